What follows belongs to an exercise in optimizing a design on an open flow for small area; a production flow would make more cautious choices. Where RTL was checked, it was by simulation tests only, not by an equivalence proof against the original. Runs are listed by start time; runs that overlapped did not see each other's results, and the first one shown may already differ from the original design. The series may have gaps, and a smaller design here may also do less where the tests do not look. The RTL of runs 3 and 4 was laid out without a check of its function. Power and IR drop assume default switching activity. No driver is modelled on the clock port, so clocking that relies on it looks cheaper here than on a real chip.

### flow/run.sh
#!/bin/bash
# synth_recipe.tcl (not shown) runs the flow's synth.tcl, then flattens the netlist and writes it again
# the make line also repeats each setting of config.mk as NAME=value (left out here)
make -C /OpenROAD-flow-scripts/flow DESIGN_CONFIG=/design/flow/config.mk WORK_HOME=/design/flow/orfs CLKGATE_MAP_FILE= SYNTH_SCRIPT=/design/flow/synth_recipe.tcl finish
### flow/config.mk
export PLATFORM = sky130hd
export DESIGN_NAME = fft_sequencer
export DESIGN_NICKNAME = fft_sequencer
export VERILOG_FILES = /design/flow/design.v
export SDC_FILE = /design/flow/constraint.sdc
export NUM_CORES = 4
export LEC_CHECK = 0
export CAP_MARGIN = 20
export CORE_MARGIN = 2
export CORE_UTILIZATION = 25
export PLACE_DENSITY = 0.5
export SLEW_MARGIN = 20
### flow/constraint.sdc
create_clock -name core_clock -period 10.0 [get_ports {clk}]
set_input_delay 2.0000 -clock core_clock [delete_from_list [all_inputs] [get_ports {clk}]]
set_output_delay 2.0000 -clock core_clock [all_outputs]
set_load 0.01 [all_outputs]
### flow/design.v
package fft_sequencer_pkg;
    localparam int unsigned LOG2N   = 5;
    localparam int unsigned N       = 1 << LOG2N;
    localparam int unsigned PAIRS   = N / 2;
    localparam int unsigned W       = 16;
    localparam int unsigned STAGE_W = 3;
    typedef enum logic [1:0] {
        IDLE  = 2'd0,
        LOAD  = 2'd1,
        RUN   = 2'd2,
        DRAIN = 2'd3
    } state_t;
endpackage
import fft_sequencer_pkg::*;
module fft_pair_index
#(
    parameter int unsigned LOG2N = fft_sequencer_pkg::LOG2N
) (
    input  logic [STAGE_W-1:0] stage,
    input  logic [LOG2N-2:0]   pair,
    output logic [LOG2N-1:0]   pair_i,
    output logic [LOG2N-1:0]   pair_j
);
    logic [LOG2N-1:0] sh;
    logic [LOG2N-1:0] bitv;
    logic [LOG2N-1:0] mask;
    logic [LOG2N-1:0] pw;
    always_comb begin
        sh     = (stage == '0) ? '0 : LOG2N'(stage - STAGE_W'(1));
        bitv   = LOG2N'(1) << sh;
        mask   = bitv - LOG2N'(1);
        pw     = LOG2N'(pair);
        pair_i = ((pw & ~mask) << 1) | (pw & mask);
        pair_j = pair_i | bitv;
    end
endmodule
import fft_sequencer_pkg::*;
module fft_sequencer
#(
    parameter int unsigned LOG2N = fft_sequencer_pkg::LOG2N,
    parameter int unsigned W     = fft_sequencer_pkg::W
) (
    input  logic               clk,
    input  logic               rst,
    input  logic               start,
    input  logic               in_valid,
    output logic               in_ready,
    input  logic [W-1:0]       in_re,
    input  logic [W-1:0]       in_im,
    output logic [STAGE_W-1:0] bf_stage,
    output logic [LOG2N-1:0]   bf_i,
    output logic [LOG2N-1:0]   bf_j,
    output logic [W-1:0]       bf_xir,
    output logic [W-1:0]       bf_xic,
    output logic [W-1:0]       bf_xjr,
    output logic [W-1:0]       bf_xjc,
    input  logic [W-1:0]       bf_yir,
    input  logic [W-1:0]       bf_yic,
    input  logic [W-1:0]       bf_yjr,
    input  logic [W-1:0]       bf_yjc,
    output logic               out_valid,
    input  logic               out_ready,
    output logic [W-1:0]       out_re,
    output logic [W-1:0]       out_im,
    output logic [LOG2N-1:0]   out_idx,
    output logic               busy,
    output logic               done
);
    localparam int unsigned NPTS   = 1 << LOG2N;
    localparam int unsigned NPAIRS = NPTS / 2;
    fft_sequencer_pkg::state_t state;
    fft_sequencer_pkg::state_t state_nxt;
    logic [LOG2N-1:0]     cnt, cnt_nxt;
    logic [STAGE_W-1:0]   stage, stage_nxt;
    logic [LOG2N-2:0]     pair, pair_nxt;
    logic                 done_nxt;
    logic [LOG2N-1:0]     pi, pj;
    logic [W-1:0] mem_re [NPTS];
    logic [W-1:0] mem_im [NPTS];
    fft_pair_index #(.LOG2N(LOG2N)) u_pair_index (
        .stage  (stage),
        .pair   (pair),
        .pair_i (pi),
        .pair_j (pj)
    );
    always_ff @(posedge clk) begin
        if (rst) begin
            state <= IDLE;
            cnt   <= '0;
            stage <= '0;
            pair  <= '0;
            done  <= 1'b0;
        end else begin
            state <= state_nxt;
            cnt   <= cnt_nxt;
            stage <= stage_nxt;
            pair  <= pair_nxt;
            done  <= done_nxt;
        end
    end
    always_ff @(posedge clk) begin
        if (!rst) begin
            if (state == LOAD && in_valid) begin
                mem_re[cnt] <= in_re;
                mem_im[cnt] <= in_im;
            end
            if (state == RUN) begin
                mem_re[pi] <= bf_yir;
                mem_im[pi] <= bf_yic;
                mem_re[pj] <= bf_yjr;
                mem_im[pj] <= bf_yjc;
            end
        end
    end
    always_comb begin
        state_nxt = state;
        cnt_nxt   = cnt;
        stage_nxt = stage;
        pair_nxt  = pair;
        done_nxt  = 1'b0;
        unique case (state)
            IDLE: begin
                if (start) begin
                    state_nxt = LOAD;
                    cnt_nxt   = '0;
                end
            end
            LOAD: begin
                if (in_valid) begin
                    cnt_nxt = cnt + LOG2N'(1);
                    if (cnt == LOG2N'(NPTS - 1)) begin
                        state_nxt = RUN;
                        stage_nxt = STAGE_W'(1);
                        pair_nxt  = '0;
                    end
                end
            end
            RUN: begin
                if (pair == (LOG2N-1)'(NPAIRS - 1)) begin
                    pair_nxt = '0;
                    if (stage == STAGE_W'(LOG2N)) begin
                        state_nxt = DRAIN;
                        stage_nxt = '0;
                        cnt_nxt   = '0;
                    end else begin
                        stage_nxt = stage + STAGE_W'(1);
                    end
                end else begin
                    pair_nxt = pair + (LOG2N-1)'(1);
                end
            end
            DRAIN: begin
                if (out_ready) begin
                    if (cnt == LOG2N'(NPTS - 1)) begin
                        state_nxt = IDLE;
                        cnt_nxt   = '0;
                        done_nxt  = 1'b1;
                    end else begin
                        cnt_nxt = cnt + LOG2N'(1);
                    end
                end
            end
            default: state_nxt = IDLE;
        endcase
    end
    always_comb begin
        in_ready  = (state == LOAD);
        out_valid = (state == DRAIN);
        busy      = (state != IDLE);
        bf_stage  = (state == RUN) ? stage : '0;
        bf_i      = (state == RUN) ? pi : '0;
        bf_j      = (state == RUN) ? pj : '0;
        bf_xir    = mem_re[pi];
        bf_xic    = mem_im[pi];
        bf_xjr    = mem_re[pj];
        bf_xjc    = mem_im[pj];
        out_re    = mem_re[cnt];
        out_im    = mem_im[cnt];
        out_idx   = cnt;
    end
endmodule
==> results of run 1 <==
## final cells by class
class	instances	area, µm²	area share (%)
diodes	17	42.5	0.0515
clock buffers	150	3220	3.90
clock inverters	67	708	0.858
inverters	21	81.3	0.0985
multi-input cells	5942	37700	45.6
flip-flops and latches	1044	31200	37.8
well taps	3762	4710	5.70
repair buffers	514	4960	6.01
## per-layer routing
layer / vias to the layer above / routed length [µm] / GRT usage [%]
met1: 34500 / 145000 / 33.6
met2: 6490 / 164000 / 37.6
met3: 1295 / 55600 / 7.47
met4: 10 / 28400 / 17.0
li1: 28600 / - / -
met5: - / 69 / 0
## worst reg2reg max path, cell delays in order, from the launching register on
cell,delay (ns)
dfxtp_1,0.48
or2_2,0.41
ha_1,0.40
inv_1,0.29
nand2_1,0.15
nor2_1,0.17
inv_1,0.10
ha_1,0.37
nand2b_4,0.39
and2_4,0.57
o21ai_4,0.30
buf_4,0.40
nor4_2,0.88
nand3_4,0.74
o21ai_4,0.23
buf_4,0.93
## layout by cell type, fill, tap and decap left out, drive strengths merged, types with 6 or more instances in the layout
cell,n
a311o,36
or3,86
clkbuf,150
nor3,250
dfxtp,20
a32oi,13
a21oi,1140
o31ai,86
o21ai,156
a211oi,71
a311oi,78
o211ai,25
mux4,325
diode,17
clkinv,46
o22ai,28
a221o,6
nand4,26
mux2i,242
bufinv,13
and3,82
nor4,40
inv,24
a31oi,168
nor2,1167
clkdlybuf4s50,217
ha,11
nand2,1255
mux2,74
a32o,10
a221oi,11
edfxtp,1024
o31a,37
a2111oi,11
buf,297
nand3,415
nand2b,7
and2,8
## flip-flops by register name, indices dropped and copies added (netlist names), named ones only
name	cells
mem_im	512
mem_re	512
cnt	5
pair	4
stage	3
state	2
done	1
## where the power goes
group | switching (mW) | internal [mW]
Sequential | 0.114 | 5.03
Clock | 2.04 | 2.60
Combinational | 4.38 | 2.52
Total | 6.53 | 10.2
## logic make-up after synthesis
kind of cell	share of synthesized area, %
buffers and inverters	5.55
xor gates and xnor gates	0.0245
muxes	14.8
AOI/OAI and AO/OA	15.9
DFF	43.6
adders and majority gates	0.207
and+or+nand+nor	19.9
## worst max-delay path by stage
stage	startpoint	endpoint	slack [ns]	cells past startpoint
after global routing	stage[0]	bf_xic[0]	0.68	17
after global placement	stage[0]	bf_xjr[6]	1.89	16
after detailed placement	stage[0]	bf_xic[0]	1.81	17
after CTS	stage[0]	bf_xic[0]	0.94	17
after floorplan	stage[1]	mem_im[16][0]	3.91	12
final	stage[0]	bf_xir[2]	0.78	15
## metrics by stage
step / utilization [%] / setup WS, ns / instance area [µm²]
2_1_floorplan: - / 3.91 / 71500
3_3_place_gp: 27.5 / 1.89 / 78300
3_5_place_dp: 27.5 / 1.81 / 78400
4_1_cts: 28.9 / 0.943 / 82300
5_1_grt: 29.0 / 0.679 / 82500
6_report: 29.0 / 0.776 / 82600
==> results.ini, run 1 <==
[timing]
final_hold_viol_count = 0
tightest_slew_ns = 1.28
setup_tns_ns = 0
period_needed_ns = 9.22
slew_violations = 0
post-route-period-util_pct = 92.2
rsz0062_at_grt = false
relSlewSlack_pct = 14.4
fmax_ghz = 0.108
fin_skew_ns = 0.0354
setup_viol = 0
whs_ns = 0.574

[worst_hold_path]
min-delay-start = state[1]
min_to = state[1]
holdPathStages = 2
hp-class = flip-flop to flip-flop

[detailed_routing]
via_per_inst = 6.16
first_pass_iters = 7
route.vias.total = 70900
ant_nets = 0
drt-initial-drc-count = 12700
drc = 0
wl_mm = 393
post_drt_wl_per_cell_um = 34.1

[logic_synthesis]
syn_nets = 8046
post-synth-top-area-cell = edfxtp_1
synth.most_common_cell = nand2_1
ys_seq_area_share_pct = 43.6
ys_warn_count = 2
synth_top_area_share_pct = 43.0
synth_edf_count = 1024
postSynthCellCount = 7934
async_flop_share_pct = 0
synth_common_cells = 1254 x nand2_1, 1165 x nor2_1, 1136 x a21oi_1
synth_area_leaders = edfxtp_1 43%, mux4_2 10%, a21oi_1 8.0%
ys_ff_latch = 1044
dominantRegCellSynth = edfxtp_1
yosysUniqueCellTypes = 83
synth.avg_cell_area_um2 = 9.01
synth_area_um2 = 71500

[clock_tree]
cts_hold_buf = 0
clock_latency_ns = 0.81
cts.repair.resized = 0
cts_buffers = 120
cts_setup_buffers = 0
ctsHtreeMaxLevel = 3
cts_root_buf = clkbuf_16
clkTransAtPathRegs_ns = 0.06
clock-sinks = 1044
cts_tree = built
clock_path_buffers = 3

[critical_path]
crit_family = simple AND/OR/NAND/NOR gates
rr_endpoint = mem_im[25][11]
cp_max_fo = 27
crit_chain = or2_2 -> ha_1 -> inv_1 -> nand2_1 -> nor2_1 -> inv_1 -> ha_1 -> nand2_1 -> o211a_4 -> nand2b_4 -> buf_4 -> o21ai_0 -> nor4_1 -> buf_4 -> clkdlybuf4s50_1
slowest_delay_ns = 0.92
crit_buf_inv = 5
cp.arrival_ns = 7.22
rr_worst_depth = 15
crit_slowest_cell = nand2b_4
cp-start-kind = flip-flop
cp.required_ns = 8.00
r2r_start = stage[0]
critPathCaptureType = output pin
worstSetupPathType = flip-flop to output pin
r2r_slack_ns = 2.73

[layout]
fillers = 29400
drive_gt1_share_pct = 13.2
nets = 7755
area.growth.synth_to_final_pct = 15.5
stdcell_count = 11500

[global_route]
overflow = 0
grt_usage_pct = 26.0
grt_pass1_wl_mm = 536
grt_pass1_vias = 64500
antenna_found_initial = 24
grt_max_degree = 147

[die]
rows = 196
fp.dieW_um = 539
die-area_um2 = 290000
die_h_um = 539
ioPinCount = 219
start_util_pct = 25.1
core_area_um2 = 285000

[outcome]
status = complete, no violations

[placed_design]
port-buffer-count = 218
dp_cells = 11300
dp_hpwl_mm = 231
gp_congestion = 0.935

[pwr]
ir_drop_mv = 0.332
powerDensity_nw_per_um2 = 202
p_total_mw = 16.7
p_leak_nw = 26.9

[flow_run]
cap_violations = 0

==> inputs of run 2 (changes only) <==
--- a/flow/design.v
+++ b/flow/design.v
@@ -76,6 +76,6 @@
     logic                 done_nxt;
     logic [LOG2N-1:0]     pi, pj;
-    logic [W-1:0] mem_re [NPTS];
-    logic [W-1:0] mem_im [NPTS];
+    logic [2*W-1:0] qa [NPAIRS];
+    logic [2*W-1:0] qc [NPAIRS];
     fft_pair_index #(.LOG2N(LOG2N)) u_pair_index (
         .stage  (stage),
@@ -99,15 +99,45 @@
         end
     end
+    logic run, load, drain;
+    logic blk;                   
+    logic [2*W-1:0] dtap;        
+    logic [2*W-1:0] a_in, c_in, yi;
+    logic en_a, en_c;
+    assign run   = (state == RUN);
+    assign load  = (state == LOAD);
+    assign drain = (state == DRAIN);
+    assign yi    = {bf_yir, bf_yic};
+    always_comb begin
+        case (stage)
+            3'd1:    blk = pair[0];
+            3'd2:    blk = pair[1];
+            3'd3:    blk = pair[2];
+            3'd4:    blk = pair[3];
+            default: blk = 1'b0;
+        endcase
+        case (stage)
+            3'd1:    dtap = qc[0];
+            3'd2:    dtap = qc[1];
+            3'd3:    dtap = qc[3];
+            default: dtap = qc[7];
+        endcase
+        a_in = load ? {in_re, in_im} : (blk ? dtap : yi);
+        c_in = load ? {in_re, in_im} : {bf_yjr, bf_yjc};
+        en_a = run | (load & in_valid & ~cnt[0]) | (drain & out_ready & ~cnt[LOG2N-1]);
+        en_c = run | (load & in_valid &  cnt[0]) | (drain & out_ready &  cnt[LOG2N-1]);
+    end
     always_ff @(posedge clk) begin
-        if (!rst) begin
-            if (state == LOAD && in_valid) begin
-                mem_re[cnt] <= in_re;
-                mem_im[cnt] <= in_im;
-            end
-            if (state == RUN) begin
-                mem_re[pi] <= bf_yir;
-                mem_im[pi] <= bf_yic;
-                mem_re[pj] <= bf_yjr;
-                mem_im[pj] <= bf_yjc;
+        if (en_a) begin
+            qa[0] <= a_in;
+            for (int k = 1; k < NPAIRS; k++) qa[k] <= qa[k-1];
+        end
+        if (en_c) begin
+            qc[0] <= c_in;
+            for (int k = 1; k < NPAIRS; k++) begin
+                if (run && blk && ((k == 1 && stage == 3'd1) || (k == 2 && stage == 3'd2) ||
+                                   (k == 4 && stage == 3'd3) || (k == 8 && stage == 3'd4)))
+                    qc[k] <= yi;
+                else
+                    qc[k] <= qc[k-1];
             end
         end
@@ -165,16 +195,13 @@
     end
     always_comb begin
-        in_ready  = (state == LOAD);
-        out_valid = (state == DRAIN);
+        in_ready  = load;
+        out_valid = drain;
         busy      = (state != IDLE);
-        bf_stage  = (state == RUN) ? stage : '0;
-        bf_i      = (state == RUN) ? pi : '0;
-        bf_j      = (state == RUN) ? pj : '0;
-        bf_xir    = mem_re[pi];
-        bf_xic    = mem_im[pi];
-        bf_xjr    = mem_re[pj];
-        bf_xjc    = mem_im[pj];
-        out_re    = mem_re[cnt];
-        out_im    = mem_im[cnt];
+        bf_stage  = run ? stage : '0;
+        bf_i      = run ? pi : '0;
+        bf_j      = run ? pj : '0;
+        {bf_xir, bf_xic} = qa[NPAIRS-1];
+        {bf_xjr, bf_xjc} = qc[NPAIRS-1];
+        {out_re, out_im} = cnt[LOG2N-1] ? qc[NPAIRS-1] : qa[NPAIRS-1];
         out_idx   = cnt;
     end
==> results.ini, run 2 <==
[logic_synthesis]
synth_common_cells = 1024 x edfxtp_1, 160 x mux2_2, 49 x nand2_1
postSynthCellCount = 1619  ; -80%
synth_area_leaders = edfxtp_1 87%, mux2_2 5.1%, a221o_1 0.93%
ys_warn_count = 4  ; +2
ys_seq_area_share_pct = 87.6  ; +44 points
post-synth-top-area-cell = edfxtp_1
synth.avg_cell_area_um2 = 21.9  ; +140%
synth_area_um2 = 35500  ; -50%
synth_top_area_share_pct = 86.7  ; +44 points
synth.most_common_cell = edfxtp_1
async_flop_share_pct = 0  ; unchanged
dominantRegCellSynth = edfxtp_1
synth_edf_count = 1024  ; unchanged
yosysUniqueCellTypes = 47  ; -43%
ys_ff_latch = 1039  ; -0.48%
syn_nets = 1730  ; -78%

[global_route]
antenna_found_initial = 11  ; -54%
grt_pass1_vias = 16300  ; -75%
overflow = 0  ; unchanged
grt_usage_pct = 9.76  ; -16 points
grt_pass1_wl_mm = 106  ; -80%
grt_max_degree = 173  ; +18%

[detailed_routing]
top_layer_used = met5
wl_met1_mm = 31.6  ; -78%
wl_met2_mm = 34.2  ; -79%
drt-initial-drc-count = 1337  ; -90%
via_per_inst = 4.05  ; -34%
wl_met3_mm = 4.93  ; -91%
first_pass_iters = 5  ; -2
post_drt_wl_per_cell_um = 18.6  ; -45%
ant_nets = 0  ; unchanged
route.vias.total = 15800  ; -78%
wl_mm = 72.4  ; -82%
drc = 0  ; unchanged

[timing]
rsz0062_at_grt = false
relSlewSlack_pct = 27.6  ; +13 points
final_hold_viol_count = 0  ; unchanged
period_needed_ns = 5.27  ; -3.95 ns
fin_skew_ns = 0.0501  ; +0.0147 ns
slew_violations = 0  ; unchanged
setup_viol = 0  ; unchanged
post-route-period-util_pct = 52.7  ; -40 points
tightest_slew_ns = 1.09  ; -0.190 ns
fmax_ghz = 0.190  ; +75%

[die]
die_h_um = 381  ; -29%
ioPinCount = 219  ; unchanged
die-area_um2 = 145000  ; -50%
core_area_um2 = 141000  ; -50%
rows = 138  ; -30%
start_util_pct = 25.1  ; about the same
fp.dieW_um = 381  ; -29%

[layout]
stdcell_count = 3892  ; -66%
multi_input_area_um2 = 4130  ; -89%
final-seq-area_um2 = 31100  ; -0.38%
drive_gt1_share_pct = 17.5  ; +4.4 points
area.growth.synth_to_final_pct = 22.9
fillers = 13700  ; -54%
design_area_um2 = 43600  ; -47%
finish.utilization_pct = 30.9  ; +1.9 points
final_cell_mix = 1024 x edfxtp_1, 218 x clkdlybuf4s50_1, 160 x mux2_2
largest_registers = qa x512, qc x512, cnt x5
nets = 2025  ; -74%
mostFrequentLayoutCell = edfxtp_1

[clock_tree]
clock-sinks = 1039  ; -0.48%
cts.repair.resized = 0  ; unchanged
cts_tree = built
cts_setup_buffers = 0  ; unchanged
cts_hold_buf = 0  ; unchanged
ctsHtreeMaxLevel = 3  ; unchanged
cts_buffers = 104  ; -13%
clock_path_buffers = 3  ; unchanged
cts_root_buf = clkbuf_16
clock_latency_ns = 0.70  ; -0.11 ns
clkTransAtPathRegs_ns = 0.07  ; about the same

[pwr]
powerDensity_nw_per_um2 = 309  ; +53%
ir_drop_mv = 0.278  ; -16%
p_leak_nw = 13.9  ; -48%
p_total_mw = 13.5  ; -19%

[critical_path]
crit_slowest_cell = dfxtp_1
crit_family = buffers and inverters
cp_max_fo = 16  ; -41%
slowest_delay_ns = 0.66  ; -0.26 ns
cp_common_cell = a21oi_1
critPathCaptureType = output pin
rr_worst_depth = 6  ; -9
cp.arrival_ns = 3.27  ; -3.95 ns
cp.required_ns = 8.00  ; about the same
worstSetupPathType = flip-flop to output pin
rr_endpoint = qc[0][16]
cp-start-kind = flip-flop
crit_buf_inv = 2  ; -3
crit_chain = nor3b_4 -> inv_1 -> ha_1 -> nand2b_1 -> a21oi_1 -> a21oi_1 -> a21oi_1 -> clkdlybuf4s50_1
r2r_start = state[0]
r2r_slack_ns = 6.13  ; +3.40 ns

[worst_hold_path]
hp-class = flip-flop to flip-flop
min-delay-start = qa[13][21]
holdPathStages = 0  ; -2
min_to = qa[14][21]

[placed_design]
post_dp_cell_area_um2 = 40100  ; -49%
dp_cells = 3698  ; -67%
dp_hpwl_mm = 40.5  ; -82%
gp_congestion = 0.759  ; -19%
port-buffer-count = 218  ; unchanged

[outcome]
status = complete, no violations

[flow_run]
cap_violations = 0  ; unchanged

-- run 2: changes by cell type in the layout (fill, tap and decap cells not counted), sizes merged, moves of 275 or more --
cell	delta
a21oi	-1124
mux4	-325
buf	-275
nand3	-408
nand2	-1206
nor2	-1152
-- run 2: worst max path at each step --
| stage | from | cells after the start | endpoint | slack [ns] |
|---|---|---|---|---|
| 2_1_floorplan | out_ready | 2 | qa[0][0] | -1.13 |
| 3_3_place_gp | out_ready | 5 | qc[1][17] | 4.84 |
| 3_5_place_dp | out_ready | 5 | qc[2][16] | 4.78 |
| 4_1_cts | stage[1] | 8 | bf_j[3] | 4.72 |
| 5_1_grt | stage[1] | 8 | bf_j[3] | 4.53 |
| 6_report | stage[1] | 8 | bf_j[3] | 4.73 |
-- run 2: cell families (layout without fill, tap and decap cells) --
group / after synthesis / after routing / share of synthesized area [%]
other cells: 0 / 2 / 0
xor+xnor: 2 / 2 / 0.0494
mux: 162 / 162 / 5.14
flops: 1039 / 1039 / 87.6
buf+inv: 95 / 476 / 1.06
compound gates: 173 / 173 / 3.80
fa+ha+maj: 10 / 10 / 0.353
simple gates: 138 / 138 / 2.03
-- run 2: metal layers --
metal	vias to the layer above	GRT usage, %
met2	504	15.5
li1	7078	-
met5	-	0
met1	8018	12.8
met4	16	3.36
met3	134	2.69
-- run 2: worst register-to-register path, cell delays in order, from the launching register on --
cell	delay, ns
dfxtp_1	0.34
inv_1	0.12
ha_1	0.18
clkinv_1	0.65
nand3_4	0.64
buf_12	0.62
buf_4	0.90
-- run 2: power breakdown --
part / internal (mW) / switching (mW) / leakage, nW
Sequential: 7.07 / 0.439 / 9.51
Clock: 2.27 / 1.66 / 1.68
Combinational: 0.624 / 1.43 / 2.69
Total: 9.96 / 3.53 / 13.9
-- run 2: area by class of cell --
cell class	instances	share of cell area, %
antenna	2	0.0115
clock buffer	130	6.29
clock inverter	62	1.67
inverter	44	0.379
multi-input combinational	485	9.47
sequential	1039	71.2
tap	1890	5.43
timing repair buffer	240	5.51
-- run 2: metrics by stage --
step / hold WS (ns) / setup WS (ns) / TNS [ns]
after global routing: 0.393 / 4.53 / 0
after CTS: 0.379 / 4.72 / 0
final: 0.397 / 4.73 / 0
after global placement: 0.400 / 4.84 / 0
after detailed placement: 0.405 / 4.78 / 0
after floorplan: 0.400 / -1.13 / -580.36
==> inputs of run 3 (changes only) <==
--- a/flow/design.v
+++ b/flow/design.v
@@ -103,5 +103,5 @@
     logic [2*W-1:0] dtap;        
     logic [2*W-1:0] a_in, c_in, yi;
-    logic en_a, en_c;
+    logic en_a, en_c0, en_c;
     assign run   = (state == RUN);
     assign load  = (state == LOAD);
@@ -117,13 +117,14 @@
         endcase
         case (stage)
-            3'd1:    dtap = qc[0];
             3'd2:    dtap = qc[1];
             3'd3:    dtap = qc[3];
-            default: dtap = qc[7];
+            3'd4:    dtap = qc[7];
+            default: dtap = qc[0];
         endcase
-        a_in = load ? {in_re, in_im} : (blk ? dtap : yi);
-        c_in = load ? {in_re, in_im} : {bf_yjr, bf_yjc};
-        en_a = run | (load & in_valid & ~cnt[0]) | (drain & out_ready & ~cnt[LOG2N-1]);
-        en_c = run | (load & in_valid &  cnt[0]) | (drain & out_ready &  cnt[LOG2N-1]);
+        a_in   = (run && !blk) ? yi : dtap;
+        c_in   = load ? {in_re, in_im} : {bf_yjr, bf_yjc};
+        en_a   = run | (load & in_valid &  cnt[0]) | (drain & out_ready & ~cnt[LOG2N-1]);
+        en_c0  = run | (load & in_valid);
+        en_c   = run | (load & in_valid & ~cnt[0]) | (drain & out_ready &  cnt[LOG2N-1]);
     end
     always_ff @(posedge clk) begin
@@ -132,6 +133,6 @@
             for (int k = 1; k < NPAIRS; k++) qa[k] <= qa[k-1];
         end
+        if (en_c0) qc[0] <= c_in;
         if (en_c) begin
-            qc[0] <= c_in;
             for (int k = 1; k < NPAIRS; k++) begin
                 if (run && blk && ((k == 1 && stage == 3'd1) || (k == 2 && stage == 3'd2) ||
--- a/flow/config.mk
+++ b/flow/config.mk
@@ -9,4 +9,6 @@
 export CORE_MARGIN = 2
 export CORE_UTILIZATION = 25
+export CTS_BUF_LIST = sky130_fd_sc_hd__clkbuf_4 sky130_fd_sc_hd__clkbuf_8
+export CTS_CLUSTER_SIZE = 30
 export PLACE_DENSITY = 0.5
 export SLEW_MARGIN = 20
==> results.ini, run 3 <==
[outcome]
status = complete, no violations

[critical_path]
worstSetupPathType = flip-flop to output pin
crit_family = buffers and inverters
cp.arrival_ns = 3.42  ; +0.15 ns
critPathCaptureType = output pin
cp.required_ns = 8.00  ; about the same
crit_slowest_cell = clkdlybuf4s50_1
crit_buf_inv = 2  ; unchanged
crit_chain = nor3b_4 -> inv_1 -> ha_1 -> nor2b_1 -> o21ai_0 -> a21oi_1 -> clkdlybuf4s50_1
cp_max_fo = 13  ; -3
cp-start-kind = flip-flop
slowest_delay_ns = 0.64  ; -0.02 ns

[global_route]
grt_pass1_wl_mm = 101  ; -5.0%
grt_pass1_vias = 15800  ; -2.8%
busiest_layer = met2
grt_use_met3_pct = 3.30  ; +0.61 points
met1_usage_pct = 12.6  ; -0.26 points
grt_max_degree = 174  ; +0.58%
use_met2_pct = 13.9  ; -1.6 points
antenna_found_initial = 14  ; +3
overflow = 0  ; unchanged
grt_usage_pct = 9.46  ; -0.31 points

[logic_synthesis]
synth_edf_count = 1024  ; unchanged
synth-xor-area-share_pct = 0.0249  ; -0.025 points
synth_top_area_share_pct = 87.3  ; +0.55 points
synth_common_cells = 1024 x edfxtp_1, 220 x mux2_2, 32 x a221o_1, 32 x a22o_1, 25 x clkbuf_1
syn_nets = 1618  ; -6.5%
synth.avg_cell_area_um2 = 23.4  ; +6.8%
yosys.area_share.simple_pct = 1.05  ; -0.98 points
async_flop_share_pct = 0  ; unchanged
yosysUniqueCellTypes = 51  ; +8.5%
postSynthCellCount = 1507  ; -6.9%
ys_ff_latch = 1039  ; unchanged
dominantRegCellSynth = edfxtp_1
synth.most_common_cell = edfxtp_1
synth_area_um2 = 35200  ; -0.62%
synth-compound-area-share_pct = 2.54  ; -1.3 points
synth_comb_area_leader = multiplexers
ys_warn_count = 4  ; unchanged
synthMuxAreaShare_pct = 7.24  ; +2.1 points
post-synth-top-area-cell = edfxtp_1
synth_area_leaders = edfxtp_1 87%, mux2_2 7.0%, a221o_1 0.91%
ys_seq_area_share_pct = 88.1  ; +0.55 points
synth_adder_area_share_pct = 0.355  ; +0.0022 points

[placed_design]
port-buffer-count = 218  ; unchanged
gp_congestion = 0.704  ; -7.2%
dp_hpwl_mm = 38.0  ; -6.2%
pre_cts_ws_ns = 5.18  ; +0.402 ns

[timing]
post-route-period-util_pct = 54.2  ; +1.5 points
fmax_ghz = 0.185  ; -2.8%
relSlewSlack_pct = 27.6  ; +0.033 points
rsz0062_at_grt = false
final_hold_viol_count = 0  ; unchanged
setup_tns_ns = 0  ; unchanged
setup_viol = 0  ; unchanged
fin_skew_ns = 0.0418  ; -0.00830 ns
tightest_slew_ns = 1.09  ; -0.000501 ns
period_needed_ns = 5.42  ; +0.149 ns
slew_violations = 0  ; unchanged
layout_setup_ws_ns = 4.58  ; -0.149 ns

[die]
die_h_um = 379  ; -0.31%
die-area_um2 = 144000  ; -0.62%
start_util_pct = 25.2  ; +0.12 points
core_area_um2 = 140000  ; -1.1%
rows = 137  ; -0.72%
fp.dieW_um = 379  ; -0.31%
ioPinCount = 219  ; unchanged

[detailed_routing]
post_drt_wl_per_cell_um = 17.7  ; -5.0%
via_per_inst = 3.98  ; -1.6%
drt-initial-drc-count = 1343  ; +0.45%
drc = 0  ; unchanged
wl_mm = 68.6  ; -5.3%
ant_nets = 0  ; unchanged
route.vias.total = 15400  ; -1.9%
first_pass_iters = 6  ; +1

[clock_tree]
cts_buffers = 173  ; +66%
cts_tree = built
clkTransAtPathRegs_ns = 0.06  ; about the same
ctsHtreeMaxLevel = 4  ; +1
clock_latency_ns = 0.84  ; +0.14 ns
clock_path_buffers = 3  ; unchanged
cts_setup_buffers = 0  ; unchanged
clock-sinks = 1039  ; unchanged
cts_hold_buf = 0  ; unchanged
cts.repair.resized = 0  ; unchanged
cts_root_buf = clkbuf_8

[layout]
mostFrequentLayoutCell = edfxtp_1
final_cell_mix = 1024 x edfxtp_1, 220 x mux2_2, 218 x clkdlybuf4s50_1
fillers = 13500  ; -1.6%
area.growth.synth_to_final_pct = 22.8
largest_registers = qa x512, qc x512, cnt x5
drive_gt1_share_pct = 26.2  ; +8.7 points
nets = 1985  ; -2.0%

[pwr]
powerDensity_nw_per_um2 = 302  ; -2.3%
p_leak_nw = 13.6  ; -1.7%
ir_drop_mv = 0.263  ; -5.4%

[flow_run]
cap_violations = 0  ; unchanged

[worst_hold_path]
hp-class = flip-flop to flip-flop

## run 3: path summary, 6_finish.rpt
check | startpoint | endpoint | slack [ns] | depth (start not counted)
worst max-delay path | stage[1] | bf_i[3] | 4.58 | 7
worst max register to register | stage[2] | qc[8][9] | 6.19 | 6
worst min-delay path | qa[12][22] | qa[13][22] | 0.38 | 0
worst min register to register | qa[12][22] | qa[13][22] | 0.38 | 0
## run 3: area by class of cell
| cell class | count | area (µm²) | area share, % |
|---|---|---|---|
| diodes | 5 | 12.5 | 0.0289 |
| well taps | 1876 | 2350 | 5.43 |
| repair buffers | 237 | 2400 | 5.55 |
| flip-flops and latches | 1039 | 31100 | 71.8 |
| multi-input cells | 411 | 4070 | 9.40 |
| inverters | 12 | 45.0 | 0.104 |
| clock inverters | 79 | 591 | 1.36 |
| clock buffers | 221 | 2750 | 6.35 |
## run 3: logic make-up after synthesis
kind of cell / Yosys count
AO/OA/AOI/OAI: 106
AND/OR/NAND/NOR: 67
buffers and inverters: 57
adder cells (fa/ha/maj): 10
multiplexers: 227
flip-flops: 1039
XOR/XNOR: 1
## run 3: worst reg2reg max path: stages (launching register included)
cell,delay [ns]
dfxtp_1,0.65
inv_1,0.20
ha_2,0.24
a32oi_1,0.79
nand3b_1,0.66
buf_4,0.57
mux2_2,0.45
## run 3: metrics by stage
| stage | instances | hold WS, ns | total power, mW | util [%] | area (µm²) |
|---|---|---|---|---|---|
| 2_1_floorplan | 1507 | 0.400 | 8.58 | - | 35300 |
| 5_1_grt | 3876 | 0.396 | 13.8 | 31.0 | 43300 |
| 4_1_cts | 3875 | 0.383 | 13.4 | 31.0 | 43300 |
| 3_3_place_gp | 3575 | 0.401 | 9.48 | 28.6 | 39900 |
| 6_report | 3880 | 0.384 | 13.1 | 31.0 | 43300 |
| 3_5_place_dp | 3575 | 0.405 | 9.60 | 28.6 | 39900 |
## run 3: per-layer routing
metal | routed length [µm] | part of all wire (%) | vias up
met5 | 90 | 0.13 | -
met3 | 5250 | 7.6 | 163
met2 | 30500 | 44 | 492
met1 | 31000 | 45 | 7877
met4 | 1780 | 2.6 | 14
li1 | - | - | 6903
## run 3: power by group
| group | internal, mW | switching [mW] | leakage, nW |
|---|---|---|---|
| clock network | 1.96 | 1.68 | 1.76 |
| logic | 0.628 | 1.27 | 2.37 |
| registers | 7.08 | 0.473 | 9.51 |
| total | 9.67 | 3.42 | 13.6 |
==> inputs of run 4 (changes only) <==
==> flow/flow/run.sh (new file) <==
#!/bin/bash
# Standard layout with two changes: the port buffers use the smallest buffer cell, and
# clock tree synthesis adds no dummy loads. Each tool's output goes to the ORFS logs
# under orfs/logs; make's own output goes to standard.log here.
set -euo pipefail
cat >> config.mk <<'EOC'
export BUFFER_PORTS_ARGS = -buffer_cell sky130_fd_sc_hd__buf_1
export CTS_ARGS = -sink_clustering_enable -repair_clock_nets -dont_use_dummy_load -buf_list {sky130_fd_sc_hd__clkbuf_4 sky130_fd_sc_hd__clkbuf_8} -sink_clustering_size 30
EOC
bash standard.sh > standard.log 2>&1
==> flow/standard.sh (new file) <==
#!/bin/bash
# synth_recipe.tcl (not shown) runs the flow's synth.tcl, then flattens the netlist and writes it again
# the make line also repeats each setting of config.mk as NAME=value (left out here)
make -C /OpenROAD-flow-scripts/flow DESIGN_CONFIG=/design/flow/config.mk WORK_HOME=/design/flow/orfs CLKGATE_MAP_FILE= SYNTH_SCRIPT=/design/flow/synth_recipe.tcl "${@:-finish}"
--- a/flow/config.mk
+++ b/flow/config.mk
@@ -13,2 +13,4 @@
 export PLACE_DENSITY = 0.5
 export SLEW_MARGIN = 20
+export BUFFER_PORTS_ARGS = -buffer_cell sky130_fd_sc_hd__buf_1
+export CTS_ARGS = -sink_clustering_enable -repair_clock_nets -dont_use_dummy_load -buf_list {sky130_fd_sc_hd__clkbuf_4 sky130_fd_sc_hd__clkbuf_8} -sink_clustering_size 30
removed: flow/run.sh
==> results.ini, run 4 <==
[detailed_routing]
first_pass_iters = 5  ; -1
ant_nets = 0  ; unchanged
via_per_inst = 4.03  ; +1.2%
post_drt_wl_per_cell_um = 18.5  ; +4.5%
route.vias.total = 15100  ; -2.2%
drc = 0  ; unchanged
wl_mm = 69.3  ; +1.1%
drt-initial-drc-count = 1296  ; -3.5%

[logic_synthesis]
synth-xor-area-share_pct = 0.0249  ; unchanged
yosys.area_share.simple_pct = 1.05  ; unchanged
yosysUniqueCellTypes = 51  ; unchanged
ys_ff_latch = 1039  ; unchanged
synth.avg_cell_area_um2 = 23.4  ; unchanged
synth_adder_area_share_pct = 0.355  ; unchanged
ys_seq_area_share_pct = 88.1  ; unchanged
synth_area_um2 = 35200  ; unchanged
post-synth-top-area-cell = edfxtp_1
postSynthCellCount = 1507  ; unchanged
synth.most_common_cell = edfxtp_1
synth-compound-area-share_pct = 2.54  ; unchanged
synth_edf_count = 1024  ; unchanged
ys_warn_count = 4  ; unchanged
syn_nets = 1618  ; unchanged
synthMuxAreaShare_pct = 7.24  ; unchanged
dominantRegCellSynth = edfxtp_1
async_flop_share_pct = 0  ; unchanged
synth_area_leaders = edfxtp_1 87%, mux2_2 7.0%, a221o_1 0.91%
synth_top_area_share_pct = 87.3  ; unchanged
synth_common_cells = 1024 x edfxtp_1, 220 x mux2_2, 32 x a221o_1, 32 x a22o_1, 25 x clkbuf_1
synth_comb_area_leader = multiplexers

[clock_tree]
cts_root_buf = clkbuf_8
clock-sinks = 1039  ; unchanged
cts_hold_buf = 0  ; unchanged
cts_buffers = 170  ; -1.7%
cts.repair.resized = 0  ; unchanged
cts_tree = built
clock_path_buffers = 3  ; unchanged
cts_setup_buffers = 0  ; unchanged
ctsHtreeMaxLevel = 4  ; unchanged
clock_latency_ns = 0.84  ; about the same
clkTransAtPathRegs_ns = 0.06  ; about the same

[global_route]
grt_pass1_vias = 15800  ; -0.29%
antenna_found_initial = 19  ; +5
overflow = 0  ; unchanged
grt_pass1_wl_mm = 101  ; +0.57%
grt_max_degree = 169  ; -2.9%
grt_usage_pct = 9.57  ; +0.12 points

[pwr]
ir_drop_mv = 0.213  ; -19%
powerDensity_nw_per_um2 = 299  ; -1.2%
p_leak_nw = 12.5  ; -8.2%
p_total_mw = 12.2  ; -6.6%

[critical_path]
rr_worst_depth = 6  ; unchanged
slowest_delay_ns = 0.61  ; -0.03 ns
cp.required_ns = 8.00  ; about the same
cp-start-kind = flip-flop
r2r_start = state[1]
r2r_slack_ns = 6.14  ; -0.05 ns
cp.arrival_ns = 3.83  ; +0.41 ns
crit_family = buffers and inverters
rr_endpoint = qc[7][29]
worstSetupPathType = flip-flop to output pin
critPathCaptureType = output pin
cp_max_fo = 34  ; +21
crit_chain = nor3b_4 -> buf_4 -> inv_1 -> ha_1 -> and4b_1 -> o21ai_0 -> nand2_1 -> o21a_1 -> buf_1
crit_buf_inv = 3  ; +1
crit_slowest_cell = dfxtp_1

[timing]
fmax_ghz = 0.172  ; -7.1%
setup_viol = 0  ; unchanged
tightest_slew_ns = 1.13  ; +0.0439 ns
fin_skew_ns = 0.0957  ; +0.0540 ns
period_needed_ns = 5.83  ; +0.412 ns
slew_violations = 0  ; unchanged
final_hold_viol_count = 0  ; unchanged
post-route-period-util_pct = 58.3  ; +4.1 points
rsz0062_at_grt = false
relSlewSlack_pct = 24.7  ; -2.9 points

[die]
fp.dieW_um = 379  ; unchanged
start_util_pct = 25.2  ; unchanged
die-area_um2 = 144000  ; unchanged
ioPinCount = 219  ; unchanged
rows = 137  ; unchanged
die_h_um = 379  ; unchanged
core_area_um2 = 140000  ; unchanged

[outcome]
status = complete, no violations

[layout]
final_cell_mix = 1024 x edfxtp_1, 220 x mux2_2, 218 x buf_1
mostFrequentLayoutCell = edfxtp_1
finish.utilization_pct = 29.3  ; -1.7 points
design_area_um2 = 40900  ; -5.5%
nets = 1984  ; -0.050%
drive_gt1_share_pct = 22.9  ; -3.3 points
area.growth.synth_to_final_pct = 16.1
largest_registers = qa x512, qc x512, cnt x5

[worst_hold_path]
holdPathStages = 0  ; unchanged
hp-class = flip-flop to flip-flop
min_to = qa[6][16]
min-delay-start = qa[5][16]

[placed_design]
post_dp_cell_area_um2 = 38600  ; -3.4%
dp_hpwl_mm = 39.1  ; +2.9%
port-buffer-count = 218  ; unchanged
gp_congestion = 0.719  ; +2.1%

[flow_run]
cap_violations = 0  ; unchanged

run 4: cell counts after synthesis:
Identical to the previous run, type by type.
run 4: worst register-to-register path: cells and delay by family, from the launching register on:
family	cells	cell delay (ns)
adders and majority gates	1	0.69
buffers and inverters	3	1.89
AOI/OAI and AO/OA	1	0.49
DFF	1	0.33
and+or+nand+nor	1	0.08
run 4: stage by stage:
step	instances	hold WS, ns	worst slack [ns]	setup TNS, ns
after floorplan	1507	0.400	-15.85	-8010.18
after global placement	3577	0.400	4.98	0
after detailed placement	3577	0.405	4.95	0
after CTS	3747	0.364	4.08	0
after global routing	3748	0.367	3.99	0
final	3752	0.366	4.17	0
run 4: how the worst max path moves through the flow:
stage                        start  slack (ns)        end  cells after the start
after floorplan           in_valid      -15.85  qc[10][0]                      2
after global routing      stage[1]        3.99    bf_j[3]                      9
after detailed placement  in_valid        4.95  qc[4][28]                      5
after CTS                 stage[1]        4.08    bf_j[3]                      9
after global placement    in_valid        4.98  qc[2][28]                      5
final                     stage[1]        4.17    bf_j[3]                      9
run 4: kinds of logic after synthesis:
group | count (synthesis)
AO/OA/AOI/OAI | 106
XOR/XNOR | 1
adder cells (fa/ha/maj) | 10
buffers and inverters | 57
flip-flops | 1039
multiplexers | 227
AND/OR/NAND/NOR | 67
run 4: power breakdown:
group          switching (mW)  internal [mW]  leakage [nW]
combinational            1.27          0.449          1.80
sequential              0.479           7.08          9.51
clock                    1.45           1.49          1.22
total                    3.20           9.02          12.5
run 4: metal layers:
layer	global-route usage (%)	up-vias	share of wire [%]
met5	0	-	0.17
met4	4.22	20	3.1
met3	3.32	187	6.8
met2	14.1	472	44
met1	12.7	7670	45
li1	-	6763	-
run 4: final cells by class:
type | count | area (µm²)
Antenna cell | 5 | 12.5
Clock buffer | 170 | 2340
Fill cell | 13600 | 98800
Inverter | 12 | 45.0
Multi-Input combinational cell | 411 | 4070
Sequential cell | 1039 | 31100
Tap cell | 1876 | 2350
Timing Repair Buffer | 239 | 1040
==> inputs of run 5 (changes only) <==
==> flow/design.v (replaced) <==
package fft_sequencer_pkg;
    localparam int unsigned LOG2N   = 5;
    localparam int unsigned N       = 1 << LOG2N;
    localparam int unsigned PAIRS   = N / 2;
    localparam int unsigned W       = 16;
    localparam int unsigned STAGE_W = 3;
    typedef enum logic [1:0] {
        IDLE  = 2'd0,
        LOAD  = 2'd1,
        RUN   = 2'd2,
        DRAIN = 2'd3
    } state_t;
endpackage
import fft_sequencer_pkg::*;
module fft_pair_index
#(
    parameter int unsigned LOG2N = fft_sequencer_pkg::LOG2N
) (
    input  logic [STAGE_W-1:0] stage,
    input  logic [LOG2N-2:0]   pair,
    output logic [LOG2N-1:0]   pair_i,
    output logic [LOG2N-1:0]   pair_j
);
    logic [LOG2N-1:0] bitv;
    logic [LOG2N-1:0] mask;
    logic [LOG2N-1:0] pw;
    always_comb begin
        for (int k = 0; k < LOG2N; k++) begin
            bitv[k] = (stage == STAGE_W'(k + 1));
            mask[k] = (stage > STAGE_W'(k + 1));
        end
        pw     = (stage == '0) ? '0 : LOG2N'(pair);
        pair_i = ((pw & ~mask) << 1) | (pw & mask);
        pair_j = pair_i | bitv;
    end
endmodule
import fft_sequencer_pkg::*;
module fft_sequencer
#(
    parameter int unsigned LOG2N = fft_sequencer_pkg::LOG2N,
    parameter int unsigned W     = fft_sequencer_pkg::W
) (
    input  logic               clk,
    input  logic               rst,
    input  logic               start,
    input  logic               in_valid,
    output logic               in_ready,
    input  logic [W-1:0]       in_re,
    input  logic [W-1:0]       in_im,
    output logic [STAGE_W-1:0] bf_stage,
    output logic [LOG2N-1:0]   bf_i,
    output logic [LOG2N-1:0]   bf_j,
    output logic [W-1:0]       bf_xir,
    output logic [W-1:0]       bf_xic,
    output logic [W-1:0]       bf_xjr,
    output logic [W-1:0]       bf_xjc,
    input  logic [W-1:0]       bf_yir,
    input  logic [W-1:0]       bf_yic,
    input  logic [W-1:0]       bf_yjr,
    input  logic [W-1:0]       bf_yjc,
    output logic               out_valid,
    input  logic               out_ready,
    output logic [W-1:0]       out_re,
    output logic [W-1:0]       out_im,
    output logic [LOG2N-1:0]   out_idx,
    output logic               busy,
    output logic               done
);
    localparam int unsigned NPTS   = 1 << LOG2N;
    localparam int unsigned NPAIRS = NPTS / 2;
    fft_sequencer_pkg::state_t state;
    fft_sequencer_pkg::state_t state_nxt;
    logic [LOG2N-1:0]     cnt, cnt_nxt;
    logic [STAGE_W-1:0]   stage, stage_nxt;
    logic                 done_nxt;
    logic [LOG2N-1:0]     pi, pj;
    logic                 run, load, drain, step, last;
    logic [2*W-1:0] qa [NPAIRS];
    logic [2*W-1:0] qc [NPAIRS];
    fft_pair_index #(.LOG2N(LOG2N)) u_pair_index (
        .stage  (stage),
        .pair   (cnt[LOG2N-2:0]),
        .pair_i (pi),
        .pair_j (pj)
    );
    assign run   = (state == RUN);
    assign load  = (state == LOAD);
    assign drain = (state == DRAIN);
    assign step  = run | (load & in_valid) | (drain & out_ready);
    assign last  = (cnt == LOG2N'(NPTS - 1));
    always_ff @(posedge clk) begin
        if (rst) begin
            state <= IDLE;
            cnt   <= '0;
            stage <= '0;
            done  <= 1'b0;
        end else begin
            state <= state_nxt;
            cnt   <= cnt_nxt;
            stage <= stage_nxt;
            done  <= done_nxt;
        end
    end
    always_comb begin
        state_nxt = state;
        stage_nxt = stage;
        cnt_nxt   = cnt;
        if (step) begin
            cnt_nxt[LOG2N-2:0] = cnt[LOG2N-2:0] + (LOG2N-1)'(1);
            cnt_nxt[LOG2N-1]   = cnt[LOG2N-1] ^ (!run && (&cnt[LOG2N-2:0]));
        end
        done_nxt  = drain && out_ready && last;
        unique case (state)
            IDLE:  if (start) state_nxt = LOAD;
            LOAD:  if (in_valid && last) begin
                       state_nxt = RUN;
                       stage_nxt = STAGE_W'(1);
                   end
            RUN:   if (&cnt[LOG2N-2:0]) begin
                       if (stage == STAGE_W'(LOG2N)) begin
                           state_nxt = DRAIN;
                           stage_nxt = '0;
                       end else begin
                           stage_nxt = stage + STAGE_W'(1);
                       end
                   end
            DRAIN: if (out_ready && last) state_nxt = IDLE;
            default: state_nxt = IDLE;
        endcase
    end
    logic blk;                   
    logic [2*W-1:0] dtap;        
    logic [2*W-1:0] a_in, c_in, yi;
    logic en_a, en_c0, en_c;
    assign yi = {bf_yir, bf_yic};
    always_comb begin
        case (stage)
            3'd1:    blk = cnt[0];
            3'd2:    blk = cnt[1];
            3'd3:    blk = cnt[2];
            3'd4:    blk = cnt[3];
            default: blk = 1'b0;
        endcase
        case (stage)
            3'd2:    dtap = qc[1];
            3'd3:    dtap = qc[3];
            3'd4:    dtap = qc[7];
            default: dtap = qc[0];
        endcase
        a_in  = (run && !blk) ? yi : dtap;
        c_in  = load ? {in_re, in_im} : {bf_yjr, bf_yjc};
        en_a  = run | (load & in_valid &  cnt[0]) | (drain & out_ready & ~cnt[LOG2N-1]);
        en_c0 = run | (load & in_valid);
        en_c  = run | (load & in_valid & ~cnt[0]) | (drain & out_ready &  cnt[LOG2N-1]);
    end
    always_ff @(posedge clk) begin
        if (en_a) begin
            qa[0] <= a_in;
            for (int k = 1; k < NPAIRS; k++) qa[k] <= qa[k-1];
        end
        if (en_c0) qc[0] <= c_in;
        if (en_c) begin
            for (int k = 1; k < NPAIRS; k++) begin
                if (run && blk && ((k == 1 && stage == 3'd1) || (k == 2 && stage == 3'd2) ||
                                   (k == 4 && stage == 3'd3) || (k == 8 && stage == 3'd4)))
                    qc[k] <= yi;
                else
                    qc[k] <= qc[k-1];
            end
        end
    end
    always_comb begin
        in_ready  = load;
        out_valid = drain;
        busy      = (state != IDLE);
        bf_stage  = stage;
        bf_i      = pi;
        bf_j      = pj;
        {bf_xir, bf_xic} = qa[NPAIRS-1];
        {bf_xjr, bf_xjc} = qc[NPAIRS-1];
        {out_re, out_im} = cnt[LOG2N-1] ? qc[NPAIRS-1] : qa[NPAIRS-1];
        out_idx   = cnt;
    end
endmodule
==> flow/flow/run.sh (replaced) <==
#!/bin/bash
# Standard layout with these changes: the port buffers use the smallest buffer cell, and
# clock tree synthesis adds no dummy loads and uses larger sink clusters. ORFS writes
# each tool's log under orfs/logs; make's output goes to standard.log here.
set -euo pipefail
cat >> config.mk <<'EOC'
export BUFFER_PORTS_ARGS = -buffer_cell sky130_fd_sc_hd__buf_1
export CTS_ARGS = -sink_clustering_enable -repair_clock_nets -dont_use_dummy_load -buf_list {sky130_fd_sc_hd__clkbuf_16} -sink_clustering_size 30 -sink_clustering_max_diameter 100
EOC
bash standard.sh > standard.log 2>&1
==> flow/config.mk (replaced) <==
export PLATFORM = sky130hd
export DESIGN_NAME = fft_sequencer
export DESIGN_NICKNAME = fft_sequencer
export VERILOG_FILES = /design/flow/design.v
export SDC_FILE = /design/flow/constraint.sdc
export NUM_CORES = 4
export LEC_CHECK = 0
export CAP_MARGIN = 20
export CORE_MARGIN = 2
export CORE_UTILIZATION = 25
export PLACE_DENSITY = 0.5
export SLEW_MARGIN = 20
export BUFFER_PORTS_ARGS = -buffer_cell sky130_fd_sc_hd__buf_1
export CTS_ARGS = -sink_clustering_enable -repair_clock_nets -dont_use_dummy_load -buf_list {sky130_fd_sc_hd__clkbuf_16} -sink_clustering_size 30 -sink_clustering_max_diameter 100
==> results.ini, run 5 <==
[layout]
largest_registers = qa x512, qc x512, cnt x5
finish.utilization_pct = 28.3  ; -0.96 points
stdcell_count = 3590  ; -4.3%
mostFrequentLayoutCell = edfxtp_1
area.growth.synth_to_final_pct = 12.6
nets = 1822  ; -8.2%
design_area_um2 = 39400  ; -3.6%
final_cell_mix = 1024 x edfxtp_1, 218 x buf_1, 187 x mux2_1
drive_gt1_share_pct = 7.36  ; -16 points

[clock_tree]
clock_latency_ns = 0.64  ; -0.20 ns
cts_hold_buf = 0  ; unchanged
cts_setup_buffers = 0  ; unchanged
cts_tree = built
cts_buffers = 44  ; -74%
cts.repair.resized = 0  ; unchanged
clock-sinks = 1035  ; -0.38%
clkTransAtPathRegs_ns = 0.10  ; +0.04 ns
clock_path_buffers = 3  ; unchanged
ctsHtreeMaxLevel = 2  ; -2
cts_root_buf = clkbuf_16

[die]
rows = 137  ; unchanged
core_area_um2 = 139000  ; -0.37%
die_h_um = 378  ; -0.33%
die-area_um2 = 143000  ; -0.65%
start_util_pct = 25.1  ; -0.074 points
fp.dieW_um = 378  ; -0.33%
ioPinCount = 219  ; unchanged

[detailed_routing]
post_drt_wl_per_cell_um = 17.8  ; -3.6%
via_per_inst = 3.93  ; -2.5%
ant_nets = 0  ; unchanged
wl_mm = 63.9  ; -7.7%
route.vias.total = 14100  ; -6.7%
drc = 0  ; unchanged
first_pass_iters = 6  ; +1
drt-initial-drc-count = 1253  ; -3.3%

[logic_synthesis]
dominantRegCellSynth = edfxtp_1
synth_adder_area_share_pct = 0.250  ; -0.10 points
ys_ff_latch = 1035  ; -0.38%
synth_comb_area_leader = multiplexers
synth_edf_count = 1024  ; unchanged
post-synth-top-area-cell = edfxtp_1
synth_top_area_share_pct = 87.8  ; +0.58 points
syn_nets = 1575  ; -2.7%
synth-compound-area-share_pct = 2.49  ; -0.051 points
synth_common_cells = 1024 x edfxtp_1, 187 x mux2_1, 37 x mux2_2
ys_seq_area_share_pct = 88.5  ; +0.36 points
synth-xor-area-share_pct = 0.125  ; +0.10 points
synth.most_common_cell = edfxtp_1
synth_area_um2 = 35000  ; -0.66%
synth_area_leaders = edfxtp_1 88%, mux2_1 6.0%, mux2_2 1.2%
synthMuxAreaShare_pct = 7.23  ; -0.0090 points
yosysUniqueCellTypes = 50  ; -2.0%
synth.avg_cell_area_um2 = 23.9  ; +2.0%
async_flop_share_pct = 0  ; unchanged
ys_warn_count = 4  ; unchanged
postSynthCellCount = 1467  ; -2.7%
yosys.area_share.simple_pct = 0.786  ; -0.26 points

[placed_design]
gp_congestion = 0.690  ; -4.1%
post_dp_cell_area_um2 = 38300  ; -0.62%
port-buffer-count = 218  ; unchanged
dp_hpwl_mm = 37.7  ; -3.6%
dp_cells = 3544  ; -0.92%

[flow_run]
cap_violations = 0  ; unchanged

[outcome]
status = complete, no violations

[timing]
relSlewSlack_pct = 29.8  ; +5.1 points
setup_viol = 0  ; unchanged
rsz0062_at_grt = false
fin_skew_ns = 0.0786  ; -0.0172 ns
final_hold_viol_count = 0  ; unchanged
slew_violations = 0  ; unchanged
period_needed_ns = 4.46  ; -1.37 ns
fmax_ghz = 0.224  ; +31%
tightest_slew_ns = 1.05  ; -0.0765 ns
setup_tns_ns = 0  ; unchanged
post-route-period-util_pct = 44.6  ; -14 points

[critical_path]
worstSetupPathType = flip-flop to output pin
slowest_delay_ns = 0.65  ; +0.04 ns
cp.required_ns = 8.00  ; about the same
critPathCaptureType = output pin
cp-start-kind = flip-flop
crit_buf_inv = 2  ; -1
crit_chain = nor3b_4 -> buf_4 -> o21a_1 -> buf_1
crit_family = buffers and inverters
crit_slowest_cell = dfxtp_1
cp.arrival_ns = 2.46  ; -1.37 ns
cp_max_fo = 36  ; +5.9%

[pwr]
p_total_mw = 11.2  ; -8.7%
ir_drop_mv = 0.234  ; +10%
p_leak_nw = 11.8  ; -5.6%
intPower_mw = 8.22  ; -8.8%
powerDensity_nw_per_um2 = 283  ; -5.3%
pwr-share-seq_pct = 67.2  ; +5.3 points
clkPwrFrac_pct = 18.1  ; -6.0 points
switchingPower_mw = 2.93  ; -8.5%
swShare_pct = 26.3  ; +0.064 points
combPwrFrac_pct = 14.7  ; +0.6 points

[global_route]
grt_pass1_wl_mm = 92.7  ; -8.6%
grt_usage_pct = 8.69  ; -0.88 points
grt_pass1_vias = 14000  ; -11%
antenna_found_initial = 17  ; -2
grt_max_degree = 175  ; +3.6%
overflow = 0  ; unchanged

[worst_hold_path]
hp-class = flip-flop to flip-flop

## run 5: cells by family after synthesis
kind of cell / after synthesis
multiplexers: 225
adder cells (fa/ha/maj): 7
XOR/XNOR: 5
AO/OA/AOI/OAI: 97
flip-flops: 1035
AND/OR/NAND/NOR: 47
buffers and inverters: 51
## run 5: worst paths after layout
kind	from	to	slack (ns)	cells after the start
min reg2reg	qc[13][10]	qc[14][10]	0.35	0
min	qc[13][10]	qc[14][10]	0.35	0
max reg2reg	state[0]	qa[11][14]	6.49	7
max	stage[2]	bf_i[4]	5.54	4
## run 5: worst register-to-register path: stages, from the launching register on
cell      delay, ns
dfxtp_1        0.35
inv_1          0.13
ha_1           0.16
buf_4          0.27
inv_1          0.32
o211ai_1       0.29
buf_12         0.43
buf_4          1.09
## run 5: power groups by stage
stage | sequential, mW | clock [mW] | combinational (mW)
6_report | 7.49 | 2.02 | 1.64
3_5_place_dp | 7.62 | 0 | 1.71
3_3_place_gp | 7.55 | 0 | 1.65
2_1_floorplan | 7.85 | 0 | 0.900
5_1_grt | 7.65 | 2.28 | 1.84
4_1_cts | 7.52 | 2.15 | 1.72
## run 5: area by class of cell
cell class,instances,area [µm²]
Fill cell,13700,99800
Clock buffer,44,1100
Tap cell,1876,2350
Multi-Input combinational cell,381,3900
Timing Repair Buffer,244,1070
Sequential cell,1035,31000
Antenna cell,2,5.00
Inverter,8,30.0
## run 5: per-stage QoR
| step | hold slack [ns] | worst slack (ns) |
|---|---|---|
| after floorplan | 0.400 | -17.37 |
| after global placement | 0.400 | 5.39 |
| after detailed placement | 0.405 | 5.35 |
| after CTS | 0.346 | 5.45 |
| after global routing | 0.361 | 5.36 |
| final | 0.351 | 5.54 |
## run 5: per-layer routing
| layer | wire length (µm) | vias to the layer above | track usage [%] | part of all wire (%) |
|---|---|---|---|---|
| met2 | 29200 | 291 | 13.4 | 46 |
| met3 | 3160 | 99 | 2.17 | 4.9 |
| li1 | - | 6395 | - | - |
| met1 | 30100 | 7287 | 12.2 | 47 |
| met4 | 1290 | 22 | 2.29 | 2.0 |
| met5 | 141 | - | 0 | 0.22 |
==> inputs of run 6 (changes only) <==
--- a/flow/flow/run.sh
+++ b/flow/flow/run.sh
@@ -6,5 +6,5 @@
 cat >> config.mk <<'EOC'
 export BUFFER_PORTS_ARGS = -buffer_cell sky130_fd_sc_hd__buf_1
-export CTS_ARGS = -sink_clustering_enable -repair_clock_nets -dont_use_dummy_load -buf_list {sky130_fd_sc_hd__clkbuf_16} -sink_clustering_size 30 -sink_clustering_max_diameter 100
+export CTS_ARGS = -sink_clustering_enable -repair_clock_nets -dont_use_dummy_load -buf_list {sky130_fd_sc_hd__clkbuf_16} -sink_clustering_size 25 -sink_clustering_max_diameter 80
 EOC
 bash standard.sh > standard.log 2>&1
--- a/flow/config.mk
+++ b/flow/config.mk
@@ -12,3 +12,3 @@
 export SLEW_MARGIN = 20
 export BUFFER_PORTS_ARGS = -buffer_cell sky130_fd_sc_hd__buf_1
-export CTS_ARGS = -sink_clustering_enable -repair_clock_nets -dont_use_dummy_load -buf_list {sky130_fd_sc_hd__clkbuf_16} -sink_clustering_size 30 -sink_clustering_max_diameter 100
+export CTS_ARGS = -sink_clustering_enable -repair_clock_nets -dont_use_dummy_load -buf_list {sky130_fd_sc_hd__clkbuf_16} -sink_clustering_size 25 -sink_clustering_max_diameter 80
==> results.ini, run 6 <==
[clock_tree]
ctsHtreeMaxLevel = 2  ; unchanged
clock_path_buffers = 3  ; unchanged
cts.repair.resized = 0  ; unchanged
clock_latency_ns = 0.67  ; +0.03 ns
cts_setup_buffers = 0  ; unchanged
clock-sinks = 1035  ; unchanged
cts_hold_buf = 0  ; unchanged
cts_root_buf = clkbuf_16
clkTransAtPathRegs_ns = 0.09  ; about the same
cts_tree = built
cts_buffers = 56  ; +27%

[placed_design]
port-buffer-count = 218  ; unchanged
gp_congestion = 0.690  ; unchanged
dp_hpwl_mm = 37.7  ; unchanged
post_dp_cell_area_um2 = 38300  ; unchanged

[pwr]
p_leak_nw = 12.0  ; +1.3%
ir_drop_mv = 0.282  ; +20%
powerDensity_nw_per_um2 = 287  ; +1.4%

[global_route]
antenna_found_initial = 17  ; unchanged
grt_usage_pct = 8.75  ; +0.055 points
grt_max_degree = 175  ; unchanged
grt_pass1_vias = 14100  ; +0.39%
grt_pass1_wl_mm = 93.2  ; +0.59%
overflow = 0  ; unchanged

[timing]
fmax_ghz = 0.223  ; -0.67%
period_needed_ns = 4.49  ; +0.0299 ns
rsz0062_at_grt = false
relSlewSlack_pct = 28.8  ; -0.97 points
setup_tns_ns = 0  ; unchanged
setup_viol = 0  ; unchanged
fin_skew_ns = 0.0693  ; -0.00930 ns
slew_violations = 0  ; unchanged
tightest_slew_ns = 1.07  ; +0.0146 ns
final_hold_viol_count = 0  ; unchanged
post-route-period-util_pct = 44.9  ; +0.30 points

[die]
ioPinCount = 219  ; unchanged
start_util_pct = 25.1  ; unchanged
core_area_um2 = 139000  ; unchanged
fp.dieW_um = 378  ; unchanged
die-area_um2 = 143000  ; unchanged
rows = 137  ; unchanged
die_h_um = 378  ; unchanged

[detailed_routing]
wl_met2_mm = 29.2  ; about the same
drc = 0  ; unchanged
wl_met1_mm = 30.2  ; +0.38%
via_per_inst = 3.92  ; -0.13%
drt-initial-drc-count = 1182  ; -5.7%
wl_mm = 64.3  ; +0.64%
wl_met3_mm = 3.32  ; +5.0%
post_drt_wl_per_cell_um = 17.9  ; +0.28%
ant_nets = 0  ; unchanged
first_pass_iters = 5  ; -1
route.vias.total = 14100  ; +0.23%
top_layer_used = met5

[logic_synthesis]
syn_nets = 1575  ; unchanged
dominantRegCellSynth = edfxtp_1
postSynthCellCount = 1467  ; unchanged
ys_ff_latch = 1035  ; unchanged
post-synth-top-area-cell = edfxtp_1
yosysUniqueCellTypes = 50  ; unchanged
synth_common_cells = 1024 x edfxtp_1, 187 x mux2_1, 37 x mux2_2
synth_adder_area_share_pct = 0.250  ; unchanged
synth_area_leaders = edfxtp_1 88%, mux2_1 6.0%, mux2_2 1.2%
yosys.area_share.simple_pct = 0.786  ; unchanged
synth_area_um2 = 35000  ; unchanged
synthMuxAreaShare_pct = 7.23  ; unchanged
synth.avg_cell_area_um2 = 23.9  ; unchanged
synth-compound-area-share_pct = 2.49  ; unchanged
ys_seq_area_share_pct = 88.5  ; unchanged
synth.most_common_cell = edfxtp_1
synth_edf_count = 1024  ; unchanged
synth_comb_area_leader = multiplexers
synth-xor-area-share_pct = 0.125  ; unchanged
ys_warn_count = 4  ; unchanged
async_flop_share_pct = 0  ; unchanged
synth_top_area_share_pct = 87.8  ; unchanged

[critical_path]
crit_slowest_cell = dfxtp_1
rr_worst_depth = 7  ; unchanged
r2r_slack_ns = 6.53  ; +0.04 ns
startpoint = stage[2]
cp.arrival_ns = 2.49  ; +0.03 ns
critPathCaptureType = output pin
cp_max_fo = 36  ; unchanged
rr_endpoint = qa[15][19]
crit_chain = nor3b_4 -> buf_4 -> o21a_1 -> buf_1
cp.required_ns = 8.00  ; about the same
slowest_delay_ns = 0.65  ; about the same
cp-start-kind = flip-flop
r2r_start = state[0]
worstSetupPathType = flip-flop to output pin
endpoint = bf_i[4]

[worst_hold_path]
min-delay-start = qc[8][8]
hp-class = flip-flop to flip-flop

[layout]
mostFrequentLayoutCell = edfxtp_1
final_cell_mix = 1024 x edfxtp_1, 218 x buf_1, 187 x mux2_1
nets = 1834  ; +0.66%
design_area_um2 = 39700  ; +0.77%
drive_gt1_share_pct = 8.00  ; +0.64 points
area.growth.synth_to_final_pct = 13.5
largest_registers = qa x512, qc x512, cnt x5

[flow_run]
cap_violations = 0  ; unchanged

[outcome]
status = complete, no violations

==> run 6: logic make-up after synthesis <==
| kind of cell | Yosys count |
|---|---|
| flip-flops | 1035 |
| multiplexers | 225 |
| AO/OA/AOI/OAI | 97 |
| buffers and inverters | 51 |
| AND/OR/NAND/NOR | 47 |
| adder cells (fa/ha/maj) | 7 |
| XOR/XNOR | 5 |
==> run 6: power by group <==
group          internal (mW)  switching, mW  total [mW]
Clock                  0.991           1.27        2.26
Combinational          0.399           1.24        1.64
Sequential              7.03          0.465        7.50
==> run 6: per-layer routing <==
| layer | vias up | global-route usage (%) |
|---|---|---|
| met5 | - | 0 |
| met4 | 22 | 2.75 |
| met3 | 111 | 2.18 |
| met2 | 297 | 13.4 |
| met1 | 7278 | 12.1 |
| li1 | 6419 | - |
==> run 6: final cells by class <==
| type | instances | area (µm²) |
|---|---|---|
| antenna | 3 | 7.51 |
| inverter | 8 | 30.0 |
| timing repair buffer | 244 | 1070 |
| fill | 13700 | 99500 |
| sequential | 1035 | 31000 |
| tap | 1876 | 2350 |
| multi-input combinational | 381 | 3900 |
| clock buffer | 56 | 1400 |
==> run 6: through the flow <==
stage / setup WS [ns] / cells / power, mW / util [%] / hold WS, ns
global placement: 5.39 / 3544 / 9.21 / 27.5 / 0.400
detailed placement: 5.35 / 3544 / 9.33 / 27.5 / 0.405
CTS: 5.43 / 3600 / 11.6 / 28.5 / 0.361
finish: 5.51 / 3603 / 11.4 / 28.5 / 0.366
global route: 5.35 / 3601 / 12.0 / 28.5 / 0.358
floorplan: -17.37 / 1467 / 8.75 / - / 0.400
==> run 6: how the worst min path moves through the flow <==
stage	cells past startpoint	end	slack, ns
6_report	0	qc[9][8]	0.37
5_1_grt	0	qc[3][29]	0.36
4_1_cts	0	qc[3][29]	0.36
2_1_floorplan	0	qa[10][0]	0.40
3_3_place_gp	0	qc[12][3]	0.40
3_5_place_dp	0	qa[10][12]	0.40
==> run 6: critical path: cells and delay by family, from the launching register on <==
family / cells / cell delay (ns)
AO/OA/AOI/OAI: 1 / 0.24
buffers and inverters: 2 / 0.73
flip-flops: 1 / 0.65
AND/OR/NAND/NOR: 1 / 0.26
==> inputs of run 7 (changes only) <==
--- a/flow/design.v
+++ b/flow/design.v
@@ -34,4 +34,50 @@
         pair_j = pair_i | bitv;
     end
+endmodule
+module fft_word_sel
+#(
+    parameter int unsigned WD = 32
+) (
+    input  logic [WD-1:0] hold,
+    input  logic [WD-1:0] sa,
+    input  logic [WD-1:0] sb,
+    input  logic [WD-1:0] q,
+    input  logic [WD-1:0] a,
+    input  logic [WD-1:0] b,
+    output logic [WD-1:0] y
+);
+    assign y = (hold & q) | (sa & a) | (sb & b);
+endmodule
+module fft_word_sel5
+#(
+    parameter int unsigned WD = 32
+) (
+    input  logic [WD-1:0] hold,
+    input  logic [WD-1:0] sa,
+    input  logic [WD-1:0] sb,
+    input  logic [WD-1:0] sc,
+    input  logic [WD-1:0] sd,
+    input  logic [WD-1:0] se,
+    input  logic [WD-1:0] q,
+    input  logic [WD-1:0] a,
+    input  logic [WD-1:0] b,
+    input  logic [WD-1:0] c,
+    input  logic [WD-1:0] d,
+    input  logic [WD-1:0] e,
+    output logic [WD-1:0] y
+);
+    assign y = (hold & q) | (sa & a) | (sb & b) | (sc & c) | (sd & d) | (se & e);
+endmodule
+module fft_word_sel2
+#(
+    parameter int unsigned WD = 32
+) (
+    input  logic [WD-1:0] hold,
+    input  logic [WD-1:0] sa,
+    input  logic [WD-1:0] q,
+    input  logic [WD-1:0] a,
+    output logic [WD-1:0] y
+);
+    assign y = (hold & q) | (sa & a);
 endmodule
 import fft_sequencer_pkg::*;
@@ -130,8 +176,12 @@
     end
     logic blk;                   
-    logic [2*W-1:0] dtap;        
-    logic [2*W-1:0] a_in, c_in, yi;
-    logic en_a, en_c0, en_c;
-    assign yi = {bf_yir, bf_yic};
+    logic [2*W-1:0] yi, yj, xin;
+    logic en_a, en_c;
+    logic a_hold, a_yi, a_t0, a_t1, a_t3, a_t7;
+    logic c0_hold, c0_in, c0_yj;
+    logic [3:0] e_yi;            
+    assign yi  = {bf_yir, bf_yic};
+    assign yj  = {bf_yjr, bf_yjc};
+    assign xin = {in_re, in_im};
     always_comb begin
         case (stage)
@@ -142,30 +192,55 @@
             default: blk = 1'b0;
         endcase
-        case (stage)
-            3'd2:    dtap = qc[1];
-            3'd3:    dtap = qc[3];
-            3'd4:    dtap = qc[7];
-            default: dtap = qc[0];
-        endcase
-        a_in  = (run && !blk) ? yi : dtap;
-        c_in  = load ? {in_re, in_im} : {bf_yjr, bf_yjc};
         en_a  = run | (load & in_valid &  cnt[0]) | (drain & out_ready & ~cnt[LOG2N-1]);
-        en_c0 = run | (load & in_valid);
         en_c  = run | (load & in_valid & ~cnt[0]) | (drain & out_ready &  cnt[LOG2N-1]);
-    end
+        a_yi   = run & !blk;
+        a_t1   = blk & (stage == 3'd2);
+        a_t3   = blk & (stage == 3'd3);
+        a_t7   = blk & (stage == 3'd4);
+        a_t0   = en_a & !a_yi & !a_t1 & !a_t3 & !a_t7;
+        a_hold = !en_a;
+        c0_in   = load & in_valid;
+        c0_yj   = run;
+        c0_hold = !(c0_in | c0_yj);
+        e_yi[0] = blk & (stage == 3'd1);
+        e_yi[1] = blk & (stage == 3'd2);
+        e_yi[2] = blk & (stage == 3'd3);
+        e_yi[3] = blk & (stage == 3'd4);
+    end
+    logic [2*W-1:0] qa_d [NPAIRS];
+    logic [2*W-1:0] qc_d [NPAIRS];
+    fft_word_sel #(.WD(2*W)) u_sel_c0 (
+        .hold({2*W{c0_hold}}), .sa({2*W{c0_in}}), .sb({2*W{c0_yj}}), .q(qc[0]), .a(xin), .b(yj), .y(qc_d[0])
+    );
+    for (genvar k = 1; k < NPAIRS; k++) begin : g_word
+        fft_word_sel2 #(.WD(2*W)) u_sel_a (
+            .hold({2*W{!en_a}}), .sa({2*W{en_a}}), .q(qa[k]), .a(qa[k-1]), .y(qa_d[k])
+        );
+        if (k == 1 || k == 2 || k == 4 || k == 8) begin : g_entry
+            localparam int unsigned E = (k == 1) ? 0 : (k == 2) ? 1 : (k == 4) ? 2 : 3;
+            fft_word_sel #(.WD(2*W)) u_sel_c (
+                .hold({2*W{!en_c}}), .sa({2*W{en_c & !e_yi[E]}}), .sb({2*W{e_yi[E]}}),
+                .q(qc[k]), .a(qc[k-1]), .b(yi), .y(qc_d[k])
+            );
+        end else begin : g_chain
+            fft_word_sel2 #(.WD(2*W)) u_sel_c (
+                .hold({2*W{!en_c}}), .sa({2*W{en_c}}), .q(qc[k]), .a(qc[k-1]), .y(qc_d[k])
+            );
+        end
+    end
+    fft_word_sel5 #(.WD(2*W)) u_sel_a0 (
+        .hold({2*W{a_hold}}), .sa({2*W{a_yi}}), .sb({2*W{a_t0}}), .sc({2*W{a_t1}}),
+        .sd({2*W{a_t3}}), .se({2*W{a_t7}}),
+        .q(qa[0]), .a(yi), .b(qc[0]), .c(qc[1]), .d(qc[3]), .e(qc[7]), .y(qa_d[0])
+    );
+    logic [2*W-1:0] out_w;
+    fft_word_sel2 #(.WD(2*W)) u_sel_out (
+        .hold({2*W{!cnt[LOG2N-1]}}), .sa({2*W{cnt[LOG2N-1]}}),
+        .q(qa[NPAIRS-1]), .a(qc[NPAIRS-1]), .y(out_w)
+    );
     always_ff @(posedge clk) begin
-        if (en_a) begin
-            qa[0] <= a_in;
-            for (int k = 1; k < NPAIRS; k++) qa[k] <= qa[k-1];
-        end
-        if (en_c0) qc[0] <= c_in;
-        if (en_c) begin
-            for (int k = 1; k < NPAIRS; k++) begin
-                if (run && blk && ((k == 1 && stage == 3'd1) || (k == 2 && stage == 3'd2) ||
-                                   (k == 4 && stage == 3'd3) || (k == 8 && stage == 3'd4)))
-                    qc[k] <= yi;
-                else
-                    qc[k] <= qc[k-1];
-            end
+        for (int k = 0; k < NPAIRS; k++) begin
+            qa[k] <= qa_d[k];
+            qc[k] <= qc_d[k];
         end
     end
@@ -179,5 +254,5 @@
         {bf_xir, bf_xic} = qa[NPAIRS-1];
         {bf_xjr, bf_xjc} = qc[NPAIRS-1];
-        {out_re, out_im} = cnt[LOG2N-1] ? qc[NPAIRS-1] : qa[NPAIRS-1];
+        {out_re, out_im} = out_w;
         out_idx   = cnt;
     end
--- a/flow/flow/run.sh
+++ b/flow/flow/run.sh
@@ -6,5 +6,5 @@
 cat >> config.mk <<'EOC'
 export BUFFER_PORTS_ARGS = -buffer_cell sky130_fd_sc_hd__buf_1
-export CTS_ARGS = -sink_clustering_enable -repair_clock_nets -dont_use_dummy_load -buf_list {sky130_fd_sc_hd__clkbuf_16} -sink_clustering_size 25 -sink_clustering_max_diameter 80
+export CTS_ARGS = -sink_clustering_enable -repair_clock_nets -dont_use_dummy_load -buf_list {sky130_fd_sc_hd__clkbuf_16} -sink_clustering_size 30 -sink_clustering_max_diameter 100
 EOC
 bash standard.sh > standard.log 2>&1
--- a/flow/config.mk
+++ b/flow/config.mk
@@ -11,4 +11,6 @@
 export PLACE_DENSITY = 0.5
 export SLEW_MARGIN = 20
+export SYNTH_HIERARCHICAL = 1
+export SYNTH_MINIMUM_KEEP_SIZE = 0
 export BUFFER_PORTS_ARGS = -buffer_cell sky130_fd_sc_hd__buf_1
-export CTS_ARGS = -sink_clustering_enable -repair_clock_nets -dont_use_dummy_load -buf_list {sky130_fd_sc_hd__clkbuf_16} -sink_clustering_size 25 -sink_clustering_max_diameter 80
+export CTS_ARGS = -sink_clustering_enable -repair_clock_nets -dont_use_dummy_load -buf_list {sky130_fd_sc_hd__clkbuf_16} -sink_clustering_size 30 -sink_clustering_max_diameter 100
==> results.ini, run 7 <==
[placed_design]
dp_hpwl_mm = 44.6  ; +18%
gp_congestion = 0.682  ; -1.1%
pre_cts_ws_ns = 4.51  ; -0.838 ns
port-buffer-count = 218  ; unchanged

[logic_synthesis]
ys_warn_count = 14  ; +10
postSynthCellCount = 2476  ; +69%
async_flop_share_pct = 0  ; unchanged
ys_seq_area_share_pct = 64.3  ; -24 points
synth_area_leaders = dfxtp_1 64%, a22o_1 23%, a222oi_1 5.0%
yosysUniqueCellTypes = 53  ; +6.0%
synth.most_common_cell = dfxtp_1
synth.avg_cell_area_um2 = 13.0  ; -45%
synth_edf_count = 0  ; -100%
synth_common_cells = 1035 x dfxtp_1, 864 x a22o_1, 175 x inv_1
synth_area_um2 = 32200  ; -7.9%
synth_top_area_share_pct = 64.3  ; -24 points
syn_nets = 2584  ; +64%
ys_ff_latch = 1035  ; unchanged
dominantRegCellSynth = dfxtp_1
post-synth-top-area-cell = dfxtp_1

[critical_path]
worstSetupPathType = primary input to flip-flop
cp.required_ns = 10.57  ; +2.57 ns
cp-start-kind = primary input
critPathCaptureType = flip-flop
r2r_slack_ns = 5.54  ; -0.99 ns
rr_worst_depth = 8  ; +1
cp.arrival_ns = 5.39  ; +2.90 ns
startpoint = out_ready
cp_max_fo = 100  ; +180%
r2r_start = state[0]
rr_endpoint = qa[12][9]

[clock_tree]
ctsHtreeMaxLevel = 2  ; unchanged
cts_buffers = 45  ; -20%
cts_tree = built
clock_path_buffers = 3  ; unchanged
clkTransAtPathRegs_ns = 0.11  ; +0.02 ns
cts.repair.resized = 0  ; unchanged
cts_setup_buffers = 0  ; unchanged
cts_root_buf = clkbuf_16
clock-sinks = 1035  ; unchanged
cts_hold_buf = 0  ; unchanged
clock_latency_ns = 0.64  ; -0.03 ns

[global_route]
busiest_layer = met1
met1_usage_pct = 17.2  ; +5.0 points
grt_usage_pct = 11.5  ; +2.7 points
grt_pass1_wl_mm = 121  ; +30%
grt_pass1_vias = 19700  ; +40%
grt_use_met3_pct = 2.23  ; +0.046 points
grt_max_degree = 224  ; +28%
use_met2_pct = 16.9  ; +3.4 points
overflow = 0  ; unchanged
antenna_found_initial = 11  ; -6

[layout]
drive_gt1_share_pct = 3.52  ; -4.5 points
nets = 2869  ; +56%
area.growth.synth_to_final_pct = 13.5  ; about the same
mostFrequentLayoutCell = dfxtp_1
final_cell_mix = 1034 x dfxtp_1, 864 x a22o_1, 218 x buf_1
largest_registers = qa x512, qc x512, cnt x5

[die]
ioPinCount = 219  ; unchanged
die-area_um2 = 132000  ; -7.8%
fp.dieW_um = 363  ; -4.0%
rows = 131  ; -4.4%
start_util_pct = 25.2  ; +0.076 points
core_area_um2 = 128000  ; -8.1%
die_h_um = 363  ; -4.0%

[detailed_routing]
ant_nets = 0  ; unchanged
post_drt_wl_per_cell_um = 17.9  ; +0.28%
via_per_inst = 4.97  ; +27%
first_pass_iters = 6  ; +1
drt-initial-drc-count = 2489  ; +110%
route.vias.total = 22000  ; +56%
wl_mm = 79.2  ; +23%
drc = 0  ; unchanged

[timing]
relSlewSlack_pct = 22.0  ; -6.8 points
post-route-period-util_pct = 48.3  ; +3.4 points
fin_skew_ns = 0.0654  ; -0.00389 ns
rsz0062_at_grt = false
setup_viol = 0  ; unchanged
layout_setup_ws_ns = 5.17  ; -0.335 ns
fmax_ghz = 0.207  ; -6.9%
final_hold_viol_count = 0  ; unchanged
tightest_slew_ns = 1.17  ; +0.102 ns
period_needed_ns = 4.83  ; +0.335 ns
slew_violations = 0  ; unchanged
whs_ns = 0.403  ; +0.0367 ns

[worst_hold_path]
min_to = qc[5][15]
min-delay-start = qc[4][15]
hp-class = flip-flop to flip-flop
holdPathStages = 1  ; +1

[pwr]
p_leak_nw = 14.4  ; +20%
ir_drop_mv = 0.272  ; -3.6%
powerDensity_nw_per_um2 = 311  ; +8.5%

[outcome]
status = complete, no violations

[flow_run]
cap_violations = 0  ; unchanged

## run 7: worst max-delay path by stage
stage / end / cells past startpoint
CTS: qa[14][14] / 7
global placement: qa[15][9] / 7
floorplan: qa[0][10] / 5
finish: qa[12][9] / 7
global route: qa[14][14] / 7
detailed placement: qa[14][14] / 7
## run 7: stage by stage
step,power [mW],setup TNS (ns),utilization [%],instance area (µm²),instances
6_report,11.4,0,28.6,36600,4422
5_1_grt,12.2,0,28.6,36600,4421
4_1_cts,11.6,0,28.6,36600,4421
3_5_place_dp,9.46,0,27.7,35500,4376
3_3_place_gp,9.39,0,27.7,35500,4376
2_1_floorplan,8.30,-8472.21,-,32300,2476
## run 7: layout make-up
type                       count  area [µm²]
antenna                        1        2.50
clock buffer                  45        1130
fill                       13200       91200
inverter                     175         673
multi-input combinational   1259       10900
sequential                  1035       20700
tap                         1662        2080
timing repair buffer         245        1060
## run 7: layer usage
layer / part of all wire, % / up-vias / routed length (µm)
met5: 0.10 / - / 82
met4: 1.7 / 12 / 1330
met3: 4.7 / 83 / 3710
met2: 42 / 411 / 33300
met1: 52 / 10800 / 40800
li1: - / 10600 / -
## run 7: logic make-up (layout without fill, tap and decap cells)
| logic type | after synthesis | after routing | share of synthesized area (%) |
|---|---|---|---|
| AO/OA/AOI/OAI | 1156 | 1156 | 31.5 |
| flip-flops | 1035 | 1035 | 64.3 |
| buffers and inverters | 182 | 465 | 2.26 |
| AND/OR/NAND/NOR | 87 | 87 | 1.42 |
| adder cells (fa/ha/maj) | 7 | 7 | 0.272 |
| XOR/XNOR | 6 | 6 | 0.163 |
| multiplexers | 3 | 3 | 0.0970 |
| other | 0 | 1 | 0 |
## run 7: worst max-delay path: stages
cell and delay (ns):
buf_1 0.26, nand2_8 0.09, o21ai_4 0.15, buf_4 0.68
buf_4 0.85, buf_4 0.88, a22o_1 0.24
## run 7: power breakdown
| group | internal (mW) | switching [mW] | total [mW] |
|---|---|---|---|
| sequential | 5.28 | 0.705 | 5.99 |
| combinational | 1.30 | 2.04 | 3.33 |
| clock | 0.811 | 1.27 | 2.08 |
==> inputs of run 8 (changes only) <==
==> flow/flow/run.sh (replaced) <==
#!/bin/bash
# Standard layout with these changes: the port buffers use the smallest buffer cell,
# clock tree synthesis adds no dummy loads and uses larger sink clusters
# ORFS writes each tool's log under orfs/logs; make's output goes to standard.log here.
set -euo pipefail
FLOW_DIR=$(pwd)/flow
cat >> config.mk <<EOC
export BUFFER_PORTS_ARGS = -buffer_cell sky130_fd_sc_hd__buf_1
export CTS_ARGS = -sink_clustering_enable -repair_clock_nets -dont_use_dummy_load -buf_list {sky130_fd_sc_hd__clkbuf_16} -sink_clustering_size 30 -sink_clustering_max_diameter 100

EOC
bash standard.sh > standard.log 2>&1
--- a/flow/config.mk
+++ b/flow/config.mk
@@ -8,6 +8,6 @@
 export CAP_MARGIN = 20
 export CORE_MARGIN = 2
-export CORE_UTILIZATION = 25
-export PLACE_DENSITY = 0.5
+export CORE_UTILIZATION = 70
+export PLACE_DENSITY = 0.85
 export SLEW_MARGIN = 20
 export SYNTH_HIERARCHICAL = 1
@@ -15,2 +15,3 @@
 export BUFFER_PORTS_ARGS = -buffer_cell sky130_fd_sc_hd__buf_1
 export CTS_ARGS = -sink_clustering_enable -repair_clock_nets -dont_use_dummy_load -buf_list {sky130_fd_sc_hd__clkbuf_16} -sink_clustering_size 30 -sink_clustering_max_diameter 100
+
==> results.ini, run 8 <==
[clock_tree]
cts_buffers = 40  ; -11%
cts_root_buf = clkbuf_16
clock_latency_ns = 0.60  ; -0.04 ns
cts_setup_buffers = 0  ; unchanged
clkTransAtPathRegs_ns = 0.11  ; about the same
ctsHtreeMaxLevel = 2  ; unchanged
cts.repair.resized = 0  ; unchanged
cts_tree = built
clock_path_buffers = 3  ; unchanged
clock-sinks = 1035  ; unchanged
cts_hold_buf = 0  ; unchanged

[timing]
fin_skew_ns = 0.0475  ; -0.0178 ns
tightest_slew_ns = 1.07  ; -0.0960 ns
final_hold_viol_count = 0  ; unchanged
layout_setup_ws_ns = 5.28  ; +0.110 ns
slew_violations = 0  ; unchanged
rsz0062_at_grt = false
fmax_ghz = 0.212  ; +2.3%
period_needed_ns = 4.72  ; -0.110 ns
relSlewSlack_pct = 28.3  ; +6.3 points
post-route-period-util_pct = 47.2  ; -1.1 points
setup_viol = 0  ; unchanged
setup_tns_ns = 0  ; unchanged

[detailed_routing]
drt-initial-drc-count = 2994  ; +20%
drc = 0  ; unchanged
ant_nets = 0  ; unchanged
wl_mm = 70.5  ; -11%
post_drt_wl_per_cell_um = 21.0  ; +17%
route.vias.total = 22900  ; +4.0%
via_per_inst = 6.82  ; +37%
first_pass_iters = 9  ; +3

[critical_path]
cp_max_fo = 37  ; -63%
cp.required_ns = 8.00  ; -2.57 ns
slowest_delay_ns = 0.61  ; -0.27 ns
crit_buf_inv = 3  ; -1
critPathCaptureType = output pin
r2r_start = cnt[4]
rr_worst_depth = 8  ; unchanged
rr_endpoint = qc[2][13]
r2r_slack_ns = 5.35  ; -0.19 ns
cp-start-kind = flip-flop
cp.arrival_ns = 2.72  ; -2.67 ns
crit_slowest_cell = inv_2
crit_chain = buf_4 -> inv_2 -> a22o_1 -> buf_1
crit_family = buffers and inverters
worstSetupPathType = flip-flop to output pin

[logic_synthesis]
yosysUniqueCellTypes = 53  ; unchanged
synth_comb_area_leader = compound AO/OA/AOI/OAI gates
synth_common_cells = 1035 x dfxtp_1, 864 x a22o_1, 175 x inv_1
syn_nets = 2584  ; unchanged
synth.avg_cell_area_um2 = 13.0  ; unchanged
ys_seq_area_share_pct = 64.3  ; unchanged
post-synth-top-area-cell = dfxtp_1
synthMuxAreaShare_pct = 0.0970  ; unchanged
synth_adder_area_share_pct = 0.272  ; unchanged
dominantRegCellSynth = dfxtp_1
synth-compound-area-share_pct = 31.5  ; unchanged
synth_area_leaders = dfxtp_1 64%, a22o_1 23%, a222oi_1 5.0%
async_flop_share_pct = 0  ; unchanged
ys_warn_count = 14  ; unchanged
postSynthCellCount = 2476  ; unchanged
synth-xor-area-share_pct = 0.163  ; unchanged
synth.most_common_cell = dfxtp_1
synth_area_um2 = 32200  ; unchanged
synth_edf_count = 0  ; unchanged
synth_top_area_share_pct = 64.3  ; unchanged
yosys.area_share.simple_pct = 1.42  ; unchanged
ys_ff_latch = 1035  ; unchanged

[die]
die_h_um = 219  ; -40%
core_area_um2 = 45400  ; -65%
rows = 78  ; -40%
die-area_um2 = 47800  ; -64%
ioPinCount = 219  ; unchanged
start_util_pct = 71.1  ; +46 points
fp.dieW_um = 219  ; -40%

[pwr]
ir_drop_mv = 0.314  ; +16%
p_leak_nw = 14.3  ; -0.21%
powerDensity_nw_per_um2 = 320  ; +2.8%

[layout]
area.growth.synth_to_final_pct = 9.27
nets = 2863  ; -0.21%
mostFrequentLayoutCell = dfxtp_1
drive_gt1_share_pct = 3.31  ; -0.21 points
largest_registers = qa x512, qc x512, cnt x5
final_cell_mix = 1034 x dfxtp_1, 864 x a22o_1, 218 x buf_1

[worst_hold_path]
holdPathStages = 1  ; unchanged
hp-class = flip-flop to flip-flop
min-delay-start = qa[5][11]
min_to = qa[6][11]

[global_route]
grt_max_degree = 257  ; +15%
overflow = 0  ; unchanged
antenna_found_initial = 4  ; -7
grt_usage_pct = 28.2  ; +17 points
grt_pass1_vias = 20800  ; +5.8%
grt_pass1_wl_mm = 110  ; -8.7%

[placed_design]
pre_cts_ws_ns = 4.54  ; +0.0320 ns
gp_congestion = 0.778  ; +14%
port-buffer-count = 218  ; unchanged
dp_hpwl_mm = 39.5  ; -12%

[flow_run]
cap_violations = 0  ; unchanged

[outcome]
status = complete, no violations

-- run 8: cell type report --
type | count | area, µm²
flip-flops and latches | 1035 | 20700
multi-input cells | 1259 | 10900
fillers | 2902 | 10100
repair buffers | 244 | 1160
clock buffers | 40 | 1000
well taps | 600 | 751
inverters | 175 | 672
diodes | 2 | 5.00
-- run 8: worst max path at each step --
stage / from / to / slack, ns / cells after the start
final: cnt[4] / out_im[9] / 5.28 / 4
after global routing: out_ready / qc[8][20] / 5.06 / 7
after CTS: out_ready / qc[1][20] / 5.14 / 7
after detailed placement: out_ready / qc[2][20] / 4.54 / 7
after global placement: out_ready / qc[8][5] / 4.65 / 7
after floorplan: out_ready / qa[0][10] / -12.43 / 5
-- run 8: routing by layer --
layer  routed length [µm]  GRT usage (%)  vias to the layer above
met1                31400           40.5                    11400
met4                 1860           9.82                        4
met5                   21              0                        -
met2                32600           44.2                      788
met3                 4630           3.60                      117
li1                     -              -                    10600
-- run 8: cell families after synthesis --
| logic type | Yosys count |
|---|---|
| adder cells (fa/ha/maj) | 7 |
| buffers and inverters | 182 |
| AND/OR/NAND/NOR | 87 |
| AO/OA/AOI/OAI | 1156 |
| flip-flops | 1035 |
| multiplexers | 3 |
| XOR/XNOR | 6 |
-- run 8: power by group --
group / leakage, nW / switching, mW / internal [mW] / total, mW
logic: 5.41 / 2.04 / 1.35 / 3.38
clock network: 0.493 / 1.16 / 0.726 / 1.88
registers: 8.44 / 0.726 / 5.28 / 6.01
total: 14.3 / 3.92 / 7.36 / 11.3
-- run 8: metrics by stage --
stage / std cells / util [%] / hold slack [ns] / cell area (µm²) / total power [mW]
global route: 3355 / 77.7 / 0.452 / 35200 / 11.8
global placement: 3306 / 75.0 / 0.442 / 34100 / 9.09
floorplan: 2476 / - / 0.438 / 32300 / 8.30
finish: 3355 / 77.7 / 0.437 / 35200 / 11.3
CTS: 3352 / 77.6 / 0.438 / 35200 / 11.2
detailed placement: 3312 / 75.4 / 0.450 / 34200 / 9.38
==> inputs of run 9 (changes only) <==
--- a/flow/design.v
+++ b/flow/design.v
@@ -47,5 +47,5 @@
     output logic [WD-1:0] y
 );
-    assign y = (hold & q) | (sa & a) | (sb & b);
+    assign y = ~((hold & q) | (sa & a) | (sb & b));
 endmodule
 module fft_word_sel5
@@ -67,5 +67,5 @@
     output logic [WD-1:0] y
 );
-    assign y = (hold & q) | (sa & a) | (sb & b) | (sc & c) | (sd & d) | (se & e);
+    assign y = ~((hold & q) | (sa & a) | (sb & b) | (sc & c) | (sd & d) | (se & e));
 endmodule
 module fft_word_sel2
@@ -79,5 +79,5 @@
     output logic [WD-1:0] y
 );
-    assign y = (hold & q) | (sa & a);
+    assign y = ~((q | sa) & (a | hold));
 endmodule
 import fft_sequencer_pkg::*;
@@ -181,7 +181,9 @@
     logic c0_hold, c0_in, c0_yj;
     logic [3:0] e_yi;            
-    assign yi  = {bf_yir, bf_yic};
-    assign yj  = {bf_yjr, bf_yjc};
-    assign xin = {in_re, in_im};
+    logic phase;
+    always_ff @(posedge clk) phase <= !phase;
+    assign yi  = {bf_yir, bf_yic} ^ {2*W{phase}};
+    assign yj  = {bf_yjr, bf_yjc} ^ {2*W{phase}};
+    assign xin = {in_re, in_im} ^ {2*W{phase}};
     always_comb begin
         case (stage)
@@ -234,9 +236,8 @@
         .q(qa[0]), .a(yi), .b(qc[0]), .c(qc[1]), .d(qc[3]), .e(qc[7]), .y(qa_d[0])
     );
-    logic [2*W-1:0] out_w;
-    fft_word_sel2 #(.WD(2*W)) u_sel_out (
-        .hold({2*W{!cnt[LOG2N-1]}}), .sa({2*W{cnt[LOG2N-1]}}),
-        .q(qa[NPAIRS-1]), .a(qc[NPAIRS-1]), .y(out_w)
-    );
+    logic [2*W-1:0] xi, xj, out_w;
+    assign xi    = qa[NPAIRS-1] ^ {2*W{phase}};
+    assign xj    = qc[NPAIRS-1] ^ {2*W{phase}};
+    assign out_w = cnt[LOG2N-1] ? xj : xi;
     always_ff @(posedge clk) begin
         for (int k = 0; k < NPAIRS; k++) begin
@@ -252,6 +253,6 @@
         bf_i      = pi;
         bf_j      = pj;
-        {bf_xir, bf_xic} = qa[NPAIRS-1];
-        {bf_xjr, bf_xjc} = qc[NPAIRS-1];
+        {bf_xir, bf_xic} = xi;
+        {bf_xjr, bf_xjc} = xj;
         {out_re, out_im} = out_w;
         out_idx   = cnt;
==> flow/flow/run.sh (replaced) <==
#!/bin/bash
# Standard layout with these changes: the port buffers use the smallest buffer cell, and
# clock tree synthesis adds no dummy loads and uses larger sink clusters. ORFS writes
# each tool's log under orfs/logs; make's output goes to standard.log here.
set -euo pipefail
cat >> config.mk <<'EOC'
export BUFFER_PORTS_ARGS = -buffer_cell sky130_fd_sc_hd__buf_1
export CTS_ARGS = -sink_clustering_enable -repair_clock_nets -dont_use_dummy_load -buf_list {sky130_fd_sc_hd__clkbuf_16} -sink_clustering_size 30 -sink_clustering_max_diameter 100
EOC
bash standard.sh > standard.log 2>&1
--- a/flow/config.mk
+++ b/flow/config.mk
@@ -8,6 +8,6 @@
 export CAP_MARGIN = 20
 export CORE_MARGIN = 2
-export CORE_UTILIZATION = 70
-export PLACE_DENSITY = 0.85
+export CORE_UTILIZATION = 25
+export PLACE_DENSITY = 0.5
 export SLEW_MARGIN = 20
 export SYNTH_HIERARCHICAL = 1
@@ -15,3 +15,2 @@
 export BUFFER_PORTS_ARGS = -buffer_cell sky130_fd_sc_hd__buf_1
 export CTS_ARGS = -sink_clustering_enable -repair_clock_nets -dont_use_dummy_load -buf_list {sky130_fd_sc_hd__clkbuf_16} -sink_clustering_size 30 -sink_clustering_max_diameter 100
-
==> results.ini, run 9 <==
[outcome]
status = complete, no violations

[die]
start_util_pct = 25.2  ; -46 points
fp.dieW_um = 357  ; +63%
rows = 129  ; +65%
core_area_um2 = 124000  ; +170%
die-area_um2 = 128000  ; +170%
ioPinCount = 219  ; unchanged
die_h_um = 357  ; +63%

[critical_path]
worstSetupPathType = primary input to flip-flop
cp.required_ns = 10.48  ; +2.48 ns
rr_endpoint = qc[2][6]
critPathCaptureType = flip-flop
r2r_start = state[1]
cp.arrival_ns = 5.36  ; +2.64 ns
cp-start-kind = primary input
cp_max_fo = 184  ; +400%
rr_worst_depth = 8  ; unchanged
r2r_slack_ns = 5.78  ; +0.43 ns

[clock_tree]
cts_hold_buf = 0  ; unchanged
cts.repair.resized = 0  ; unchanged
clkTransAtPathRegs_ns = 0.11  ; about the same
cts_root_buf = clkbuf_16
clock_path_buffers = 3  ; unchanged
cts_setup_buffers = 0  ; unchanged
ctsHtreeMaxLevel = 2  ; unchanged
cts_tree = built
clock-sinks = 1036  ; +0.097%
cts_buffers = 43  ; +7.5%
clock_latency_ns = 0.64  ; +0.04 ns

[logic_synthesis]
synth_edf_count = 0  ; unchanged
async_flop_share_pct = 0  ; unchanged
synth_top_area_share_pct = 66.5  ; +2.2 points
synth_area_leaders = dfxtp_1 66%, o22ai_1 17%, a222oi_1 5.1%
synth_common_cells = 1036 x dfxtp_1, 832 x o22ai_1, 162 x xor2_1
ys_ff_latch = 1036  ; +0.097%
ys_warn_count = 14  ; unchanged
dominantRegCellSynth = dfxtp_1
synth_area_um2 = 31200  ; -3.2%
synth.avg_cell_area_um2 = 12.5  ; -4.1%
ys_seq_area_share_pct = 66.5  ; +2.2 points
postSynthCellCount = 2498  ; +0.89%
syn_nets = 2606  ; +0.85%
yosysUniqueCellTypes = 53  ; unchanged
synth.most_common_cell = dfxtp_1
post-synth-top-area-cell = dfxtp_1

[timing]
fmax_ghz = 0.205  ; -3.2%
tightest_slew_ns = 1.34  ; +0.270 ns
period_needed_ns = 4.88  ; +0.158 ns
post-route-period-util_pct = 48.8  ; +1.6 points
relSlewSlack_pct = 10.4  ; -18 points
fin_skew_ns = 0.0662  ; +0.0187 ns
rsz0062_at_grt = false
final_hold_viol_count = 0  ; unchanged
setup_viol = 0  ; unchanged
slew_violations = 0  ; unchanged

[pwr]
combPwrFrac_pct = 33.2  ; +3.2 points
powerDensity_nw_per_um2 = 417  ; +30%
p_leak_nw = 12.8  ; -11%
ir_drop_mv = 0.329  ; +4.7%
switchingPower_mw = 5.13  ; +31%
swShare_pct = 34.7  ; -0.083 points
intPower_mw = 9.66  ; +31%
pwr-share-seq_pct = 53.3  ; about the same
p_total_mw = 14.8  ; +31%
clkPwrFrac_pct = 13.5  ; -3.2 points

[detailed_routing]
first_pass_iters = 9  ; unchanged
via_per_inst = 5.07  ; -26%
ant_nets = 0  ; unchanged
wl_mm = 78.7  ; +12%
drc = 0  ; unchanged
drt-initial-drc-count = 2198  ; -27%
post_drt_wl_per_cell_um = 17.9  ; -15%
route.vias.total = 22300  ; -2.6%

[placed_design]
gp_congestion = 0.715  ; -8.0%
dp_hpwl_mm = 45.4  ; +15%
port-buffer-count = 218  ; unchanged

[layout]
final_cell_mix = 1034 x dfxtp_1, 832 x o22ai_1, 218 x buf_1
mostFrequentLayoutCell = dfxtp_1
largest_registers = qa x512, qc x512, cnt x5
nets = 2867  ; +0.14%
fillers = 12900  ; +340%
finish.utilization_pct = 28.6  ; -49 points
drive_gt1_share_pct = 4.68  ; +1.4 points
area.growth.synth_to_final_pct = 13.5

[global_route]
grt_pass1_wl_mm = 120  ; +9.0%
grt_pass1_vias = 20200  ; -2.9%
overflow = 0  ; unchanged
grt_usage_pct = 11.8  ; -16 points
antenna_found_initial = 0  ; -4
grt_max_degree = 249  ; -3.1%

[worst_hold_path]
min_to = qa[6][1]
holdPathStages = 1  ; unchanged
hp-class = flip-flop to flip-flop
min-delay-start = qa[5][1]

[flow_run]
cap_violations = 0  ; unchanged

[run 9: cell types whose count changed after synthesis, sizes merged, moves of 7 or more]
| cell | delta |
|---|---|
| nand3 | -32 |
| inv | -162 |
| buf | +16 |
| xor2 | +160 |
| and3 | +31 |
| a22o | -864 |
| mux2 | +32 |
| clkbuf | +7 |
| o22ai | +832 |
[run 9: worst max path at each step]
stage | start | endpoint | slack [ns]
4_1_cts | phase | out_im[6] | 5.16
5_1_grt | in_valid | qc[8][6] | 4.93
3_3_place_gp | in_valid | qc[4][5] | 4.55
6_report | in_valid | qc[2][6] | 5.12
3_5_place_dp | in_valid | qc[4][3] | 4.56
2_1_floorplan | in_valid | qc[10][0] | -16.58
[run 9: through the flow]
step	hold WS [ns]	std cells	setup WS [ns]	instance area, µm²	TNS, ns
finish	0.370	4397	5.12	35400	0
global route	0.388	4394	4.93	35400	0
CTS	0.374	4393	5.16	35400	0
detailed placement	0.422	4350	4.56	34300	0
global placement	0.415	4350	4.55	34300	0
floorplan	0.411	2498	-16.58	31200	-8435.66
[run 9: power groups by stage]
stage	logic, mW	registers (mW)	clock network (mW)
after floorplan	4.04	7.60	0
after global placement	4.78	7.95	0
after detailed placement	4.92	7.97	0
after CTS	4.93	7.87	2.11
after global routing	5.46	8.16	2.24
final	4.91	7.88	2.00
[run 9: cells by family (layout without fill, tap and decap cells)]
| kind of cell | after synthesis | count (layout) | share of synthesized area [%] |
|---|---|---|---|
| other cells | 0 | 3 | 0 |
| xor+xnor | 165 | 165 | 4.63 |
| simple gates | 86 | 86 | 1.58 |
| mux | 35 | 35 | 1.25 |
| compound gates | 1126 | 1126 | 25.0 |
| fa+ha+maj | 7 | 7 | 0.281 |
| flops | 1036 | 1036 | 66.5 |
| buf+inv | 43 | 302 | 0.770 |
[run 9: cell type report]
class                      count  area, µm²  area share, %
sequential                  1036      20700           58.6
multi-input combinational   1419      10400           29.3
tap                         1637       2050           5.78
timing repair buffer         246       1110           3.14
clock buffer                  43       1080           3.04
inverter                      13       63.8          0.180
antenna                        3       7.51         0.0212
[run 9: worst max-delay path, cell delays in order]
cell and delay (ns):
buf_1 0.20, and2_4 0.40, nor2b_4 0.22, a311oi_4 0.52, buf_12 0.53, buf_4 0.91, a222oi_1 0.26
[run 9: per-layer routing]
layer / GRT usage (%) / part of all wire [%] / vias up
li1: - / - / 10900
met1: 17.7 / 51 / 10900
met2: 17.3 / 42 / 472
met3: 1.91 / 5.1 / 67
met4: 3.06 / 1.8 / 0
met5: 0 / 0 / -
==> inputs of run 10 (changes only) <==
--- a/flow/flow/run.sh
+++ b/flow/flow/run.sh
@@ -6,5 +6,5 @@
 cat >> config.mk <<'EOC'
 export BUFFER_PORTS_ARGS = -buffer_cell sky130_fd_sc_hd__buf_1
-export CTS_ARGS = -sink_clustering_enable -repair_clock_nets -dont_use_dummy_load -buf_list {sky130_fd_sc_hd__clkbuf_16} -sink_clustering_size 30 -sink_clustering_max_diameter 100
+export CTS_ARGS = -sink_clustering_enable -repair_clock_nets -dont_use_dummy_load -buf_list {sky130_fd_sc_hd__clkbuf_16} -sink_clustering_size 32 -sink_clustering_max_diameter 100
 EOC
 bash standard.sh > standard.log 2>&1
==> flow/config.mk (replaced) <==
export PLATFORM = sky130hd
export DESIGN_NAME = fft_sequencer
export DESIGN_NICKNAME = fft_sequencer
export VERILOG_FILES = /design/flow/design.v
export SDC_FILE = /design/flow/constraint.sdc
export NUM_CORES = 4
export LEC_CHECK = 0
export CAP_MARGIN = 20
export CORE_MARGIN = 2
export CORE_UTILIZATION = 50
export PLACE_DENSITY = 0.65
export SLEW_MARGIN = 20
export SYNTH_HIERARCHICAL = 1
export SYNTH_MINIMUM_KEEP_SIZE = 0
export BUFFER_PORTS_ARGS = -buffer_cell sky130_fd_sc_hd__buf_1
export CTS_ARGS = -sink_clustering_enable -repair_clock_nets -dont_use_dummy_load -buf_list {sky130_fd_sc_hd__clkbuf_16} -sink_clustering_size 32 -sink_clustering_max_diameter 100
==> results.ini, run 10 <==
[detailed_routing]
route.vias.total = 22300  ; +0.16%
drt-initial-drc-count = 2299  ; +4.6%
drc = 0  ; unchanged
first_pass_iters = 12  ; +3
ant_nets = 0  ; unchanged
wl_mm = 68.5  ; -13%
post_drt_wl_per_cell_um = 19.1  ; +6.8%
via_per_inst = 6.22  ; +23%

[logic_synthesis]
synth.avg_cell_area_um2 = 12.5  ; unchanged
post-synth-top-area-cell = dfxtp_1
synth_edf_count = 0  ; unchanged
synth_top_area_share_pct = 66.5  ; unchanged
dominantRegCellSynth = dfxtp_1
postSynthCellCount = 2498  ; unchanged
synth_common_cells = 1036 x dfxtp_1, 832 x o22ai_1, 162 x xor2_1
synth.most_common_cell = dfxtp_1
synth_area_leaders = dfxtp_1 66%, o22ai_1 17%, a222oi_1 5.1%
async_flop_share_pct = 0  ; unchanged
synth_area_um2 = 31200  ; unchanged
ys_seq_area_share_pct = 66.5  ; unchanged
yosysUniqueCellTypes = 53  ; unchanged
syn_nets = 2606  ; unchanged
ys_ff_latch = 1036  ; unchanged
ys_warn_count = 14  ; unchanged

[timing]
fin_skew_ns = 0.0483  ; -0.0179 ns
fmax_ghz = 0.202  ; -1.5%
slew_violations = 0  ; unchanged
setup_tns_ns = 0  ; unchanged
relSlewSlack_pct = 23.2  ; +13 points
tightest_slew_ns = 1.15  ; -0.195 ns
setup_viol = 0  ; unchanged
whs_ns = 0.421  ; +0.0508 ns
post-route-period-util_pct = 49.5  ; +0.75 points
final_hold_viol_count = 0  ; unchanged
rsz0062_at_grt = false
period_needed_ns = 4.95  ; +0.0753 ns
layout_setup_ws_ns = 5.05  ; -0.0753 ns

[critical_path]
crit_family = buffers and inverters
cp_max_fo = 235  ; +28%
cp.arrival_ns = 5.37  ; about the same
cp.required_ns = 10.42  ; -0.06 ns
cp-start-kind = primary input
crit_buf_inv = 4  ; +1
crit_slowest_cell = buf_4
crit_chain = buf_1 -> and2_4 -> nor2b_4 -> a311oi_4 -> buf_12 -> inv_8 -> buf_4 -> o22ai_1
slowest_delay_ns = 0.93  ; +0.02 ns
worstSetupPathType = primary input to flip-flop
critPathCaptureType = flip-flop

[global_route]
grt_max_degree = 252  ; +1.2%
grt_pass1_wl_mm = 108  ; -9.9%
grt_pass1_vias = 20800  ; +3.0%
antenna_found_initial = 1  ; +1
grt_usage_pct = 20.4  ; +8.7 points
overflow = 0  ; unchanged

[pwr]
ir_drop_mv = 0.308  ; -6.3%
powerDensity_nw_per_um2 = 426  ; +2.0%
p_leak_nw = 12.7  ; -0.56%

[placed_design]
port-buffer-count = 218  ; unchanged
post_dp_cell_area_um2 = 33300  ; -3.0%
dp_hpwl_mm = 39.4  ; -13%
gp_congestion = 0.754  ; +5.5%
pre_cts_ws_ns = 4.33  ; -0.232 ns

[die]
start_util_pct = 50.6  ; +25 points
rows = 91  ; -29%
die_h_um = 254  ; -29%
core_area_um2 = 61700  ; -50%
fp.dieW_um = 254  ; -29%
ioPinCount = 219  ; unchanged
die-area_um2 = 64400  ; -50%

[layout]
design_area_um2 = 34300  ; -3.2%
largest_registers = qa x512, qc x512, cnt x5
num_antenna_cells = 0  ; -3
mostFrequentLayoutCell = dfxtp_1
drive_gt1_share_pct = 4.33  ; -0.35 points
final_cell_mix = 1034 x dfxtp_1, 832 x o22ai_1, 218 x buf_1
area.growth.synth_to_final_pct = 9.83
nets = 2857  ; -0.35%

[clock_tree]
cts_hold_buf = 0  ; unchanged
ctsHtreeMaxLevel = 2  ; unchanged
cts_setup_buffers = 0  ; unchanged
clock-sinks = 1036  ; unchanged
cts_tree = built
cts.repair.resized = 0  ; unchanged
cts_root_buf = clkbuf_16
cts_buffers = 38  ; -12%
clkTransAtPathRegs_ns = 0.11  ; about the same
clock_latency_ns = 0.61  ; -0.03 ns
clock_path_buffers = 3  ; unchanged

[flow_run]
cap_violations = 0  ; unchanged

[outcome]
status = complete, no violations

[worst_hold_path]
hp-class = flip-flop to flip-flop

## run 10: logic make-up (layout without fill, tap and decap cells)
| family | Yosys count | after routing | share of synthesized area [%] |
|---|---|---|---|
| xor gates and xnor gates | 165 | 165 | 4.63 |
| and+or+nand+nor | 86 | 86 | 1.58 |
| AOI/OAI and AO/OA | 1126 | 1126 | 25.0 |
| adders and majority gates | 7 | 7 | 0.281 |
| DFF | 1036 | 1036 | 66.5 |
| muxes | 35 | 35 | 1.25 |
| buffers and inverters | 43 | 292 | 0.770 |
## run 10: through the flow
stage | utilization [%] | instances | total power [mW]
after floorplan | - | 2498 | 11.6
after global placement | 53.8 | 3543 | 12.5
after detailed placement | 53.9 | 3545 | 12.8
after CTS | 55.5 | 3583 | 14.6
after global routing | 55.5 | 3584 | 15.6
final | 55.5 | 3584 | 14.6
## run 10: where the power goes
group,internal (mW),switching (mW)
Combinational,2.35,2.53
Sequential,6.54,1.33
Clock,0.692,1.15
Total,9.58,5.01
## run 10: metal layers
metal	vias up	part of all wire [%]	global-route usage (%)
met4	2	1.9	5.21
met3	72	5.6	3.21
met5	-	0.015	0
met1	10900	45	28.2
li1	10800	-	-
met2	526	47	33.6
## run 10: path summary, 6_finish.rpt
kind              slack [ns]  cells past startpoint          to      start
hold reg to reg         0.42                      1   qc[9][29]  qc[8][29]
setup / recovery        5.05                      8  qc[11][26]   in_valid
setup reg to reg        5.78                      9  qc[11][26]   state[1]
hold / removal          0.42                      1   qc[9][29]  qc[8][29]
## run 10: area by class of cell
| cell class | instances | area, µm² |
|---|---|---|
| inverters | 13 | 63.8 |
| fillers | 5339 | 27400 |
| clock buffers | 38 | 951 |
| flip-flops and latches | 1036 | 20700 |
| multi-input cells | 1419 | 10400 |
| repair buffers | 241 | 1110 |
| well taps | 837 | 1050 |
==> inputs of run 11 (changes only) <==
--- a/flow/design.v
+++ b/flow/design.v
@@ -80,4 +80,16 @@
 );
     assign y = ~((q | sa) & (a | hold));
+endmodule
+module fft_word_pick
+#(
+    parameter int unsigned WD = 32
+) (
+    input  logic [WD-1:0] sa,
+    input  logic [WD-1:0] sb,
+    input  logic [WD-1:0] a,
+    input  logic [WD-1:0] b,
+    output logic [WD-1:0] y
+);
+    assign y = (sa & a) | (sb & b);
 endmodule
 import fft_sequencer_pkg::*;
@@ -115,63 +127,47 @@
     localparam int unsigned NPTS   = 1 << LOG2N;
     localparam int unsigned NPAIRS = NPTS / 2;
-    fft_sequencer_pkg::state_t state;
-    fft_sequencer_pkg::state_t state_nxt;
-    logic [LOG2N-1:0]     cnt, cnt_nxt;
-    logic [STAGE_W-1:0]   stage, stage_nxt;
-    logic                 done_nxt;
-    logic [LOG2N-1:0]     pi, pj;
-    logic                 run, load, drain, step, last;
+    logic                 load, drain;
+    logic [LOG2N-1:0]     st;
+    logic [LOG2N-1:0]     cnt;
+    logic                 run, step, last, pend;
     logic [2*W-1:0] qa [NPAIRS];
     logic [2*W-1:0] qc [NPAIRS];
-    fft_pair_index #(.LOG2N(LOG2N)) u_pair_index (
-        .stage  (stage),
-        .pair   (cnt[LOG2N-2:0]),
-        .pair_i (pi),
-        .pair_j (pj)
-    );
-    assign run   = (state == RUN);
-    assign load  = (state == LOAD);
-    assign drain = (state == DRAIN);
-    assign step  = run | (load & in_valid) | (drain & out_ready);
-    assign last  = (cnt == LOG2N'(NPTS - 1));
+    assign run  = |st;
+    assign step = run | (load & in_valid) | (drain & out_ready);
+    assign last = &cnt;
+    assign pend = &cnt[LOG2N-2:0];       
     always_ff @(posedge clk) begin
         if (rst) begin
-            state <= IDLE;
+            load  <= 1'b0;
+            drain <= 1'b0;
+            st    <= '0;
             cnt   <= '0;
-            stage <= '0;
             done  <= 1'b0;
         end else begin
-            state <= state_nxt;
-            cnt   <= cnt_nxt;
-            stage <= stage_nxt;
-            done  <= done_nxt;
-        end
-    end
-    always_comb begin
-        state_nxt = state;
-        stage_nxt = stage;
-        cnt_nxt   = cnt;
-        if (step) begin
-            cnt_nxt[LOG2N-2:0] = cnt[LOG2N-2:0] + (LOG2N-1)'(1);
-            cnt_nxt[LOG2N-1]   = cnt[LOG2N-1] ^ (!run && (&cnt[LOG2N-2:0]));
-        end
-        done_nxt  = drain && out_ready && last;
-        unique case (state)
-            IDLE:  if (start) state_nxt = LOAD;
-            LOAD:  if (in_valid && last) begin
-                       state_nxt = RUN;
-                       stage_nxt = STAGE_W'(1);
-                   end
-            RUN:   if (&cnt[LOG2N-2:0]) begin
-                       if (stage == STAGE_W'(LOG2N)) begin
-                           state_nxt = DRAIN;
-                           stage_nxt = '0;
-                       end else begin
-                           stage_nxt = stage + STAGE_W'(1);
-                       end
-                   end
-            DRAIN: if (out_ready && last) state_nxt = IDLE;
-            default: state_nxt = IDLE;
-        endcase
+            if (!load && !drain && !run && start) load <= 1'b1;
+            if (load && in_valid && last) load <= 1'b0;
+            st[0] <= (load && in_valid && last) || (st[0] && !pend);
+            for (int k = 1; k < LOG2N; k++) st[k] <= pend ? st[k-1] : st[k];
+            if (st[LOG2N-1] && pend) drain <= 1'b1;
+            if (drain && out_ready && last) drain <= 1'b0;
+            if (step) begin
+                cnt[LOG2N-2:0] <= cnt[LOG2N-2:0] + (LOG2N-1)'(1);
+                cnt[LOG2N-1]   <= cnt[LOG2N-1] ^ (!run && pend);
+            end
+            done <= drain && out_ready && last;
+        end
+    end
+    logic [LOG2N-1:0] pi, pj, above;
+    always_comb begin
+        for (int k = 0; k < LOG2N; k++) begin
+            above[k] = 1'b0;                     
+            for (int m = 0; m < k; m++) above[k] |= st[m];
+        end
+        for (int k = 0; k < LOG2N; k++) begin
+            pi[k] = 1'b0;
+            if (k < LOG2N - 1) pi[k] |= cnt[k] & run & !above[k] & !st[k];
+            if (k > 0)         pi[k] |= cnt[k-1] & above[k];
+        end
+        pj = pi | st;
     end
     logic blk;                   
@@ -187,17 +183,15 @@
     assign xin = {in_re, in_im} ^ {2*W{phase}};
     always_comb begin
-        case (stage)
-            3'd1:    blk = cnt[0];
-            3'd2:    blk = cnt[1];
-            3'd3:    blk = cnt[2];
-            3'd4:    blk = cnt[3];
-            default: blk = 1'b0;
-        endcase
+        e_yi[0] = st[0] & cnt[0];
+        e_yi[1] = st[1] & cnt[1];
+        e_yi[2] = st[2] & cnt[2];
+        e_yi[3] = st[3] & cnt[3];
+        blk     = |e_yi;
         en_a  = run | (load & in_valid &  cnt[0]) | (drain & out_ready & ~cnt[LOG2N-1]);
         en_c  = run | (load & in_valid & ~cnt[0]) | (drain & out_ready &  cnt[LOG2N-1]);
         a_yi   = run & !blk;
-        a_t1   = blk & (stage == 3'd2);
-        a_t3   = blk & (stage == 3'd3);
-        a_t7   = blk & (stage == 3'd4);
+        a_t1   = e_yi[1];
+        a_t3   = e_yi[2];
+        a_t7   = e_yi[3];
         a_t0   = en_a & !a_yi & !a_t1 & !a_t3 & !a_t7;
         a_hold = !en_a;
@@ -205,8 +199,4 @@
         c0_yj   = run;
         c0_hold = !(c0_in | c0_yj);
-        e_yi[0] = blk & (stage == 3'd1);
-        e_yi[1] = blk & (stage == 3'd2);
-        e_yi[2] = blk & (stage == 3'd3);
-        e_yi[3] = blk & (stage == 3'd4);
     end
     logic [2*W-1:0] qa_d [NPAIRS];
@@ -239,5 +229,7 @@
     assign xi    = qa[NPAIRS-1] ^ {2*W{phase}};
     assign xj    = qc[NPAIRS-1] ^ {2*W{phase}};
-    assign out_w = cnt[LOG2N-1] ? xj : xi;
+    fft_word_pick #(.WD(2*W)) u_pick_out (
+        .sa({2*W{!cnt[LOG2N-1]}}), .sb({2*W{cnt[LOG2N-1]}}), .a(xi), .b(xj), .y(out_w)
+    );
     always_ff @(posedge clk) begin
         for (int k = 0; k < NPAIRS; k++) begin
@@ -249,6 +241,6 @@
         in_ready  = load;
         out_valid = drain;
-        busy      = (state != IDLE);
-        bf_stage  = stage;
+        busy      = load | drain | run;
+        bf_stage  = {st[3] | st[4], st[1] | st[2], st[0] | st[2] | st[4]};
         bf_i      = pi;
         bf_j      = pj;
==> results.ini, run 11 <==
[detailed_routing]
first_pass_iters = 9  ; -3
drc = 0  ; unchanged
drt-initial-drc-count = 2115  ; -8.0%
ant_nets = 0  ; unchanged
post_drt_wl_per_cell_um = 19.3  ; +1.2%
via_per_inst = 6.32  ; +1.5%
wl_mm = 68.1  ; -0.51%
route.vias.total = 22200  ; -0.28%

[timing]
final_hold_viol_count = 0  ; unchanged
setup_viol = 0  ; unchanged
whs_ns = 0.390  ; -0.0316 ns
tightest_slew_ns = 1.18  ; +0.0266 ns
fin_skew_ns = 0.0491  ; +0.000793 ns
slew_violations = 0  ; unchanged
fmax_ghz = 0.207  ; +2.7%
layout_setup_ws_ns = 5.18  ; +0.130 ns
relSlewSlack_pct = 21.6  ; -1.6 points
setup_tns_ns = 0  ; unchanged
period_needed_ns = 4.82  ; -0.130 ns
post-route-period-util_pct = 48.2  ; -1.3 points
rsz0062_at_grt = false

[logic_synthesis]
synth_area_leaders = dfxtp_1 67%, o22ai_1 17%, a222oi_1 5.2%
ys_ff_latch = 1038  ; +0.19%
synth_adder_area_share_pct = 0.0404  ; -0.24 points
synthMuxAreaShare_pct = 0.0364  ; -1.2 points
synth-xor-area-share_pct = 4.53  ; -0.11 points
yosys.area_share.simple_pct = 1.85  ; +0.26 points
synth_common_cells = 1038 x dfxtp_1, 832 x o22ai_1, 161 x a222oi_1
synth_comb_area_leader = compound AO/OA/AOI/OAI gates
ys_seq_area_share_pct = 67.1  ; +0.65 points
dominantRegCellSynth = dfxtp_1
synth_edf_count = 0  ; unchanged
async_flop_share_pct = 0  ; unchanged
syn_nets = 2581  ; -0.96%
synth_top_area_share_pct = 67.1  ; +0.65 points
synth.avg_cell_area_um2 = 12.5  ; about the same
synth-compound-area-share_pct = 25.9  ; +0.90 points
postSynthCellCount = 2479  ; -0.76%
synth_area_um2 = 31000  ; -0.77%
post-synth-top-area-cell = dfxtp_1
synth.most_common_cell = dfxtp_1
ys_warn_count = 13  ; -1
yosysUniqueCellTypes = 48  ; -9.4%

[pwr]
combPwrFrac_pct = 17.7  ; -16 points
intPower_mw = 7.82  ; -18%
switchingPower_mw = 2.93  ; -42%
pwr-share-seq_pct = 65.2  ; +11 points
ir_drop_mv = 0.139  ; -55%
p_total_mw = 10.8  ; -26%
p_leak_nw = 12.7  ; -0.44%
powerDensity_nw_per_um2 = 316  ; -26%
swShare_pct = 27.2  ; -7.1 points
clkPwrFrac_pct = 17.1  ; +4.5 points

[critical_path]
r2r_slack_ns = 6.08  ; +0.30 ns
r2r_start = st[0]
worstSetupPathType = flip-flop to output pin
rr_endpoint = qa[0][14]
startpoint = phase
critPathCaptureType = output pin
cp.arrival_ns = 2.82  ; -2.55 ns
endpoint = out_re[0]
cp_max_fo = 43  ; -82%
cp.required_ns = 8.00  ; -2.42 ns
rr_worst_depth = 8  ; -1
cp-start-kind = flip-flop

[layout]
nets = 2836  ; -0.74%
largest_registers = qa x512, qc x512
drive_gt1_share_pct = 3.40  ; -0.93 points
num_antenna_cells = 0  ; unchanged
mostFrequentLayoutCell = dfxtp_1
final_cell_mix = 1036 x dfxtp_1, 832 x o22ai_1, 218 x buf_1
area.growth.synth_to_final_pct = 9.77  ; about the same
design_area_um2 = 34000  ; -0.83%

[die]
die-area_um2 = 63900  ; -0.76%
fp.dieW_um = 253  ; -0.38%
die_h_um = 253  ; -0.38%
rows = 91  ; unchanged
core_area_um2 = 61500  ; -0.37%
start_util_pct = 50.4  ; -0.21 points
ioPinCount = 219  ; unchanged

[placed_design]
port-buffer-count = 218  ; unchanged
gp_congestion = 0.780  ; +3.5%
pre_cts_ws_ns = 4.83  ; +0.503 ns
dp_hpwl_mm = 39.0  ; -0.81%
post_dp_cell_area_um2 = 33000  ; -0.71%

[global_route]
grt_pass1_vias = 21000  ; +0.82%
grt_use_met3_pct = 2.27  ; -0.93 points
grt_pass1_wl_mm = 108  ; -0.55%
busiest_layer = met2
met1_usage_pct = 27.0  ; -1.3 points
overflow = 0  ; unchanged
grt_usage_pct = 20.5  ; +0.045 points
antenna_found_initial = 0  ; -1
use_met2_pct = 35.5  ; +1.9 points
grt_max_degree = 260  ; +3.2%

[clock_tree]
cts.repair.resized = 0  ; unchanged
clkTransAtPathRegs_ns = 0.11  ; about the same
cts_hold_buf = 0  ; unchanged
clock_latency_ns = 0.60  ; about the same
cts_setup_buffers = 0  ; unchanged
ctsHtreeMaxLevel = 2  ; unchanged
clock-sinks = 1038  ; +0.19%
cts_buffers = 38  ; unchanged
clock_path_buffers = 3  ; unchanged
cts_root_buf = clkbuf_16
cts_tree = built

[outcome]
status = complete, no violations

[worst_hold_path]
hp-class = flip-flop to flip-flop

[flow_run]
cap_violations = 0  ; unchanged

==> run 11: metrics by stage <==
step	std cells	utilization [%]
6_report	3522	55.3
3_5_place_dp	3484	53.7
4_1_cts	3522	55.3
2_1_floorplan	2479	-
3_3_place_gp	3480	53.6
5_1_grt	3522	55.3
==> run 11: layer usage <==
| layer | routed length (µm) | share of wire [%] | vias up |
|---|---|---|---|
| li1 | - | - | 10800 |
| met1 | 31000 | 45 | 10900 |
| met2 | 32400 | 47 | 516 |
| met3 | 3160 | 4.6 | 77 |
| met4 | 1640 | 2.4 | 0 |
| met5 | 0 | 0 | - |
==> run 11: worst min path at each step <==
| stage | cells after the start | end | slack, ns | start |
|---|---|---|---|---|
| 2_1_floorplan | 1 | qc[3][0] | 0.41 | qc[2][0] |
| 3_3_place_gp | 1 | qc[3][15] | 0.42 | qc[2][15] |
| 3_5_place_dp | 1 | qc[6][14] | 0.42 | qc[5][14] |
| 4_1_cts | 1 | qa[13][27] | 0.40 | qa[12][27] |
| 5_1_grt | 1 | qa[6][28] | 0.41 | qa[5][28] |
| 6_report | 1 | qa[13][27] | 0.39 | qa[12][27] |
==> run 11: final cells by class <==
cell class | count | area [µm²]
Multi-Input combinational cell | 1406 | 10100
Fill cell | 5282 | 27500
Clock buffer | 38 | 951
Timing Repair Buffer | 244 | 1120
Sequential cell | 1038 | 20800
Inverter | 6 | 30.0
Tap cell | 790 | 988
==> run 11: cell families after synthesis <==
kind of cell    after synthesis
fa+ha+maj                     1
simple gates                 93
flops                      1038
compound gates             1151
buf+inv                      35
mux                           1
xor+xnor                    160
==> run 11: power by group through the flow <==
stage	sequential [mW]	clock, mW	combinational [mW]
after floorplan	6.85	0	1.58
after global placement	7.04	0	1.79
after detailed placement	7.10	0	1.91
after CTS	7.00	1.90	1.91
after global routing	7.23	2.03	2.10
final	7.01	1.84	1.90
==> run 11: critical path: stages, from the launching register on <==
cell     delay [ns]
dfxtp_4        0.92
buf_4          0.67
xor2_1         0.28
a22o_1         0.18
buf_1          0.14
==> inputs of run 12 (changes only) <==
--- a/flow/design.v
+++ b/flow/design.v
@@ -172,5 +172,5 @@
     end
     logic blk;                   
-    logic [2*W-1:0] yi, yj, xin;
+    logic [2*W-1:0] yi, yj_raw, xin_raw;
     logic en_a, en_c;
     logic a_hold, a_yi, a_t0, a_t1, a_t3, a_t7;
@@ -180,6 +180,6 @@
     always_ff @(posedge clk) phase <= !phase;
     assign yi  = {bf_yir, bf_yic} ^ {2*W{phase}};
-    assign yj  = {bf_yjr, bf_yjc} ^ {2*W{phase}};
-    assign xin = {in_re, in_im} ^ {2*W{phase}};
+    assign yj_raw  = {bf_yjr, bf_yjc};
+    assign xin_raw = {in_re, in_im};
     always_comb begin
         e_yi[0] = st[0] & cnt[0];
@@ -202,6 +202,11 @@
     logic [2*W-1:0] qa_d [NPAIRS];
     logic [2*W-1:0] qc_d [NPAIRS];
-    fft_word_sel #(.WD(2*W)) u_sel_c0 (
-        .hold({2*W{c0_hold}}), .sa({2*W{c0_in}}), .sb({2*W{c0_yj}}), .q(qc[0]), .a(xin), .b(yj), .y(qc_d[0])
+    logic [2*W-1:0] c0_src;
+    fft_word_pick #(.WD(2*W)) u_pick_c0 (
+        .sa({2*W{load}}), .sb({2*W{!load}}), .a(xin_raw), .b(yj_raw), .y(c0_src)
+    );
+    fft_word_sel2 #(.WD(2*W)) u_sel_c0 (
+        .hold({2*W{c0_hold}}), .sa({2*W{!c0_hold}}), .q(qc[0]), .a(c0_src ^ {2*W{phase}}),
+        .y(qc_d[0])
     );
     for (genvar k = 1; k < NPAIRS; k++) begin : g_word
@@ -221,9 +226,14 @@
         end
     end
-    fft_word_sel5 #(.WD(2*W)) u_sel_a0 (
-        .hold({2*W{a_hold}}), .sa({2*W{a_yi}}), .sb({2*W{a_t0}}), .sc({2*W{a_t1}}),
-        .sd({2*W{a_t3}}), .se({2*W{a_t7}}),
-        .q(qa[0]), .a(yi), .b(qc[0]), .c(qc[1]), .d(qc[3]), .e(qc[7]), .y(qa_d[0])
-    );
+    logic [2*W-1:0] a0_lo, a0_hi;
+    fft_word_sel #(.WD(2*W)) u_sel_a0_lo (
+        .hold({2*W{a_hold}}), .sa({2*W{a_yi}}), .sb({2*W{a_t0}}),
+        .q(qa[0]), .a(yi), .b(qc[0]), .y(a0_lo)
+    );
+    fft_word_sel #(.WD(2*W)) u_sel_a0_hi (
+        .hold({2*W{a_t1}}), .sa({2*W{a_t3}}), .sb({2*W{a_t7}}),
+        .q(qc[1]), .a(qc[3]), .b(qc[7]), .y(a0_hi)
+    );
+    assign qa_d[0] = a0_lo & a0_hi;
     logic [2*W-1:0] xi, xj, out_w;
     assign xi    = qa[NPAIRS-1] ^ {2*W{phase}};
==> results.ini, run 12 <==
[outcome]
status = complete, no violations

[logic_synthesis]
yosysUniqueCellTypes = 46  ; -4.2%
ys_seq_area_share_pct = 67.6  ; +0.51 points
dominantRegCellSynth = dfxtp_1
async_flop_share_pct = 0  ; unchanged
synth.most_common_cell = dfxtp_1
ys_ff_latch = 1038  ; unchanged
synth_area_leaders = dfxtp_1 68%, o22ai_1 18%, a222oi_1 6.3%
synth_common_cells = 1038 x dfxtp_1, 864 x o22ai_1, 193 x a222oi_1
postSynthCellCount = 2447  ; -1.3%
synth_edf_count = 0  ; unchanged
syn_nets = 2549  ; -1.2%
synth_area_um2 = 30700  ; -0.76%
synth_top_area_share_pct = 67.6  ; +0.51 points
ys_warn_count = 14  ; +1
synth.avg_cell_area_um2 = 12.6  ; +0.54%
post-synth-top-area-cell = dfxtp_1

[timing]
period_needed_ns = 5.00  ; +0.174 ns
slew_violations = 0  ; unchanged
tightest_slew_ns = 1.26  ; +0.0801 ns
post-route-period-util_pct = 50.0  ; +1.7 points
rsz0062_at_grt = false
fmax_ghz = 0.200  ; -3.5%
relSlewSlack_pct = 16.3  ; -5.3 points
setup_viol = 0  ; unchanged
fin_skew_ns = 0.0431  ; -0.00600 ns
final_hold_viol_count = 0  ; unchanged

[detailed_routing]
drt-initial-drc-count = 2590  ; +22%
wl_met2_mm = 33.0  ; +1.9%
drc = 0  ; unchanged
ant_nets = 0  ; unchanged
wl_met1_mm = 31.5  ; +1.7%
route.vias.total = 22200  ; -0.40%
via_per_inst = 6.35  ; +0.58%
top_layer_used = met4
post_drt_wl_per_cell_um = 19.8  ; +2.6%
wl_met3_mm = 3.53  ; +12%
first_pass_iters = 12  ; +3
wl_mm = 69.2  ; +1.6%

[clock_tree]
cts.repair.resized = 0  ; unchanged
cts_buffers = 38  ; unchanged
cts_root_buf = clkbuf_16
clkTransAtPathRegs_ns = 0.11  ; about the same
cts_hold_buf = 0  ; unchanged
clock-sinks = 1038  ; unchanged
ctsHtreeMaxLevel = 2  ; unchanged
cts_tree = built
clock_latency_ns = 0.59  ; about the same
clock_path_buffers = 3  ; unchanged
cts_setup_buffers = 0  ; unchanged

[layout]
mostFrequentLayoutCell = dfxtp_1
final_cell_mix = 1035 x dfxtp_1, 864 x o22ai_1, 218 x buf_1
largest_registers = qa x512, qc x512
final-seq-area_um2 = 20800  ; about the same
multi_input_area_um2 = 9910  ; -2.0%
drive_gt1_share_pct = 3.62  ; +0.22 points
area.growth.synth_to_final_pct = 10.2
finish.utilization_pct = 55.9  ; +0.62 points
fillers = 5180  ; -1.9%
num_antenna_cells = 0  ; unchanged
nets = 2810  ; -0.92%

[placed_design]
port-buffer-count = 218  ; unchanged
gp_congestion = 0.792  ; +1.5%
dp_hpwl_mm = 39.4  ; +1.0%

[critical_path]
rr_worst_depth = 7  ; -1
cp_max_fo = 55  ; +28%
worstSetupPathType = flip-flop to output pin
r2r_start = cnt[4]
crit_slowest_cell = buf_4
crit_chain = buf_4 -> xor2_1 -> a22o_1 -> buf_1
cp.arrival_ns = 3.00  ; +0.18 ns
crit_family = buffers and inverters
rr_endpoint = qa[0][9]
cp.required_ns = 8.00  ; about the same
crit_buf_inv = 2  ; unchanged
slowest_delay_ns = 0.89  ; -0.03 ns
r2r_slack_ns = 6.13  ; +0.05 ns
critPathCaptureType = output pin
cp-start-kind = flip-flop

[die]
fp.dieW_um = 252  ; -0.37%
ioPinCount = 219  ; unchanged
die_h_um = 252  ; -0.37%
core_area_um2 = 60600  ; -1.5%
start_util_pct = 50.7  ; +0.36 points
rows = 90  ; -1.1%
die-area_um2 = 63500  ; -0.74%

[global_route]
grt_max_degree = 249  ; -4.2%
grt_pass1_wl_mm = 110  ; +1.6%
overflow = 0  ; unchanged
grt_pass1_vias = 20500  ; -2.3%
grt_usage_pct = 21.0  ; +0.48 points
antenna_found_initial = 0  ; unchanged

[flow_run]
cap_violations = 0  ; unchanged

[worst_hold_path]
min-delay-start = qc[2][11]
min_to = qc[3][11]
hp-class = flip-flop to flip-flop
holdPathStages = 1  ; unchanged

[pwr]
ir_drop_mv = 0.130  ; -6.6%
p_leak_nw = 12.5  ; -1.2%
p_total_mw = 10.7  ; about the same
powerDensity_nw_per_um2 = 317  ; +0.34%

[run 12: cell type report]
class,instances,share of cell area [%]
inverters,7,0.115
clock buffers,38,2.81
well taps,782,2.89
multi-input cells,1376,29.3
flip-flops and latches,1038,61.4
repair buffers,247,3.54
[run 12: kinds of logic after synthesis]
group / count (synthesis) / synth area share (%)
buffers and inverters: 33 / 0.464
muxes: 1 / 0.0366
xor gates and xnor gates: 128 / 3.65
AOI/OAI and AO/OA: 1152 / 26.4
DFF: 1038 / 67.6
and+or+nand+nor: 94 / 1.78
adders and majority gates: 1 / 0.0407
[run 12: worst max path at each step]
stage	start	depth (start not counted)	end
after floorplan	out_ready	4	qc[10][0]
final	phase	4	out_im[6]
after global placement	in_valid	7	qc[15][28]
after global routing	phase	4	out_im[7]
after CTS	phase	4	out_im[7]
after detailed placement	in_valid	7	qc[6][28]
[run 12: where the power goes]
| part | switching [mW] | total (mW) | internal (mW) |
|---|---|---|---|
| combinational | 0.765 | 1.89 | 1.12 |
| sequential | 1.04 | 7.01 | 5.97 |
| clock | 1.15 | 1.85 | 0.693 |
| total | 2.96 | 10.7 | 7.79 |
[run 12: per-stage QoR]
step / cell area [µm²] / setup TNS, ns / cells / hold slack [ns] / setup WS, ns
global route: 33900 / 0 / 3488 / 0.433 / 4.81
finish: 33900 / 0 / 3488 / 0.400 / 5.00
detailed placement: 32900 / 0 / 3448 / 0.422 / 4.66
floorplan: 30800 / -3078.20 / 2447 / 0.410 / -5.53
CTS: 33800 / 0 / 3486 / 0.404 / 4.94
global placement: 32700 / 0 / 3443 / 0.414 / 4.70
[run 12: routing by layer]
layer,up-vias,track usage (%)
met5,-,0
met4,0,5.29
met3,82,2.57
met2,571,35.3
met1,10800,28.8
li1,10700,-
==> inputs of run 13 (changes only) <==
--- a/flow/design.v
+++ b/flow/design.v
@@ -13,26 +13,4 @@
 endpackage
 import fft_sequencer_pkg::*;
-module fft_pair_index
-#(
-    parameter int unsigned LOG2N = fft_sequencer_pkg::LOG2N
-) (
-    input  logic [STAGE_W-1:0] stage,
-    input  logic [LOG2N-2:0]   pair,
-    output logic [LOG2N-1:0]   pair_i,
-    output logic [LOG2N-1:0]   pair_j
-);
-    logic [LOG2N-1:0] bitv;
-    logic [LOG2N-1:0] mask;
-    logic [LOG2N-1:0] pw;
-    always_comb begin
-        for (int k = 0; k < LOG2N; k++) begin
-            bitv[k] = (stage == STAGE_W'(k + 1));
-            mask[k] = (stage > STAGE_W'(k + 1));
-        end
-        pw     = (stage == '0) ? '0 : LOG2N'(pair);
-        pair_i = ((pw & ~mask) << 1) | (pw & mask);
-        pair_j = pair_i | bitv;
-    end
-endmodule
 module fft_word_sel
 #(
@@ -48,24 +26,4 @@
 );
     assign y = ~((hold & q) | (sa & a) | (sb & b));
-endmodule
-module fft_word_sel5
-#(
-    parameter int unsigned WD = 32
-) (
-    input  logic [WD-1:0] hold,
-    input  logic [WD-1:0] sa,
-    input  logic [WD-1:0] sb,
-    input  logic [WD-1:0] sc,
-    input  logic [WD-1:0] sd,
-    input  logic [WD-1:0] se,
-    input  logic [WD-1:0] q,
-    input  logic [WD-1:0] a,
-    input  logic [WD-1:0] b,
-    input  logic [WD-1:0] c,
-    input  logic [WD-1:0] d,
-    input  logic [WD-1:0] e,
-    output logic [WD-1:0] y
-);
-    assign y = ~((hold & q) | (sa & a) | (sb & b) | (sc & c) | (sd & d) | (se & e));
 endmodule
 module fft_word_sel2
@@ -173,5 +131,5 @@
     logic blk;                   
     logic [2*W-1:0] yi, yj_raw, xin_raw;
-    logic en_a, en_c;
+    logic en_a, en_c;            
     logic a_hold, a_yi, a_t0, a_t1, a_t3, a_t7;
     logic c0_hold, c0_in, c0_yj;
==> results.ini, run 13 <==
[pwr]
powerDensity_nw_per_um2 = 317  ; unchanged
intPower_mw = 7.79  ; unchanged
combPwrFrac_pct = 17.6  ; about the same
p_leak_nw = 12.5  ; unchanged
ir_drop_mv = 0.130  ; unchanged
pwr-share-seq_pct = 65.2  ; about the same
clkPwrFrac_pct = 17.2  ; about the same
swShare_pct = 27.5  ; unchanged
switchingPower_mw = 2.96  ; unchanged

[logic_synthesis]
dominantRegCellSynth = dfxtp_1
syn_nets = 2549  ; unchanged
synth_comb_area_leader = compound AO/OA/AOI/OAI gates
synth-xor-area-share_pct = 3.65  ; unchanged
synth_area_leaders = dfxtp_1 68%, o22ai_1 18%, a222oi_1 6.3%
synth-compound-area-share_pct = 26.4  ; unchanged
ys_seq_area_share_pct = 67.6  ; unchanged
synth.avg_cell_area_um2 = 12.6  ; unchanged
synth_edf_count = 0  ; unchanged
synthMuxAreaShare_pct = 0.0366  ; unchanged
yosys.area_share.simple_pct = 1.78  ; unchanged
async_flop_share_pct = 0  ; unchanged
synth.most_common_cell = dfxtp_1
yosysUniqueCellTypes = 46  ; unchanged
synth_top_area_share_pct = 67.6  ; unchanged
ys_ff_latch = 1038  ; unchanged
synth_area_um2 = 30700  ; unchanged
post-synth-top-area-cell = dfxtp_1
postSynthCellCount = 2447  ; unchanged
synth_common_cells = 1038 x dfxtp_1, 864 x o22ai_1, 193 x a222oi_1
ys_warn_count = 14  ; unchanged
synth_adder_area_share_pct = 0.0407  ; unchanged

[placed_design]
dp_hpwl_mm = 39.4  ; unchanged
pre_cts_ws_ns = 4.66  ; unchanged
gp_congestion = 0.792  ; unchanged
port-buffer-count = 218  ; unchanged
dp_cells = 3448  ; unchanged
post_dp_cell_area_um2 = 32900  ; unchanged

[critical_path]
crit_family = buffers and inverters
cp.required_ns = 8.00  ; about the same
r2r_slack_ns = 6.13  ; about the same
crit_buf_inv = 2  ; unchanged
cp-start-kind = flip-flop
endpoint = out_im[6]
crit_slowest_cell = buf_4
cp.depth = 4  ; unchanged
r2r_start = cnt[4]
crit_chain = buf_4 -> xor2_1 -> a22o_1 -> buf_1
cp.arrival_ns = 3.00  ; about the same
worstSetupPathType = flip-flop to output pin
slowest_delay_ns = 0.89  ; about the same
cp_max_fo = 55  ; unchanged
rr_endpoint = qa[0][9]
rr_worst_depth = 7  ; unchanged
startpoint = phase
critPathCaptureType = output pin

[die]
core_area_um2 = 60600  ; unchanged
ioPinCount = 219  ; unchanged
die-area_um2 = 63500  ; unchanged
start_util_pct = 50.7  ; unchanged
fp.dieW_um = 252  ; unchanged
rows = 90  ; unchanged
die_h_um = 252  ; unchanged

[global_route]
grt_use_met3_pct = 2.57  ; unchanged
busiest_layer = met2
use_met2_pct = 35.3  ; unchanged
grt_pass1_wl_mm = 110  ; unchanged
antenna_found_initial = 0  ; unchanged
grt_max_degree = 249  ; unchanged
grt_usage_pct = 21.0  ; unchanged
overflow = 0  ; unchanged
grt_pass1_vias = 20500  ; unchanged
met1_usage_pct = 28.8  ; unchanged

[detailed_routing]
ant_nets = 0  ; unchanged
route.vias.total = 22200  ; unchanged
wl_mm = 69.2  ; unchanged
drt-initial-drc-count = 2590  ; unchanged
via_per_inst = 6.35  ; unchanged
drc = 0  ; unchanged
first_pass_iters = 12  ; unchanged
post_drt_wl_per_cell_um = 19.8  ; unchanged

[layout]
finish.utilization_pct = 55.9  ; unchanged
largest_registers = qa x512, qc x512
design_area_um2 = 33900  ; unchanged
area.growth.synth_to_final_pct = 10.2  ; unchanged
final_cell_mix = 1035 x dfxtp_1, 864 x o22ai_1, 218 x buf_1
nets = 2810  ; unchanged
fillers = 5180  ; unchanged
drive_gt1_share_pct = 3.62  ; unchanged
mostFrequentLayoutCell = dfxtp_1
stdcell_count = 3488  ; unchanged
num_antenna_cells = 0  ; unchanged

[timing]
period_needed_ns = 5.00  ; unchanged
fin_skew_ns = 0.0431  ; unchanged
rsz0062_at_grt = false
final_hold_viol_count = 0  ; unchanged
relSlewSlack_pct = 16.3  ; unchanged
fmax_ghz = 0.200  ; unchanged
post-route-period-util_pct = 50.0  ; unchanged
slew_violations = 0  ; unchanged
setup_viol = 0  ; unchanged
whs_ns = 0.400  ; unchanged
tightest_slew_ns = 1.26  ; unchanged
layout_setup_ws_ns = 5.00  ; unchanged

[clock_tree]
clock_latency_ns = 0.59  ; about the same
cts.repair.resized = 0  ; unchanged
cts_buffers = 38  ; unchanged
cts_tree = built
cts_root_buf = clkbuf_16
clock_path_buffers = 3  ; unchanged
clkTransAtPathRegs_ns = 0.11  ; about the same
cts_hold_buf = 0  ; unchanged
clock-sinks = 1038  ; unchanged
ctsHtreeMaxLevel = 2  ; unchanged
cts_setup_buffers = 0  ; unchanged

[outcome]
status = complete, no violations

[flow_run]
cap_violations = 0  ; unchanged

[worst_hold_path]
hp-class = flip-flop to flip-flop

[run 13: area by class of cell]
cell class              instances  area [µm²]  area share, %
multi-input cells            1376        9910           29.3
inverters                       7        38.8          0.115
repair buffers                247        1200           3.54
flip-flops and latches       1038       20800           61.4
clock buffers                  38         951           2.81
well taps                     782         978           2.89
[run 13: worst min-delay path by stage]
stage | from | endpoint | slack [ns] | cells past startpoint
CTS | qa[12][7] | qa[13][7] | 0.40 | 1
finish | qc[2][11] | qc[3][11] | 0.40 | 1
detailed placement | qc[4][10] | qc[5][10] | 0.42 | 1
floorplan | qc[4][0] | qc[5][0] | 0.41 | 1
global route | qa[12][7] | qa[13][7] | 0.43 | 1
global placement | qc[2][28] | qc[3][28] | 0.41 | 1
[run 13: logic make-up after synthesis]
logic type               count (synthesis)
AO/OA/AOI/OAI                         1152
XOR/XNOR                               128
adder cells (fa/ha/maj)                  1
buffers and inverters                   33
flip-flops                            1038
multiplexers                             1
AND/OR/NAND/NOR                         94
[run 13: layer usage]
| layer | vias up | share of wire, % | routed length [µm] |
|---|---|---|---|
| li1 | 10700 | - | - |
| met1 | 10800 | 45 | 31500 |
| met2 | 571 | 48 | 33000 |
| met3 | 82 | 5.1 | 3530 |
| met4 | 0 | 1.8 | 1240 |
| met5 | - | 0 | 0 |
[run 13: through the flow]
step	setup TNS (ns)	total power, mW
2_1_floorplan	-3078.20	8.37
3_3_place_gp	0	8.80
3_5_place_dp	0	8.98
4_1_cts	0	10.8
5_1_grt	0	11.4
6_report	0	10.7
[run 13: power by group through the flow]
stage	logic [mW]	registers, mW	clock network [mW]
floorplan	1.54	6.83	0
global placement	1.78	7.02	0
detailed placement	1.89	7.09	0
CTS	1.89	7.00	1.91
global route	2.09	7.23	2.04
finish	1.89	7.01	1.85
==> inputs of run 14 (changes only) <==
--- a/flow/config.mk
+++ b/flow/config.mk
@@ -8,6 +8,6 @@
 export CAP_MARGIN = 20
 export CORE_MARGIN = 2
-export CORE_UTILIZATION = 50
-export PLACE_DENSITY = 0.65
+export CORE_UTILIZATION = 40
+export PLACE_DENSITY = 0.55
 export SLEW_MARGIN = 20
 export SYNTH_HIERARCHICAL = 1
==> results.ini, run 14 <==
[critical_path]
r2r_start = st[0]
worstSetupPathType = flip-flop to output pin
crit_chain = buf_4 -> buf_4 -> xor2_1 -> a22o_1 -> buf_1
cp.required_ns = 8.00  ; about the same
cp_common_cell = buf_4
rr_worst_depth = 7  ; unchanged
cp.arrival_ns = 3.10  ; +0.10 ns
critPathCaptureType = output pin
crit_slowest_cell = dfxtp_4
cp_max_fo = 37  ; -33%
r2r_slack_ns = 6.24  ; +0.11 ns
rr_endpoint = qa[0][0]
slowest_delay_ns = 0.64  ; -0.25 ns
cp-start-kind = flip-flop

[clock_tree]
clock_path_buffers = 3  ; unchanged
clkTransAtPathRegs_ns = 0.11  ; about the same
ctsHtreeMaxLevel = 2  ; unchanged
clock-sinks = 1038  ; unchanged
cts_setup_buffers = 0  ; unchanged
cts_buffers = 38  ; unchanged
cts.repair.resized = 0  ; unchanged
cts_tree = built
cts_hold_buf = 0  ; unchanged
cts_root_buf = clkbuf_16
clock_latency_ns = 0.61  ; +0.02 ns

[pwr]
p_leak_nw = 12.5  ; -0.32%
p_total_mw = 10.7  ; about the same
ir_drop_mv = 0.121  ; -7.1%
powerDensity_nw_per_um2 = 315  ; -0.66%

[layout]
fillers = 7016  ; +35%
drive_gt1_share_pct = 3.55  ; -0.071 points
final_cell_mix = 1035 x dfxtp_1, 864 x o22ai_1, 218 x buf_1
area.growth.synth_to_final_pct = 10.9
num_antenna_cells = 0  ; unchanged
mostFrequentLayoutCell = dfxtp_1
nets = 2808  ; -0.071%
design_area_um2 = 34100  ; +0.60%
largest_registers = qa x512, qc x512

[timing]
tightest_slew_ns = 1.08  ; -0.173 ns
post-route-period-util_pct = 51.0  ; +1.1 points
final_hold_viol_count = 0  ; unchanged
slew_violations = 0  ; unchanged
setup_viol = 0  ; unchanged
whs_ns = 0.399  ; -0.00140 ns
relSlewSlack_pct = 27.5  ; +11 points
fin_skew_ns = 0.0459  ; +0.00279 ns
rsz0062_at_grt = false
period_needed_ns = 5.10  ; +0.107 ns
fmax_ghz = 0.196  ; -2.1%

[logic_synthesis]
synth_top_area_share_pct = 67.6  ; unchanged
dominantRegCellSynth = dfxtp_1
synth_area_um2 = 30700  ; unchanged
syn_nets = 2549  ; unchanged
synth_edf_count = 0  ; unchanged
synth.avg_cell_area_um2 = 12.6  ; unchanged
ys_ff_latch = 1038  ; unchanged
synth.most_common_cell = dfxtp_1
async_flop_share_pct = 0  ; unchanged
post-synth-top-area-cell = dfxtp_1
synth_common_cells = 1038 x dfxtp_1, 864 x o22ai_1, 193 x a222oi_1
postSynthCellCount = 2447  ; unchanged
ys_seq_area_share_pct = 67.6  ; unchanged
ys_warn_count = 14  ; unchanged
synth_area_leaders = dfxtp_1 68%, o22ai_1 18%, a222oi_1 6.3%
yosysUniqueCellTypes = 46  ; unchanged

[flow_run]
cap_violations = 0  ; unchanged

[global_route]
grt_usage_pct = 17.8  ; -3.1 points
met1_usage_pct = 24.2  ; -4.7 points
antenna_found_initial = 0  ; unchanged
busiest_layer = met2
grt_use_met3_pct = 2.21  ; -0.36 points
grt_pass1_wl_mm = 115  ; +5.0%
grt_max_degree = 219  ; -12%
grt_pass1_vias = 21100  ; +2.9%
overflow = 0  ; unchanged
use_met2_pct = 29.9  ; -5.4 points

[detailed_routing]
first_pass_iters = 7  ; -5
ant_nets = 0  ; unchanged
via_per_inst = 5.96  ; -6.2%
drt-initial-drc-count = 2131  ; -18%
drc = 0  ; unchanged
route.vias.total = 22200  ; +0.40%
wl_mm = 73.4  ; +6.0%
post_drt_wl_per_cell_um = 19.7  ; -1.0%

[die]
start_util_pct = 40.5  ; -10 points
ioPinCount = 219  ; unchanged
die_h_um = 281  ; +12%
die-area_um2 = 79100  ; +25%
core_area_um2 = 75900  ; +25%
rows = 101  ; +12%
fp.dieW_um = 281  ; +12%

[worst_hold_path]
hp-class = flip-flop to flip-flop
min-delay-start = qc[8][15]
min_to = qc[9][15]
holdPathStages = 1  ; unchanged

[placed_design]
port-buffer-count = 218  ; unchanged
dp_hpwl_mm = 40.6  ; +2.9%
gp_congestion = 0.747  ; -5.7%
post_dp_cell_area_um2 = 33100  ; +0.70%

[outcome]
status = complete, no violations

[run 14: cell counts after synthesis]
No cell type changed its count.
[run 14: area by class of cell]
cell class | instances | area [µm²] | share of cell area (%)
repair buffers | 245 | 1090 | 3.21
multi-input cells | 1376 | 9910 | 29.1
flip-flops and latches | 1038 | 20800 | 61.0
clock buffers | 38 | 951 | 2.79
inverters | 7 | 33.8 | 0.0992
well taps | 1030 | 1290 | 3.78
[run 14: worst max path at each step]
stage,start,to,slack [ns],cells after the start
floorplan,out_ready,qc[10][0],-5.53,4
global placement,out_ready,qa[0][13],5.00,8
detailed placement,out_ready,qa[0][6],4.96,8
CTS,phase,out_re[4],4.79,5
global route,phase,out_re[0],4.65,5
finish,phase,out_re[4],4.90,5
[run 14: logic make-up (layout without fill, tap and decap cells)]
family,Yosys count,after routing,share of synthesized area [%]
buffers and inverters,33,290,0.464
AO/OA/AOI/OAI,1152,1152,26.4
flip-flops,1038,1038,67.6
XOR/XNOR,128,128,3.65
AND/OR/NAND/NOR,94,94,1.78
adder cells (fa/ha/maj),1,1,0.0407
multiplexers,1,1,0.0366
[run 14: metal layers]
layer  vias up  share of wire [%]
met1     10900                 46
li1      10700                  -
met4         0                2.1
met2       529                 47
met3        83                4.6
met5         -                  0
[run 14: worst max-delay path: cells and delay by family (launching register included)]
family	cells	cell delay (ns)
buffers and inverters	3	1.39
DFF	1	0.64
xor gates and xnor gates	1	0.25
AOI/OAI and AO/OA	1	0.17
[run 14: metrics by stage]
stage / util [%] / cells / setup TNS [ns] / setup WS [ns]
after floorplan: - / 2447 / -3078.20 / -5.53
after global placement: 43.6 / 3695 / 0 / 5.00
after detailed placement: 43.6 / 3695 / 0 / 4.96
after CTS: 44.8 / 3733 / 0 / 4.79
after global routing: 44.9 / 3734 / 0 / 4.65
final: 44.9 / 3734 / 0 / 4.90
[run 14: report_power, final]
group	leakage, nW	total (mW)	internal (mW)	switching, mW
combinational	3.23	1.88	1.12	0.760
clock	0.468	1.86	0.693	1.17
sequential	8.77	7.00	5.97	1.03
==> inputs of run 15 (changes only) <==
--- a/flow/config.mk
+++ b/flow/config.mk
@@ -6,9 +6,9 @@
 export NUM_CORES = 4
 export LEC_CHECK = 0
-export CAP_MARGIN = 20
+export CAP_MARGIN = 0
 export CORE_MARGIN = 2
-export CORE_UTILIZATION = 40
-export PLACE_DENSITY = 0.55
-export SLEW_MARGIN = 20
+export CORE_UTILIZATION = 50
+export PLACE_DENSITY = 0.65
+export SLEW_MARGIN = 0
 export SYNTH_HIERARCHICAL = 1
 export SYNTH_MINIMUM_KEEP_SIZE = 0
==> results.ini, run 15 <==
[outcome]
status = complete, no violations

[layout]
nets = 2803  ; -0.18%
largest_registers = qa x512, qc x512
mostFrequentLayoutCell = dfxtp_1
design_area_um2 = 33700  ; -1.1%
final_cell_mix = 1035 x dfxtp_1, 864 x o22ai_1, 218 x buf_1
multi_input_area_um2 = 9910  ; unchanged
area.growth.synth_to_final_pct = 9.60
final-seq-area_um2 = 20800  ; unchanged
drive_gt1_share_pct = 3.37  ; -0.18 points
num_antenna_cells = 0  ; unchanged
fillers = 5189  ; -26%
finish.utilization_pct = 55.6  ; +11 points

[clock_tree]
clock_path_buffers = 3  ; unchanged
cts_root_buf = clkbuf_16
clkTransAtPathRegs_ns = 0.11  ; about the same
clock_latency_ns = 0.61  ; about the same
cts_setup_buffers = 0  ; unchanged
cts_buffers = 38  ; unchanged
cts_hold_buf = 0  ; unchanged
ctsHtreeMaxLevel = 2  ; unchanged
cts_tree = built
cts.repair.resized = 0  ; unchanged
clock-sinks = 1038  ; unchanged

[critical_path]
cp.required_ns = 8.00  ; about the same
cp_max_fo = 43  ; +16%
cp.arrival_ns = 2.99  ; -0.11 ns
cp-start-kind = flip-flop
critPathCaptureType = output pin
slowest_delay_ns = 0.85  ; +0.21 ns
crit_buf_inv = 2  ; -1
startpoint = phase
r2r_slack_ns = 5.60  ; -0.64 ns
worstSetupPathType = flip-flop to output pin
r2r_start = cnt[4]
crit_slowest_cell = dfxtp_4
crit_family = flip-flops
crit_chain = buf_4 -> xor2_1 -> a22o_1 -> buf_1

[global_route]
grt_usage_pct = 21.0  ; +3.2 points
grt_max_degree = 249  ; +14%
overflow = 0  ; unchanged
grt_pass1_wl_mm = 110  ; -4.8%
antenna_found_initial = 0  ; unchanged
grt_pass1_vias = 20500  ; -2.8%

[logic_synthesis]
synth_top_area_share_pct = 67.6  ; unchanged
async_flop_share_pct = 0  ; unchanged
synth_area_leaders = dfxtp_1 68%, o22ai_1 18%, a222oi_1 6.3%
synth_area_um2 = 30700  ; unchanged
yosysUniqueCellTypes = 46  ; unchanged
dominantRegCellSynth = dfxtp_1
post-synth-top-area-cell = dfxtp_1
synth.most_common_cell = dfxtp_1
postSynthCellCount = 2447  ; unchanged
synth.avg_cell_area_um2 = 12.6  ; unchanged
synth_common_cells = 1038 x dfxtp_1, 864 x o22ai_1, 193 x a222oi_1
synth_edf_count = 0  ; unchanged
ys_warn_count = 14  ; unchanged
ys_ff_latch = 1038  ; unchanged
ys_seq_area_share_pct = 67.6  ; unchanged
syn_nets = 2549  ; unchanged

[timing]
whs_ns = 0.387  ; -0.0123 ns
final_hold_viol_count = 0  ; unchanged
setup_viol = 0  ; unchanged
tightest_slew_ns = 1.32  ; +0.234 ns
slew_violations = 0  ; unchanged
relSlewSlack_pct = 12.0  ; -16 points
fin_skew_ns = 0.0452  ; -0.000679 ns
fmax_ghz = 0.200  ; +2.3%
period_needed_ns = 4.99  ; -0.115 ns
rsz0062_at_grt = false
setup_tns_ns = 0  ; unchanged
post-route-period-util_pct = 49.9  ; -1.1 points

[pwr]
p_leak_nw = 12.4  ; -0.32%
powerDensity_nw_per_um2 = 319  ; +1.0%
ir_drop_mv = 0.119  ; -1.2%
p_total_mw = 10.7  ; about the same

[placed_design]
dp_hpwl_mm = 38.7  ; -4.7%
post_dp_cell_area_um2 = 32700  ; -1.1%
gp_congestion = 0.792  ; +6.1%
port-buffer-count = 218  ; unchanged

[detailed_routing]
post_drt_wl_per_cell_um = 19.9  ; +1.1%
drc = 0  ; unchanged
wl_mm = 69.1  ; -5.8%
route.vias.total = 22100  ; -0.84%
drt-initial-drc-count = 2450  ; +15%
ant_nets = 0  ; unchanged
first_pass_iters = 10  ; +3
via_per_inst = 6.34  ; +6.4%

[die]
die_h_um = 252  ; -10%
die-area_um2 = 63500  ; -20%
fp.dieW_um = 252  ; -10%
rows = 90  ; -11%
ioPinCount = 219  ; unchanged
start_util_pct = 50.7  ; +10 points
core_area_um2 = 60600  ; -20%

[worst_hold_path]
hp-class = flip-flop to flip-flop
min-delay-start = qa[13][5]

[flow_run]
cap_violations = 0  ; unchanged

-- run 15: cell type report --
| type | count | share of cell area [%] |
|---|---|---|
| inverter | 7 | 0.100 |
| sequential | 1038 | 61.7 |
| timing repair buffer | 240 | 3.03 |
| tap | 782 | 2.91 |
| multi-input combinational | 1376 | 29.4 |
| clock buffer | 38 | 2.82 |
-- run 15: cells by family after synthesis --
family | count (synthesis) | share of synthesized area (%)
compound gates | 1152 | 26.4
simple gates | 94 | 1.78
flops | 1038 | 67.6
buf+inv | 33 | 0.464
fa+ha+maj | 1 | 0.0407
xor+xnor | 128 | 3.65
mux | 1 | 0.0366
-- run 15: layer usage --
| metal | GRT usage [%] | up-vias | share of wire (%) |
|---|---|---|---|
| met3 | 2.03 | 83 | 5.2 |
| met5 | 0 | - | 0 |
| met1 | 28.9 | 10700 | 46 |
| met2 | 35.3 | 574 | 47 |
| met4 | 6.34 | 0 | 2.2 |
| li1 | - | 10700 | - |
-- run 15: path summary, 6_finish.rpt --
path,endpoint,depth (start not counted)
worst max-delay path,out_im[3],4
worst min-delay path,qa[14][5],1
worst max register to register,qc[3][29],7
worst min register to register,qa[14][5],1
-- run 15: worst register-to-register path, stage by stage, from the launching register on --
cell and delay, ns:
dfxtp_2 0.73, buf_4 0.47, nand3_2 0.15, o2111a_2 0.18, buf_4 0.33, inv_8 0.87, buf_4 1.15, o22ai_1 0.35
-- run 15: power breakdown --
part	switching, mW	total, mW	internal, mW
Combinational	0.763	1.88	1.12
Sequential	1.04	7.01	5.97
Clock	1.15	1.84	0.693
-- run 15: stage by stage --
stage	worst slack (ns)	std cells
global placement	4.70	3443
floorplan	-5.53	2447
global route	4.85	3481
CTS	4.94	3481
detailed placement	4.64	3443
finish	5.01	3481
==> inputs of run 16 (changes only) <==
--- a/flow/design.v
+++ b/flow/design.v
@@ -50,4 +50,14 @@
 );
     assign y = (sa & a) | (sb & b);
+endmodule
+module fft_word_inv
+#(
+    parameter int unsigned WD = 32
+) (
+    input  logic [WD-1:0] inv,
+    input  logic [WD-1:0] a,
+    output logic [WD-1:0] y
+);
+    assign y = a ^ inv;
 endmodule
 import fft_sequencer_pkg::*;
@@ -135,7 +145,10 @@
     logic c0_hold, c0_in, c0_yj;
     logic [3:0] e_yi;            
-    logic phase;
-    always_ff @(posedge clk) phase <= !phase;
-    assign yi  = {bf_yir, bf_yic} ^ {2*W{phase}};
+    logic phase, phase0;         
+    always_ff @(posedge clk) begin
+        phase <= !phase;
+        if (load && in_valid && last) phase0 <= !phase;
+    end
+    assign yi  = {bf_yir, bf_yic};
     assign yj_raw  = {bf_yjr, bf_yjc};
     assign xin_raw = {in_re, in_im};
@@ -164,6 +177,8 @@
         .sa({2*W{load}}), .sb({2*W{!load}}), .a(xin_raw), .b(yj_raw), .y(c0_src)
     );
+    logic [2*W-1:0] c0_in_w;
+    fft_word_inv #(.WD(2*W)) u_inv_c0 (.inv({2*W{load & phase}}), .a(c0_src), .y(c0_in_w));
     fft_word_sel2 #(.WD(2*W)) u_sel_c0 (
-        .hold({2*W{c0_hold}}), .sa({2*W{!c0_hold}}), .q(qc[0]), .a(c0_src ^ {2*W{phase}}),
+        .hold({2*W{c0_hold}}), .sa({2*W{!c0_hold}}), .q(qc[0]), .a(c0_in_w),
         .y(qc_d[0])
     );
@@ -195,6 +210,23 @@
     assign qa_d[0] = a0_lo & a0_hi;
     logic [2*W-1:0] xi, xj, out_w;
-    assign xi    = qa[NPAIRS-1] ^ {2*W{phase}};
-    assign xj    = qc[NPAIRS-1] ^ {2*W{phase}};
+    logic xc_i, xc_j;            
+    always_comb begin
+        xc_i = 1'b0;
+        xc_j = 1'b0;
+        if (st[0]) begin
+            xc_i = phase;
+            xc_j = phase;
+        end
+        if (st[1]) begin
+            xc_i = cnt[0];
+            xc_j = !cnt[0];
+        end
+        if (drain) begin
+            xc_i = phase ^ phase0 ^ cnt[0];
+            xc_j = phase ^ phase0 ^ cnt[0];
+        end
+    end
+    fft_word_inv #(.WD(2*W)) u_inv_xi (.inv({2*W{xc_i}}), .a(qa[NPAIRS-1]), .y(xi));
+    fft_word_inv #(.WD(2*W)) u_inv_xj (.inv({2*W{xc_j}}), .a(qc[NPAIRS-1]), .y(xj));
     fft_word_pick #(.WD(2*W)) u_pick_out (
         .sa({2*W{!cnt[LOG2N-1]}}), .sb({2*W{cnt[LOG2N-1]}}), .a(xi), .b(xj), .y(out_w)
==> results.ini, run 16 <==
[outcome]
status = complete, no violations

[worst_hold_path]
hp-class = flip-flop to flip-flop
min-delay-start = qa[10][13]
min_to = qa[11][13]
holdPathStages = 1  ; unchanged

[die]
core_area_um2 = 60200  ; -0.56%
rows = 90  ; unchanged
start_util_pct = 50.6  ; -0.16 points
fp.dieW_um = 251  ; -0.43%
die-area_um2 = 62900  ; -0.86%
die_h_um = 251  ; -0.43%
ioPinCount = 219  ; unchanged

[critical_path]
r2r_start = cnt[4]
worstSetupPathType = flip-flop to output pin
crit_slowest_cell = dfxtp_1
rr_worst_depth = 8  ; +1
critPathCaptureType = output pin
cp.required_ns = 8.00  ; about the same
rr_endpoint = qc[1][28]
cp_max_fo = 32  ; -26%
crit_chain = xor3_1 -> nand2_1 -> o21ai_4 -> buf_4 -> xor2_1 -> a22o_1 -> buf_1
cp-start-kind = flip-flop
cp.arrival_ns = 3.26  ; +0.27 ns
slowest_delay_ns = 0.68  ; -0.17 ns
r2r_slack_ns = 5.74  ; +0.14 ns

[clock_tree]
cts_tree = built
ctsHtreeMaxLevel = 2  ; unchanged
clock_path_buffers = 3  ; unchanged
cts_setup_buffers = 0  ; unchanged
clkTransAtPathRegs_ns = 0.12  ; about the same
cts_hold_buf = 0  ; unchanged
clock-sinks = 1039  ; +0.096%
clock_latency_ns = 0.60  ; about the same
cts_root_buf = clkbuf_16
cts_buffers = 38  ; unchanged
cts.repair.resized = 0  ; unchanged

[timing]
final_hold_viol_count = 0  ; unchanged
fmax_ghz = 0.190  ; -5.2%
setup_viol = 0  ; unchanged
fin_skew_ns = 0.0442  ; -0.00100 ns
period_needed_ns = 5.26  ; +0.273 ns
slew_violations = 0  ; unchanged
post-route-period-util_pct = 52.6  ; +2.7 points
relSlewSlack_pct = 9.93  ; -2.0 points
setup_tns_ns = 0  ; unchanged
layout_setup_ws_ns = 4.74  ; -0.273 ns
tightest_slew_ns = 1.35  ; +0.0334 ns
rsz0062_at_grt = false

[pwr]
swShare_pct = 27.5  ; about the same
p_leak_nw = 12.3  ; -1.4%
switchingPower_mw = 2.93  ; -0.52%
combPwrFrac_pct = 17.4  ; about the same
ir_drop_mv = 0.119  ; -0.40%
clkPwrFrac_pct = 17.3  ; about the same
pwr-share-seq_pct = 65.3  ; about the same
intPower_mw = 7.74  ; -0.62%
powerDensity_nw_per_um2 = 319  ; about the same

[logic_synthesis]
yosysUniqueCellTypes = 45  ; -2.2%
ys_ff_latch = 1039  ; +0.096%
post-synth-top-area-cell = dfxtp_1
synth_area_um2 = 30500  ; -0.88%
synth.avg_cell_area_um2 = 12.6  ; +0.56%
ys_seq_area_share_pct = 68.3  ; +0.70 points
synth_common_cells = 1038 x dfxtp_1, 864 x o22ai_1, 193 x a222oi_1
synth_top_area_share_pct = 68.2  ; +0.60 points
synth_edf_count = 1  ; +1
postSynthCellCount = 2412  ; -1.4%
dominantRegCellSynth = dfxtp_1
synth.most_common_cell = dfxtp_1
syn_nets = 2514  ; -1.4%
ys_warn_count = 14  ; unchanged
synth_area_leaders = dfxtp_1 68%, o22ai_1 18%, a222oi_1 6.3%
async_flop_share_pct = 0  ; unchanged

[global_route]
antenna_found_initial = 5  ; +5
grt_pass1_vias = 20600  ; +0.37%
grt_usage_pct = 21.5  ; +0.47 points
grt_max_degree = 284  ; +14%
overflow = 0  ; unchanged
grt_pass1_wl_mm = 111  ; +1.5%

[layout]
mostFrequentLayoutCell = dfxtp_1
drive_gt1_share_pct = 3.14  ; -0.23 points
largest_registers = qa x512, qc x512
stdcell_count = 3458  ; -0.66%
final-seq-area_um2 = 20800  ; +0.13%
multi_input_area_um2 = 9690  ; -2.2%
nets = 2777  ; -0.93%
area.growth.synth_to_final_pct = 9.93
fillers = 5140  ; -0.94%
final_cell_mix = 1036 x dfxtp_1, 864 x o22ai_1, 218 x buf_1
design_area_um2 = 33500  ; -0.58%

[detailed_routing]
ant_nets = 0  ; unchanged
first_pass_iters = 7  ; -3
route.vias.total = 22000  ; -0.24%
wl_mm = 70.1  ; +1.4%
drc = 0  ; unchanged
post_drt_wl_per_cell_um = 20.3  ; +2.1%
via_per_inst = 6.36  ; +0.43%
drt-initial-drc-count = 2378  ; -2.9%

[placed_design]
port-buffer-count = 218  ; unchanged
dp_hpwl_mm = 39.2  ; +1.3%
post_dp_cell_area_um2 = 32500  ; -0.62%
dp_cells = 3417  ; -0.76%
pre_cts_ws_ns = 4.44  ; -0.204 ns
gp_congestion = 0.833  ; +5.2%

[flow_run]
cap_violations = 0  ; unchanged

==> run 16: cell types whose count changed after synthesis, sizes merged, moves of 2 or more <==
cell   previous run  this run
and2             38        36
nor3              3         6
o21ai             4         6
nor2             11        13
inv               7        10
and3              1         3
buf              15         1
xor2            128        96
nand2            16        18
==> run 16: power by group through the flow <==
| stage | logic, mW | registers [mW] | clock network, mW |
|---|---|---|---|
| floorplan | 1.53 | 6.81 | 0 |
| global placement | 1.75 | 6.96 | 0 |
| detailed placement | 1.85 | 7.05 | 0 |
| CTS | 1.86 | 6.95 | 1.92 |
| global route | 2.06 | 7.17 | 2.05 |
| finish | 1.86 | 6.96 | 1.85 |
==> run 16: cells by family after synthesis <==
kind of cell | synth area share [%]
compound gates | 26.7
flops | 68.3
simple gates | 1.83
xor+xnor | 2.84
buf+inv | 0.263
mux | 0.0370
fa+ha+maj | 0.0411
==> run 16: area by class of cell <==
type | count | share of cell area [%]
multi-input cells | 1352 | 28.9
diodes | 3 | 0.0224
inverters | 10 | 0.135
repair buffers | 234 | 2.99
clock buffers | 38 | 2.84
flip-flops and latches | 1039 | 62.2
well taps | 782 | 2.92
==> run 16: how the worst max path moves through the flow <==
stage,slack (ns),endpoint,cells past startpoint,start
floorplan,-21.81,qc[10][0],5,in_valid
finish,4.74,out_im[1],7,cnt[0]
detailed placement,4.44,qc[1][1],8,in_valid
global route,4.56,out_im[1],7,cnt[0]
global placement,4.59,qc[1][13],8,in_valid
CTS,4.62,out_im[1],7,cnt[0]
==> run 16: critical path, delay by kind of cell, from the launching register on <==
| family | cells | cell delay (ns) |
|---|---|---|
| XOR/XNOR | 2 | 0.78 |
| buffers and inverters | 2 | 0.74 |
| flip-flops | 1 | 0.68 |
| AO/OA/AOI/OAI | 2 | 0.29 |
| AND/OR/NAND/NOR | 1 | 0.14 |
==> run 16: per-layer routing <==
| metal | up-vias | global-route usage, % | part of all wire (%) |
|---|---|---|---|
| met5 | - | 0 | 0.056 |
| met2 | 577 | 36.1 | 48 |
| met1 | 10700 | 29.5 | 45 |
| li1 | 10700 | - | - |
| met3 | 71 | 2.84 | 5.6 |
| met4 | 6 | 5.12 | 1.7 |
==> run 16: stage by stage <==
stage / util (%) / hold slack, ns / power, mW
floorplan: - / 0.410 / 8.34
global placement: 54.0 / 0.416 / 8.72
detailed placement: 54.0 / 0.422 / 8.90
CTS: 55.6 / 0.383 / 10.7
global route: 55.6 / 0.396 / 11.3
finish: 55.6 / 0.384 / 10.7
==> inputs of run 17 (changes only) <==
--- a/flow/design.v
+++ b/flow/design.v
@@ -173,13 +173,9 @@
     logic [2*W-1:0] qa_d [NPAIRS];
     logic [2*W-1:0] qc_d [NPAIRS];
-    logic [2*W-1:0] c0_src;
-    fft_word_pick #(.WD(2*W)) u_pick_c0 (
-        .sa({2*W{load}}), .sb({2*W{!load}}), .a(xin_raw), .b(yj_raw), .y(c0_src)
-    );
-    logic [2*W-1:0] c0_in_w;
-    fft_word_inv #(.WD(2*W)) u_inv_c0 (.inv({2*W{load & phase}}), .a(c0_src), .y(c0_in_w));
-    fft_word_sel2 #(.WD(2*W)) u_sel_c0 (
-        .hold({2*W{c0_hold}}), .sa({2*W{!c0_hold}}), .q(qc[0]), .a(c0_in_w),
-        .y(qc_d[0])
+    logic [2*W-1:0] xin;
+    fft_word_inv #(.WD(2*W)) u_inv_in (.inv({2*W{phase}}), .a(xin_raw), .y(xin));
+    fft_word_sel #(.WD(2*W)) u_sel_c0 (
+        .hold({2*W{c0_hold}}), .sa({2*W{c0_in}}), .sb({2*W{c0_yj}}),
+        .q(qc[0]), .a(xin), .b(yj_raw), .y(qc_d[0])
     );
     for (genvar k = 1; k < NPAIRS; k++) begin : g_word
==> results.ini, run 17 <==
[logic_synthesis]
ys_seq_area_share_pct = 68.7  ; +0.37 points
synth_top_area_share_pct = 68.6  ; +0.37 points
ys_ff_latch = 1039  ; unchanged
synth_area_leaders = dfxtp_1 69%, o22ai_1 17%, a222oi_1 7.4%
post-synth-top-area-cell = dfxtp_1
postSynthCellCount = 2377  ; -1.5%
synth_edf_count = 1  ; unchanged
synth_area_um2 = 30300  ; -0.53%
syn_nets = 2479  ; -1.4%
synth_common_cells = 1038 x dfxtp_1, 832 x o22ai_1, 225 x a222oi_1
yosysUniqueCellTypes = 46  ; +2.2%
synth.avg_cell_area_um2 = 12.7  ; +0.93%
ys_warn_count = 14  ; unchanged
synth.most_common_cell = dfxtp_1
dominantRegCellSynth = dfxtp_1
async_flop_share_pct = 0  ; unchanged

[critical_path]
worstSetupPathType = flip-flop to output pin
cp_max_fo = 35  ; +9.4%
r2r_start = st[0]
rr_endpoint = qc[2][4]
startpoint = phase
r2r_slack_ns = 5.72  ; -0.02 ns
cp-start-kind = flip-flop
critPathCaptureType = output pin
cp.arrival_ns = 3.63  ; +0.37 ns
rr_worst_depth = 7  ; -1
cp.required_ns = 8.00  ; about the same

[global_route]
grt_max_degree = 273  ; -3.9%
met1_usage_pct = 30.4  ; +0.85 points
grt_use_met3_pct = 2.67  ; -0.17 points
antenna_found_initial = 3  ; -2
grt_pass1_wl_mm = 109  ; -1.7%
grt_usage_pct = 21.3  ; -0.19 points
busiest_layer = met2
use_met2_pct = 34.8  ; -1.4 points
overflow = 0  ; unchanged
grt_pass1_vias = 20300  ; -1.4%

[die]
die_h_um = 250  ; -0.26%
rows = 90  ; unchanged
core_area_um2 = 60100  ; -0.19%
fp.dieW_um = 250  ; -0.26%
start_util_pct = 50.4  ; -0.18 points
die-area_um2 = 62600  ; -0.53%
ioPinCount = 219  ; unchanged

[clock_tree]
clock-sinks = 1039  ; unchanged
clkTransAtPathRegs_ns = 0.12  ; about the same
cts_tree = built
cts_hold_buf = 0  ; unchanged
ctsHtreeMaxLevel = 2  ; unchanged
cts_buffers = 38  ; unchanged
cts_root_buf = clkbuf_16
cts.repair.resized = 0  ; unchanged
clock_latency_ns = 0.60  ; about the same
clock_path_buffers = 3  ; unchanged
cts_setup_buffers = 0  ; unchanged

[timing]
relSlewSlack_pct = 12.3  ; +2.4 points
final_hold_viol_count = 0  ; unchanged
tightest_slew_ns = 1.31  ; -0.0387 ns
fin_skew_ns = 0.0429  ; -0.00137 ns
period_needed_ns = 5.63  ; +0.368 ns
setup_viol = 0  ; unchanged
slew_violations = 0  ; unchanged
post-route-period-util_pct = 56.3  ; +3.7 points
setup_tns_ns = 0  ; unchanged
fmax_ghz = 0.178  ; -6.5%
rsz0062_at_grt = false

[detailed_routing]
wl_mm = 70.0  ; -0.17%
first_pass_iters = 9  ; +2
via_per_inst = 6.40  ; +0.48%
post_drt_wl_per_cell_um = 20.4  ; +0.61%
route.vias.total = 21900  ; -0.30%
drt-initial-drc-count = 2579  ; +8.5%
ant_nets = 0  ; unchanged
drc = 0  ; unchanged

[flow_run]
cap_violations = 0  ; unchanged

[placed_design]
dp_hpwl_mm = 38.1  ; -2.6%
port-buffer-count = 218  ; unchanged
gp_congestion = 0.787  ; -5.6%

[outcome]
status = complete, no violations

[layout]
nets = 2753  ; -0.86%
finish.utilization_pct = 55.5  ; -0.13 points
area.growth.synth_to_final_pct = 10.1
num_antenna_cells = 0  ; -3
fillers = 5191  ; +0.99%
final_cell_mix = 1036 x dfxtp_1, 832 x o22ai_1, 225 x a222oi_1
drive_gt1_share_pct = 3.55  ; +0.41 points
largest_registers = qa x512, qc x512
final-seq-area_um2 = 20800  ; unchanged
mostFrequentLayoutCell = dfxtp_1
multi_input_area_um2 = 9510  ; -1.8%

[pwr]
pwr-share-seq_pct = 65.1  ; -0.2 points
p_total_mw = 10.6  ; -0.33%
ir_drop_mv = 0.127  ; +7.4%
p_leak_nw = 12.2  ; -0.52%
powerDensity_nw_per_um2 = 319  ; about the same
combPwrFrac_pct = 17.4  ; about the same
switchingPower_mw = 2.89  ; -1.4%
intPower_mw = 7.74  ; about the same
swShare_pct = 27.2  ; -0.30 points
clkPwrFrac_pct = 17.5  ; +0.2 points

[worst_hold_path]
holdPathStages = 1  ; unchanged
hp-class = flip-flop to flip-flop
min_to = qc[13][4]
min-delay-start = qc[12][4]

==> run 17: critical path: stages (launching register included) <==
cell,delay [ns]
dfxtp_2,0.33
buf_4,0.63
xor3_1,0.36
nand2_1,0.14
o21ai_4,0.11
buf_4,0.65
xor2_1,0.41
a22o_1,0.21
buf_1,0.17
==> run 17: cell type report <==
class | count | area share [%]
timing repair buffer | 245 | 3.14
multi-input combinational | 1317 | 28.5
inverter | 10 | 0.135
tap | 782 | 2.93
sequential | 1039 | 62.4
clock buffer | 38 | 2.85
==> run 17: metrics by stage <==
step / hold WS [ns] / instances / setup WS (ns) / cell area [µm²]
2_1_floorplan: 0.411 / 2377 / -20.56 / 30300
3_3_place_gp: 0.416 / 3393 / 4.76 / 32400
5_1_grt: 0.436 / 3431 / 4.19 / 33300
4_1_cts: 0.415 / 3431 / 4.28 / 33300
6_report: 0.417 / 3431 / 4.37 / 33300
3_5_place_dp: 0.423 / 3393 / 4.66 / 32400
==> run 17: per-layer routing <==
layer,vias up,part of all wire [%]
li1,10600,-
met1,10700,47
met2,550,46
met3,84,5.3
met4,6,1.7
met5,-,0.063
==> run 17: worst max-delay path by stage <==
stage	end	slack (ns)	cells past startpoint
after floorplan	qc[10][0]	-20.56	4
after global placement	qc[1][25]	4.76	8
after detailed placement	qc[1][15]	4.66	8
after CTS	out_re[6]	4.28	8
after global routing	out_re[6]	4.19	8
final	out_re[6]	4.37	8
==> run 17: cell families after synthesis <==
group                      share of synthesized area (%)
AOI/OAI and AO/OA                                   26.2
xor gates and xnor gates                            2.85
adders and majority gates                         0.0413
buffers and inverters                              0.285
DFF                                                 68.7
muxes                                             0.0372
and+or+nand+nor                                     1.90
==> run 17: power groups by stage <==
stage	registers (mW)	clock network, mW	logic, mW
floorplan	6.77	0	1.53
global placement	6.93	0	1.75
detailed placement	7.01	0	1.85
CTS	6.91	1.92	1.85
global route	7.14	2.05	2.04
finish	6.92	1.86	1.85
==> inputs of run 18 (changes only) <==
--- a/flow/config.mk
+++ b/flow/config.mk
@@ -9,5 +9,5 @@
 export CORE_MARGIN = 2
 export CORE_UTILIZATION = 50
-export PLACE_DENSITY = 0.65
+export PLACE_DENSITY = 0.8
 export SLEW_MARGIN = 0
 export SYNTH_HIERARCHICAL = 1
==> results.ini, run 18 <==
[pwr]
ir_drop_mv = 0.130  ; +1.8%
powerDensity_nw_per_um2 = 321  ; +0.63%
p_leak_nw = 12.2  ; -0.31%

[critical_path]
critPathCaptureType = output pin
cp-start-kind = flip-flop
cp.arrival_ns = 3.50  ; -0.13 ns
cp_max_fo = 35  ; unchanged
cp.required_ns = 8.00  ; about the same
r2r_slack_ns = 5.51  ; -0.21 ns
worstSetupPathType = flip-flop to output pin

[layout]
multi_input_area_um2 = 9510  ; unchanged
nets = 2744  ; -0.33%
final-seq-area_um2 = 20800  ; unchanged
largest_registers = qa x512, qc x512
mostFrequentLayoutCell = dfxtp_1
drive_gt1_share_pct = 3.22  ; -0.33 points
design_area_um2 = 33300  ; about the same
final_cell_mix = 1036 x dfxtp_1, 832 x o22ai_1, 225 x a222oi_1
area.growth.synth_to_final_pct = 9.96  ; about the same
fillers = 4970  ; -4.3%
stdcell_count = 3427  ; -0.12%

[logic_synthesis]
ys_seq_area_share_pct = 68.7  ; unchanged
syn_nets = 2479  ; unchanged
post-synth-top-area-cell = dfxtp_1
ys_ff_latch = 1039  ; unchanged
synth_top_area_share_pct = 68.6  ; unchanged
dominantRegCellSynth = dfxtp_1
async_flop_share_pct = 0  ; unchanged
synth.most_common_cell = dfxtp_1
synth_edf_count = 1  ; unchanged
postSynthCellCount = 2377  ; unchanged
synth_common_cells = 1038 x dfxtp_1, 832 x o22ai_1, 225 x a222oi_1
ys_warn_count = 14  ; unchanged
yosysUniqueCellTypes = 46  ; unchanged
synth_area_leaders = dfxtp_1 69%, o22ai_1 17%, a222oi_1 7.4%
synth_area_um2 = 30300  ; unchanged
synth.avg_cell_area_um2 = 12.7  ; unchanged

[detailed_routing]
first_pass_iters = 8  ; -1
drt-initial-drc-count = 3120  ; +21%
drc = 0  ; unchanged
ant_nets = 0  ; unchanged
via_per_inst = 6.57  ; +2.7%
wl_mm = 71.6  ; +2.3%
post_drt_wl_per_cell_um = 20.9  ; +2.4%
route.vias.total = 22500  ; +2.6%

[global_route]
overflow = 0  ; unchanged
grt_usage_pct = 21.7  ; +0.39 points
antenna_found_initial = 6  ; +3
grt_pass1_wl_mm = 112  ; +2.7%
grt_max_degree = 260  ; -4.8%
grt_pass1_vias = 21000  ; +3.7%

[timing]
relSlewSlack_pct = 10.0  ; -2.3 points
tightest_slew_ns = 1.35  ; +0.0338 ns
post-route-period-util_pct = 55.0  ; -1.3 points
setup_viol = 0  ; unchanged
final_hold_viol_count = 0  ; unchanged
fmax_ghz = 0.182  ; +2.3%
period_needed_ns = 5.50  ; -0.126 ns
slew_violations = 0  ; unchanged
rsz0062_at_grt = false
fin_skew_ns = 0.0366  ; -0.00631 ns

[clock_tree]
cts_hold_buf = 0  ; unchanged
cts_setup_buffers = 0  ; unchanged
clock_path_buffers = 3  ; unchanged
clkTransAtPathRegs_ns = 0.11  ; about the same
clock_latency_ns = 0.61  ; about the same
cts_buffers = 38  ; unchanged
cts_root_buf = clkbuf_16
cts_tree = built
clock-sinks = 1039  ; unchanged
cts.repair.resized = 0  ; unchanged
ctsHtreeMaxLevel = 2  ; unchanged

[die]
die-area_um2 = 62600  ; unchanged
start_util_pct = 50.4  ; unchanged
core_area_um2 = 60100  ; unchanged
fp.dieW_um = 250  ; unchanged
ioPinCount = 219  ; unchanged
die_h_um = 250  ; unchanged
rows = 90  ; unchanged

[placed_design]
port-buffer-count = 218  ; unchanged
post_dp_cell_area_um2 = 32400  ; -0.13%
dp_hpwl_mm = 40.0  ; +5.0%
dp_cells = 3384  ; -0.27%
gp_congestion = 0.843  ; +7.2%

[worst_hold_path]
hp-class = flip-flop to flip-flop

[outcome]
status = complete, no violations

[flow_run]
cap_violations = 0  ; unchanged

run 18: cell counts after synthesis:
No cell type changed its count.
run 18: stage by stage:
| step | util [%] | setup TNS (ns) | setup WS [ns] | hold WS [ns] | total power, mW |
|---|---|---|---|---|---|
| finish | 55.4 | 0 | 4.50 | 0.427 | 10.7 |
| global placement | 53.8 | 0 | 4.72 | 0.416 | 8.67 |
| detailed placement | 53.8 | 0 | 4.67 | 0.423 | 8.90 |
| CTS | 55.4 | 0 | 4.44 | 0.428 | 10.7 |
| global route | 55.4 | 0 | 4.33 | 0.431 | 11.3 |
| floorplan | - | -9449.89 | -20.56 | 0.411 | 8.30 |
run 18: cells by family after synthesis:
family                     Yosys count  share of synthesized area (%)
AOI/OAI and AO/OA                 1120                           26.2
DFF                               1039                           68.7
and+or+nand+nor                     98                           1.90
xor gates and xnor gates            97                           2.85
buffers and inverters               21                          0.285
muxes                                1                         0.0372
adders and majority gates            1                         0.0413
run 18: final cells by class:
class	instances	area share, %
Sequential cell	1039	62.5
Multi-Input combinational cell	1317	28.6
Timing Repair Buffer	236	3.01
Tap cell	782	2.94
Clock buffer	38	2.85
Inverter	10	0.135
Antenna cell	5	0.0376
run 18: worst max-delay path, stage by stage (launching register included):
cell	delay (ns)
dfxtp_2	0.33
buf_4	0.57
xor3_1	0.37
nand2_1	0.15
o21ai_4	0.10
buf_4	0.59
xor2_1	0.42
a22o_1	0.19
buf_1	0.15
run 18: path summary, 6_finish.rpt:
| check | endpoint | depth (start not counted) | from |
|---|---|---|---|
| setup / recovery | out_re[5] | 8 | phase |
| setup reg to reg | qa[0][6] | 8 | st[0] |
| hold / removal | qc[12][28] | 1 | qc[11][28] |
| hold reg to reg | qc[12][28] | 1 | qc[11][28] |
run 18: routing by layer:
layer	vias up	wire length, µm	global-route usage (%)
li1	10600	-	-
met1	10900	30500	29.6
met2	866	33900	35.0
met3	153	4890	3.18
met4	4	2270	8.30
met5	-	29	0
run 18: report_power, final:
group          switching [mW]  internal [mW]
sequential               1.03           5.93
clock                    1.15          0.693
combinational           0.761           1.12

-- static timing again, ports no longer ideal --
No port has a modelled driver above. Below, the same layouts with a new extraction and two added sets of constraints. Step 1, drivers: a clkbuf_16 drives clk and a buf_2 each remaining input, both assumed. Step 2 times the ports against the registers' clock, not the clock port: input delays grow and output delays shrink by t, the midpoint of the rising clock arrivals with the driver on. Three values: ideal ports, drivers, drivers and shift; two values: the first two.
| run | t (ns) | slack for setup (ns) | worst setup path at the end | worst data-port slew with drivers (ns) | cell pins on the clock port's net |
|---|---|---|---|---|---|
| run 1 | 0.891 | 0.776 / 0.684 / 1.575 | register to output | 0.32 | 1 |
| run 2 | 0.746 | 4.731 / 4.661 / 4.814 | input to register | 0.12 | 1 |
| run 3 | 0.885 | 4.582 / 4.514 / 5.146 | input to register | 0.12 | 1 |
| run 4 | 0.862 | 4.170 / 4.101 / 4.963 | register to output | 0.15 | 1 |
| run 5 | 0.670 | 5.537 / 5.471 / 5.340 | input to register | 0.14 | 1 |
| run 6 | 0.707 | 5.507 / 5.438 / 5.356 | input to register | 0.16 | 1 |
| run 7 | 0.675 | 5.172 / 5.208 / 4.533 | input to register | 0.11 | 1 |
| run 8 | 0.638 | 5.282 / 5.222 / 4.712 | input to register | 0.10 | 1 |
| run 9 | 0.688 | 5.124 / 5.157 / 4.469 | input to register | 0.08 | 1 |
| run 10 | 0.644 | 5.048 / 5.057 / 4.427 | input to register | 0.10 | 1 |
| run 11 | 0.643 | 5.178 / 5.115 / 4.756 | input to register | 0.04 | 1 |
| run 12 | 0.637 | 5.004 / 4.947 / 4.949 | input to register | 0.04 | 1 |
| run 13 | 0.637 | 5.004 / 4.947 / 4.949 | input to register | 0.04 | 1 |
| run 14 | 0.638 | 4.897 / 4.839 / 5.015 | input to register | 0.05 | 1 |
| run 15 | 0.647 | 5.012 / 4.950 / 4.610 | input to register | 0.04 | 1 |
| run 16 | 0.637 | 4.739 / 4.684 / 4.373 | input to register | 0.10 | 1 |
| run 17 | 0.645 | 4.371 / 4.310 / 4.531 | input to register | 0.09 | 1 |
| run 18 | 0.643 | 4.498 / 4.441 / 4.639 | input to register | 0.12 | 1 |
After both steps setup and hold are still met in every run listed. The setup slack of run 9, which loses most, moves by +0.033 ns with the drivers and by -0.655 ns with both steps.
